Background: an optimization exercise with open tools, aiming at small area, a short achievable clock period and few clock cycles. Do not read the settings as production practice.
At most, simulation tests tie the RTL to the original design; equivalence was not proved.
Order is by start time. A run may have started before the one above it ended, and the first run may already hold edits.
The series may have gaps, and a smaller design here may also do less where the tests do not look.
Only the layout flow was run in runs 2 to 6, 8 to 10 and 13 to 16; the RTL was not checked for function there.

**flow/constraint.sdc**
```tcl
create_clock -name core_clock -period 10.0 [get_ports {clk}]
set_input_delay 2.0000 -clock core_clock [delete_from_list [all_inputs] [get_ports {clk}]]
set_output_delay 2.0000 -clock core_clock [all_outputs]
set_load 0.01 [all_outputs]
```
**flow/design.v**
```verilog
`default_nettype none
package srt_pkg;
	parameter int APB_DATA_W = 32;	 
	parameter int EST_W = 5;	 
	typedef enum logic [2:0] {
		QD_ZERO = 3'b000,
		QD_POS1 = 3'b001,
		QD_POS2 = 3'b010,
		QD_NEG2 = 3'b110,
		QD_NEG1 = 3'b111
	} qdigit_e;
	typedef enum logic [7:0] {
		ADDR_DIVIDEND = 8'h00,
		ADDR_DIVISOR = 8'h04,	 
		ADDR_STATUS = 8'h08,
		ADDR_RESULT = 8'h0C	 
	} reg_addr_e;
endpackage
`default_nettype wire
`timescale 1ns/10ps
`default_nettype none
import srt_pkg::*;
module srt_qds (
	input logic [srt_pkg::EST_W-1:0] r_idx,	 
	input logic [srt_pkg::EST_W-1:0] d_idx,	 
	output srt_pkg::qdigit_e quotient
);
	logic r_neg;			 
	logic [EST_W-1:0] r_mag;	 
	logic [EST_W-1:0] thr_lo;	 
	logic [EST_W-1:0] thr_hi;	 
	logic is_zero;
	logic is_two;
	assign r_neg = r_idx[EST_W-1];
	assign r_mag = r_neg ? (~r_idx + 1'b1) : r_idx;
	always_comb begin
		case (d_idx[3:0])
			4'b1000: begin
				thr_lo = r_neg ? 5'd3 : 5'd2;
				thr_hi = r_neg ? 5'd7 : 5'd6;
			end
			4'b1001: begin
				thr_lo = r_neg ? 5'd3 : 5'd2;
				thr_hi = r_neg ? 5'd8 : 5'd7;
			end
			4'b1010: begin
				thr_lo = r_neg ? 5'd4 : 5'd3;
				thr_hi = r_neg ? 5'd9 : 5'd8;
			end
			4'b1011: begin
				thr_lo = r_neg ? 5'd4 : 5'd3;
				thr_hi = 5'd9;
			end
			4'b1100: begin
				thr_lo = r_neg ? 5'd5 : 5'd4;
				thr_hi = 5'd10;
			end
			4'b1101: begin
				thr_lo = r_neg ? 5'd5 : 5'd4;
				thr_hi = r_neg ? 5'd11 : 5'd10;
			end
			4'b1110: begin
				thr_lo = r_neg ? 5'd5 : 5'd4;
				thr_hi = 5'd11;
			end
			4'b1111: begin
				thr_lo = r_neg ? 5'd5 : 5'd4;
				thr_hi = 5'd12;
			end
			default: begin	 
				thr_lo = 5'd31;
				thr_hi = 5'd31;
			end
		endcase
	end
	assign is_zero = (r_mag < thr_lo);
	assign is_two = (r_mag >= thr_hi);
	always_comb begin
		if (is_zero)
			quotient = QD_ZERO;	 
		else if (is_two)
			quotient = r_neg ? QD_NEG2 : QD_POS2;
		else
			quotient = r_neg ? QD_NEG1 : QD_POS1;
	end
endmodule
`default_nettype wire
`timescale 1ns/10ps
`default_nettype none
module srt_prenorm #(
	parameter int DATA_WIDTH = 16
) (
	input logic clk,
	input logic arst_n,
	input logic launch,
	input logic [DATA_WIDTH-1:0] dividend,
	input logic [DATA_WIDTH-1:0] divisor,
	output logic valid,
	output logic [DATA_WIDTH+3:0] rem,
	output logic [DATA_WIDTH-1:0] div_norm,
	output logic [$clog2(DATA_WIDTH)-1:0] shift,
	output logic dbz,
	output logic [DATA_WIDTH-1:0] dividend_q
);
	localparam int R_W = DATA_WIDTH + 4;
	localparam int SH_W = $clog2(DATA_WIDTH);
	logic [SH_W-1:0] lz;			 
	logic found;
	logic [2*DATA_WIDTH-1:0] x_sh;		 
	logic [R_W-1:0] rem_init;
	always_comb begin
		lz = '0;
		found = 1'b0;
		for (int i = DATA_WIDTH - 1; i >= 0; i--) begin
			if (divisor[i])
				found = 1'b1;
			else if (!found)
				lz = lz + 1'b1;
		end
	end
	assign x_sh = {{DATA_WIDTH{1'b0}}, dividend} << lz;
	assign rem_init = R_W'(x_sh >> (DATA_WIDTH + 2));
	always_ff @(posedge clk or negedge arst_n) begin
		if (!arst_n)
			valid <= 1'b0;
		else
			valid <= launch;
	end
	always_ff @(posedge clk) begin
		if (launch) begin
			rem <= rem_init;
			div_norm <= divisor << lz;
			shift <= lz;
			dbz <= (divisor == '0);
			dividend_q <= dividend;
		end
	end
endmodule
`default_nettype wire
`timescale 1ns/10ps
`default_nettype none
import srt_pkg::*;
module srt_stage #(
	parameter int DATA_WIDTH = 16,
	parameter int STAGE = 0
) (
	input logic clk,
	input logic arst_n,
	input logic in_valid,
	input logic [DATA_WIDTH+3:0] in_rem,
	input logic [DATA_WIDTH-1:0] in_div,
	input logic [DATA_WIDTH+1:0] in_q,
	input logic [DATA_WIDTH+1:0] in_qm,
	input logic [$clog2(DATA_WIDTH)-1:0] in_shift,
	input logic in_dbz,
	input logic [DATA_WIDTH-1:0] in_dividend,
	output logic out_valid,
	output logic [DATA_WIDTH+3:0] out_rem,
	output logic [DATA_WIDTH-1:0] out_div,
	output logic [DATA_WIDTH+1:0] out_q,
	output logic [DATA_WIDTH+1:0] out_qm,
	output logic [$clog2(DATA_WIDTH)-1:0] out_shift,
	output logic out_dbz,
	output logic [DATA_WIDTH-1:0] out_dividend
);
	localparam int R_W = DATA_WIDTH + 4;
	localparam int Q_W = DATA_WIDTH + 2;
	localparam int BIT_POS = DATA_WIDTH + 1 - 2 * STAGE;	 
	logic [2*DATA_WIDTH-1:0] x_sh;
	logic [R_W-1:0] w;			 
	logic signed [6:0] r_top;		 
	logic [EST_W-1:0] r_idx;
	logic [EST_W-1:0] d_idx;
	logic [R_W-1:0] d_ext;
	srt_pkg::qdigit_e digit;
	logic [R_W-1:0] rem_next;
	logic [Q_W-1:0] q_next;
	logic [Q_W-1:0] qm_next;
	assign x_sh = {{DATA_WIDTH{1'b0}}, in_dividend} << in_shift;
	assign w = {in_rem[R_W-3:0], x_sh[BIT_POS -: 2]};
	assign r_top = $signed(w[R_W-1:DATA_WIDTH-3]);
	always_comb begin
		if (r_top > 7'sd15)
			r_idx = 5'sd15;
		else if (r_top < -7'sd15)
			r_idx = 5'b10001;
		else
			r_idx = r_top[EST_W-1:0];
	end
	assign d_idx = {1'b0, in_div[DATA_WIDTH-1 -: 4]};
	assign d_ext = R_W'(in_div);
	srt_qds u_qds (
		.r_idx(r_idx),
		.d_idx(d_idx),
		.quotient(digit)
	);
	always_comb begin
		case (digit)
			QD_POS1: begin
				rem_next = w - d_ext;
				q_next = {in_q[Q_W-3:0], 2'd1};
				qm_next = {in_q[Q_W-3:0], 2'd0};
			end
			QD_POS2: begin
				rem_next = w - (d_ext << 1);
				q_next = {in_q[Q_W-3:0], 2'd2};
				qm_next = {in_q[Q_W-3:0], 2'd1};
			end
			QD_NEG1: begin
				rem_next = w + d_ext;
				q_next = {in_qm[Q_W-3:0], 2'd3};
				qm_next = {in_qm[Q_W-3:0], 2'd2};
			end
			QD_NEG2: begin
				rem_next = w + (d_ext << 1);
				q_next = {in_qm[Q_W-3:0], 2'd2};
				qm_next = {in_qm[Q_W-3:0], 2'd1};
			end
			default: begin
				rem_next = w;
				q_next = {in_q[Q_W-3:0], 2'd0};
				qm_next = {in_qm[Q_W-3:0], 2'd3};
			end
		endcase
	end
	always_ff @(posedge clk or negedge arst_n) begin
		if (!arst_n)
			out_valid <= 1'b0;
		else
			out_valid <= in_valid;
	end
	always_ff @(posedge clk) begin
		out_rem <= rem_next;
		out_div <= in_div;
		out_q <= q_next;
		out_qm <= qm_next;
		out_shift <= in_shift;
		out_dbz <= in_dbz;
		out_dividend <= in_dividend;
	end
endmodule
`default_nettype wire
`timescale 1ns/10ps
`default_nettype none
module srt_postcorrect #(
	parameter int DATA_WIDTH = 16
) (
	input logic clk,
	input logic arst_n,
	input logic in_valid,
	input logic [DATA_WIDTH+3:0] in_rem,
	input logic [DATA_WIDTH-1:0] in_div,
	input logic [DATA_WIDTH+1:0] in_q,
	input logic [DATA_WIDTH+1:0] in_qm,
	input logic [$clog2(DATA_WIDTH)-1:0] in_shift,
	input logic in_dbz,
	input logic [DATA_WIDTH-1:0] in_dividend,
	output logic res_valid,
	output logic [DATA_WIDTH-1:0] quotient,
	output logic [DATA_WIDTH-1:0] remainder,
	output logic res_dbz
);
	localparam int R_W = DATA_WIDTH + 4;
	logic rem_neg;
	logic [R_W-1:0] rem_fix;		 
	logic [DATA_WIDTH+1:0] q_fix;
	logic [DATA_WIDTH-1:0] rem_sh;
	assign rem_neg = in_rem[R_W-1];
	assign rem_fix = rem_neg ? (in_rem + R_W'(in_div)) : in_rem;
	assign q_fix = rem_neg ? in_qm : in_q;	 
	assign rem_sh = rem_fix[DATA_WIDTH-1:0] >> in_shift;	 
	always_ff @(posedge clk or negedge arst_n) begin
		if (!arst_n)
			res_valid <= 1'b0;
		else
			res_valid <= in_valid;
	end
	always_ff @(posedge clk) begin
		res_dbz <= in_dbz;
		if (in_dbz) begin
			quotient <= '1;
			remainder <= in_dividend;
		end else begin
			quotient <= q_fix[DATA_WIDTH-1:0];
			remainder <= rem_sh;
		end
	end
endmodule
`default_nettype wire
`timescale 1ns/10ps
`default_nettype none
import srt_pkg::*;
module srt_apb_regs #(
	parameter int DATA_WIDTH = 16,
	parameter int FIFO_DEPTH = 4
) (
	input logic clk,
	input logic arst_n,
	input logic psel,
	input logic penable,
	input logic pwrite,
	input logic [7:0] paddr,
	input logic [srt_pkg::APB_DATA_W-1:0] pwdata,
	output logic [srt_pkg::APB_DATA_W-1:0] prdata,
	output logic pready,
	output logic pslverr,
	output logic launch,
	output logic [DATA_WIDTH-1:0] dividend,
	output logic [DATA_WIDTH-1:0] divisor,
	input logic res_valid,
	input logic [DATA_WIDTH-1:0] quotient,
	input logic [DATA_WIDTH-1:0] remainder,
	input logic res_dbz
);
	localparam int CNT_W = $clog2(FIFO_DEPTH + 1);
	localparam int PTR_W = $clog2(FIFO_DEPTH);
	localparam int ENT_W = 2 * DATA_WIDTH + 1;
	logic access;
	logic wr_div;
	logic rd_res;
	logic credits_full;			 
	logic pop;
	logic empty;
	logic [CNT_W-1:0] in_flight;
	logic [CNT_W-1:0] count;
	logic [PTR_W-1:0] wr_ptr;
	logic [PTR_W-1:0] rd_ptr;
	logic [ENT_W-1:0] mem [FIFO_DEPTH];	 
	logic [ENT_W-1:0] head;
	assign access = psel & penable;
	assign wr_div = access & pwrite & (paddr == ADDR_DIVISOR);
	assign rd_res = access & ~pwrite & (paddr == ADDR_RESULT);
	assign empty = (count == '0);
	assign credits_full = (int'(in_flight) + int'(count)) >= FIFO_DEPTH;
	assign launch = wr_div & ~credits_full;
	assign divisor = pwdata[DATA_WIDTH-1:0];
	assign pop = rd_res & ~empty;
	assign head = mem[rd_ptr];
	assign pready = 1'b1;			 
	assign pslverr = (wr_div & credits_full) | (rd_res & empty);
	always_ff @(posedge clk) begin
		if (access && pwrite && paddr == ADDR_DIVIDEND)
			dividend <= pwdata[DATA_WIDTH-1:0];
		if (res_valid)
			mem[wr_ptr] <= {res_dbz, remainder, quotient};
	end
	always_ff @(posedge clk or negedge arst_n) begin
		if (!arst_n) begin
			in_flight <= '0;
			count <= '0;
			wr_ptr <= '0;
			rd_ptr <= '0;
		end else begin
			in_flight <= in_flight + CNT_W'(launch) - CNT_W'(res_valid);
			count <= count + CNT_W'(res_valid) - CNT_W'(pop);
			if (res_valid)
				wr_ptr <= (wr_ptr == PTR_W'(FIFO_DEPTH - 1)) ? '0 : wr_ptr + 1'b1;
			if (pop)
				rd_ptr <= (rd_ptr == PTR_W'(FIFO_DEPTH - 1)) ? '0 : rd_ptr + 1'b1;
		end
	end
	always_comb begin
		prdata = '0;
		case (paddr)
			ADDR_DIVIDEND: prdata = APB_DATA_W'(dividend);
			ADDR_STATUS: prdata = {24'b0, 4'(count), 2'b0, head[ENT_W-1] & ~empty, ~empty};
			ADDR_RESULT: begin
				if (!empty)
					prdata = {16'(head[ENT_W-2:DATA_WIDTH]), 16'(head[DATA_WIDTH-1:0])};
			end
			default: prdata = '0;
		endcase
	end
endmodule
`default_nettype wire
`timescale 1ns/10ps
`default_nettype none
import srt_pkg::*;
module srt_div_top #(
	parameter int DATA_WIDTH = 16,
	parameter int FIFO_DEPTH = 4
) (
	input logic clk,
	input logic arst_n,
	input logic psel,
	input logic penable,
	input logic pwrite,
	input logic [7:0] paddr,
	input logic [srt_pkg::APB_DATA_W-1:0] pwdata,
	output logic [srt_pkg::APB_DATA_W-1:0] prdata,
	output logic pready,
	output logic pslverr
);
	localparam int NUM_STAGES = DATA_WIDTH / 2 + 1;	 
	localparam int R_W = DATA_WIDTH + 4;
	localparam int Q_W = DATA_WIDTH + 2;
	localparam int SH_W = $clog2(DATA_WIDTH);
	logic launch;
	logic [DATA_WIDTH-1:0] dividend;
	logic [DATA_WIDTH-1:0] divisor;
	logic res_valid;
	logic [DATA_WIDTH-1:0] quotient;
	logic [DATA_WIDTH-1:0] remainder;
	logic res_dbz;
	logic v_c [NUM_STAGES+1];
	logic [R_W-1:0] rem_c [NUM_STAGES+1];
	logic [DATA_WIDTH-1:0] div_c [NUM_STAGES+1];
	logic [Q_W-1:0] q_c [NUM_STAGES+1];
	logic [Q_W-1:0] qm_c [NUM_STAGES+1];
	logic [SH_W-1:0] sh_c [NUM_STAGES+1];
	logic dbz_c [NUM_STAGES+1];
	logic [DATA_WIDTH-1:0] dvd_c [NUM_STAGES+1];
	assign q_c[0] = '0;
	assign qm_c[0] = '1;	 
	srt_apb_regs #(.DATA_WIDTH(DATA_WIDTH), .FIFO_DEPTH(FIFO_DEPTH)) u_apb_regs (
		.clk(clk), .arst_n(arst_n),
		.psel(psel), .penable(penable), .pwrite(pwrite), .paddr(paddr),
		.pwdata(pwdata), .prdata(prdata), .pready(pready), .pslverr(pslverr),
		.launch(launch), .dividend(dividend), .divisor(divisor),
		.res_valid(res_valid), .quotient(quotient), .remainder(remainder),
		.res_dbz(res_dbz)
	);
	srt_prenorm #(.DATA_WIDTH(DATA_WIDTH)) u_prenorm (
		.clk(clk), .arst_n(arst_n),
		.launch(launch), .dividend(dividend), .divisor(divisor),
		.valid(v_c[0]), .rem(rem_c[0]), .div_norm(div_c[0]),
		.shift(sh_c[0]), .dbz(dbz_c[0]), .dividend_q(dvd_c[0])
	);
	for (genvar g = 0; g < NUM_STAGES; g++) begin : g_stage
		srt_stage #(.DATA_WIDTH(DATA_WIDTH), .STAGE(g)) u_stage (
			.clk(clk), .arst_n(arst_n),
			.in_valid(v_c[g]), .in_rem(rem_c[g]), .in_div(div_c[g]),
			.in_q(q_c[g]), .in_qm(qm_c[g]), .in_shift(sh_c[g]),
			.in_dbz(dbz_c[g]), .in_dividend(dvd_c[g]),
			.out_valid(v_c[g+1]), .out_rem(rem_c[g+1]), .out_div(div_c[g+1]),
			.out_q(q_c[g+1]), .out_qm(qm_c[g+1]), .out_shift(sh_c[g+1]),
			.out_dbz(dbz_c[g+1]), .out_dividend(dvd_c[g+1])
		);
	end
	srt_postcorrect #(.DATA_WIDTH(DATA_WIDTH)) u_postcorrect (
		.clk(clk), .arst_n(arst_n),
		.in_valid(v_c[NUM_STAGES]), .in_rem(rem_c[NUM_STAGES]),
		.in_div(div_c[NUM_STAGES]), .in_q(q_c[NUM_STAGES]), .in_qm(qm_c[NUM_STAGES]),
		.in_shift(sh_c[NUM_STAGES]), .in_dbz(dbz_c[NUM_STAGES]),
		.in_dividend(dvd_c[NUM_STAGES]),
		.res_valid(res_valid), .quotient(quotient), .remainder(remainder),
		.res_dbz(res_dbz)
	);
endmodule
`default_nettype wire
```
**flow/config.mk**
```make
export PLATFORM = sky130hd
export DESIGN_NAME = srt_div_top
export DESIGN_NICKNAME = srt_div_top
export VERILOG_FILES = /design/flow/design.v
export SDC_FILE = /design/flow/constraint.sdc
export NUM_CORES = 4
export LEC_CHECK = 0
export CAP_MARGIN = 20
export CORE_MARGIN = 2
export CORE_UTILIZATION = 45
export PLACE_DENSITY = 0.6
export SLEW_MARGIN = 20
```
**flow/run.sh**
```bash
#!/bin/bash
# synth_recipe.tcl (not shown) runs the flow's synth.tcl, then flattens the netlist and writes it again
# the make line also repeats each setting of config.mk as NAME=value (left out here)
make -C /OpenROAD-flow-scripts/flow DESIGN_CONFIG=/design/flow/config.mk WORK_HOME=/design/flow/orfs CLKGATE_MAP_FILE= SYNTH_SCRIPT=/design/flow/synth_recipe.tcl finish
```
==> results_dict.tcl, run 1 <==
set metrics [dict create \
    status "finished clean" \
    worstMarginPinSlew_ns 1.02 \
    dieWidth_um 341 \
    worstPathRequired_ns 10.40 \
    grt_usage_pct 20.3 \
    rsz0062_at_grt "no" \
    rows 123 \
    synth_seq_area_share_pct 38.9 \
    slew_viol_final 0 \
    gp_congestion 0.867 \
    fin_area_mm2 0.0574 \
    min_from "g_stage[7].u_stage.out_dbz$_DFF_P_" \
    fin_crit_ns 9.45 \
    hp-class "reg2reg" \
    drt-total-wl_mm 121 \
    cts_made_buffers 93 \
    wl_per_cell_um 17.1 \
    placed_area_mm2 0.0539 \
    worstSetupStartpointType "input pin" \
    synth_ff_type "dfxtp_1" \
    hold_violations 0 \
    die_area_mm2 0.117 \
    grt-ovfl-total 0 \
    synth_nets 5911 \
    cp-startpoint "pwdata[14]" \
    crit_end "u_prenorm.div_norm[13]$_DFFE_PP_" \
    cap_violations 0 \
    dr.pass1.iters 5 \
    syn_avg_cell_area_um2 9.42 \
    reg2reg_depth 28 \
    max_stage_delay_ns 0.34 \
    grt_max_degree 52 \
    maxSlewHeadroom_pct 31.9 \
    crit_top_cell "ha_1" \
    io-pin-count 79 \
    min_path_cells 0 \
    grt_pass1_wl_mm 195 \
    postRouteAntennaNets 0 \
    synthDistinctLibCells 95 \
    fp.dieH_um 341 \
    grt_pass1_vias 37100 \
    core_mm2 0.113 \
    cp_data_arrival_time_ns 9.85 \
    ys_ff_latch 890 \
    worstSkewPairLatency_ns 0.70 \
    r2r-start "g_stage[5].u_stage.out_rem[17]$_DFF_P_" \
    synth-edff-count 198 \
    fin_nets 5975 \
    path_class "in2reg" \
    fin_hold_ws_ns 0.299 \
    rrSetupSlack_ns 2.13 \
    place_hpwl_mm 90.4 \
    finalCritPeriodShare_pct 94.5 \
    cts_tree "done" \
    drc_errors 0 \
    final_core_util_pct 51.0 \
    layout-drive-gt1-share_pct 11.3 \
    r2r-end "g_stage[6].u_stage.out_rem[17]$_DFF_P_" \
    ys_async_sr_fraction_pct 2.36 \
    yosysWarnings 24 \
    slowest_stage "mux2_2" \
    fmax_mhz 106 \
    dp.cells 6896 \
    diodes 0 \
    critPathMaxFanout 8 \
    h-tree-depth 3 \
    antenna_found_initial 0 \
    clock_skew_ns 0.0553 \
    setup_violations 0 \
    io_buffers 61 \
    endpoint_kind "flop" \
    clk_pin_slew_ns 0.06 \
    num-fill-cells 10400 \
    via_per_inst 5.41 \
    area_delta_synth_final_pct 12.1 \
    final_cells 7078 \
    cts_sinks 890 \
    clockBufferDepth 3 \
    via_count 38300 \
    syn_inst 5436 \
    first_iter_violations 2444 \
    syn_area_mm2 0.0512 \
    initial_utilization_pct 45.5 \
    cts-root-buf "clkbuf_16" \
]
-- area by class of cell --
| type | instances | area, µm² | area share [%] |
|---|---|---|---|
| clock buffer | 128 | 2750 | 4.78 |
| multi-input combinational | 4079 | 29700 | 51.8 |
| timing repair buffer | 191 | 1640 | 2.85 |
| inverter | 245 | 922 | 1.61 |
| sequential | 890 | 19900 | 34.7 |
| clock inverter | 45 | 598 | 1.04 |
| tap | 1500 | 1880 | 3.27 |
-- routing by layer --
| metal | share of wire, % | GRT usage [%] |
|---|---|---|
| met1 | 47 | 27.3 |
| met2 | 48 | 35.1 |
| met3 | 2.8 | 2.29 |
| met4 | 2.0 | 4.61 |
| met5 | 0 | 0 |
-- synth_stat cells, drive strengths merged (24+ instances only) --
master	instances	share of area [%]
dfxtp	671	26
nor2	538	3.9
nand2	429	3.1
ha	410	10
a21oi	400	3.9
o21ai	284	2.8
xnor2	249	4.3
inv	243	1.8
xor2	232	4.0
edfxtp	198	12
clkbuf	191	1.4
mux2	164	3.6
nor3	121	1.2
mux2i	93	1.8
a21o	86	1.3
nor2b	85	1.0
mux4	71	3.1
or3	68	0.83
nand2b	66	0.81
and2	63	0.77
nand3	54	0.53
a31oi	49	0.60
and3	47	0.57
o21a	47	0.69
a21boi	38	0.56
a211o	35	0.60
nor3b	35	0.51
buf	31	0.30
or2	29	0.35
o211ai	25	0.37
a211oi	24	0.36
nor4	24	0.29
-- cell usage in the layout, fill, tap and decap left out, types with 58 or more instances in the layout --
master	instances
nand2_1	429
edfxtp_1	198
nor2b_1	85
nor2_1	534
o21ai_0	277
nand2b_1	63
mux2i_1	87
or3_1	68
mux2_2	163
and2_1	62
clkbuf_16	98
dfxtp_1	670
inv_1	236
xnor2_1	246
buf_4	125
a21oi_1	394
ha_1	408
a21o_1	86
mux4_2	71
nor3_1	119
clkdlybuf4s50_1	58
xor2_1	231
-- registers in the layout, summed over array words and instances, names as in the netlist, 2 cells and up --
signal	count
u_prenorm.dividend_q	16
g_stage.u_stage.out_rem	161
g_stage.u_stage.out_dividend	144
u_postcorrect.quotient	16
u_postcorrect.remainder	16
g_stage.u_stage.out_valid	9
u_prenorm.shift	4
u_prenorm.rem	13
u_apb_regs.count	3
u_apb_regs.rd_ptr	2
u_apb_regs.in_flight	3
u_prenorm.div_norm	16
u_apb_regs.mem	132
g_stage.u_stage.out_qm	72
g_stage.u_stage.out_dbz	9
u_apb_regs.wr_ptr	2
g_stage.u_stage.out_q	72
g_stage.u_stage.out_shift	36
g_stage.u_stage.out_div	144
u_apb_regs.dividend	16
-- stage by stage --
step | TNS, ns | setup WS (ns)
after global routing | 0 | 0.0505
after global placement | -14.69 | -0.640
after floorplan | -1.23 | -0.138
after CTS | 0 | 0.0204
after detailed placement | -16.04 | -0.696
final | 0 | 0.553
-- worst min-delay path by stage --
stage / end / slack (ns)
CTS: g_stage[8].u_stage.out_dbz$_DFF_P_ / 0.30
detailed placement: g_stage[5].u_stage.out_dbz$_DFF_P_ / 0.31
global route: g_stage[8].u_stage.out_dbz$_DFF_P_ / 0.31
floorplan: g_stage[1].u_stage.out_dbz$_DFF_P_ / 0.31
global placement: g_stage[2].u_stage.out_dbz$_DFF_P_ / 0.31
finish: g_stage[8].u_stage.out_dbz$_DFF_P_ / 0.30
-- cells by family after synthesis --
family | after synthesis | share of synthesized area (%)
AOI/OAI and AO/OA | 1210 | 14.9
xor gates and xnor gates | 483 | 8.33
adders and majority gates | 430 | 10.8
buffers and inverters | 467 | 3.50
DFF | 890 | 38.9
muxes | 328 | 8.54
other | 1 | 0.00732
and+or+nand+nor | 1627 | 15.1
-- critical path, delay by kind of cell --
kind                       cells  cell delay, ns
AOI/OAI and AO/OA             12            1.59
adders and majority gates      8            2.13
buffers and inverters          6            0.65
muxes                          7            1.30
xor gates and xnor gates       5            0.77
and+or+nand+nor               12            1.38
-- what timing repair did --
item                                   CTS  global route
endpoints found under the hold margin    0             0
resized for setup                        1            14
setup endpoints to repair                4            31
hold buffers                             0             0
pin swaps                                0             5
setup buffers                            0             9
Testbench counts, summed over its fixed seeds: cycles 22,448.
Power of run 1 is not shown: the default activity estimate is doubtful for this run.
==> run 2: changes to the inputs <==
==> flow/design.v (replaced) <==
`default_nettype none
package srt_pkg;
	parameter int APB_DATA_W = 32;	 
	parameter int EST_W = 5;	 
	typedef enum logic [2:0] {
		QD_ZERO = 3'b000,
		QD_POS1 = 3'b001,
		QD_POS2 = 3'b010,
		QD_NEG2 = 3'b110,
		QD_NEG1 = 3'b111
	} qdigit_e;
	typedef enum logic [7:0] {
		ADDR_DIVIDEND = 8'h00,
		ADDR_DIVISOR = 8'h04,	 
		ADDR_STATUS = 8'h08,
		ADDR_RESULT = 8'h0C	 
	} reg_addr_e;
endpackage
`default_nettype wire
`timescale 1ns/10ps
`default_nettype none
module srt_div_top (
	input logic clk,
	input logic arst_n,
	input logic psel,
	input logic penable,
	input logic pwrite,
	input logic [7:0] paddr,
	input logic [srt_pkg::APB_DATA_W-1:0] pwdata,
	output logic [srt_pkg::APB_DATA_W-1:0] prdata,
	output logic pready,
	output logic pslverr
);
	localparam logic [7:0] A_DVD = 8'h00;
	localparam logic [7:0] A_DVS = 8'h04;
	localparam logic [7:0] A_STS = 8'h08;
	localparam logic [7:0] A_RES = 8'h0C;
	logic [15:0] dividend;
	logic [31:0] slot [4];		 
	logic [3:0] sdbz;		 
	logic [2:0] n_out;		 
	logic [2:0] n_rdy;		 
	logic [1:0] n_pend;		 
	logic [1:0] wr_ptr;		 
	logic [1:0] rd_ptr;		 
	logic [1:0] u_ptr;		 
	logic wbf;			 
	logic busy;			 
	logic [2:0] cnt;		 
	logic [15:0] ur;		 
	logic [15:0] uq;		 
	logic [15:0] ud;		 
	logic pre_dbz;			 
	logic pre_skip;
	logic dvd_wr_q;			 
	logic div_wr_q;			 
	logic rd_res_q;			 
	assign pready = 1'b1;
	logic setup;
	logic launch;
	logic pop;
	logic [2:0] n_rdy_vis;		 
	assign setup = psel & ~penable;
	assign launch = div_wr_q & penable;
	assign pop = rd_res_q & penable;
	assign n_rdy_vis = n_rdy + {2'b0, wbf};
	always_ff @(posedge clk or negedge arst_n) begin
		if (!arst_n) begin
			dvd_wr_q <= 1'b0;
			div_wr_q <= 1'b0;
			rd_res_q <= 1'b0;
		end else begin
			dvd_wr_q <= setup & pwrite & (paddr == A_DVD);
			div_wr_q <= setup & pwrite & (paddr == A_DVS) & (n_out != 3'd4);
			rd_res_q <= setup & ~pwrite & (paddr == A_RES) & (n_rdy_vis != 3'd0);
		end
	end
	always_ff @(posedge clk) begin
		pslverr <= (pwrite & (paddr == A_DVS) & (n_out == 3'd4)) |
			(~pwrite & (paddr == A_RES) & (n_rdy_vis == 3'd0));
		case (paddr)
			A_DVD: prdata <= {16'b0, dividend};
			A_STS: prdata <= {24'b0, 1'b0, n_rdy_vis, 2'b0,
				sdbz[rd_ptr] & (n_rdy_vis != 3'd0), n_rdy_vis != 3'd0};
			A_RES: prdata <= (n_rdy_vis != 3'd0) ? slot[rd_ptr] : 32'b0;
			default: prdata <= 32'b0;
		endcase
	end
	always_ff @(posedge clk) begin
		if (dvd_wr_q & penable)
			dividend <= pwdata[15:0];
	end
	function automatic logic [16:0] step(input logic [15:0] r, input logic b,
			input logic [15:0] d);
		logic [16:0] x;
		logic [17:0] s;
		x = {r, b};
		s = {1'b0, x} - {2'b0, d};
		step = s[17] ? {x[15:0], 1'b0} : {s[15:0], 1'b1};
	endfunction
	logic [16:0] st1;
	logic [16:0] st2;
	logic [15:0] nr;		 
	logic [15:0] nq;
	assign st1 = step(ur, uq[15], ud);
	assign st2 = step(st1[16:1], uq[14], ud);
	assign nr = st2[16:1];
	assign nq = {uq[13:0], st1[0], st2[0]};
	logic last;			 
	logic fin;			 
	logic pend_bus;			 
	logic load_pend;		 
	logic load_new;			 
	logic pend_store;		 
	logic [1:0] nxt_ptr;
	logic [31:0] ops;		 
	logic [31:0] bus;
	logic [15:0] la;		 
	logic [15:0] lb;
	logic l_dbz;			 
	logic l_skip;			 
	logic [15:0] lr;		 
	logic [15:0] lq;
	logic [2:0] lcnt;
	assign last = busy & (cnt == 3'd0);
	assign pend_bus = (n_pend != 2'd0) | (busy & ~last);
	assign fin = last & ~(div_wr_q & (n_pend != 2'd0));
	assign load_pend = fin & (n_pend != 2'd0);
	assign load_new = div_wr_q & ~pend_bus;
	assign pend_store = launch & pend_bus;
	assign nxt_ptr = u_ptr + 2'd1;
	assign ops = slot[nxt_ptr];
	assign bus = (div_wr_q & pend_bus) ? {dividend, pwdata[15:0]} : {nr, nq};
	always_ff @(posedge clk) begin
		pre_dbz <= (pwdata[15:0] == 16'b0);
		pre_skip <= (dividend[15:8] < pwdata[15:0]);
	end
	assign la = load_pend ? ops[31:16] : dividend;
	assign lb = load_pend ? ops[15:0] : pwdata[15:0];
	assign l_dbz = load_pend ? (ops[15:0] == 16'b0) : pre_dbz;
	assign l_skip = load_pend ? (ops[31:24] < ops[15:0]) : pre_skip;
	always_comb begin
		if (l_dbz) begin
			lr = {2'b0, la[15:2]};
			lq = {la[1:0], 14'h3fff};
			lcnt = 3'd0;
		end else if (l_skip) begin
			lr = {8'b0, la[15:8]};
			lq = {la[7:0], 8'b0};
			lcnt = 3'd3;
		end else begin
			lr = 16'b0;
			lq = la;
			lcnt = 3'd7;
		end
	end
	always_ff @(posedge clk or negedge arst_n) begin
		if (!arst_n) begin
			busy <= 1'b0;
			cnt <= 3'd0;
			u_ptr <= 2'd3;
			wr_ptr <= 2'd0;
			rd_ptr <= 2'd0;
			n_out <= 3'd0;
			n_rdy <= 3'd0;
			n_pend <= 2'd0;
			wbf <= 1'b0;
		end else begin
			if (load_pend | (launch & ~pend_bus)) begin
				busy <= 1'b1;
				cnt <= lcnt;
				u_ptr <= nxt_ptr;
			end else if (fin) begin
				busy <= 1'b0;
			end else if (busy & ~last) begin
				cnt <= cnt - 3'd1;
			end
			if (launch)
				wr_ptr <= wr_ptr + 2'd1;
			if (pop)
				rd_ptr <= rd_ptr + 2'd1;
			n_out <= n_out + {2'b0, launch} - {2'b0, pop};
			n_rdy <= n_rdy + {2'b0, wbf} - {2'b0, pop};
			n_pend <= n_pend + {1'b0, pend_store} - {1'b0, load_pend};
			wbf <= fin;
		end
	end
	always_ff @(posedge clk) begin
		if (load_pend | load_new) begin
			ur <= lr;
			uq <= lq;
			ud <= lb;
		end else if (busy & ~last) begin
			ur <= nr;
			uq <= nq;
		end
		for (int i = 0; i < 4; i++) begin
			if ((div_wr_q & pend_bus & (wr_ptr == 2'(i))) | (fin & (u_ptr == 2'(i))))
				slot[i] <= bus;
			if (div_wr_q & (wr_ptr == 2'(i)))
				sdbz[i] <= pre_dbz;
		end
	end
endmodule
`default_nettype wire
==> run 2 against run 1 <==
Still clean on timing, DRC and antenna. Synthesized area is 74% lower. Utilization is 0.98 points higher. Register-to-register slack better by 2.1 ns. Count of clock-buffer cells in the layout is 90 lower. Clock skew is 0.027 ns lower. Critical path depth is 32 lower. Sequential share of layout area is 12 points higher. Final area is 73% lower. Worst hold slack better by 0.18 ns.
==> results_dict.tcl, run 2 <==
set metrics [dict create \
    status "finished clean" \
    via_count 10100 \
    largest_reg_flops 128 \
    synth_ff_type "edfxtp_1" \
    antenna_found_initial 0 \
    h-tree-depth 1 \
    worstSkewPairLatency_ns 0.56 \
    path_class "reg2reg" \
    ys_async_sr_fraction_pct 8.70 \
    fin_nets 1385 \
    layout-drive-gt1-share_pct 8.68 \
    reg.largest.list "slot (128), prdata (32)" \
    post_cts_resized 0 \
    cts_made_buffers 28 \
    gp_congestion 0.963 \
    r2r-start "ud[1]$_DFFE_PN_" \
    area_delta_synth_final_pct 14.5 \
    hp-class "reg2reg" \
    final_common_cell "edfxtp_1" \
    maxSlewHeadroom_pct 28.1 \
    syn_inst 1226 \
    reg2reg_depth 18 \
    min_from "n_out[2]$_DFF_PN0_" \
    synth_nets 1343 \
    grt_pass1_wl_mm 56.7 \
    grt-ovfl-total 0 \
    dr.pass1.iters 7 \
    fmax_mhz 173 \
    rsz0062_at_grt "no" \
    slew_viol_final 0 \
    place_hpwl_mm 26.1 \
    grt_pass1_vias 9776 \
    syn_area_mm2 0.0134 \
    grt_usage_pct 23.8 \
    fp.dieH_um 176 \
    drc_errors 0 \
    clockBufferDepth 3 \
    cts_tree "done" \
    diodes 0 \
    max_stage_delay_ns 0.63 \
    io_buffers 61 \
    cap_violations 0 \
    via_per_inst 6.01 \
    cp_data_arrival_time_ns 6.04 \
    rows 63 \
    grt_max_degree 64 \
    setup_violations 0 \
    placed_area_mm2 0.0143 \
    critPathMaxFanout 33 \
    post-synth-top-count-cell "edfxtp_1" \
    ys_ff_latch 253 \
    worstMarginPinSlew_ns 1.08 \
    worstPathRequired_ns 10.25 \
    clock_skew_ns 0.0286 \
    mostFrequentLayoutCells "edfxtp_1, nor2_1, nand2_1" \
    num-fill-cells 2607 \
    ys_top_cells_by_count "edfxtp_1, nor2_1, nand2_1" \
    initial_utilization_pct 45.4 \
    yosys.area.top_type "edfxtp_1" \
    r2r-end "slot[1][31]$_DFFE_PP_" \
    dieWidth_um 176 \
    postRouteAntennaNets 0 \
    hold_violations 0 \
    cts_setup_buffers 0 \
    cp_cell_sequence "inv_1 -> ha_1 -> nor2b_4 -> o31a_1 -> o211ai_2 -> nand3_2 -> a21boi_4 -> mux2i_2 -> ha_1 -> nor2b_1 -> o31ai_1 -> a21o_1 -> a31oi_1 -> o41ai_2 -> o21ai_2 -> buf_4 -> nand2b_1 -> a31oi_1" \
    ctsHoldBuffers 0 \
    die_area_mm2 0.0311 \
    clk_pin_slew_ns 0.06 \
    largest_register "slot" \
    cts-root-buf "clkbuf_16" \
    first_iter_violations 1442 \
    finalCritPeriodShare_pct 57.9 \
    fin_crit_ns 5.79 \
    synthDistinctLibCells 83 \
    synth_seq_area_share_pct 53.4 \
    multi_input_area_mm2 0.00570 \
    syn_avg_cell_area_um2 10.9 \
    yosysTopAreaCellShare_pct 44.0 \
    fin_setup_tns_ns 0 \
    slowest_stage "a21boi_4" \
    io-pin-count 79 \
    synth-edff-count 196 \
    rrSetupSlack_ns 4.21 \
    seq_area_mm2 0.00714 \
    fin_ws_ns 4.21 \
    wl_per_cell_um 22.1 \
    synth_area_leaders "edfxtp_1, ha_1, dfxtp_1" \
    endpoint_kind "flop" \
    core_mm2 0.0295 \
    hold-path-endpoint "n_out[2]$_DFF_PN0_" \
    drt-total-wl_mm 37.0 \
    min_path_cells 1 \
    place_ws_ns 4.30 \
    fin_area_mm2 0.0153 \
    cts_sinks 253 \
    worstSetupStartpointType "flop" \
    yosysWarnings 2 \
]
==> run 2: worst max-delay path, delay by kind of cell (launching register included) <==
family | cells | cell delay [ns]
compound gates | 9 | 3.07
buf+inv | 2 | 0.38
flops | 1 | 0.46
fa+ha+maj | 2 | 0.50
mux | 1 | 0.37
simple gates | 4 | 0.65
==> run 2: cells by family (layout without fill, tap and decap cells) <==
logic type / after synthesis / count (layout) / share of synthesized area (%)
other cells: 1 / 1 / 0.0280
flops: 253 / 253 / 53.4
xor+xnor: 29 / 29 / 1.90
compound gates: 353 / 353 / 18.6
fa+ha+maj: 72 / 72 / 6.90
simple gates: 343 / 343 / 11.5
buf+inv: 130 / 194 / 4.07
mux: 45 / 45 / 3.65
==> run 2: worst max path at each step <==
stage	start	endpoint	slack, ns
3_3_place_gp	ud[1]$_DFFE_PN_	slot[0][31]$_DFFE_PP_	4.30
6_report	ud[1]$_DFFE_PN_	slot[1][31]$_DFFE_PP_	4.21
5_1_grt	ud[1]$_DFFE_PN_	slot[0][16]$_DFFE_PP_	3.85
3_5_place_dp	ud[1]$_DFFE_PN_	slot[0][31]$_DFFE_PP_	4.30
2_1_floorplan	ud[1]$_DFFE_PN_	slot[0][16]$_DFFE_PP_	5.56
4_1_cts	ud[1]$_DFFE_PN_	slot[1][31]$_DFFE_PP_	4.24
==> run 2: metrics by stage <==
step / util, % / hold slack [ns] / instances
global placement: 48.5 / 0.455 / 1628
floorplan: - / 0.438 / 1226
finish: 52.0 / 0.476 / 1680
CTS: 52.0 / 0.477 / 1680
global route: 52.0 / 0.506 / 1680
detailed placement: 48.5 / 0.465 / 1628
==> run 2: layer usage <==
layer | vias to the layer above | routed length, µm | global-route usage, %
met5 | - | 0 | 0
met4 | 0 | 975 | 6.44
met3 | 64 | 2850 | 3.42
met2 | 424 | 17600 | 40.0
met1 | 4899 | 15600 | 32.4
li1 | 4711 | - | -
==> run 2: final cells by class <==
class / instances / area share [%]
Tap cell: 390 / 3.19
Clock inverter: 14 / 1.52
Clock buffer: 38 / 5.08
Timing Repair Buffer: 78 / 4.79
Sequential cell: 253 / 46.6
Inverter: 64 / 1.57
Multi-Input combinational cell: 843 / 37.2
Power of run 2 is not shown: the default activity estimate is doubtful for this run.
==> run 3: changes to the inputs <==
--- a/flow/design.v
+++ b/flow/design.v
@@ -52,6 +52,8 @@
 	logic [15:0] ud;		 
 	logic pre_dbz;			 
 	logic pre_skip;
+	logic [17:0] pre_d3;		 
+	logic [17:0] ud3;		 
 	logic dvd_wr_q;			 
 	logic div_wr_q;			 
 	logic rd_res_q;			 
@@ -90,22 +92,31 @@
 		if (dvd_wr_q & penable)
 			dividend <= pwdata[15:0];
 	end
-	function automatic logic [16:0] step(input logic [15:0] r, input logic b,
-			input logic [15:0] d);
-		logic [16:0] x;
-		logic [17:0] s;
+	function automatic logic [17:0] step(input logic [15:0] r, input logic [1:0] b,
+			input logic [15:0] d, input logic [17:0] d3);
+		logic [17:0] x;
+		logic [18:0] s1;
+		logic [18:0] s2;
+		logic [18:0] s3;
 		x = {r, b};
-		s = {1'b0, x} - {2'b0, d};
-		step = s[17] ? {x[15:0], 1'b0} : {s[15:0], 1'b1};
+		s1 = {1'b0, x} - {3'b0, d};
+		s2 = {1'b0, x} - {2'b0, d, 1'b0};
+		s3 = {1'b0, x} - {1'b0, d3};
+		if (!s3[18])
+			step = {s3[15:0], 2'd3};
+		else if (!s2[18])
+			step = {s2[15:0], 2'd2};
+		else if (!s1[18])
+			step = {s1[15:0], 2'd1};
+		else
+			step = {x[15:0], 2'd0};
 	endfunction
-	logic [16:0] st1;
-	logic [16:0] st2;
+	logic [17:0] st;
 	logic [15:0] nr;		 
 	logic [15:0] nq;
-	assign st1 = step(ur, uq[15], ud);
-	assign st2 = step(st1[16:1], uq[14], ud);
-	assign nr = st2[16:1];
-	assign nq = {uq[13:0], st1[0], st2[0]};
+	assign st = step(ur, uq[15:14], ud, ud3);
+	assign nr = st[17:2];
+	assign nq = {uq[13:0], st[1:0]};
 	logic last;			 
 	logic fin;			 
 	logic pend_bus;			 
@@ -134,6 +145,7 @@
 	always_ff @(posedge clk) begin
 		pre_dbz <= (pwdata[15:0] == 16'b0);
 		pre_skip <= (dividend[15:8] < pwdata[15:0]);
+		pre_d3 <= {2'b0, pwdata[15:0]} + {1'b0, pwdata[15:0], 1'b0};
 	end
 	assign la = load_pend ? ops[31:16] : dividend;
 	assign lb = load_pend ? ops[15:0] : pwdata[15:0];
@@ -190,6 +202,7 @@
 			ur <= lr;
 			uq <= lq;
 			ud <= lb;
+			ud3 <= load_pend ? ({2'b0, ops[15:0]} + {1'b0, ops[15:0], 1'b0}) : pre_d3;
 		end else if (busy & ~last) begin
 			ur <= nr;
 			uq <= nq;
==> run 3 against run 2 <==
Wire length grew 31%. Critical path depth shrank 6. Synthesized area grew 25%. First-iteration DRC count shrank 2.6%. Utilization shrank 0.42 points.
==> results_dict.tcl, run 3 <==
set metrics [dict create \
    initial_utilization_pct 45.7 \
    dieWidth_um 197 \
    syn_area_mm2 0.0167 \
    rrSetupSlack_ns 4.83 \
    r2r-end "uq[9]$_DFFE_PP_" \
    post_cts_resized 0 \
    synth_nets 1829 \
    core_mm2 0.0366 \
    synth_ff_type "edfxtp_1" \
    gp_congestion 0.940 \
    cp-startpoint "u_ptr[0]$_DFFE_PN1N_" \
    mostFrequentLayoutCells "edfxtp_1, nor2_1, nand2_1" \
    num-fill-cells 3341 \
    fin_crit_ns 5.17 \
    first_iter_violations 1405 \
    synth_area_leaders "edfxtp_1, ha_1, dfxtp_1" \
    grt_pass1_vias 12400 \
    cts_setup_buffers 0 \
    grt-ovfl-total 0 \
    diodes 0 \
    status "finished clean" \
    yosysWarnings 2 \
    via_per_inst 6.04 \
    maxSlewHeadroom_pct 26.7 \
    critPathMaxFanout 47 \
    r2r-start "u_ptr[0]$_DFFE_PN1N_" \
    cp_data_arrival_time_ns 5.45 \
    cts-root-buf "clkbuf_16" \
    post-synth-top-count-cell "edfxtp_1" \
    synthDistinctLibCells 81 \
    crit_end "uq[9]$_DFFE_PP_" \
    io_buffers 61 \
    final_common_cell "edfxtp_1" \
    endpoint_kind "flop" \
    setup_violations 0 \
    syn_inst 1645 \
    via_count 13200 \
    worstMarginPinSlew_ns 1.10 \
    fin_setup_tns_ns 0 \
    grt_pass1_wl_mm 74.8 \
    antenna_found_initial 0 \
    ys_top_cells_by_count "edfxtp_1, nor2_1, nand2_1" \
    cts_made_buffers 31 \
    worstPathRequired_ns 10.28 \
    cts_tree "done" \
    grt_usage_pct 25.2 \
    clockBufferDepth 3 \
    synth-edff-count 214 \
    drt-total-wl_mm 48.6 \
    slew_viol_final 0 \
    largest_register "slot" \
    fmax_mhz 194 \
    rsz0062_at_grt "no" \
    hp-class "reg2reg" \
    finalCritPeriodShare_pct 51.7 \
    drc_errors 0 \
    syn_avg_cell_area_um2 10.2 \
    h-tree-depth 1 \
    cap_violations 0 \
    reg2reg_depth 12 \
    layout-drive-gt1-share_pct 7.01 \
    rows 70 \
    dr.pass1.iters 8 \
    reg.largest.list "slot (128), prdata (32)" \
    synth_seq_area_share_pct 48.0 \
    worstSetupStartpointType "flop" \
    worstSkewPairLatency_ns 0.59 \
    die_area_mm2 0.0387 \
    multi_input_area_mm2 0.00803 \
    wl_per_cell_um 22.3 \
    io-pin-count 79 \
    largest_reg_flops 128 \
    postRouteAntennaNets 0 \
    clk_pin_slew_ns 0.06 \
    area_delta_synth_final_pct 12.7 \
    ctsHoldBuffers 0 \
    ys_ff_latch 289 \
    yosys.area.top_type "edfxtp_1" \
    ys_async_sr_fraction_pct 7.61 \
    clock_skew_ns 0.0297 \
    seq_area_mm2 0.00804 \
    fin_nets 1872 \
    hold_violations 0 \
    place_hpwl_mm 34.4 \
    fp.dieH_um 197 \
    grt_max_degree 84 \
    yosysTopAreaCellShare_pct 38.4 \
    cts_sinks 289 \
    path_class "reg2reg" \
]
run 3: cell types whose count changed after synthesis, sizes merged, moves of 18 or more:
cell	change
a21oi	+46
inv	+38
o21ai	+47
ha	+65
nand2	+34
dfxtp	+18
nor2	+43
xnor2	+19
edfxtp	+18
run 3: layout make-up:
| cell class | count | share of cell area [%] |
|---|---|---|
| Clock buffer | 36 | 4.26 |
| Clock inverter | 22 | 1.28 |
| Inverter | 103 | 2.06 |
| Multi-Input combinational cell | 1179 | 42.5 |
| Sequential cell | 289 | 42.6 |
| Tap cell | 468 | 3.10 |
| Timing Repair Buffer | 84 | 4.13 |
run 3: how the worst min path moves through the flow:
stage,startpoint,endpoint,slack (ns),depth (start not counted)
finish,n_out[2]$_DFF_PN0_,n_out[2]$_DFF_PN0_,0.46,1
global route,n_out[2]$_DFF_PN0_,n_out[2]$_DFF_PN0_,0.51,1
CTS,n_out[2]$_DFF_PN0_,n_out[2]$_DFF_PN0_,0.47,1
detailed placement,n_out[2]$_DFF_PN0_,n_out[2]$_DFF_PN0_,0.46,1
global placement,n_out[2]$_DFF_PN0_,n_out[2]$_DFF_PN0_,0.45,1
floorplan,n_out[2]$_DFF_PN0_,n_out[2]$_DFF_PN0_,0.44,1
run 3: through the flow:
step	hold slack [ns]	worst slack (ns)	cells	cell area, µm²	utilization (%)
6_report	0.461	4.83	2181	18900	51.5
2_1_floorplan	0.438	5.85	1645	16700	-
3_5_place_dp	0.457	4.79	2123	17800	48.7
3_3_place_gp	0.455	4.83	2123	17800	48.7
4_1_cts	0.467	4.96	2181	18900	51.5
5_1_grt	0.508	4.71	2181	18900	51.5
run 3: per-layer routing:
metal	routed length (µm)	up-vias	track usage, %
li1	-	6183	-
met1	21800	6357	35.6
met2	22200	547	41.1
met4	1320	0	7.07
met3	3290	86	2.99
met5	0	-	0
run 3: kinds of logic (layout without fill, tap and decap cells):
logic type      after synthesis  count (layout)  synth area share [%]
compound gates              495             495                  20.1
buf+inv                     177             245                  4.16
fa+ha+maj                   140             140                  10.7
simple gates                447             447                  11.6
flops                       289             289                  48.0
other cells                   1               1                0.0224
mux                          31              31                  1.97
xor+xnor                     65              65                  3.40
run 3: worst max-delay path: stages, from the launching register on:
cell and delay (ns):
dfstp_2 0.58, ha_1 0.87, inv_1 0.09, buf_4 0.33
o21ai_0 0.79, ha_1 0.38, a21o_1 0.18, a2111oi_0 0.37
o21ai_1 0.17, a31oi_2 0.18, buf_4 0.33, mux2i_1 0.44
a31oi_1 0.14
Power of run 3 is not shown: the default activity estimate is doubtful for this run.
==> run 4: changes to the inputs <==
--- a/flow/config.mk
+++ b/flow/config.mk
@@ -9,4 +9,5 @@
 export CORE_MARGIN = 2
 export CORE_UTILIZATION = 45
 export PLACE_DENSITY = 0.6
+export SETUP_SLACK_MARGIN = 5
 export SLEW_MARGIN = 20
==> run 4 against run 3 <==
Non-clock buffer count grew 1. Synthesized area is the same. Global-route usage is the same. Wire length shrank 0.13%. Sequential share of layout area is essentially flat. Register-to-register slack gained 0.31 ns. Critical endpoint unchanged.
==> results_dict.tcl, run 4 <==
set metrics [dict create \
    largest_register "slot" \
    reg2reg_depth 12 \
    dr.pass1.iters 9 \
    r2r-end "uq[9]$_DFFE_PP_" \
    cap_violations 0 \
    status "finished clean" \
    rows 70 \
    crit_top_cell "buf_4" \
    num-fill-cells 3339 \
    synth_nets 1829 \
    max_stage_delay_ns 0.78 \
    dieWidth_um 197 \
    path_buf_inv 3 \
    clock_skew_ns 0.0283 \
    syn_inst 1645 \
    synth_area_leaders "edfxtp_1, ha_1, dfxtp_1" \
    r2r-start "u_ptr[0]$_DFFE_PN1N_" \
    slew_viol_final 0 \
    initial_utilization_pct 45.7 \
    wl_per_cell_um 22.2 \
    h-tree-depth 1 \
    via_count 13100 \
    rsz0062_at_grt "no" \
    seq_area_mm2 0.00804 \
    worstPathRequired_ns 10.28 \
    multi_input_area_mm2 0.00803 \
    cts_made_buffers 31 \
    synth_compound_area_share_pct 20.1 \
    ctsHoldBuffers 0 \
    clockBufferDepth 3 \
    worstSetupStartpointType "flop" \
    grt_usage_pct 25.2 \
    yosysWarnings 2 \
    grt_max_degree 84 \
    rrSetupSlack_ns 5.15 \
    grt_pass1_wl_mm 74.8 \
    layout-drive-gt1-share_pct 7.12 \
    cp_cell_sequence "ha_2 -> inv_1 -> buf_4 -> o21ai_0 -> ha_1 -> a21o_1 -> a2111oi_0 -> o21ai_1 -> a31oi_2 -> buf_4 -> mux2i_1 -> a31oi_1" \
    path_class "reg2reg" \
    post-synth-top-count-cell "edfxtp_1" \
    min_from "n_out[2]$_DFF_PN0_" \
    min_path_cells 1 \
    crit_family "compound AO/OA/AOI/OAI gates" \
    synthSimpleGateAreaFrac_pct 11.6 \
    yosys.area.top_type "edfxtp_1" \
    worstSkewPairLatency_ns 0.59 \
    slowest_stage "o21ai_0" \
    area_delta_synth_final_pct 12.8 \
    cp_data_arrival_time_ns 5.13 \
    finalCritPeriodShare_pct 48.5 \
    endpoint_kind "flop" \
    synth-edff-count 214 \
    drc_errors 0 \
    synth_ff_type "edfxtp_1" \
    fmax_mhz 206 \
    reg.largest.list "slot (128), prdata (32)" \
    fin_crit_ns 4.85 \
    syn_area_mm2 0.0167 \
    ys_top_cells_by_count "edfxtp_1, nor2_1, nand2_1" \
    synthDistinctLibCells 81 \
    yosysTopAreaCellShare_pct 38.4 \
    ys_ff_latch 289 \
    largest_reg_flops 128 \
    mostFrequentLayoutCells "edfxtp_1, nor2_1, nand2_1" \
    synth_fa_ha_area_share_pct 10.7 \
    ys_async_sr_fraction_pct 7.61 \
    grt_pass1_vias 12400 \
    drt-total-wl_mm 48.5 \
    synth_xor_xnor_area_share_pct 3.40 \
    via_per_inst 6.00 \
    cts_tree "done" \
    worstMarginPinSlew_ns 1.15 \
    place_hpwl_mm 34.4 \
    cts-root-buf "clkbuf_16" \
    core_mm2 0.0366 \
    clk_pin_slew_ns 0.06 \
    die_area_mm2 0.0387 \
    first_iter_violations 1470 \
    hold_violations 0 \
    grt-ovfl-total 0 \
    synth_seq_area_share_pct 48.0 \
    antenna_found_initial 0 \
    synth_comb_area_leader "compound AO/OA/AOI/OAI gates" \
    hp-class "reg2reg" \
    hold-path-endpoint "n_out[2]$_DFF_PN0_" \
    cts_sinks 289 \
    fin_nets 1873 \
    diodes 0 \
    io-pin-count 79 \
    syn_avg_cell_area_um2 10.2 \
    synthMuxAreaShare_pct 1.97 \
    fp.dieH_um 197 \
    setup_violations 0 \
    critPathMaxFanout 47 \
    gp_congestion 0.940 \
    final_common_cell "edfxtp_1" \
    postRouteAntennaNets 0 \
    io_buffers 61 \
    fin_setup_tns_ns 0 \
    maxSlewHeadroom_pct 22.8 \
]
-- run 4: worst max-delay path by stage --
stage                               startpoint  depth (start not counted)            endpoint  slack [ns]
after floorplan                      pwdata[2]                         11  pre_d3[17]$_DFF_P_        5.85
after global placement               pwdata[2]                         12  pre_d3[17]$_DFF_P_        4.83
after detailed placement             pwdata[2]                         12  pre_d3[17]$_DFF_P_        4.79
after CTS                 u_ptr[0]$_DFFE_PN1N_                         17   ud3[15]$_DFFE_PN_        5.13
after global routing      u_ptr[0]$_DFFE_PN1N_                         18   ud3[15]$_DFFE_PN_        5.01
final                     u_ptr[0]$_DFFE_PN1N_                         12     uq[9]$_DFFE_PP_        5.15
-- run 4: logic make-up after synthesis --
logic type               count (synthesis)
XOR/XNOR                                65
flip-flops                             289
multiplexers                            31
AO/OA/AOI/OAI                          495
AND/OR/NAND/NOR                        447
buffers and inverters                  177
adder cells (fa/ha/maj)                140
other                                    1
-- run 4: repair_timing --
action,in CTS,in global routing
endpoints found under the setup margin,2,3
pin swaps,0,1
gates cloned,0,0
resized for setup,1,0
setup buffers,0,1
-- run 4: area by class of cell --
| type | count | area share (%) |
|---|---|---|
| tap | 468 | 3.10 |
| sequential | 289 | 42.6 |
| inverter | 103 | 2.06 |
| timing repair buffer | 85 | 4.16 |
| multi-input combinational | 1179 | 42.5 |
| clock buffer | 36 | 4.26 |
| clock inverter | 22 | 1.28 |
-- run 4: routing by layer --
metal  up-vias  part of all wire (%)  global-route usage (%)
met3        82                   7.3                    2.99
met5         -                     0                       0
met1      6274                    45                    35.6
met4         0                   2.7                    7.07
li1       6179                     -                       -
met2       547                    45                    41.1
-- run 4: metrics by stage --
| stage | cell area (µm²) | hold slack (ns) | worst slack (ns) | cells | util (%) |
|---|---|---|---|---|---|
| 3_5_place_dp | 17800 | 0.457 | 4.79 | 2123 | 48.7 |
| 4_1_cts | 18900 | 0.467 | 5.13 | 2181 | 51.6 |
| 2_1_floorplan | 16700 | 0.438 | 5.85 | 1645 | - |
| 6_report | 18900 | 0.461 | 5.15 | 2182 | 51.6 |
| 5_1_grt | 18900 | 0.508 | 5.01 | 2182 | 51.6 |
| 3_3_place_gp | 17800 | 0.455 | 4.83 | 2123 | 48.7 |
Power of run 4 is not shown: the default activity estimate is doubtful for this run.
==> run 5: changes to the inputs <==
--- a/flow/design.v
+++ b/flow/design.v
@@ -52,8 +52,6 @@
 	logic [15:0] ud;		 
 	logic pre_dbz;			 
 	logic pre_skip;
-	logic [17:0] pre_d3;		 
-	logic [17:0] ud3;		 
 	logic dvd_wr_q;			 
 	logic div_wr_q;			 
 	logic rd_res_q;			 
@@ -92,31 +90,22 @@
 		if (dvd_wr_q & penable)
 			dividend <= pwdata[15:0];
 	end
-	function automatic logic [17:0] step(input logic [15:0] r, input logic [1:0] b,
-			input logic [15:0] d, input logic [17:0] d3);
-		logic [17:0] x;
-		logic [18:0] s1;
-		logic [18:0] s2;
-		logic [18:0] s3;
+	function automatic logic [16:0] step(input logic [15:0] r, input logic b,
+			input logic [15:0] d);
+		logic [16:0] x;
+		logic [17:0] s;
 		x = {r, b};
-		s1 = {1'b0, x} - {3'b0, d};
-		s2 = {1'b0, x} - {2'b0, d, 1'b0};
-		s3 = {1'b0, x} - {1'b0, d3};
-		if (!s3[18])
-			step = {s3[15:0], 2'd3};
-		else if (!s2[18])
-			step = {s2[15:0], 2'd2};
-		else if (!s1[18])
-			step = {s1[15:0], 2'd1};
-		else
-			step = {x[15:0], 2'd0};
+		s = {1'b0, x} - {2'b0, d};
+		step = s[17] ? {x[15:0], 1'b0} : {s[15:0], 1'b1};
 	endfunction
-	logic [17:0] st;
+	logic [16:0] st1;
+	logic [16:0] st2;
 	logic [15:0] nr;		 
 	logic [15:0] nq;
-	assign st = step(ur, uq[15:14], ud, ud3);
-	assign nr = st[17:2];
-	assign nq = {uq[13:0], st[1:0]};
+	assign st1 = step(ur, uq[15], ud);
+	assign st2 = step(st1[16:1], uq[14], ud);
+	assign nr = st2[16:1];
+	assign nq = {uq[13:0], st1[0], st2[0]};
 	logic last;			 
 	logic fin;			 
 	logic pend_bus;			 
@@ -145,7 +134,6 @@
 	always_ff @(posedge clk) begin
 		pre_dbz <= (pwdata[15:0] == 16'b0);
 		pre_skip <= (dividend[15:8] < pwdata[15:0]);
-		pre_d3 <= {2'b0, pwdata[15:0]} + {1'b0, pwdata[15:0], 1'b0};
 	end
 	assign la = load_pend ? ops[31:16] : dividend;
 	assign lb = load_pend ? ops[15:0] : pwdata[15:0];
@@ -202,7 +190,6 @@
 			ur <= lr;
 			uq <= lq;
 			ud <= lb;
-			ud3 <= load_pend ? ({2'b0, ops[15:0]} + {1'b0, ops[15:0], 1'b0}) : pre_d3;
 		end else if (busy & ~last) begin
 			ur <= nr;
 			uq <= nq;
==> flow/flow/run.sh (new file) <==
#!/bin/bash
set -euo pipefail
MARGIN=$(cat flow/margin.txt)
bash standard.sh synth > synth.log 2>&1
bash standard.sh SETUP_SLACK_MARGIN=$MARGIN finish > layout.log 2>&1
==> flow/flow/margin.txt (new file) <==
6.5
==> flow/standard.sh (new file) <==
#!/bin/bash
# synth_recipe.tcl (not shown) runs the flow's synth.tcl, then flattens the netlist and writes it again
# the make line also repeats each setting of config.mk as NAME=value (left out here)
make -C /OpenROAD-flow-scripts/flow DESIGN_CONFIG=/design/flow/config.mk WORK_HOME=/design/flow/orfs CLKGATE_MAP_FILE= SYNTH_SCRIPT=/design/flow/synth_recipe.tcl "${@:-finish}"
--- a/flow/config.mk
+++ b/flow/config.mk
@@ -9,5 +9,4 @@
 export CORE_MARGIN = 2
 export CORE_UTILIZATION = 45
 export PLACE_DENSITY = 0.6
-export SETUP_SLACK_MARGIN = 5
 export SLEW_MARGIN = 20
removed: flow/run.sh
==> run 5 against run 4 <==
Final cell count shrank 20%. Non-clock buffer count grew 64. Global-route usage grew 1.6 points. Register-to-register slack gained 0.07 ns. Count of clock-buffer cells in the layout grew 6. Flip-flop and latch count shrank 36. Utilization grew 6.4 points. Critical path depth grew 9. Sequential share of layout area shrank 0.80 points. Worst hold slack gained 0.0083 ns. Largest cell class unchanged.
==> results_dict.tcl, run 5 <==
set metrics [dict create \
    status "finished clean" \
    fp.dieH_um 176 \
    io-pin-count 79 \
    grt_pass1_vias 10700 \
    grt_usage_pct 26.9 \
    cap_violations 0 \
    clk_pin_slew_ns 0.06 \
    slew_viol_final 0 \
    final_common_cell "edfxtp_1" \
    reg.largest.list "slot (128), prdata (32)" \
    initial_utilization_pct 45.4 \
    postRouteAntennaNets 0 \
    clockBufferDepth 3 \
    antenna_found_initial 0 \
    fmax_mhz 209 \
    syn_avg_cell_area_um2 10.9 \
    grt-ovfl-total 0 \
    clock_skew_ns 0.0217 \
    yosys.area.top_type "edfxtp_1" \
    rows 63 \
    first_iter_violations 1439 \
    hp-class "reg2reg" \
    wl_per_cell_um 24.1 \
    cp_data_arrival_time_ns 5.14 \
    synthDistinctLibCells 83 \
    fin_nets 1460 \
    final_core_util_pct 57.9 \
    fin_hold_ws_ns 0.469 \
    ys_async_sr_fraction_pct 8.70 \
    hold_violations 0 \
    worstSetupStartpointType "flop" \
    dieWidth_um 176 \
    synth-edff-count 196 \
    area_delta_synth_final_pct 27.7 \
    synth_nets 1343 \
    grt_max_degree 67 \
    num-fill-cells 2449 \
    largest_reg_flops 128 \
    yosysTopAreaCellShare_pct 44.0 \
    core_mm2 0.0295 \
    ys_ff_latch 253 \
    worstMarginPinSlew_ns 0.953 \
    syn_inst 1226 \
    cts_sinks 253 \
    drc_errors 0 \
    worstSkewPairLatency_ns 0.56 \
    yosysWarnings 2 \
    maxSlewHeadroom_pct 36.5 \
    path_class "reg2reg" \
    drt-total-wl_mm 42.3 \
    via_count 10800 \
    synth_seq_area_share_pct 53.4 \
    place_hpwl_mm 26.2 \
    synth_ff_type "edfxtp_1" \
    rsz0062_at_grt "yes" \
    worstPathRequired_ns 10.36 \
    syn_area_mm2 0.0134 \
    diodes 0 \
    fin_setup_tns_ns 0 \
    dr.pass1.iters 8 \
    die_area_mm2 0.0311 \
    ctsHoldBuffers 0 \
    h-tree-depth 1 \
    post-synth-top-count-cell "edfxtp_1" \
    via_per_inst 6.15 \
    ys_top_cells_by_count "edfxtp_1, nor2_1, nand2_1" \
    gp_congestion 0.952 \
    endpoint_kind "flop" \
    fin_crit_ns 4.78 \
    finalCritPeriodShare_pct 47.8 \
    mostFrequentLayoutCells "edfxtp_1, nor2_1, nand2_1" \
    setup_violations 0 \
    synth_area_leaders "edfxtp_1, ha_1, dfxtp_1" \
    cts-root-buf "clkbuf_16" \
    cts_tree "done" \
    cts_made_buffers 29 \
    largest_register "slot" \
    layout-drive-gt1-share_pct 22.0 \
    grt_pass1_wl_mm 62.9 \
    io_buffers 61 \
    critPathMaxFanout 8 \
]
==> run 5: per-layer routing <==
| metal | GRT usage (%) | wire [µm] | up-vias |
|---|---|---|---|
| met5 | 0 | 0 | - |
| li1 | - | - | 4880 |
| met3 | 5.88 | 4050 | 119 |
| met1 | 34.4 | 16700 | 5237 |
| met4 | 11.0 | 1850 | 0 |
| met2 | 44.2 | 19700 | 568 |
==> run 5: worst max-delay path: stages (launching register included) <==
cell	delay, ns
edfxtp_1	0.46
inv_2	0.14
ha_4	0.22
o21a_1	0.17
o31a_1	0.14
o211ai_2	0.26
nand3_2	0.18
a21boi_4	0.18
buf_12	0.15
buf_4	0.15
mux2i_4	0.31
ha_4	0.26
o211a_4	0.24
o31ai_4	0.08
a21o_1	0.25
a31oi_4	0.13
o41ai_4	0.28
o21ai_4	0.15
buf_12	0.17
buf_16	0.16
mux2i_4	0.21
a21oi_2	0.27
==> run 5: metrics by stage <==
stage	cells	setup WS (ns)	area, µm²
6_report	1756	5.22	17100
5_1_grt	1756	5.10	17100
4_1_cts	1738	5.06	16600
3_5_place_dp	1629	4.19	14400
3_3_place_gp	1629	4.25	14400
2_1_floorplan	1226	5.70	13500
==> run 5: final cells by class <==
class / count / area [µm²] / area share, %
inverter: 64 / 245 / 1.44
multi-input combinational: 846 / 6710 / 39.3
timing repair buffer: 149 / 1580 / 9.25
clock buffer: 42 / 785 / 4.59
sequential: 253 / 7140 / 41.8
tap: 390 / 488 / 2.86
clock inverter: 12 / 140 / 0.820
==> run 5: timing repair <==
action	4_1_cts	5_1_grt
gates cloned	9	0
pin swaps	51	32
setup buffers	46	18
gates resized for setup	147	62
setup endpoints to repair	115	157
==> run 5: final timing paths <==
kind	startpoint	to	slack, ns	depth (start not counted)
setup / recovery	ud[2]$_DFFE_PN_	slot[3][18]$_DFFE_PP_	5.22	21
hold / removal	n_out[2]$_DFF_PN0_	n_out[2]$_DFF_PN0_	0.47	1
setup reg to reg	ud[2]$_DFFE_PN_	slot[3][18]$_DFFE_PP_	5.22	21
hold reg to reg	n_out[2]$_DFF_PN0_	n_out[2]$_DFF_PN0_	0.47	1
max in group asynchronous	arst_n	u_ptr[0]$_DFFE_PN1N_	8.24	1
min in group asynchronous	arst_n	n_out[0]$_DFF_PN0_	1.40	1
==> run 5: kinds of logic after synthesis <==
family | after synthesis | share of synthesized area (%)
xor+xnor | 29 | 1.90
other cells | 1 | 0.0280
simple gates | 343 | 11.5
flops | 253 | 53.4
compound gates | 353 | 18.6
mux | 45 | 3.65
fa+ha+maj | 72 | 6.90
buf+inv | 130 | 4.07
Power of run 5 is not shown: the default activity estimate is doubtful for this run.
==> run 6: changes to the inputs <==
--- a/flow/design.v
+++ b/flow/design.v
@@ -52,6 +52,8 @@
 	logic [15:0] ud;		 
 	logic pre_dbz;			 
 	logic pre_skip;
+	logic [17:0] pre_d3;		 
+	logic [17:0] ud3;		 
 	logic dvd_wr_q;			 
 	logic div_wr_q;			 
 	logic rd_res_q;			 
@@ -90,22 +92,31 @@
 		if (dvd_wr_q & penable)
 			dividend <= pwdata[15:0];
 	end
-	function automatic logic [16:0] step(input logic [15:0] r, input logic b,
-			input logic [15:0] d);
-		logic [16:0] x;
-		logic [17:0] s;
+	function automatic logic [17:0] step(input logic [15:0] r, input logic [1:0] b,
+			input logic [15:0] d, input logic [17:0] d3);
+		logic [17:0] x;
+		logic [18:0] s1;
+		logic [18:0] s2;
+		logic [18:0] s3;
 		x = {r, b};
-		s = {1'b0, x} - {2'b0, d};
-		step = s[17] ? {x[15:0], 1'b0} : {s[15:0], 1'b1};
+		s1 = {1'b0, x} - {3'b0, d};
+		s2 = {1'b0, x} - {2'b0, d, 1'b0};
+		s3 = {1'b0, x} - {1'b0, d3};
+		if (!s3[18])
+			step = {s3[15:0], 2'd3};
+		else if (!s2[18])
+			step = {s2[15:0], 2'd2};
+		else if (!s1[18])
+			step = {s1[15:0], 2'd1};
+		else
+			step = {x[15:0], 2'd0};
 	endfunction
-	logic [16:0] st1;
-	logic [16:0] st2;
+	logic [17:0] st;
 	logic [15:0] nr;		 
 	logic [15:0] nq;
-	assign st1 = step(ur, uq[15], ud);
-	assign st2 = step(st1[16:1], uq[14], ud);
-	assign nr = st2[16:1];
-	assign nq = {uq[13:0], st1[0], st2[0]};
+	assign st = step(ur, uq[15:14], ud, ud3);
+	assign nr = st[17:2];
+	assign nq = {uq[13:0], st[1:0]};
 	logic last;			 
 	logic fin;			 
 	logic pend_bus;			 
@@ -134,6 +145,7 @@
 	always_ff @(posedge clk) begin
 		pre_dbz <= (pwdata[15:0] == 16'b0);
 		pre_skip <= (dividend[15:8] < pwdata[15:0]);
+		pre_d3 <= {2'b0, pwdata[15:0]} + {1'b0, pwdata[15:0], 1'b0};
 	end
 	assign la = load_pend ? ops[31:16] : dividend;
 	assign lb = load_pend ? ops[15:0] : pwdata[15:0];
@@ -190,6 +202,7 @@
 			ur <= lr;
 			uq <= lq;
 			ud <= lb;
+			ud3 <= load_pend ? ({2'b0, ops[15:0]} + {1'b0, ops[15:0], 1'b0}) : pre_d3;
 		end else if (busy & ~last) begin
 			ur <= nr;
 			uq <= nq;
==> run 6 against run 5 <==
First-iteration DRC count increased by 23%. Utilization increased by 1.7 points. Critical path type unchanged. Synthesized area is 25% higher. Setup slack better by 0.88 ns. Fmax is 23% higher. Highest routed layer unchanged. Wire length grew 32%. Clock skew grew 0.0010 ns. Still clean on timing, DRC and antenna. Sequential share of layout area fell by 5.0 points. Largest cell class is now multi-input gates. Worst hold slack better by 0.016 ns. Register-to-register slack improved by 0.88 ns.
==> results_dict.tcl, run 6 <==
set metrics [dict create \
    place_hpwl_mm 34.3 \
    gp_congestion 0.955 \
    fmax_mhz 256 \
    drc_errors 0 \
    io-pin-count 79 \
    h-tree-depth 1 \
    clk_pin_slew_ns 0.06 \
    largest_register "slot" \
    clock_skew_ns 0.0228 \
    path_class "reg2reg" \
    dr.pass1.iters 6 \
    layout-drive-gt1-share_pct 24.6 \
    ys_async_sr_fraction_pct 7.61 \
    rows 70 \
    drt-total-wl_mm 55.6 \
    post-synth-top-count-cell "edfxtp_1" \
    largest_reg_flops 128 \
    synth-edff-count 214 \
    antenna_found_initial 0 \
    maxSlewHeadroom_pct 36.5 \
    yosys.area.top_type "edfxtp_1" \
    grt_usage_pct 27.8 \
    synthDistinctLibCells 81 \
    initial_utilization_pct 45.7 \
    finalCritPeriodShare_pct 39.0 \
    die_area_mm2 0.0387 \
    cts-root-buf "clkbuf_16" \
    synth_nets 1829 \
    cts_sinks 289 \
    grt-ovfl-total 0 \
    fin_setup_tns_ns 0 \
    cts_made_buffers 31 \
    synth_seq_area_share_pct 48.0 \
    worstSetupStartpointType "flop" \
    fin_nets 2019 \
    syn_inst 1645 \
    synth_ff_type "edfxtp_1" \
    hold_violations 0 \
    rsz0062_at_grt "yes" \
    dieWidth_um 197 \
    setup_violations 0 \
    grt_max_degree 84 \
    slew_viol_final 0 \
    io_buffers 61 \
    core_mm2 0.0366 \
    postRouteAntennaNets 0 \
    diodes 0 \
    syn_avg_cell_area_um2 10.2 \
    fin_crit_ns 3.90 \
    first_iter_violations 1771 \
    worstSkewPairLatency_ns 0.60 \
    endpoint_kind "flop" \
    grt_pass1_wl_mm 81.9 \
    worstPathRequired_ns 10.32 \
    reg.largest.list "slot (128), prdata (32)" \
    fp.dieH_um 197 \
    wl_per_cell_um 23.9 \
    cap_violations 0 \
    via_count 14300 \
    final_common_cell "edfxtp_1" \
    ys_top_cells_by_count "edfxtp_1, nor2_1, nand2_1" \
    critPathMaxFanout 6 \
    yosysTopAreaCellShare_pct 38.4 \
    cts_tree "done" \
    via_per_inst 6.15 \
    mostFrequentLayoutCells "edfxtp_1, nor2_1, nand2_1" \
    syn_area_mm2 0.0167 \
    clockBufferDepth 3 \
    hp-class "reg2reg" \
    status "finished clean" \
    area_delta_synth_final_pct 30.4 \
    yosysWarnings 2 \
    synth_area_leaders "edfxtp_1, ha_1, dfxtp_1" \
    grt_pass1_vias 13800 \
    ys_ff_latch 289 \
    worstMarginPinSlew_ns 0.953 \
    cp_data_arrival_time_ns 4.22 \
]
-- run 6: per-layer routing --
layer / track usage (%) / share of wire (%) / vias to the layer above
met3: 3.63 / 8.5 / 168
met5: 0 / 0 / -
met4: 10.8 / 4.7 / 0
met2: 44.9 / 45 / 737
li1: - / - / 6477
met1: 38.1 / 42 / 6937
-- run 6: metrics by stage --
stage	area, µm²	std cells	utilization, %	hold WS, ns	setup slack (ns)
6_report	21800	2327	59.6	0.486	6.10
4_1_cts	20700	2282	56.5	0.484	6.21
3_5_place_dp	17900	2120	49.0	0.473	4.85
2_1_floorplan	16900	1645	-	0.438	5.99
3_3_place_gp	17900	2120	49.0	0.453	4.92
5_1_grt	21800	2327	59.6	0.506	6.03
-- run 6: critical path, cell delays in order, from the launching register on --
cell and delay [ns]:
dfstp_2 0.59, inv_4 0.07, ha_4 0.18, buf_12 0.14
a222oi_1 0.24, buf_4 0.20, a21o_4 0.17, inv_4 0.05
ha_4 0.16, ha_4 0.17, o21ai_2 0.15, nand3_2 0.11
nand3_2 0.10, o21ai_2 0.07, o21a_1 0.14, a221o_1 0.38
buf_6 0.14, o41ai_4 0.27, xor2_1 0.18, o21ai_1 0.10
-- run 6: repair_timing --
| item | 4_1_cts | 5_1_grt |
|---|---|---|
| pin swaps | 69 | 60 |
| setup buffers | 98 | 42 |
| gates cloned | 7 | 3 |
| resized for setup | 227 | 148 |
| endpoints found under the setup margin | 175 | 177 |
| hold buffers | 0 | 0 |
-- run 6: path summary, 6_finish.rpt --
path / startpoint / to / slack, ns / depth (start not counted)
min in group asynchronous: arst_n / n_out[1]$_DFF_PN0_ / 1.38 / 1
worst max register to register: u_ptr[1]$_DFFE_PN1N_ / ud3[15]$_DFFE_PN_ / 6.10 / 19
max in group asynchronous: arst_n / u_ptr[0]$_DFFE_PN1N_ / 8.25 / 1
worst max-delay path: u_ptr[1]$_DFFE_PN1N_ / ud3[15]$_DFFE_PN_ / 6.10 / 19
worst min register to register: n_pend[1]$_DFF_PN0_ / n_pend[1]$_DFF_PN0_ / 0.49 / 1
worst min-delay path: n_pend[1]$_DFF_PN0_ / n_pend[1]$_DFF_PN0_ / 0.49 / 1
-- run 6: cell type report --
class | instances | area [µm²]
clock buffer | 36 | 805
clock inverter | 21 | 234
fill | 2983 | 14800
inverter | 103 | 432
multi-input combinational | 1180 | 9350
sequential | 289 | 8040
tap | 468 | 586
timing repair buffer | 230 | 2380
-- run 6: kinds of logic after synthesis --
| group | Yosys count | share of synthesized area, % |
|---|---|---|
| multiplexers | 31 | 1.97 |
| AO/OA/AOI/OAI | 495 | 20.1 |
| XOR/XNOR | 65 | 3.40 |
| AND/OR/NAND/NOR | 447 | 11.6 |
| flip-flops | 289 | 48.0 |
| adder cells (fa/ha/maj) | 140 | 10.7 |
| buffers and inverters | 177 | 4.16 |
| other | 1 | 0.0224 |
Power of run 6 is not shown: the default activity estimate is doubtful for this run.
==> run 7: changes to the inputs <==
--- a/flow/design.v
+++ b/flow/design.v
@@ -46,14 +46,13 @@
 	logic [1:0] u_ptr;		 
 	logic wbf;			 
 	logic busy;			 
-	logic [2:0] cnt;		 
+	logic [3:0] cnt;		 
 	logic [15:0] ur;		 
 	logic [15:0] uq;		 
 	logic [15:0] ud;		 
 	logic pre_dbz;			 
-	logic pre_skip;
-	logic [17:0] pre_d3;		 
-	logic [17:0] ud3;		 
+	logic [1:0] pre_skip;
+	logic [1:0] sskip [4];		 
 	logic dvd_wr_q;			 
 	logic div_wr_q;			 
 	logic rd_res_q;			 
@@ -92,31 +91,16 @@
 		if (dvd_wr_q & penable)
 			dividend <= pwdata[15:0];
 	end
-	function automatic logic [17:0] step(input logic [15:0] r, input logic [1:0] b,
-			input logic [15:0] d, input logic [17:0] d3);
-		logic [17:0] x;
-		logic [18:0] s1;
-		logic [18:0] s2;
-		logic [18:0] s3;
-		x = {r, b};
-		s1 = {1'b0, x} - {3'b0, d};
-		s2 = {1'b0, x} - {2'b0, d, 1'b0};
-		s3 = {1'b0, x} - {1'b0, d3};
-		if (!s3[18])
-			step = {s3[15:0], 2'd3};
-		else if (!s2[18])
-			step = {s2[15:0], 2'd2};
-		else if (!s1[18])
-			step = {s1[15:0], 2'd1};
-		else
-			step = {x[15:0], 2'd0};
-	endfunction
-	logic [17:0] st;
+	logic [16:0] sx;
+	logic [17:0] sd;
+	logic sq;
 	logic [15:0] nr;		 
 	logic [15:0] nq;
-	assign st = step(ur, uq[15:14], ud, ud3);
-	assign nr = st[17:2];
-	assign nq = {uq[13:0], st[1:0]};
+	assign sx = {ur, uq[15]};
+	assign sd = {1'b0, sx} - {2'b0, ud};
+	assign sq = ~sd[17];
+	assign nr = sq ? sd[15:0] : sx[15:0];
+	assign nq = {uq[14:0], sq};
 	logic last;			 
 	logic fin;			 
 	logic pend_bus;			 
@@ -129,11 +113,12 @@
 	logic [15:0] la;		 
 	logic [15:0] lb;
 	logic l_dbz;			 
-	logic l_skip;			 
+	logic [1:0] l_skip;		 
 	logic [15:0] lr;		 
 	logic [15:0] lq;
-	logic [2:0] lcnt;
-	assign last = busy & (cnt == 3'd0);
+	logic [3:0] lcnt;
+	logic [1:0] skip_w;		 
+	assign last = busy & (cnt == 4'd0);
 	assign pend_bus = (n_pend != 2'd0) | (busy & ~last);
 	assign fin = last & ~(div_wr_q & (n_pend != 2'd0));
 	assign load_pend = fin & (n_pend != 2'd0);
@@ -142,34 +127,58 @@
 	assign nxt_ptr = u_ptr + 2'd1;
 	assign ops = slot[nxt_ptr];
 	assign bus = (div_wr_q & pend_bus) ? {dividend, pwdata[15:0]} : {nr, nq};
+	always_comb begin
+		if (dividend[15:4] < pwdata[15:0])
+			skip_w = 2'd3;
+		else if (dividend[15:8] < pwdata[15:0])
+			skip_w = 2'd2;
+		else if (dividend[15:12] < pwdata[15:0])
+			skip_w = 2'd1;
+		else
+			skip_w = 2'd0;
+	end
 	always_ff @(posedge clk) begin
 		pre_dbz <= (pwdata[15:0] == 16'b0);
-		pre_skip <= (dividend[15:8] < pwdata[15:0]);
-		pre_d3 <= {2'b0, pwdata[15:0]} + {1'b0, pwdata[15:0], 1'b0};
+		pre_skip <= skip_w;
 	end
 	assign la = load_pend ? ops[31:16] : dividend;
 	assign lb = load_pend ? ops[15:0] : pwdata[15:0];
-	assign l_dbz = load_pend ? (ops[15:0] == 16'b0) : pre_dbz;
-	assign l_skip = load_pend ? (ops[31:24] < ops[15:0]) : pre_skip;
+	assign l_dbz = load_pend ? sdbz[nxt_ptr] : pre_dbz;
+	assign l_skip = load_pend ? sskip[nxt_ptr] : pre_skip;
 	always_comb begin
 		if (l_dbz) begin
-			lr = {2'b0, la[15:2]};
-			lq = {la[1:0], 14'h3fff};
-			lcnt = 3'd0;
-		end else if (l_skip) begin
-			lr = {8'b0, la[15:8]};
-			lq = {la[7:0], 8'b0};
-			lcnt = 3'd3;
+			lr = {1'b0, la[15:1]};
+			lq = {la[0], 15'h7fff};
+			lcnt = 4'd0;
 		end else begin
-			lr = 16'b0;
-			lq = la;
-			lcnt = 3'd7;
+			case (l_skip)
+				2'd3: begin
+					lr = {4'b0, la[15:4]};
+					lq = {la[3:0], 12'b0};
+					lcnt = 4'd3;
+				end
+				2'd2: begin
+					lr = {8'b0, la[15:8]};
+					lq = {la[7:0], 8'b0};
+					lcnt = 4'd7;
+				end
+				2'd1: begin
+					lr = {12'b0, la[15:12]};
+					lq = {la[11:0], 4'b0};
+					lcnt = 4'd11;
+				end
+				default: begin
+					lr = 16'b0;
+					lq = la;
+					lcnt = 4'd15;
+				end
+			endcase
 		end
 	end
 	always_ff @(posedge clk or negedge arst_n) begin
 		if (!arst_n) begin
 			busy <= 1'b0;
-			cnt <= 3'd0;
+			cnt <= 4'd0;
 			u_ptr <= 2'd3;
 			wr_ptr <= 2'd0;
 			rd_ptr <= 2'd0;
@@ -185,7 +194,7 @@
 			end else if (fin) begin
 				busy <= 1'b0;
 			end else if (busy & ~last) begin
-				cnt <= cnt - 3'd1;
+				cnt <= cnt - 4'd1;
 			end
 			if (launch)
 				wr_ptr <= wr_ptr + 2'd1;
@@ -202,7 +211,6 @@
 			ur <= lr;
 			uq <= lq;
 			ud <= lb;
-			ud3 <= load_pend ? ({2'b0, ops[15:0]} + {1'b0, ops[15:0], 1'b0}) : pre_d3;
 		end else if (busy & ~last) begin
 			ur <= nr;
 			uq <= nq;
@@ -210,8 +218,10 @@
 		for (int i = 0; i < 4; i++) begin
 			if ((div_wr_q & pend_bus & (wr_ptr == 2'(i))) | (fin & (u_ptr == 2'(i))))
 				slot[i] <= bus;
-			if (div_wr_q & (wr_ptr == 2'(i)))
+			if (div_wr_q & (wr_ptr == 2'(i))) begin
 				sdbz[i] <= pre_dbz;
+				sskip[i] <= pre_skip;
+			end
 		end
 	end
 endmodule
==> flow/run.sh (new file) <==
#!/bin/bash
# synth_recipe.tcl (not shown) runs the flow's synth.tcl, then flattens the netlist and writes it again
# the make line also repeats each setting of config.mk as NAME=value (left out here)
make -C /OpenROAD-flow-scripts/flow DESIGN_CONFIG=/design/flow/config.mk WORK_HOME=/design/flow/orfs CLKGATE_MAP_FILE= SYNTH_SCRIPT=/design/flow/synth_recipe.tcl finish
removed: flow/flow/run.sh
removed: flow/flow/margin.txt
removed: flow/standard.sh
==> run 7 against run 6 <==
Synthesized cell count shrank 30%. Largest cell class is now flip-flops and latches. Wire length shrank 33%. Via count shrank 33%. Critical endpoint is now pre_skip[0]$_SDFF_PN1_. Still clean.
==> results_dict.tcl, run 7 <==
set metrics [dict create \
    status "finished clean" \
    fmax_mhz 274 \
    ys_async_sr_fraction_pct 8.75 \
    area_delta_synth_final_pct 14.4 \
    worstPathRequired_ns 10.44 \
    fin_crit_ns 3.66 \
    final_common_cell "edfxtp_1" \
    synth_compound_area_share_pct 16.7 \
    io_buffers 61 \
    yosys.area.top_type "edfxtp_1" \
    cp_data_arrival_time_ns 4.09 \
    grt_pass1_wl_mm 56.3 \
    min_path_cells 1 \
    syn_inst 1150 \
    syn_avg_cell_area_um2 11.4 \
    cap_violations 0 \
    first_iter_violations 1267 \
    dr.pass1.iters 8 \
    slew_viol_final 0 \
    fin_setup_tns_ns 0 \
    slowest_stage "clkdlybuf4s50_1" \
    worstSkewPairLatency_ns 0.56 \
    die_area_mm2 0.0304 \
    reg.largest.list "slot (128), prdata (32)" \
    grt_usage_pct 24.4 \
    cts_sinks 263 \
    clockBufferDepth 3 \
    ys_ff_latch 263 \
    initial_utilization_pct 45.7 \
    max_stage_delay_ns 0.53 \
    post-synth-top-count-cell "edfxtp_1" \
    largest_reg_flops 128 \
    finalCritPeriodShare_pct 36.6 \
    drc_errors 0 \
    mostFrequentLayoutCells "edfxtp_1, nor2_1, nand2_1" \
    core_mm2 0.0286 \
    maxSlewHeadroom_pct 24.8 \
    rows 62 \
    post_cts_resized 0 \
    critPathMaxFanout 4 \
    antenna_found_initial 0 \
    largest_register "slot" \
    synthMuxAreaShare_pct 5.34 \
    yosysTopAreaCellShare_pct 46.8 \
    clock_skew_ns 0.0156 \
    drt-total-wl_mm 37.1 \
    worstMarginPinSlew_ns 1.10 \
    final_core_util_pct 52.3 \
    ys_top_cells_by_count "edfxtp_1, nor2_1, nand2_1" \
    cts_made_buffers 29 \
    fp.dieH_um 174 \
    path_class "in2reg" \
    hold_violations 0 \
    h-tree-depth 1 \
    synth_fa_ha_area_share_pct 6.24 \
    layout-drive-gt1-share_pct 8.56 \
    rsz0062_at_grt "no" \
    worstSetupStartpointType "input pin" \
    synth_seq_area_share_pct 56.8 \
    synth_nets 1259 \
    cp_cell_sequence "clkdlybuf4s50_1 -> inv_1 -> ha_1 -> a21o_1 -> a221oi_1 -> o21ai_0 -> a21oi_1 -> nor3_1 -> a211o_1" \
    via_per_inst 6.00 \
    setup_violations 0 \
    grt-ovfl-total 0 \
    synth_ff_type "edfxtp_1" \
    syn_area_mm2 0.0131 \
    hp-class "reg2reg" \
    yosysWarnings 3 \
    synthSimpleGateAreaFrac_pct 9.38 \
    cts-root-buf "clkbuf_16" \
    num-fill-cells 2519 \
    endpoint_kind "flop" \
    gp_congestion 0.976 \
    synth_comb_area_leader "compound AO/OA/AOI/OAI gates" \
    postRouteAntennaNets 0 \
    synth_area_leaders "edfxtp_1, ha_1, dfxtp_1" \
    synth-edff-count 204 \
    synthDistinctLibCells 68 \
    wl_per_cell_um 23.2 \
    diodes 0 \
    ctsHoldBuffers 0 \
    reg2reg_depth 10 \
    cts_setup_buffers 0 \
    via_count 9589 \
    cts_tree "done" \
    fin_nets 1301 \
    place_hpwl_mm 24.4 \
    io-pin-count 79 \
    dieWidth_um 174 \
    grt_pass1_vias 9447 \
    grt_max_degree 65 \
    synth_xor_xnor_area_share_pct 1.27 \
    clk_pin_slew_ns 0.06 \
]
==> run 7: cell types whose count changed in the layout (fill, tap and decap cells not counted), sizes merged, moves of 19 or more <==
cell | before | now
buf | 172 | 20
ha | 134 | 62
a21oi | 144 | 80
nor2 | 170 | 115
nand2 | 154 | 103
o21ai | 130 | 91
inv | 100 | 67
xnor2 | 45 | 14
mux2i | 24 | 51
a31oi | 25 | 4
a21o | 27 | 7
o21a | 23 | 4
==> run 7: routing by layer <==
| layer | up-vias | wire [µm] | track usage, % |
|---|---|---|---|
| met5 | - | 0 | 0 |
| met2 | 415 | 17500 | 40.6 |
| met3 | 62 | 2680 | 2.76 |
| met4 | 0 | 986 | 7.26 |
| met1 | 4673 | 15900 | 33.9 |
| li1 | 4439 | - | - |
==> run 7: final timing paths <==
path | startpoint | endpoint | slack (ns)
hold / removal | n_out[2]$_DFF_PN0_ | n_out[2]$_DFF_PN0_ | 0.46
hold reg to reg | n_out[2]$_DFF_PN0_ | n_out[2]$_DFF_PN0_ | 0.46
min in group asynchronous | arst_n | n_rdy[2]$_DFF_PN0_ | 1.42
setup / recovery | pwdata[5] | pre_skip[0]$_SDFF_PN1_ | 6.34
max in group asynchronous | arst_n | u_ptr[0]$_DFFE_PN1N_ | 8.20
setup reg to reg | u_ptr[0]$_DFFE_PN1N_ | ur[2]$_DFFE_PP_ | 6.40
==> run 7: final cells by class <==
cell class              instances  area (µm²)  area share [%]
flip-flops and latches        263        7420            49.6
clock buffers                  34         764            5.11
clock inverters                20         174            1.16
repair buffers                 80         748            5.00
multi-input cells             751        5120            34.2
inverters                      67         256            1.71
well taps                     384         480            3.21
==> run 7: critical path: cells and delay by family <==
family	cells	cell delay, ns
adder cells (fa/ha/maj)	1	0.32
buffers and inverters	2	0.65
AND/OR/NAND/NOR	1	0.08
AO/OA/AOI/OAI	5	1.04
==> run 7: logic make-up after synthesis <==
logic type | after synthesis
AOI/OAI and AO/OA | 318
and+or+nand+nor | 284
DFF | 263
buffers and inverters | 136
muxes | 65
adders and majority gates | 64
xor gates and xnor gates | 19
other | 1
==> run 7: metrics by stage <==
| step | worst slack (ns) | instance area, µm² | instances | hold WS, ns |
|---|---|---|---|---|
| floorplan | 6.60 | 13100 | 1150 | 0.438 |
| global placement | 5.73 | 14000 | 1544 | 0.456 |
| detailed placement | 5.77 | 14000 | 1545 | 0.458 |
| CTS | 6.34 | 15000 | 1599 | 0.467 |
| global route | 6.24 | 15000 | 1599 | 0.484 |
| finish | 6.34 | 15000 | 1599 | 0.461 |
Testbench counts for the RTL of run 7, summed over its fixed seeds: cycles 24,558.
Power of run 7 is not shown: the default activity estimate is doubtful for this run.
==> run 8: changes to the inputs <==
--- a/flow/design.v
+++ b/flow/design.v
@@ -44,6 +44,7 @@
 	logic [1:0] wr_ptr;		 
 	logic [1:0] rd_ptr;		 
 	logic [1:0] u_ptr;		 
+	logic [1:0] nxt_ptr;		 
 	logic wbf;			 
 	logic busy;			 
 	logic [3:0] cnt;		 
@@ -51,6 +52,7 @@
 	logic [15:0] uq;		 
 	logic [15:0] ud;		 
 	logic pre_dbz;			 
+	logic [2:0] pre_c;		 
 	logic [1:0] pre_skip;
 	logic [1:0] sskip [4];		 
 	logic dvd_wr_q;			 
@@ -62,8 +64,8 @@
 	logic pop;
 	logic [2:0] n_rdy_vis;		 
 	assign setup = psel & ~penable;
-	assign launch = div_wr_q & penable;
-	assign pop = rd_res_q & penable;
+	assign launch = div_wr_q;
+	assign pop = rd_res_q;
 	assign n_rdy_vis = n_rdy + {2'b0, wbf};
 	always_ff @(posedge clk or negedge arst_n) begin
 		if (!arst_n) begin
@@ -88,7 +90,7 @@
 		endcase
 	end
 	always_ff @(posedge clk) begin
-		if (dvd_wr_q & penable)
+		if (dvd_wr_q)
 			dividend <= pwdata[15:0];
 	end
 	logic [16:0] sx;
@@ -107,7 +109,6 @@
 	logic load_pend;		 
 	logic load_new;			 
 	logic pend_store;		 
-	logic [1:0] nxt_ptr;
 	logic [31:0] ops;		 
 	logic [31:0] bus;
 	logic [15:0] la;		 
@@ -117,30 +118,20 @@
 	logic [15:0] lr;		 
 	logic [15:0] lq;
 	logic [3:0] lcnt;
-	logic [1:0] skip_w;		 
 	assign last = busy & (cnt == 4'd0);
 	assign pend_bus = (n_pend != 2'd0) | (busy & ~last);
 	assign fin = last & ~(div_wr_q & (n_pend != 2'd0));
 	assign load_pend = fin & (n_pend != 2'd0);
 	assign load_new = div_wr_q & ~pend_bus;
 	assign pend_store = launch & pend_bus;
-	assign nxt_ptr = u_ptr + 2'd1;
 	assign ops = slot[nxt_ptr];
 	assign bus = (div_wr_q & pend_bus) ? {dividend, pwdata[15:0]} : {nr, nq};
-	always_comb begin
-		if (dividend[15:4] < pwdata[15:0])
-			skip_w = 2'd3;
-		else if (dividend[15:8] < pwdata[15:0])
-			skip_w = 2'd2;
-		else if (dividend[15:12] < pwdata[15:0])
-			skip_w = 2'd1;
-		else
-			skip_w = 2'd0;
-	end
 	always_ff @(posedge clk) begin
 		pre_dbz <= (pwdata[15:0] == 16'b0);
-		pre_skip <= skip_w;
-	end
+		pre_c <= {dividend[15:4] < pwdata[15:0], dividend[15:8] < pwdata[15:0],
+			dividend[15:12] < pwdata[15:0]};
+	end
+	assign pre_skip = pre_c[2] ? 2'd3 : pre_c[1] ? 2'd2 : pre_c[0] ? 2'd1 : 2'd0;
 	assign la = load_pend ? ops[31:16] : dividend;
 	assign lb = load_pend ? ops[15:0] : pwdata[15:0];
 	assign l_dbz = load_pend ? sdbz[nxt_ptr] : pre_dbz;
@@ -180,6 +171,7 @@
 			busy <= 1'b0;
 			cnt <= 4'd0;
 			u_ptr <= 2'd3;
+			nxt_ptr <= 2'd0;
 			wr_ptr <= 2'd0;
 			rd_ptr <= 2'd0;
 			n_out <= 3'd0;
@@ -191,6 +183,7 @@
 				busy <= 1'b1;
 				cnt <= lcnt;
 				u_ptr <= nxt_ptr;
+				nxt_ptr <= nxt_ptr + 2'd1;
 			end else if (fin) begin
 				busy <= 1'b0;
 			end else if (busy & ~last) begin
==> flow/flow/run.sh (new file) <==
#!/bin/bash
set -euo pipefail
MARGIN=$(cat flow/margin.txt)
bash standard.sh synth > synth.log 2>&1
bash standard.sh "SETUP_SLACK_MARGIN=$MARGIN" \
	"BUFFER_PORTS_ARGS=-buffer_cell sky130_fd_sc_hd__buf_2" finish > layout.log 2>&1
==> flow/flow/margin.txt (new file) <==
6.7
==> flow/standard.sh (new file) <==
#!/bin/bash
# synth_recipe.tcl (not shown) runs the flow's synth.tcl, then flattens the netlist and writes it again
# the make line also repeats each setting of config.mk as NAME=value (left out here)
make -C /OpenROAD-flow-scripts/flow DESIGN_CONFIG=/design/flow/config.mk WORK_HOME=/design/flow/orfs CLKGATE_MAP_FILE= SYNTH_SCRIPT=/design/flow/synth_recipe.tcl "${@:-finish}"
removed: flow/run.sh
==> run 8 against run 7 <==
Still clean. Synthesized cell count rose by 0.78%. Register-to-register slack improved by 0.40 ns. Setup slack better by 0.45 ns. Flip-flop and latch count rose by 3. Final area shrank 1.8%. First-iteration DRC count is 12% lower. Count of clock-buffer cells in the layout fell by 2. Sequential share of layout area rose by 1.4 points. Critical endpoint is now ur[3]$_DFFE_PP_. Highest routed layer unchanged.
==> results_dict.tcl, run 8 <==
set metrics [dict create \
    status "finished clean" \
    ctsHoldBuffers 0 \
    grt_pass1_wl_mm 55.0 \
    r2r-end "ur[3]$_DFFE_PP_" \
    path_depth 13 \
    synthDistinctLibCells 66 \
    syn_avg_cell_area_um2 11.1 \
    io-pin-count 79 \
    endpoint_kind "flop" \
    cp-startpoint "cnt[0]$_DFFE_PN0P_" \
    yosys.area.top_type "edfxtp_1" \
    area_delta_synth_final_pct 14.1 \
    synth-edff-count 204 \
    worstSetupStartpointType "flop" \
    ys_top_cells_by_count "edfxtp_1, nor2_1, a21oi_1" \
    crit_top_cell "nand2_1" \
    maxSlewHeadroom_pct 33.2 \
    worstMarginPinSlew_ns 1.00 \
    grt_usage_pct 23.7 \
    first_iter_violations 1120 \
    syn_inst 1159 \
    slew_viol_final 0 \
    max_stage_delay_ns 0.41 \
    yosysTopAreaCellShare_pct 47.6 \
    largest_register "slot" \
    core_mm2 0.0280 \
    worstPathRequired_ns 10.28 \
    wl_per_cell_um 22.5 \
    h-tree-depth 1 \
    critPathMaxFanout 42 \
    reg2reg_depth 13 \
    synth_ff_type "edfxtp_1" \
    yosysWarnings 3 \
    worstSkewPairLatency_ns 0.55 \
    postRouteAntennaNets 0 \
    hold_violations 0 \
    rrSetupSlack_ns 6.80 \
    fin_nets 1310 \
    ys_async_sr_fraction_pct 9.40 \
    largest_reg_flops 128 \
    ys_ff_latch 266 \
    finalCritPeriodShare_pct 32.0 \
    cp_data_arrival_time_ns 3.48 \
    min_path_cells 1 \
    drc_errors 0 \
    via_per_inst 6.06 \
    rows 61 \
    cp_cell_sequence "inv_1 -> ha_1 -> nor3b_2 -> nand2_1 -> or3_1 -> buf_6 -> clkinv_8 -> o21ai_1 -> buf_4 -> nand2_1 -> nor2_1 -> a22oi_1 -> o221ai_1" \
    setup_violations 0 \
    synth_area_leaders "edfxtp_1, dfxtp_1, ha_1" \
    grt_pass1_vias 9640 \
    final_common_cell "edfxtp_1" \
    r2r-start "cnt[0]$_DFFE_PN0P_" \
    reg.largest.list "slot (128), prdata (32)" \
    die_area_mm2 0.0300 \
    initial_utilization_pct 46.0 \
    mostFrequentLayoutCells "edfxtp_1, nor2_1, a21oi_1" \
    grt_max_degree 66 \
    via_count 9730 \
    cts-root-buf "clkbuf_16" \
    hp-class "reg2reg" \
    syn_area_mm2 0.0129 \
    layout-drive-gt1-share_pct 14.5 \
    diodes 0 \
    antenna_found_initial 0 \
    slowest_stage "dfrtp_1" \
    clk_pin_slew_ns 0.06 \
    path_class "reg2reg" \
    crit_end "ur[3]$_DFFE_PP_" \
    cap_violations 0 \
    fin_crit_ns 3.20 \
    clock_skew_ns 0.0142 \
    rsz0062_at_grt "yes" \
    fin_setup_tns_ns 0 \
    drt-total-wl_mm 36.1 \
    synth_nets 1265 \
    fmax_mhz 312 \
    dieWidth_um 173 \
    post-synth-top-count-cell "edfxtp_1" \
    dr.pass1.iters 9 \
    place_hpwl_mm 23.3 \
    path_buf_inv 4 \
    cts_made_buffers 29 \
    crit_family "simple AND/OR/NAND/NOR gates" \
    cts_tree "done" \
    clockBufferDepth 3 \
    grt-ovfl-total 0 \
    cts_sinks 266 \
    synth_seq_area_share_pct 58.2 \
    io_buffers 61 \
    fp.dieH_um 173 \
    gp_congestion 0.925 \
]
## run 8: changes by cell type after synthesis, sizes merged, moves of 9 or more
cell   before  now
mux2i      51   16
a21oi      80  110
nor2      115  145
a21o        7   21
inv        66   56
o21ai      91  101
o22ai      18    9
## run 8: repair_timing
action                     in CTS  in global routing
pin swaps                       0                  2
setup endpoints to repair      86                 66
gates resized for setup         9                 19
setup buffers                   0                  1
## run 8: cell type report
| cell class | instances | area [µm²] |
|---|---|---|
| timing repair buffer | 83 | 493 |
| fill | 2451 | 13300 |
| clock inverter | 22 | 214 |
| tap | 378 | 473 |
| sequential | 266 | 7500 |
| multi-input combinational | 767 | 5020 |
| inverter | 57 | 231 |
| clock buffer | 32 | 768 |
## run 8: cells by family (layout without fill, tap and decap cells)
kind of cell,Yosys count,after routing,share of synthesized area [%]
mux,22,22,1.94
compound gates,362,362,18.6
flops,266,266,58.2
buf+inv,126,194,3.92
simple gates,301,301,9.88
other cells,1,1,0.0291
fa+ha+maj,61,61,6.04
xor+xnor,20,20,1.36
## run 8: worst min-delay path by stage
stage / endpoint / startpoint / slack, ns
5_1_grt: n_out[2]$_DFF_PN0_ / n_out[2]$_DFF_PN0_ / 0.50
2_1_floorplan: n_out[2]$_DFF_PN0_ / n_out[2]$_DFF_PN0_ / 0.44
6_report: n_out[2]$_DFF_PN0_ / n_out[2]$_DFF_PN0_ / 0.47
4_1_cts: n_out[2]$_DFF_PN0_ / n_out[2]$_DFF_PN0_ / 0.48
3_3_place_gp: n_out[2]$_DFF_PN0_ / n_out[2]$_DFF_PN0_ / 0.45
3_5_place_dp: n_out[2]$_DFF_PN0_ / n_out[2]$_DFF_PN0_ / 0.46
## run 8: routing by layer
| layer | part of all wire (%) | global-route usage, % | vias to the layer above |
|---|---|---|---|
| met5 | 0 | 0 | - |
| met4 | 3.5 | 9.50 | 0 |
| met3 | 7.2 | 3.12 | 80 |
| met2 | 48 | 39.4 | 410 |
| met1 | 41 | 31.6 | 4772 |
| li1 | - | - | 4468 |
## run 8: metrics by stage
stage	cells	utilization [%]	area [µm²]	setup WS [ns]	hold slack [ns]
after floorplan	1159	-	12900	6.09	0.438
after global placement	1550	48.6	13600	6.05	0.453
after detailed placement	1550	48.6	13600	6.02	0.463
after CTS	1604	52.2	14600	6.70	0.476
after global routing	1605	52.5	14700	6.60	0.499
final	1605	52.5	14700	6.80	0.471
Power of run 8 is not shown: the default activity estimate is doubtful for this run.
==> run 9: changes to the inputs <==
--- a/flow/design.v
+++ b/flow/design.v
@@ -36,25 +36,27 @@
 	localparam logic [7:0] A_STS = 8'h08;
 	localparam logic [7:0] A_RES = 8'h0C;
 	logic [15:0] dividend;
-	logic [31:0] slot [4];		 
-	logic [3:0] sdbz;		 
+	logic [31:0] slot [3];		 
+	logic [2:0] sdbz;		 
+	logic [1:0] sskip [3];		 
+	logic [2:0] wr_oh;		 
+	logic [2:0] rd_oh;		 
+	logic [2:0] nx_oh;		 
 	logic [2:0] n_out;		 
 	logic [2:0] n_rdy;		 
+	logic [1:0] n_sres;		 
 	logic [1:0] n_pend;		 
-	logic [1:0] wr_ptr;		 
-	logic [1:0] rd_ptr;		 
-	logic [1:0] u_ptr;		 
-	logic [1:0] nxt_ptr;		 
 	logic wbf;			 
 	logic busy;			 
+	logic hold;			 
 	logic [3:0] cnt;		 
 	logic [15:0] ur;		 
 	logic [15:0] uq;		 
 	logic [15:0] ud;		 
+	logic udbz;			 
 	logic pre_dbz;			 
 	logic [2:0] pre_c;		 
 	logic [1:0] pre_skip;
-	logic [1:0] sskip [4];		 
 	logic dvd_wr_q;			 
 	logic div_wr_q;			 
 	logic rd_res_q;			 
@@ -63,10 +65,22 @@
 	logic launch;
 	logic pop;
 	logic [2:0] n_rdy_vis;		 
+	logic [31:0] head;		 
+	logic head_dbz;
 	assign setup = psel & ~penable;
 	assign launch = div_wr_q;
 	assign pop = rd_res_q;
 	assign n_rdy_vis = n_rdy + {2'b0, wbf};
+	always_comb begin
+		if (n_sres != 2'd0) begin
+			head = ({32{rd_oh[0]}} & slot[0]) | ({32{rd_oh[1]}} & slot[1]) |
+				({32{rd_oh[2]}} & slot[2]);
+			head_dbz = |(rd_oh & sdbz);
+		end else begin
+			head = {ur, uq};
+			head_dbz = udbz;
+		end
+	end
 	always_ff @(posedge clk or negedge arst_n) begin
 		if (!arst_n) begin
 			dvd_wr_q <= 1'b0;
@@ -84,8 +98,8 @@
 		case (paddr)
 			A_DVD: prdata <= {16'b0, dividend};
 			A_STS: prdata <= {24'b0, 1'b0, n_rdy_vis, 2'b0,
-				sdbz[rd_ptr] & (n_rdy_vis != 3'd0), n_rdy_vis != 3'd0};
-			A_RES: prdata <= (n_rdy_vis != 3'd0) ? slot[rd_ptr] : 32'b0;
+				head_dbz & (n_rdy_vis != 3'd0), n_rdy_vis != 3'd0};
+			A_RES: prdata <= (n_rdy_vis != 3'd0) ? head : 32'b0;
 			default: prdata <= 32'b0;
 		endcase
 	end
@@ -104,38 +118,53 @@
 	assign nr = sq ? sd[15:0] : sx[15:0];
 	assign nq = {uq[14:0], sq};
 	logic last;			 
+	logic idle;			 
+	logic pend_store;		 
 	logic fin;			 
-	logic pend_bus;			 
-	logic load_pend;		 
+	logic swap;			 
+	logic fin_new;			 
+	logic fin_hold;			 
+	logic move_new;			 
 	logic load_new;			 
-	logic pend_store;		 
+	logic [2:0] wsel;		 
+	logic [31:0] bus;		 
+	logic bus_dbz;
 	logic [31:0] ops;		 
-	logic [31:0] bus;
 	logic [15:0] la;		 
 	logic [15:0] lb;
-	logic l_dbz;			 
+	logic l_dbz;
 	logic [1:0] l_skip;		 
 	logic [15:0] lr;		 
 	logic [15:0] lq;
 	logic [3:0] lcnt;
 	assign last = busy & (cnt == 4'd0);
-	assign pend_bus = (n_pend != 2'd0) | (busy & ~last);
-	assign fin = last & ~(div_wr_q & (n_pend != 2'd0));
-	assign load_pend = fin & (n_pend != 2'd0);
-	assign load_new = div_wr_q & ~pend_bus;
-	assign pend_store = launch & pend_bus;
-	assign ops = slot[nxt_ptr];
-	assign bus = (div_wr_q & pend_bus) ? {dividend, pwdata[15:0]} : {nr, nq};
+	assign idle = ~busy & ~hold;
+	assign pend_store = launch & busy & ~(last & (n_pend == 2'd0));
+	assign fin = last & ~pend_store;
+	assign swap = fin & (n_pend != 2'd0);
+	assign fin_new = fin & (n_pend == 2'd0) & launch;
+	assign fin_hold = fin & (n_pend == 2'd0) & ~launch;
+	assign move_new = hold & launch;
+	assign load_new = launch & ~pend_store;
+	assign ops = ({32{nx_oh[0]}} & slot[0]) | ({32{nx_oh[1]}} & slot[1]) |
+		({32{nx_oh[2]}} & slot[2]);
+	assign wsel = pend_store ? wr_oh :
+		swap ? nx_oh :
+		(fin_new | move_new) ? wr_oh : 3'b000;
+	assign bus = pend_store ? {dividend, pwdata[15:0]} :
+		hold ? {ur, uq} : {nr, nq};
+	assign bus_dbz = pend_store ? pre_dbz : udbz;
 	always_ff @(posedge clk) begin
 		pre_dbz <= (pwdata[15:0] == 16'b0);
 		pre_c <= {dividend[15:4] < pwdata[15:0], dividend[15:8] < pwdata[15:0],
 			dividend[15:12] < pwdata[15:0]};
 	end
 	assign pre_skip = pre_c[2] ? 2'd3 : pre_c[1] ? 2'd2 : pre_c[0] ? 2'd1 : 2'd0;
-	assign la = load_pend ? ops[31:16] : dividend;
-	assign lb = load_pend ? ops[15:0] : pwdata[15:0];
-	assign l_dbz = load_pend ? sdbz[nxt_ptr] : pre_dbz;
-	assign l_skip = load_pend ? sskip[nxt_ptr] : pre_skip;
+	assign la = swap ? ops[31:16] : dividend;
+	assign lb = swap ? ops[15:0] : pwdata[15:0];
+	assign l_dbz = swap ? |(nx_oh & sdbz) : pre_dbz;
+	assign l_skip = swap ? (({2{nx_oh[0]}} & sskip[0]) | ({2{nx_oh[1]}} & sskip[1]) |
+		({2{nx_oh[2]}} & sskip[2])) : pre_skip;
 	always_comb begin
 		if (l_dbz) begin
 			lr = {1'b0, la[15:1]};
@@ -169,52 +198,60 @@
 	always_ff @(posedge clk or negedge arst_n) begin
 		if (!arst_n) begin
 			busy <= 1'b0;
+			hold <= 1'b0;
 			cnt <= 4'd0;
-			u_ptr <= 2'd3;
-			nxt_ptr <= 2'd0;
-			wr_ptr <= 2'd0;
-			rd_ptr <= 2'd0;
+			wr_oh <= 3'b001;
+			rd_oh <= 3'b001;
+			nx_oh <= 3'b001;
 			n_out <= 3'd0;
 			n_rdy <= 3'd0;
+			n_sres <= 2'd0;
 			n_pend <= 2'd0;
 			wbf <= 1'b0;
 		end else begin
-			if (load_pend | (launch & ~pend_bus)) begin
+			if (swap | load_new) begin
 				busy <= 1'b1;
 				cnt <= lcnt;
-				u_ptr <= nxt_ptr;
-				nxt_ptr <= nxt_ptr + 2'd1;
 			end else if (fin) begin
 				busy <= 1'b0;
 			end else if (busy & ~last) begin
 				cnt <= cnt - 4'd1;
 			end
-			if (launch)
-				wr_ptr <= wr_ptr + 2'd1;
-			if (pop)
-				rd_ptr <= rd_ptr + 2'd1;
+			if (fin_hold)
+				hold <= 1'b1;
+			else if (move_new | (pop & (n_sres == 2'd0)))
+				hold <= 1'b0;
+			if (pend_store | fin_new | move_new)
+				wr_oh <= {wr_oh[1:0], wr_oh[2]};
+			if (swap | fin_new | move_new)
+				nx_oh <= {nx_oh[1:0], nx_oh[2]};
+			if (pop & (n_sres != 2'd0))
+				rd_oh <= {rd_oh[1:0], rd_oh[2]};
 			n_out <= n_out + {2'b0, launch} - {2'b0, pop};
 			n_rdy <= n_rdy + {2'b0, wbf} - {2'b0, pop};
-			n_pend <= n_pend + {1'b0, pend_store} - {1'b0, load_pend};
+			n_sres <= n_sres + {1'b0, swap | fin_new | move_new} -
+				{1'b0, pop & (n_sres != 2'd0)};
+			n_pend <= n_pend + {1'b0, pend_store} - {1'b0, swap};
 			wbf <= fin;
 		end
 	end
 	always_ff @(posedge clk) begin
-		if (load_pend | load_new) begin
+		if (swap | load_new) begin
 			ur <= lr;
 			uq <= lq;
 			ud <= lb;
-		end else if (busy & ~last) begin
+			udbz <= l_dbz;
+		end else if ((busy & ~last) | fin_hold) begin
 			ur <= nr;
 			uq <= nq;
 		end
-		for (int i = 0; i < 4; i++) begin
-			if ((div_wr_q & pend_bus & (wr_ptr == 2'(i))) | (fin & (u_ptr == 2'(i))))
+		for (int i = 0; i < 3; i++) begin
+			if (wsel[i]) begin
 				slot[i] <= bus;
-			if (div_wr_q & (wr_ptr == 2'(i))) begin
-				sdbz[i] <= pre_dbz;
+				sdbz[i] <= bus_dbz;
+			end
+			if (pend_store & wr_oh[i])
 				sskip[i] <= pre_skip;
-			end
 		end
 	end
 endmodule
==> flow/flow/margin.txt (replaced) <==
6.8
==> run 9 against run 8 <==
Setup slack improved by 0.085 ns. Count of clock-buffer cells in the layout increased by 5. Non-clock buffer count increased by 1. Utilization decreased by 0.93 points. Sequential share of layout area decreased by 3.8 points. Flip-flop and latch count decreased by 30. Synthesized cell count decreased by 0.95%. Register-to-register slack improved by 0.14 ns. Synthesized area decreased by 3.6%. Highest routed layer unchanged. Global-route usage increased by 2.3 points.
==> results_dict.tcl, run 9 <==
set metrics [dict create \
    crit_family "simple AND/OR/NAND/NOR gates" \
    fin_crit_ns 3.12 \
    ys_async_sr_fraction_pct 12.3 \
    placed_area_mm2 0.0129 \
    reg.largest.list "slot (96), prdata (32)" \
    core_mm2 0.0270 \
    slowest_stage "a211oi_2" \
    syn_area_mm2 0.0124 \
    critPathMaxFanout 17 \
    use_met2_pct 40.8 \
    grt_use_met3_pct 3.84 \
    grt_max_degree 53 \
    die_area_mm2 0.0289 \
    drt-total-wl_mm 37.7 \
    hold_violations 0 \
    ys_ff_latch 236 \
    io-pin-count 79 \
    status "finished clean" \
    synth_compound_area_share_pct 20.8 \
    initial_utilization_pct 45.9 \
    clock_skew_ns 0.0225 \
    finalCritPeriodShare_pct 31.2 \
    cts_tree "done" \
    min_from "n_out[2]$_DFF_PN0_" \
    slew_viol_final 0 \
    place_hpwl_mm 25.1 \
    grt_pass1_wl_mm 56.7 \
    ys_top_cells_by_count "edfxtp_1, nand2_1, a21oi_1, o21ai_0, nor2_1" \
    grt_usage_pct 26.1 \
    cts_sinks 236 \
    synth_comb_area_leader "compound AO/OA/AOI/OAI gates" \
    cp_cell_sequence "buf_2 -> nor4_1 -> nor3b_2 -> nand4b_1 -> buf_4 -> buf_4 -> a211oi_2" \
    worstMarginPinSlew_ns 1.09 \
    worstSetupStartpointType "input pin" \
    worstPathRequired_ns 10.39 \
    ctsHoldBuffers 0 \
    cp-startpoint "paddr[5]" \
    path_buf_inv 3 \
    crit_top_cell "buf_4" \
    mostFrequentLayoutCells "edfxtp_1, nand2_1, a21oi_1, o21ai_0, nor2_1" \
    synth_nets 1243 \
    r2r-start "cnt[0]$_DFFE_PN0P_" \
    max_stage_delay_ns 0.37 \
    synth_xor_xnor_area_share_pct 1.06 \
    synthMuxAreaShare_pct 4.27 \
    diodes 0 \
    postRouteAntennaNets 0 \
    synth_fa_ha_area_share_pct 5.16 \
    synthDistinctLibCells 80 \
    grt-ovfl-total 0 \
    num-fill-cells 2403 \
    clk_pin_slew_ns 0.06 \
    first_iter_violations 1376 \
    post-synth-top-count-cell "edfxtp_1" \
    h-tree-depth 1 \
    via_count 9726 \
    grt_pass1_vias 9277 \
    largest_register "slot" \
    layout-drive-gt1-share_pct 14.2 \
    gp_congestion 0.910 \
    synthSimpleGateAreaFrac_pct 10.8 \
    setup_violations 0 \
    wl_per_cell_um 24.5 \
    antenna_found_initial 0 \
    hp-class "reg2reg" \
    clockBufferDepth 3 \
    dieWidth_um 170 \
    maxSlewHeadroom_pct 27.6 \
    yosysTopAreaCellShare_pct 41.1 \
    fmax_mhz 321 \
    area_delta_synth_final_pct 12.2 \
    cts_made_buffers 26 \
    syn_inst 1148 \
    drc_errors 0 \
    largest_reg_flops 96 \
    top_usage_layer "met2" \
    rsz0062_at_grt "yes" \
    path_class "in2reg" \
    endpoint_kind "flop" \
    cp_data_arrival_time_ns 3.51 \
    fin_area_mm2 0.0139 \
    fp.dieH_um 170 \
    fin_setup_tns_ns 0 \
    synth-edff-count 170 \
    cap_violations 0 \
    synth_ff_type "edfxtp_1" \
    rows 60 \
    yosysWarnings 3 \
    syn_avg_cell_area_um2 10.8 \
    dr.pass1.iters 8 \
    worstSkewPairLatency_ns 0.55 \
    yosys.area.top_type "edfxtp_1" \
    io_buffers 61 \
    synth_seq_area_share_pct 53.0 \
    synth_area_leaders "edfxtp_1, dfxtp_1, a222oi_1" \
    fin_nets 1277 \
    use_met1_pct 37.9 \
    via_per_inst 6.30 \
    final_common_cell "edfxtp_1" \
    cts-root-buf "clkbuf_16" \
]
-- run 9: cell types whose count changed in the layout (fill, tap and decap cells not counted), sizes merged, moves of 7 or more --
| cell | delta |
|---|---|
| nor2 | -69 |
| edfxtp | -34 |
| mux2i | +25 |
| nor3 | +22 |
| a211oi | +20 |
| a21oi | -14 |
| ha | -11 |
| nand3 | +11 |
| a21o | -8 |
| o21a | +7 |
| or3 | +7 |
-- run 9: per-layer routing --
metal	routed length (µm)	vias up
met5	0	-
met4	964	0
met3	3370	66
met2	16800	494
met1	16600	4684
li1	-	4482
-- run 9: repair_timing --
| item | 4_1_cts | 5_1_grt |
|---|---|---|
| gates resized for setup | 11 | 10 |
| setup buffers | 6 | 3 |
| gates cloned | 1 | 0 |
| endpoints found under the setup margin | 82 | 65 |
| pin swaps | 1 | 2 |
-- run 9: layout make-up --
| class | count | area, µm² | share of cell area, % |
|---|---|---|---|
| clock buffers | 37 | 743 | 5.34 |
| clock inverters | 11 | 141 | 1.02 |
| inverters | 56 | 235 | 1.69 |
| multi-input cells | 778 | 5300 | 38.1 |
| flip-flops and latches | 236 | 6580 | 47.2 |
| well taps | 341 | 427 | 3.06 |
| repair buffers | 84 | 497 | 3.57 |
-- run 9: kinds of logic after synthesis --
| group | after synthesis |
|---|---|
| fa+ha+maj | 50 |
| compound gates | 378 |
| xor+xnor | 15 |
| buf+inv | 135 |
| simple gates | 284 |
| other cells | 1 |
| mux | 49 |
| flops | 236 |
-- run 9: path summary, 6_finish.rpt --
| path | end | slack, ns | cells past startpoint |
|---|---|---|---|
| min in group asynchronous | wr_oh[2]$_DFFE_PN0P_ | 1.48 | 1 |
| worst max-delay path | prdata[30]$_DFF_P_ | 6.88 | 7 |
| worst max register to register | ur[7]$_DFFE_PP_ | 6.94 | 12 |
| max in group asynchronous | rd_oh[1]$_DFFE_PN0P_ | 8.02 | 1 |
| worst min register to register | n_out[2]$_DFF_PN0_ | 0.46 | 1 |
| worst min-delay path | n_out[2]$_DFF_PN0_ | 0.46 | 1 |
-- run 9: worst register-to-register path: stages (launching register included) --
cell and delay [ns]:
dfrtp_1 0.36, inv_1 0.07, ha_1 0.27, nand4bb_4 0.21, o211a_1 0.19, clkbuf_8 0.38
inv_8 0.14, nand2b_1 0.25, clkinv_8 0.24, nand2_1 0.33, nor3_1 0.08, a21oi_1 0.17
o21ai_0 0.11
-- run 9: per-stage QoR --
| step | setup WS (ns) | instances | utilization (%) | hold slack (ns) |
|---|---|---|---|---|
| floorplan | 6.87 | 1148 | - | 0.438 |
| global placement | 5.33 | 1485 | 47.6 | 0.459 |
| detailed placement | 5.32 | 1485 | 47.6 | 0.459 |
| CTS | 6.82 | 1540 | 51.3 | 0.470 |
| global route | 6.75 | 1543 | 51.5 | 0.474 |
| finish | 6.88 | 1543 | 51.5 | 0.463 |
Power of run 9 is not shown: the default activity estimate is doubtful for this run.
==> run 10: changes to the inputs <==
==> flow/flow/margin.txt (replaced) <==
7.1
==> run 10 against run 9 <==
Worst hold slack gained 0.013 ns. Still clean on timing, DRC and antenna. Register-to-register slack gained 0.16 ns. Largest cell class unchanged. Critical path type unchanged. Flip-flop and latch count is the same.
==> results_dict.tcl, run 10 <==
set metrics [dict create \
    grt_use_met3_pct 4.07 \
    yosysTopAreaCellShare_pct 41.1 \
    hp-class "reg2reg" \
    rsz0062_at_grt "yes" \
    initial_utilization_pct 45.9 \
    layout-drive-gt1-share_pct 21.2 \
    critPathMaxFanout 8 \
    drt-total-wl_mm 40.8 \
    worstPathRequired_ns 10.44 \
    path_class "in2reg" \
    use_met2_pct 44.1 \
    mostFrequentLayoutCells "edfxtp_1, nand2_1, a21oi_1" \
    die_area_mm2 0.0289 \
    fin_area_mm2 0.0147 \
    dp.cells 1485 \
    endpoint_kind "flop" \
    synth_nets 1243 \
    largest_register "slot" \
    area_delta_synth_final_pct 18.0 \
    cp_data_arrival_time_ns 3.42 \
    num-fill-cells 2345 \
    syn_avg_cell_area_um2 10.8 \
    fp.dieH_um 170 \
    gp_congestion 0.933 \
    syn_inst 1148 \
    post-synth-top-count-cell "edfxtp_1" \
    final_common_cell "edfxtp_1" \
    antenna_found_initial 1 \
    postRouteAntennaNets 0 \
    final_cells 1564 \
    cts_made_buffers 27 \
    dieWidth_um 170 \
    fin_crit_ns 2.98 \
    cts_sinks 236 \
    cts-root-buf "clkbuf_16" \
    yosys.area.top_type "edfxtp_1" \
    r2r-start "ur[1]$_DFFE_PP_" \
    maxSlewHeadroom_pct 34.8 \
    syn_area_mm2 0.0124 \
    grt_max_degree 61 \
    worstSkewPairLatency_ns 0.53 \
    status "finished clean" \
    io-pin-count 79 \
    grt_usage_pct 27.3 \
    hold_violations 0 \
    via_per_inst 6.45 \
    synthDistinctLibCells 80 \
    reg2reg_depth 8 \
    reg.largest.list "slot (96), prdata (32)" \
    grt-ovfl-total 0 \
    yosysWarnings 3 \
    cts_tree "done" \
    fmax_mhz 336 \
    rrSetupSlack_ns 7.10 \
    clk_pin_slew_ns 0.06 \
    finalCritPeriodShare_pct 29.8 \
    synth-edff-count 170 \
    rows 60 \
    hold-path-endpoint "n_out[2]$_DFF_PN0_" \
    core_mm2 0.0270 \
    dr.pass1.iters 6 \
    top_usage_layer "met2" \
    ctsHoldBuffers 0 \
    grt_pass1_vias 9501 \
    fin_setup_tns_ns 0 \
    diodes 0 \
    worstMarginPinSlew_ns 0.978 \
    h-tree-depth 1 \
    drc_errors 0 \
    grt_pass1_wl_mm 59.1 \
    setup_violations 0 \
    wl_per_cell_um 26.1 \
    place_hpwl_mm 26.2 \
    largest_reg_flops 96 \
    min_path_cells 1 \
    synth_area_leaders "edfxtp_1, dfxtp_1, a222oi_1" \
    placed_area_mm2 0.0129 \
    min_from "n_out[2]$_DFF_PN0_" \
    io_buffers 61 \
    first_iter_violations 1242 \
    r2r-end "slot[2][22]$_DFFE_PP_" \
    synth_seq_area_share_pct 53.0 \
    fin_nets 1298 \
    cap_violations 0 \
    clock_skew_ns 0.00778 \
    via_count 10100 \
    ys_async_sr_fraction_pct 12.3 \
    use_met1_pct 38.3 \
    synth_ff_type "edfxtp_1" \
    ys_top_cells_by_count "edfxtp_1, nand2_1, a21oi_1, o21ai_0, nor2_1" \
    ys_ff_latch 236 \
    slew_viol_final 0 \
    worstSetupStartpointType "input pin" \
    clockBufferDepth 3 \
]
==> run 10: cell counts after synthesis <==
Identical to the previous run, type by type.
==> run 10: final cells by class <==
type                            count  area [µm²]  area share, %
Inverter                           56         267           1.82
Clock buffer                       36         759           5.18
Tap cell                          341         427           2.91
Sequential cell                   236        6600           45.0
Multi-Input combinational cell    779        5610           38.3
Clock inverter                     13         149           1.02
Timing Repair Buffer              103         841           5.74
==> run 10: how the worst max path moves through the flow <==
stage / slack [ns] / from / end / cells past startpoint
global route: 6.99 / paddr[6] / prdata[31]$_DFF_P_ / 7
detailed placement: 5.62 / paddr[5] / prdata[16]$_DFF_P_ / 6
floorplan: 6.89 / paddr[5] / prdata[14]$_DFF_P_ / 7
CTS: 7.01 / pslverr$_DFF_P_ / pslverr / 1
global placement: 5.62 / paddr[5] / prdata[16]$_DFF_P_ / 6
finish: 7.02 / paddr[6] / prdata[31]$_DFF_P_ / 7
==> run 10: repair_timing <==
action	in CTS	in global routing
setup endpoints to repair	195	143
cloned	1	5
pin swaps	6	8
setup buffers	10	14
gates resized for setup	44	81
==> run 10: worst max-delay path, cell delays in order <==
cell and delay, ns:
buf_6 0.10, nor4_4 0.27, nor3b_4 0.27, nand4b_1 0.19, buf_6 0.21, clkbuf_16 0.19, a211oi_2 0.18
==> run 10: per-layer routing <==
| layer | wire length [µm] | share of wire (%) | vias to the layer above |
|---|---|---|---|
| met2 | 18800 | 46 | 558 |
| met5 | 0 | 0 | - |
| met1 | 17200 | 42 | 4939 |
| li1 | - | - | 4524 |
| met4 | 1120 | 2.7 | 0 |
| met3 | 3630 | 8.9 | 71 |
==> run 10: metrics by stage <==
step / hold WS [ns] / util [%] / setup WS (ns)
6_report: 0.476 / 54.2 / 7.02
3_5_place_dp: 0.466 / 47.9 / 5.62
2_1_floorplan: 0.438 / - / 6.89
3_3_place_gp: 0.460 / 47.9 / 5.62
4_1_cts: 0.479 / 52.3 / 7.01
5_1_grt: 0.502 / 54.2 / 6.99
==> run 10: cell families (layout without fill, tap and decap cells) <==
family | after synthesis | after routing | synth area share [%]
AO/OA/AOI/OAI | 378 | 378 | 20.8
XOR/XNOR | 15 | 15 | 1.06
adder cells (fa/ha/maj) | 50 | 50 | 5.16
buffers and inverters | 135 | 208 | 4.85
flip-flops | 236 | 236 | 53.0
multiplexers | 49 | 50 | 4.27
other | 1 | 1 | 0.0302
AND/OR/NAND/NOR | 284 | 285 | 10.8
Power of run 10 is not shown: the default activity estimate is doubtful for this run.
==> run 11: changes to the inputs <==
--- a/flow/design.v
+++ b/flow/design.v
@@ -49,6 +49,7 @@
 	logic wbf;			 
 	logic busy;			 
 	logic hold;			 
+	logic last;			 
 	logic [3:0] cnt;		 
 	logic [15:0] ur;		 
 	logic [15:0] uq;		 
@@ -117,7 +118,6 @@
 	assign sq = ~sd[17];
 	assign nr = sq ? sd[15:0] : sx[15:0];
 	assign nq = {uq[14:0], sq};
-	logic last;			 
 	logic idle;			 
 	logic pend_store;		 
 	logic fin;			 
@@ -137,7 +137,6 @@
 	logic [15:0] lr;		 
 	logic [15:0] lq;
 	logic [3:0] lcnt;
-	assign last = busy & (cnt == 4'd0);
 	assign idle = ~busy & ~hold;
 	assign pend_store = launch & busy & ~(last & (n_pend == 2'd0));
 	assign fin = last & ~pend_store;
@@ -198,6 +197,7 @@
 	always_ff @(posedge clk or negedge arst_n) begin
 		if (!arst_n) begin
 			busy <= 1'b0;
+			last <= 1'b0;
 			hold <= 1'b0;
 			cnt <= 4'd0;
 			wr_oh <= 3'b001;
@@ -212,10 +212,13 @@
 			if (swap | load_new) begin
 				busy <= 1'b1;
 				cnt <= lcnt;
+				last <= l_dbz;
 			end else if (fin) begin
 				busy <= 1'b0;
+				last <= 1'b0;
 			end else if (busy & ~last) begin
 				cnt <= cnt - 4'd1;
+				last <= (cnt == 4'd1);
 			end
 			if (fin_hold)
 				hold <= 1'b1;
==> flow/flow/margin.txt (replaced) <==
6.9
--- a/flow/config.mk
+++ b/flow/config.mk
@@ -8,5 +8,8 @@
 export CAP_MARGIN = 20
 export CORE_MARGIN = 2
 export CORE_UTILIZATION = 45
+export CTS_BUF_LIST = sky130_fd_sc_hd__clkbuf_16
+export CTS_CLUSTER_DIAMETER = 60
+export CTS_CLUSTER_SIZE = 20
 export PLACE_DENSITY = 0.6
 export SLEW_MARGIN = 20
==> run 11 against run 10 <==
Wire length shrank 7.2%. Critical path depth grew 4. Highest routed layer unchanged. Utilization shrank 2.5 points. Still clean on timing, DRC and antenna. Flip-flop and latch count grew 1. Setup slack lost 0.051 ns. Critical endpoint is now slot[1][23]$_DFFE_PP_. Global-route usage shrank 1.3 points. Fmax shrank 1.7%.
==> results_dict.tcl, run 11 <==
set metrics [dict create \
    syn_inst 1135 \
    yosysTopAreaCellShare_pct 41.4 \
    worstSetupStartpointType "flop" \
    initial_utilization_pct 45.7 \
    ys_async_sr_fraction_pct 12.7 \
    endpoint_kind "flop" \
    wl_per_cell_um 24.5 \
    post-synth-top-count-cell "edfxtp_1" \
    die_area_mm2 0.0287 \
    maxSlewHeadroom_pct 29.6 \
    cts-root-buf "clkbuf_16" \
    critPathMaxFanout 8 \
    crit_top_cell "buf_4" \
    gp_congestion 0.940 \
    mostFrequentLayoutCells "edfxtp_1, nand2_1, o21ai_0" \
    yosysWarnings 3 \
    dr.pass1.iters 7 \
    num-fill-cells 2406 \
    cap_violations 0 \
    drc_errors 0 \
    grt-ovfl-total 0 \
    ctsHoldBuffers 0 \
    synth_area_leaders "edfxtp_1, dfxtp_1, dfrtp_1" \
    fin_crit_ns 3.03 \
    synthDistinctLibCells 68 \
    via_count 9809 \
    antenna_found_initial 0 \
    clockBufferDepth 3 \
    cts_sinks 237 \
    core_mm2 0.0270 \
    slew_viol_final 0 \
    via_per_inst 6.36 \
    max_stage_delay_ns 0.45 \
    postRouteAntennaNets 0 \
    syn_area_mm2 0.0123 \
    finalCritPeriodShare_pct 30.3 \
    io-pin-count 79 \
    rsz0062_at_grt "no" \
    cp_cell_sequence "ha_2 -> a21o_1 -> a31oi_4 -> a211oi_4 -> a311oi_2 -> o211ai_1 -> buf_4 -> buf_6 -> buf_4 -> mux2i_1 -> a21oi_1" \
    cp_data_arrival_time_ns 3.25 \
    synth_ff_type "edfxtp_1" \
    crit_family "compound AO/OA/AOI/OAI gates" \
    largest_register "slot" \
    grt_usage_pct 26.0 \
    r2r-start "ur[3]$_DFFE_PP_" \
    area_delta_synth_final_pct 13.2 \
    grt_pass1_wl_mm 56.1 \
    grt_pass1_vias 9164 \
    min_path_cells 1 \
    diodes 0 \
    clk_pin_slew_ns 0.07 \
    path_class "reg2reg" \
    fmax_mhz 330 \
    yosys.area.top_type "edfxtp_1" \
    fin_setup_tns_ns 0 \
    reg.largest.list "slot (96), prdata (32)" \
    synth_nets 1231 \
    hp-class "reg2reg" \
    r2r-end "slot[1][23]$_DFFE_PP_" \
    drt-total-wl_mm 37.8 \
    hold-path-endpoint "n_out[2]$_DFF_PN0_" \
    largest_reg_flops 96 \
    dieWidth_um 169 \
    worstSkewPairLatency_ns 0.53 \
    grt_max_degree 46 \
    cts_made_buffers 21 \
    first_iter_violations 1351 \
    seq_area_mm2 0.00661 \
    h-tree-depth 1 \
    place_hpwl_mm 24.8 \
    clock_skew_ns 0.0181 \
    ys_ff_latch 237 \
    min_from "n_out[2]$_DFF_PN0_" \
    synth-edff-count 170 \
    ys_top_cells_by_count "edfxtp_1, o21ai_0, nand2_1" \
    multi_input_area_mm2 0.00537 \
    worstMarginPinSlew_ns 1.06 \
    final_common_cell "edfxtp_1" \
    setup_violations 0 \
    fp.dieH_um 169 \
    worstPathRequired_ns 10.22 \
    io_buffers 61 \
    rows 60 \
    path_buf_inv 3 \
    rrSetupSlack_ns 6.97 \
    status "finished clean" \
    syn_avg_cell_area_um2 10.9 \
    fin_nets 1284 \
    hold_violations 0 \
    reg2reg_depth 11 \
    layout-drive-gt1-share_pct 17.3 \
    cts_tree "done" \
    slowest_stage "edfxtp_1" \
    synth_seq_area_share_pct 53.6 \
]
run 11: cell types whose count changed in the layout (fill, tap and decap cells not counted), sizes merged, moves of 6 or more:
cell,before,now
clkbuf,40,21
a22oi,2,8
or3,8,2
o22ai,9,16
nor3,32,13
nand2b,10,17
buf,99,105
a21oi,96,77
nor2,76,92
mux2,9,15
run 11: worst max path at each step:
stage | from | slack (ns) | to | depth (start not counted)
after floorplan | paddr[5] | 6.89 | prdata[16]$_DFF_P_ | 5
after global placement | div_wr_q$_DFF_PN0_ | 6.03 | ur[1]$_DFFE_PP_ | 8
after detailed placement | div_wr_q$_DFF_PN0_ | 6.01 | ur[1]$_DFFE_PP_ | 8
after CTS | ur[0]$_DFFE_PP_ | 6.92 | slot[1][28]$_DFFE_PP_ | 9
after global routing | ur[3]$_DFFE_PP_ | 6.89 | slot[0][23]$_DFFE_PP_ | 11
final | ur[3]$_DFFE_PP_ | 6.97 | slot[1][23]$_DFFE_PP_ | 11
run 11: metrics by stage:
| stage | hold slack, ns | utilization [%] | area, µm² | instances | worst slack [ns] |
|---|---|---|---|---|---|
| floorplan | 0.438 | - | 12300 | 1135 | 6.89 |
| global placement | 0.453 | 47.8 | 12900 | 1481 | 6.03 |
| detailed placement | 0.462 | 47.8 | 12900 | 1481 | 6.01 |
| CTS | 0.478 | 50.9 | 13700 | 1529 | 6.92 |
| global route | 0.503 | 51.7 | 13900 | 1543 | 6.89 |
| finish | 0.473 | 51.7 | 13900 | 1543 | 6.97 |
run 11: worst register-to-register path: stages (launching register included):
cell and delay [ns]:
edfxtp_1 0.45, ha_2 0.44, a21o_1 0.20, a31oi_4 0.06
a211oi_4 0.35, a311oi_2 0.19, o211ai_1 0.21, buf_4 0.16
buf_6 0.17, buf_4 0.15, mux2i_1 0.22, a21oi_1 0.14
run 11: cell type report:
class | instances | area share [%]
clock buffer | 21 | 3.77
multi-input combinational | 773 | 38.6
timing repair buffer | 105 | 4.61
sequential | 237 | 47.4
inverter | 50 | 1.37
tap | 341 | 3.06
clock inverter | 16 | 1.23
run 11: what timing repair did:
action,4_1_cts,5_1_grt
endpoints found under the setup margin,188,104
pin swaps,3,3
setup buffers,11,13
gates cloned,0,1
gates resized for setup,15,30
run 11: cell families (layout without fill, tap and decap cells):
logic type      count (synthesis)  count (layout)  share of synthesized area [%]
compound gates                359             359                           19.9
xor+xnor                       23              23                           1.64
fa+ha+maj                      51              51                           5.30
buf+inv                       125             192                           4.24
flops                         237             237                           53.6
mux                            56              56                           4.70
other cells                     1               1                         0.0304
simple gates                  283             283                           10.6
run 11: layer usage:
metal | global-route usage [%] | up-vias | share of wire, %
met5 | 0 | - | 0
met4 | 6.39 | 0 | 2.2
met3 | 3.73 | 63 | 9.0
met2 | 40.0 | 480 | 44
met1 | 38.7 | 4819 | 45
li1 | - | 4447 | -
Testbench counts for the RTL of run 11, summed over its fixed seeds: cycles 24,558.
Power of run 11 is not shown: the default activity estimate is doubtful for this run.
==> run 12: changes to the inputs <==
--- a/flow/config.mk
+++ b/flow/config.mk
@@ -8,8 +8,5 @@
 export CAP_MARGIN = 20
 export CORE_MARGIN = 2
 export CORE_UTILIZATION = 45
-export CTS_BUF_LIST = sky130_fd_sc_hd__clkbuf_16
-export CTS_CLUSTER_DIAMETER = 60
-export CTS_CLUSTER_SIZE = 20
 export PLACE_DENSITY = 0.6
 export SLEW_MARGIN = 20
==> run 12 against run 11 <==
Count of clock-buffer cells in the layout is 19 higher. Flip-flop and latch count stayed put. Still clean. Largest cell class unchanged. Clock skew is 0.0082 ns lower. Worst hold slack worse by 0.0027 ns.
==> results_dict.tcl, run 12 <==
set metrics [dict create \
    dr.pass1.iters 8 \
    drc_errors 0 \
    grt_pass1_vias 9174 \
    setup_violations 0 \
    dieWidth_um 169 \
    status "finished clean" \
    grt-ovfl-total 0 \
    maxSlewHeadroom_pct 28.2 \
    ctsHoldBuffers 0 \
    layout-drive-gt1-share_pct 16.4 \
    ys_ff_latch 237 \
    antenna_found_initial 0 \
    largest_register "slot" \
    clockBufferDepth 3 \
    worstSetupStartpointType "flop" \
    finalCritPeriodShare_pct 30.3 \
    path_class "reg2reg" \
    synth_area_leaders "edfxtp_1, dfxtp_1, dfrtp_1" \
    largest_reg_flops 96 \
    place_hpwl_mm 24.8 \
    clk_pin_slew_ns 0.06 \
    syn_area_mm2 0.0123 \
    ys_top_cells_by_count "edfxtp_1, o21ai_0, nand2_1" \
    cts-root-buf "clkbuf_16" \
    cts_sinks 237 \
    grt_pass1_wl_mm 56.2 \
    rows 60 \
    fin_crit_ns 3.03 \
    cp_data_arrival_time_ns 3.27 \
    via_count 9848 \
    slew_viol_final 0 \
    area_delta_synth_final_pct 14.2 \
    drt-total-wl_mm 37.9 \
    mostFrequentLayoutCells "edfxtp_1, nand2_1, o21ai_0" \
    fin_nets 1287 \
    post-synth-top-count-cell "edfxtp_1" \
    fmax_mhz 329 \
    h-tree-depth 1 \
    worstMarginPinSlew_ns 1.08 \
    wl_per_cell_um 24.4 \
    endpoint_kind "flop" \
    via_per_inst 6.35 \
    hp-class "reg2reg" \
    grt_max_degree 46 \
    syn_inst 1135 \
    fin_hold_ws_ns 0.470 \
    synth-edff-count 170 \
    gp_congestion 0.940 \
    io-pin-count 79 \
    synthDistinctLibCells 68 \
    hold_violations 0 \
    cts_tree "done" \
    io_buffers 61 \
    synth_seq_area_share_pct 53.6 \
    yosys.area.top_type "edfxtp_1" \
    first_iter_violations 1449 \
    cap_violations 0 \
    yosysWarnings 3 \
    yosysTopAreaCellShare_pct 41.4 \
    rsz0062_at_grt "no" \
    rrSetupSlack_ns 6.97 \
    die_area_mm2 0.0287 \
    grt_usage_pct 26.0 \
    initial_utilization_pct 45.7 \
    critPathMaxFanout 8 \
    syn_avg_cell_area_um2 10.9 \
    synth_nets 1231 \
    core_mm2 0.0270 \
    fp.dieH_um 169 \
    postRouteAntennaNets 0 \
    synth_ff_type "edfxtp_1" \
    ys_async_sr_fraction_pct 12.7 \
    diodes 0 \
    fin_setup_tns_ns 0 \
    clock_skew_ns 0.00993 \
    worstSkewPairLatency_ns 0.54 \
    cts_made_buffers 26 \
    final_common_cell "edfxtp_1" \
    worstPathRequired_ns 10.23 \
    reg.largest.list "slot (96), prdata (32)" \
]
-- run 12: changes by cell type in the layout (fill, tap and decap cells not counted), moves of 5 or more --
cell	delta
clkbuf_1	+8
clkbuf_16	+8
mux2i_1	+5
mux2i_2	-5
-- run 12: path summary, 6_finish.rpt --
check                                    from                     to  depth (start not counted)
setup / recovery              ud[6]$_DFFE_PN_  slot[0][25]$_DFFE_PP_                         12
hold / removal             n_out[2]$_DFF_PN0_     n_out[2]$_DFF_PN0_                          1
setup reg to reg              ud[6]$_DFFE_PN_  slot[0][25]$_DFFE_PP_                         12
hold reg to reg            n_out[2]$_DFF_PN0_     n_out[2]$_DFF_PN0_                          1
max in group asynchronous              arst_n   rd_oh[1]$_DFFE_PN0P_                          1
min in group asynchronous              arst_n     n_out[1]$_DFF_PN0_                          1
-- run 12: what timing repair did --
item | in CTS | in global routing
setup endpoints to repair | 186 | 120
pin swaps | 3 | 3
gates resized for setup | 11 | 27
gates cloned | 0 | 1
setup buffers | 12 | 10
-- run 12: final cells by class --
class	instances	area [µm²]
sequential	237	6610
tap	341	427
inverter	50	191
multi-input combinational	773	5360
timing repair buffer	103	624
clock inverter	7	57.6
clock buffer	40	797
fill	2380	12900
-- run 12: cell families after synthesis --
family,after synthesis,share of synthesized area (%)
flops,237,53.6
fa+ha+maj,51,5.30
buf+inv,125,4.24
xor+xnor,23,1.64
compound gates,359,19.9
mux,56,4.70
simple gates,283,10.6
other cells,1,0.0304
-- run 12: metrics by stage --
stage                     cells  instance area [µm²]  setup WS [ns]  utilization (%)
after floorplan            1135                12300           6.89                -
after global routing       1551                14100           6.80             52.2
after detailed placement   1481                12900           6.01             47.8
final                      1551                14100           6.97             52.2
after CTS                  1540                13900           6.77             51.5
after global placement     1481                12900           6.03             47.8
-- run 12: worst max-delay path, cell delays in order (launching register included) --
cell      delay (ns)
edfxtp_1        0.37
inv_1           0.18
ha_1            0.32
a21oi_1         0.27
o21ai_1         0.16
and3_1          0.23
a311oi_4        0.27
o211ai_1        0.14
buf_4           0.17
buf_6           0.15
buf_4           0.14
mux2i_1         0.18
a21oi_1         0.15
-- run 12: layer usage --
| layer | share of wire [%] | up-vias | GRT usage, % |
|---|---|---|---|
| met5 | 0 | - | 0 |
| met4 | 2.2 | 0 | 6.76 |
| met3 | 9.2 | 60 | 4.17 |
| met2 | 44 | 489 | 39.7 |
| met1 | 45 | 4845 | 38.6 |
| li1 | - | 4454 | - |
Power of run 12 is not shown: the default activity estimate is doubtful for this run.
==> run 13: changes to the inputs <==
--- a/flow/design.v
+++ b/flow/design.v
@@ -42,11 +42,8 @@
 	logic [2:0] wr_oh;		 
 	logic [2:0] rd_oh;		 
 	logic [2:0] nx_oh;		 
-	logic [2:0] n_out;		 
-	logic [2:0] n_rdy;		 
 	logic [1:0] n_sres;		 
 	logic [1:0] n_pend;		 
-	logic wbf;			 
 	logic busy;			 
 	logic hold;			 
 	logic last;			 
@@ -65,13 +62,19 @@
 	logic setup;
 	logic launch;
 	logic pop;
-	logic [2:0] n_rdy_vis;		 
+	logic [2:0] n_rdy;		 
+	logic rdy_nz;			 
+	logic full;			 
+	logic [2:0] n_sp;
 	logic [31:0] head;		 
 	logic head_dbz;
 	assign setup = psel & ~penable;
 	assign launch = div_wr_q;
 	assign pop = rd_res_q;
-	assign n_rdy_vis = n_rdy + {2'b0, wbf};
+	assign n_rdy = {1'b0, n_sres} + {2'b0, hold};
+	assign rdy_nz = (n_sres != 2'd0) | hold;
+	assign n_sp = {1'b0, n_sres} + {1'b0, n_pend};
+	assign full = n_sp[2] | ((n_sp == 3'd3) & (busy | hold));
 	always_comb begin
 		if (n_sres != 2'd0) begin
 			head = ({32{rd_oh[0]}} & slot[0]) | ({32{rd_oh[1]}} & slot[1]) |
@@ -89,18 +92,18 @@
 			rd_res_q <= 1'b0;
 		end else begin
 			dvd_wr_q <= setup & pwrite & (paddr == A_DVD);
-			div_wr_q <= setup & pwrite & (paddr == A_DVS) & (n_out != 3'd4);
-			rd_res_q <= setup & ~pwrite & (paddr == A_RES) & (n_rdy_vis != 3'd0);
-		end
-	end
-	always_ff @(posedge clk) begin
-		pslverr <= (pwrite & (paddr == A_DVS) & (n_out == 3'd4)) |
-			(~pwrite & (paddr == A_RES) & (n_rdy_vis == 3'd0));
+			div_wr_q <= setup & pwrite & (paddr == A_DVS) & ~full;
+			rd_res_q <= setup & ~pwrite & (paddr == A_RES) & rdy_nz;
+		end
+	end
+	always_ff @(posedge clk) begin
+		pslverr <= (pwrite & (paddr == A_DVS) & full) |
+			(~pwrite & (paddr == A_RES) & ~rdy_nz);
 		case (paddr)
 			A_DVD: prdata <= {16'b0, dividend};
-			A_STS: prdata <= {24'b0, 1'b0, n_rdy_vis, 2'b0,
-				head_dbz & (n_rdy_vis != 3'd0), n_rdy_vis != 3'd0};
-			A_RES: prdata <= (n_rdy_vis != 3'd0) ? head : 32'b0;
+			A_STS: prdata <= {24'b0, 1'b0, n_rdy, 2'b0,
+				head_dbz & rdy_nz, rdy_nz};
+			A_RES: prdata <= rdy_nz ? head : 32'b0;
 			default: prdata <= 32'b0;
 		endcase
 	end
@@ -203,11 +206,8 @@
 			wr_oh <= 3'b001;
 			rd_oh <= 3'b001;
 			nx_oh <= 3'b001;
-			n_out <= 3'd0;
-			n_rdy <= 3'd0;
 			n_sres <= 2'd0;
 			n_pend <= 2'd0;
-			wbf <= 1'b0;
 		end else begin
 			if (swap | load_new) begin
 				busy <= 1'b1;
@@ -230,12 +230,9 @@
 				nx_oh <= {nx_oh[1:0], nx_oh[2]};
 			if (pop & (n_sres != 2'd0))
 				rd_oh <= {rd_oh[1:0], rd_oh[2]};
-			n_out <= n_out + {2'b0, launch} - {2'b0, pop};
-			n_rdy <= n_rdy + {2'b0, wbf} - {2'b0, pop};
 			n_sres <= n_sres + {1'b0, swap | fin_new | move_new} -
 				{1'b0, pop & (n_sres != 2'd0)};
 			n_pend <= n_pend + {1'b0, pend_store} - {1'b0, swap};
-			wbf <= fin;
 		end
 	end
 	always_ff @(posedge clk) begin
--- a/flow/config.mk
+++ b/flow/config.mk
@@ -8,5 +8,8 @@
 export CAP_MARGIN = 20
 export CORE_MARGIN = 2
 export CORE_UTILIZATION = 45
+export CTS_BUF_LIST = sky130_fd_sc_hd__clkbuf_8
+export CTS_CLUSTER_DIAMETER = 60
+export CTS_CLUSTER_SIZE = 16
 export PLACE_DENSITY = 0.6
 export SLEW_MARGIN = 20
==> run 13 against run 12 <==
Synthesized cell count is 8.5% higher. Synthesized area is 2.5% higher. First-iteration DRC count is 6.1% lower. Fmax is 2.1% lower. Sequential share of layout area is 1.0 points lower. Non-clock buffer count is 8 lower. Die area is 2.4% higher. Global-route usage is 2.4 points higher. Flip-flop and latch count is 7 lower. Largest cell class unchanged.
==> results_dict.tcl, run 13 <==
set metrics [dict create \
    status "finished clean" \
    syn_area_mm2 0.0126 \
    synth_area_leaders "edfxtp_1, dfxtp_1, a222oi_1" \
    clock_skew_ns 0.0171 \
    rows 61 \
    ctsHoldBuffers 0 \
    worstPathRequired_ns 10.17 \
    fmax_mhz 323 \
    largest_reg_flops 96 \
    fin_crit_ns 3.10 \
    drt-total-wl_mm 41.7 \
    fin_nets 1355 \
    hold_violations 0 \
    gp_congestion 0.988 \
    wl_met3_mm 4.07 \
    drc_errors 0 \
    fin_hold_ws_ns 0.568 \
    worstSkewPairLatency_ns 0.57 \
    worstSetupStartpointType "flop" \
    grt_usage_pct 28.4 \
    ys_top_cells_by_count "edfxtp_1, nand2_1, o21ai_0" \
    dieWidth_um 171 \
    ys_async_sr_fraction_pct 10.0 \
    ys_ff_latch 230 \
    initial_utilization_pct 45.6 \
    cp_data_arrival_time_ns 3.27 \
    grt_pass1_vias 10500 \
    r2r-start "hold$_DFFE_PN0P_" \
    area_delta_synth_final_pct 10.7 \
    via_per_inst 6.52 \
    maxSlewHeadroom_pct 23.8 \
    dr.pass1.iters 9 \
    fp.dieH_um 171 \
    yosys.area.top_type "edfxtp_1" \
    wl_met2_mm 19.0 \
    first_iter_violations 1361 \
    grt-ovfl-total 0 \
    via_count 10800 \
    mostFrequentLayoutCells "edfxtp_1, nand2_1, o21ai_0" \
    layout-drive-gt1-share_pct 14.9 \
    cts-root-buf "clkbuf_8" \
    synth-edff-count 170 \
    worstMarginPinSlew_ns 1.14 \
    hp-class "reg2reg" \
    met1Wirelength_mm 17.3 \
    largest_register "slot" \
    rsz0062_at_grt "yes" \
    synth_nets 1325 \
    setup_violations 0 \
    place_hpwl_mm 27.7 \
    cts_made_buffers 22 \
    final_core_util_pct 50.5 \
    die_area_mm2 0.0294 \
    yosysWarnings 3 \
    final_common_cell "edfxtp_1" \
    post-synth-top-count-cell "edfxtp_1" \
    routed.top_layer "met4" \
    path_class "reg2reg" \
    critPathMaxFanout 33 \
    postRouteAntennaNets 0 \
    io-pin-count 79 \
    h-tree-depth 1 \
    synth_ff_type "edfxtp_1" \
    synthDistinctLibCells 85 \
    wl_per_cell_um 25.1 \
    cp-startpoint "hold$_DFFE_PN0P_" \
    cts_sinks 230 \
    reg.largest.list "slot (96), prdata (32)" \
    io_buffers 61 \
    syn_avg_cell_area_um2 10.2 \
    antenna_found_initial 1 \
    cts_tree "done" \
    yosysTopAreaCellShare_pct 40.4 \
    endpoint_kind "flop" \
    min_from "wr_oh[1]$_DFFE_PN0P_" \
    grt_pass1_wl_mm 62.7 \
    finalCritPeriodShare_pct 31.0 \
    grt_max_degree 60 \
    slew_viol_final 0 \
    core_mm2 0.0277 \
    syn_inst 1232 \
    cap_violations 0 \
    clk_pin_slew_ns 0.09 \
    clockBufferDepth 3 \
    synth_seq_area_share_pct 50.9 \
    fin_setup_tns_ns 0 \
]
run 13: final timing paths:
path / to / slack, ns / cells after the start
max: slot[2][3]$_DFFE_PP_ / 6.90 / 4
min: wr_oh[1]$_DFFE_PN0P_ / 0.57 / 1
max reg2reg: slot[2][3]$_DFFE_PP_ / 6.90 / 4
min reg2reg: wr_oh[1]$_DFFE_PN0P_ / 0.57 / 1
max in group asynchronous: rd_oh[2]$_DFFE_PN0P_ / 8.20 / 1
min in group asynchronous: n_pend[1]$_DFF_PN0_ / 1.41 / 1
run 13: logic make-up (layout without fill, tap and decap cells):
logic type,count (synthesis),in the layout,synth area share (%)
compound gates,425,426,23.1
mux,40,40,3.30
xor+xnor,11,11,0.763
simple gates,335,335,12.5
flops,230,230,50.9
buf+inv,142,187,4.57
other cells,1,2,0.0297
fa+ha+maj,48,48,4.88
run 13: through the flow:
stage	setup slack, ns	cells	area, µm²
global route	6.80	1656	14000
CTS	6.87	1646	13800
finish	6.90	1657	14000
floorplan	6.91	1232	12600
detailed placement	6.54	1602	13200
global placement	6.39	1601	13200
run 13: area by class of cell:
cell class | count | area [µm²]
fillers | 2581 | 13700
flip-flops and latches | 230 | 6430
multi-input cells | 861 | 5810
repair buffers | 95 | 562
well taps | 378 | 473
clock buffers | 27 | 372
inverters | 52 | 199
clock inverters | 13 | 138
diodes | 1 | 2.50
run 13: per-layer routing:
layer | GRT usage [%] | vias up
li1 | - | 4859
met1 | 38.8 | 5294
met2 | 45.6 | 562
met3 | 4.81 | 95
met4 | 10.5 | 0
met5 | 0 | -
run 13: critical path, cell delays in order, from the launching register on:
cell and delay, ns:
dfrtp_2 0.82, inv_1 0.55, nor2_1 0.21, o31a_1 0.18
a22o_2 0.92
run 13: what timing repair did:
action                                  in CTS  in global routing
gates resized for setup                      9                 17
endpoints found under the setup margin      91                161
pin swaps                                    2                  4
gates cloned                                 1                  0
setup buffers                                3                 10
Power of run 13 is not shown: the default activity estimate is doubtful for this run.
==> run 14: changes to the inputs <==
--- a/flow/config.mk
+++ b/flow/config.mk
@@ -7,9 +7,9 @@
 export LEC_CHECK = 0
 export CAP_MARGIN = 20
 export CORE_MARGIN = 2
-export CORE_UTILIZATION = 45
-export CTS_BUF_LIST = sky130_fd_sc_hd__clkbuf_8
+export CORE_UTILIZATION = 60
+export CTS_BUF_LIST = sky130_fd_sc_hd__clkbuf_16
 export CTS_CLUSTER_DIAMETER = 60
-export CTS_CLUSTER_SIZE = 16
-export PLACE_DENSITY = 0.6
+export CTS_CLUSTER_SIZE = 20
+export PLACE_DENSITY = 0.75
 export SLEW_MARGIN = 20
==> run 14 against run 13 <==
Register-to-register slack barely moved. Final cell count fell by 6.7%. Setup slack got worse by 0.0081 ns. Non-clock buffer count fell by 2. Flip-flop and latch count did not move. Global-route usage rose by 8.0 points. Critical path depth rose by 2. Final area rose by 0.13%. Worst hold slack got worse by 0.0054 ns. Critical path type unchanged. Critical endpoint is now ur[3]$_DFFE_PP_. Largest cell class unchanged.
==> results_dict.tcl, run 14 <==
set metrics [dict create \
    status "finished clean" \
    fin_nets 1351 \
    crit_family "compound AO/OA/AOI/OAI gates" \
    fin_ws_ns 6.89 \
    clock_skew_ns 0.0212 \
    synth_comb_area_leader "compound AO/OA/AOI/OAI gates" \
    synth_compound_area_share_pct 23.1 \
    post-synth-top-count-cell "edfxtp_1" \
    postRouteAntennaNets 0 \
    fin_area_mm2 0.0140 \
    syn_avg_cell_area_um2 10.2 \
    h-tree-depth 1 \
    yosys.area.top_type "edfxtp_1" \
    largest_register "slot" \
    synth_area_leaders "edfxtp_1, dfxtp_1, a222oi_1" \
    synthSimpleGateAreaFrac_pct 12.5 \
    dieWidth_um 149 \
    synthDistinctLibCells 85 \
    cts_tree "done" \
    gp_congestion 0.970 \
    num-fill-cells 1677 \
    fmax_mhz 322 \
    worstMarginPinSlew_ns 1.14 \
    ys_top_cells_by_count "edfxtp_1, nand2_1, o21ai_0" \
    path_class "reg2reg" \
    io_buffers 61 \
    synth_seq_area_share_pct 50.9 \
    core_mm2 0.0208 \
    slew_viol_final 0 \
    io-pin-count 79 \
    worstPathRequired_ns 10.20 \
    grt_usage_pct 36.4 \
    yosysWarnings 3 \
    ys_ff_latch 230 \
    synth_ff_type "edfxtp_1" \
    synth-edff-count 170 \
    worstSetupStartpointType "flop" \
    cap_violations 0 \
    endpoint_kind "flop" \
    mostFrequentLayoutCells "edfxtp_1, o21ai_0, nand2_1" \
    slowest_stage "a222oi_1" \
    diodes 0 \
    cp_data_arrival_time_ns 3.31 \
    grt_pass1_vias 10200 \
    maxSlewHeadroom_pct 23.3 \
    hold_violations 0 \
    yosysTopAreaCellShare_pct 40.4 \
    grt_pass1_wl_mm 61.1 \
    cts-root-buf "clkbuf_16" \
    area_delta_synth_final_pct 10.9 \
    fin_setup_tns_ns 0 \
    place_ws_ns 5.87 \
    rows 53 \
    synth_xor_xnor_area_share_pct 0.763 \
    grt_max_degree 69 \
    grt-ovfl-total 0 \
    layout-drive-gt1-share_pct 14.4 \
    cts_sinks 230 \
    cp_cell_sequence "buf_4 -> a222oi_1 -> nand3_1 -> a21boi_0 -> a22oi_1 -> o32ai_1" \
    multi_input_area_mm2 0.00583 \
    dr.pass1.iters 7 \
    initial_utilization_pct 60.6 \
    seq_area_mm2 0.00643 \
    clk_pin_slew_ns 0.07 \
    first_iter_violations 1888 \
    placed_area_mm2 0.0131 \
    largest_reg_flops 96 \
    die_area_mm2 0.0222 \
    path_buf_inv 1 \
    place_hpwl_mm 27.1 \
    drc_errors 0 \
    ctsHoldBuffers 0 \
    drt-total-wl_mm 40.6 \
    rrSetupSlack_ns 6.89 \
    clockBufferDepth 3 \
    synth_fa_ha_area_share_pct 4.88 \
    fin_crit_ns 3.11 \
    synth_nets 1325 \
    cts_made_buffers 19 \
    critPathMaxFanout 38 \
    finalCritPeriodShare_pct 31.1 \
    syn_inst 1232 \
    syn_area_mm2 0.0126 \
    synthMuxAreaShare_pct 3.30 \
    via_per_inst 7.08 \
    wl_per_cell_um 26.3 \
    rsz0062_at_grt "yes" \
    via_count 10900 \
    ys_async_sr_fraction_pct 10.0 \
    fp.dieH_um 149 \
    antenna_found_initial 0 \
    hp-class "reg2reg" \
    setup_violations 0 \
    final_common_cell "edfxtp_1" \
    worstSkewPairLatency_ns 0.53 \
    max_stage_delay_ns 0.96 \
    reg.largest.list "slot (96), prdata (32)" \
]
run 14: cell counts after synthesis:
No cell type changed its count.
run 14: timing repair:
action                                  4_1_cts  5_1_grt
hold endpoints to repair                      0        0
resized for setup                            15       17
endpoints found under the setup margin      164      149
pin swaps                                     1        4
gates cloned                                  1        1
setup buffers                                 5        5
run 14: path summary, 6_finish.rpt:
path                                 startpoint  cells after the start              endpoint
setup / recovery           nx_oh[1]$_DFFE_PN0P_                      6       ur[3]$_DFFE_PP_
hold / removal             wr_oh[1]$_DFFE_PN0P_                      1  wr_oh[2]$_DFFE_PN0P_
setup reg to reg           nx_oh[1]$_DFFE_PN0P_                      6       ur[3]$_DFFE_PP_
hold reg to reg            wr_oh[1]$_DFFE_PN0P_                      1  wr_oh[2]$_DFFE_PN0P_
max in group asynchronous                arst_n                      1      hold$_DFFE_PN0P_
min in group asynchronous                arst_n                      1    div_wr_q$_DFF_PN0_
run 14: routing by layer:
| metal | global-route usage, % | part of all wire, % | vias to the layer above |
|---|---|---|---|
| li1 | - | - | 4845 |
| met1 | 50.8 | 39 | 5232 |
| met2 | 57.6 | 45 | 749 |
| met3 | 6.30 | 12 | 123 |
| met4 | 13.3 | 3.9 | 0 |
| met5 | 0 | 0 | - |
run 14: cells by family (layout without fill, tap and decap cells):
family | count (synthesis) | after routing
AOI/OAI and AO/OA | 425 | 425
and+or+nand+nor | 335 | 336
DFF | 230 | 230
buffers and inverters | 142 | 180
adders and majority gates | 48 | 48
muxes | 40 | 40
xor gates and xnor gates | 11 | 11
other | 1 | 1
run 14: per-stage QoR:
| step | hold WS (ns) | utilization (%) | instances |
|---|---|---|---|
| 4_1_cts | 0.560 | 66.6 | 1540 |
| 6_report | 0.562 | 67.2 | 1546 |
| 3_5_place_dp | 0.544 | 63.0 | 1500 |
| 3_3_place_gp | 0.531 | 63.0 | 1500 |
| 2_1_floorplan | 0.480 | - | 1232 |
| 5_1_grt | 0.589 | 67.2 | 1546 |
run 14: area by class of cell:
class                           instances  area share (%)
Clock buffer                           19            3.40
Clock inverter                         15            1.14
Inverter                               52            1.43
Multi-Input combinational cell        861            41.6
Sequential cell                       230            45.9
Tap cell                              275            2.46
Timing Repair Buffer                   93            3.98
Timing Repair inverter                  1          0.0536
Power of run 14 is not shown: the default activity estimate is doubtful for this run.
==> run 15: changes to the inputs <==
--- a/flow/design.v
+++ b/flow/design.v
@@ -117,7 +117,25 @@
 	logic [15:0] nr;		 
 	logic [15:0] nq;
 	assign sx = {ur, uq[15]};
-	assign sd = {1'b0, sx} - {2'b0, ud};
+	logic [16:0] bg [6];		 
+	logic [16:0] bp [6];		 
+	logic [16:0] sdx;		 
+	assign sdx = sx ^ {1'b0, ud};
+	assign bg[0] = ~sx & {1'b0, ud};
+	assign bp[0] = ~sdx;
+	for (genvar l = 0; l < 5; l++) begin : g_lvl
+		for (genvar i = 0; i < 17; i++) begin : g_bit
+			if ((i >> l) & 1) begin : g_comb
+				localparam int J = ((i >> l) << l) - 1;
+				assign bg[l+1][i] = bg[l][i] | (bp[l][i] & bg[l][J]);
+				assign bp[l+1][i] = bp[l][i] & bp[l][J];
+			end else begin : g_pass
+				assign bg[l+1][i] = bg[l][i];
+				assign bp[l+1][i] = bp[l][i];
+			end
+		end
+	end
+	assign sd = {bg[5][16], sdx ^ {bg[5][15:0], 1'b0}};
 	assign sq = ~sd[17];
 	assign nr = sq ? sd[15:0] : sx[15:0];
 	assign nq = {uq[14:0], sq};
--- a/flow/config.mk
+++ b/flow/config.mk
@@ -7,9 +7,9 @@
 export LEC_CHECK = 0
 export CAP_MARGIN = 20
 export CORE_MARGIN = 2
-export CORE_UTILIZATION = 60
+export CORE_UTILIZATION = 45
 export CTS_BUF_LIST = sky130_fd_sc_hd__clkbuf_16
 export CTS_CLUSTER_DIAMETER = 60
 export CTS_CLUSTER_SIZE = 20
-export PLACE_DENSITY = 0.75
+export PLACE_DENSITY = 0.6
 export SLEW_MARGIN = 20
==> run 15 against run 14 <==
Fmax grew 1.6%. Critical path depth shrank 5. Still clean on timing, DRC and antenna. Sequential share of layout area grew 1.7 points. Final cell count shrank 3.3%. Critical endpoint is now prdata[31].
==> results_dict.tcl, run 15 <==
set metrics [dict create \
    status "finished clean" \
    grt_max_degree 66 \
    path_depth 1 \
    largest_register "slot" \
    grt_pass1_vias 9276 \
    reg.largest.list "slot (96), prdata (32)" \
    endpoint_kind "output pin" \
    h-tree-depth 1 \
    cts_made_buffers 24 \
    yosysWarnings 5 \
    path_class "reg2out" \
    fmax_mhz 327 \
    clk_pin_slew_ns 0.08 \
    synth_area_leaders "edfxtp_1, dfxtp_1, a222oi_1" \
    layout-drive-gt1-share_pct 16.3 \
    hp-class "reg2reg" \
    mostFrequentLayoutCells "edfxtp_1, nand2_1, o21ai_0, a21oi_1, a222oi_1" \
    maxSlewHeadroom_pct 37.1 \
    setup_violations 0 \
    yosysTopAreaCellShare_pct 43.0 \
    rsz0062_at_grt "no" \
    synth_nets 1200 \
    grt_pass1_wl_mm 56.7 \
    cts_tree "done" \
    ys_top_cells_by_count "edfxtp_1, nand2_1, o21ai_0" \
    wl_per_cell_um 25.4 \
    fin_setup_tns_ns 0 \
    clock_skew_ns 0.0358 \
    area_delta_synth_final_pct 13.6 \
    die_area_mm2 0.0277 \
    cp_cell_sequence "buf_2" \
    diodes 0 \
    via_count 9667 \
    antenna_found_initial 0 \
    first_iter_violations 1530 \
    ys_ff_latch 230 \
    syn_inst 1105 \
    initial_utilization_pct 45.7 \
    yosys.area.top_type "edfxtp_1" \
    fin_nets 1237 \
    synth_ff_type "edfxtp_1" \
    clockBufferDepth 3 \
    post-synth-top-count-cell "edfxtp_1" \
    num-fill-cells 2381 \
    largest_reg_flops 96 \
    crit_family "flip-flops" \
    max_stage_delay_ns 0.37 \
    syn_avg_cell_area_um2 10.8 \
    postRouteAntennaNets 0 \
    synth-edff-count 170 \
    final_common_cell "edfxtp_1" \
    dr.pass1.iters 10 \
    synth_seq_area_share_pct 54.1 \
    rows 59 \
    min_path_cells 1 \
    worstSetupStartpointType "flop" \
    slowest_stage "dfxtp_1" \
    finalCritPeriodShare_pct 30.6 \
    hold_violations 0 \
    grt_usage_pct 26.4 \
    path_buf_inv 1 \
    fp.dieH_um 166 \
    ys_async_sr_fraction_pct 10.0 \
    drc_errors 0 \
    worstPathRequired_ns 8.00 \
    dieWidth_um 166 \
    io-pin-count 79 \
    cts_sinks 230 \
    syn_area_mm2 0.0119 \
    slew_viol_final 0 \
    io_buffers 61 \
    fin_crit_ns 3.06 \
    drt-total-wl_mm 37.9 \
    core_mm2 0.0260 \
    seq_area_mm2 0.00643 \
    multi_input_area_mm2 0.00504 \
    cp_data_arrival_time_ns 1.06 \
    synthDistinctLibCells 69 \
    place_hpwl_mm 23.7 \
    critPathMaxFanout 1 \
    cap_violations 0 \
    ctsHoldBuffers 0 \
    worstSkewPairLatency_ns 0.56 \
    gp_congestion 0.946 \
    worstMarginPinSlew_ns 0.944 \
    grt-ovfl-total 0 \
    cts-root-buf "clkbuf_16" \
    reg2reg_depth 9 \
    via_per_inst 6.47 \
]
run 15: layout make-up:
class | count | area share, %
Clock buffer | 24 | 4.45
Timing Repair Buffer | 90 | 4.27
Multi-Input combinational cell | 752 | 37.4
Clock inverter | 20 | 1.87
Sequential cell | 230 | 47.7
Inverter | 44 | 1.26
Tap cell | 335 | 3.11
run 15: kinds of logic (layout without fill, tap and decap cells):
family	count (synthesis)	after routing	synth area share (%)
adder cells (fa/ha/maj)	50	50	5.58
buffers and inverters	124	178	4.42
AND/OR/NAND/NOR	274	275	10.4
other	1	1	0.0316
flip-flops	230	230	54.1
XOR/XNOR	18	18	1.33
AO/OA/AOI/OAI	380	380	21.7
multiplexers	28	28	2.44
run 15: path summary, 6_finish.rpt:
kind / end / slack [ns] / start
setup / recovery: prdata[31] / 6.94 / prdata[31]$_DFF_P_
hold / removal: wr_oh[1]$_DFFE_PN0P_ / 0.56 / wr_oh[1]$_DFFE_PN0P_
setup reg to reg: slot[0][18]$_DFFE_PP_ / 6.95 / ur[2]$_DFFE_PP_
hold reg to reg: wr_oh[1]$_DFFE_PN0P_ / 0.56 / wr_oh[1]$_DFFE_PN0P_
max in group asynchronous: rd_oh[2]$_DFFE_PN0P_ / 8.16 / arst_n
min in group asynchronous: div_wr_q$_DFF_PN0_ / 1.42 / arst_n
run 15: metal layers:
metal / global-route usage (%) / routed length, µm / vias up
li1: - / - / 4340
met1: 38.2 / 15700 / 4742
met2: 41.3 / 17200 / 504
met3: 3.78 / 3770 / 81
met4: 8.73 / 1240 / 0
met5: 0 / 0 / -
run 15: repair_timing:
| item | CTS | global route |
|---|---|---|
| gates resized for setup | 10 | 20 |
| cloned | 0 | 2 |
| setup buffers | 5 | 6 |
| pin swaps | 8 | 8 |
| endpoints found under the setup margin | 95 | 83 |
run 15: stage by stage:
| stage | util, % | instances | hold WS, ns | worst slack (ns) | area (µm²) |
|---|---|---|---|---|---|
| after global routing | 51.9 | 1495 | 0.596 | 6.92 | 13500 |
| final | 51.9 | 1495 | 0.559 | 6.94 | 13500 |
| after global placement | 47.8 | 1438 | 0.545 | 5.88 | 12400 |
| after floorplan | - | 1105 | 0.467 | 6.91 | 11900 |
| after CTS | 51.4 | 1487 | 0.563 | 6.86 | 13400 |
| after detailed placement | 47.8 | 1438 | 0.546 | 5.85 | 12400 |
Power of run 15 is not shown: the default activity estimate is doubtful for this run.
==> run 16: changes to the inputs <==
--- a/flow/config.mk
+++ b/flow/config.mk
@@ -7,9 +7,9 @@
 export LEC_CHECK = 0
 export CAP_MARGIN = 20
 export CORE_MARGIN = 2
-export CORE_UTILIZATION = 45
+export CORE_UTILIZATION = 35
 export CTS_BUF_LIST = sky130_fd_sc_hd__clkbuf_16
 export CTS_CLUSTER_DIAMETER = 60
 export CTS_CLUSTER_SIZE = 20
-export PLACE_DENSITY = 0.6
+export PLACE_DENSITY = 0.5
 export SLEW_MARGIN = 20
==> run 16 against run 15 <==
Fmax up 0.57%. Flip-flop and latch count is the same. Die area is 28% higher. Register-to-register slack is essentially flat. Final area about the same. Count of clock-buffer cells in the layout fell by 1. First-iteration DRC count decreased by 20%. Clock skew shrank 0.018 ns.
==> results_dict.tcl, run 16 <==
set metrics [dict create \
    status "finished clean" \
    yosysWarnings 5 \
    yosysTopAreaCellShare_pct 43.0 \
    fin_setup_tns_ns 0 \
    r2r-end "slot[0][24]$_DFFE_PP_" \
    hp-class "reg2reg" \
    min_path_cells 1 \
    largest_reg_flops 96 \
    dr.pass1.iters 5 \
    die_area_mm2 0.0354 \
    rrSetupSlack_ns 6.96 \
    fp.dieH_um 188 \
    maxSlewHeadroom_pct 36.1 \
    ctsHoldBuffers 0 \
    clockBufferDepth 3 \
    layout-drive-gt1-share_pct 15.4 \
    grt_pass1_vias 9207 \
    endpoint_kind "flop" \
    io_buffers 61 \
    cap_violations 0 \
    core_mm2 0.0334 \
    initial_utilization_pct 35.5 \
    fin_crit_ns 3.04 \
    post-synth-top-count-cell "edfxtp_1" \
    grt_use_met3_pct 2.83 \
    use_met2_pct 34.4 \
    rsz0062_at_grt "yes" \
    syn_avg_cell_area_um2 10.8 \
    worstSetupStartpointType "flop" \
    worstMarginPinSlew_ns 0.958 \
    syn_area_mm2 0.0119 \
    clock_skew_ns 0.0182 \
    top_usage_layer "met2" \
    cts_made_buffers 22 \
    cts_sinks 230 \
    final_cells 1603 \
    rows 67 \
    critPathMaxFanout 33 \
    r2r-start "uq[15]$_DFFE_PP_" \
    grt_usage_pct 22.1 \
    area_delta_synth_final_pct 13.7 \
    cts-root-buf "clkbuf_16" \
    grt-ovfl-total 0 \
    hold-path-endpoint "wr_oh[0]$_DFFE_PN1P_" \
    clk_pin_slew_ns 0.08 \
    antenna_found_initial 0 \
    worstSkewPairLatency_ns 0.53 \
    first_iter_violations 1225 \
    final_core_util_pct 40.4 \
    h-tree-depth 1 \
    ys_ff_latch 230 \
    place_ws_ns 5.79 \
    place_hpwl_mm 25.8 \
    grt_pass1_wl_mm 59.2 \
    io-pin-count 79 \
    cts_tree "done" \
    drc_errors 0 \
    path_class "reg2reg" \
    final_common_cell "edfxtp_1" \
    via_count 9493 \
    synth_area_leaders "edfxtp_1, dfxtp_1, a222oi_1" \
    synth-edff-count 170 \
    ys_top_cells_by_count "edfxtp_1, nand2_1, o21ai_0" \
    reg2reg_depth 10 \
    fmax_mhz 329 \
    yosys.area.top_type "edfxtp_1" \
    synthDistinctLibCells 69 \
    worstPathRequired_ns 10.29 \
    fin_nets 1234 \
    syn_inst 1105 \
    wl_per_cell_um 24.8 \
    reg.largest.list "slot (96), prdata (32)" \
    min_from "wr_oh[2]$_DFFE_PN0P_" \
    largest_register "slot" \
    gp_congestion 0.924 \
    cp_data_arrival_time_ns 3.33 \
    drt-total-wl_mm 39.8 \
    synth_seq_area_share_pct 54.1 \
    setup_violations 0 \
    slew_viol_final 0 \
    use_met1_pct 32.9 \
    grt_max_degree 66 \
    synth_ff_type "edfxtp_1" \
    diodes 0 \
    hold_violations 0 \
    ys_async_sr_fraction_pct 10.0 \
    via_per_inst 5.92 \
    finalCritPeriodShare_pct 30.4 \
    synth_nets 1200 \
    mostFrequentLayoutCells "edfxtp_1, nand2_1, o21ai_0" \
    dieWidth_um 188 \
    postRouteAntennaNets 0 \
    fin_ws_ns 6.96 \
    dp.cells 1554 \
]
run 16: area by class of cell:
type / instances / area, µm²
Timing Repair Buffer: 89 / 548
Clock buffer: 23 / 576
Inverter: 44 / 170
Clock inverter: 17 / 164
Multi-Input combinational cell: 752 / 5060
Tap cell: 448 / 561
Fill cell: 3247 / 19900
Sequential cell: 230 / 6430
run 16: kinds of logic (layout without fill, tap and decap cells):
family	count (synthesis)	after routing	share of synthesized area (%)
xor+xnor	18	18	1.33
fa+ha+maj	50	50	5.58
buf+inv	124	173	4.42
simple gates	274	275	10.4
compound gates	380	380	21.7
mux	28	28	2.44
other cells	1	1	0.0316
flops	230	230	54.1
run 16: worst max path at each step:
stage / start / to / cells past startpoint
2_1_floorplan: paddr[5] / prdata[16]$_DFF_P_ / 7
3_3_place_gp: paddr[5] / prdata[30]$_DFF_P_ / 6
3_5_place_dp: paddr[5] / prdata[19]$_DFF_P_ / 6
4_1_cts: paddr[5] / prdata[19]$_DFF_P_ / 6
5_1_grt: uq[15]$_DFFE_PP_ / ur[12]$_DFFE_PP_ / 11
6_report: uq[15]$_DFFE_PP_ / slot[0][24]$_DFFE_PP_ / 10
run 16: metal layers:
layer / wire, µm / vias up
met4: 904 / 0
met3: 3160 / 59
li1: - / 4330
met1: 18100 / 4650
met5: 0 / -
met2: 17600 / 454
run 16: worst max-delay path, cell delays in order (launching register included):
cell,delay (ns)
edfxtp_1,0.41
inv_1,0.06
ha_1,0.19
fa_2,0.40
a211oi_4,0.30
o211ai_2,0.20
a211oi_2,0.31
o32a_1,0.23
buf_12,0.20
o21ai_0,0.12
o211ai_1,0.38
run 16: repair_timing:
item,CTS,global route
cloned,0,1
setup endpoints to repair,104,96
endpoints found under the hold margin,0,0
pin swaps,2,5
setup buffers,4,4
gates resized for setup,5,21
run 16: metrics by stage:
| stage | hold WS, ns | cell area [µm²] |
|---|---|---|
| final | 0.545 | 13500 |
| after detailed placement | 0.546 | 12600 |
| after global placement | 0.554 | 12600 |
| after floorplan | 0.467 | 11900 |
| after global routing | 0.564 | 13500 |
| after CTS | 0.550 | 13400 |
Power of run 16 is not shown: the default activity estimate is doubtful for this run.
==> run 17: changes to the inputs <==
--- a/flow/design.v
+++ b/flow/design.v
@@ -139,14 +139,14 @@
 	assign sq = ~sd[17];
 	assign nr = sq ? sd[15:0] : sx[15:0];
 	assign nq = {uq[14:0], sq};
-	logic idle;			 
-	logic pend_store;		 
-	logic fin;			 
-	logic swap;			 
-	logic fin_new;			 
+	logic pend;			 
+	logic pop_held;			 
+	logic swap_f;			 
+	logic swap_h;			 
+	logic swap;
+	logic load_i;			 
+	logic load;
 	logic fin_hold;			 
-	logic move_new;			 
-	logic load_new;			 
 	logic [2:0] wsel;		 
 	logic [31:0] bus;		 
 	logic bus_dbz;
@@ -158,33 +158,31 @@
 	logic [15:0] lr;		 
 	logic [15:0] lq;
 	logic [3:0] lcnt;
-	assign idle = ~busy & ~hold;
-	assign pend_store = launch & busy & ~(last & (n_pend == 2'd0));
-	assign fin = last & ~pend_store;
-	assign swap = fin & (n_pend != 2'd0);
-	assign fin_new = fin & (n_pend == 2'd0) & launch;
-	assign fin_hold = fin & (n_pend == 2'd0) & ~launch;
-	assign move_new = hold & launch;
-	assign load_new = launch & ~pend_store;
+	assign pend = (n_pend != 2'd0);
+	assign pop_held = pop & (n_sres == 2'd0);
+	assign swap_f = last & pend & ~launch;
+	assign swap_h = hold & pend & ~launch & ~pop_held;
+	assign swap = swap_f | swap_h;
+	assign load_i = ~busy & ~hold & pend;
+	assign load = swap | load_i;
+	assign fin_hold = last & ~pend;
 	assign ops = ({32{nx_oh[0]}} & slot[0]) | ({32{nx_oh[1]}} & slot[1]) |
 		({32{nx_oh[2]}} & slot[2]);
-	assign wsel = pend_store ? wr_oh :
-		swap ? nx_oh :
-		(fin_new | move_new) ? wr_oh : 3'b000;
-	assign bus = pend_store ? {dividend, pwdata[15:0]} :
+	assign wsel = launch ? wr_oh : swap ? nx_oh : 3'b000;
+	assign bus = launch ? {dividend, pwdata[15:0]} :
 		hold ? {ur, uq} : {nr, nq};
-	assign bus_dbz = pend_store ? pre_dbz : udbz;
+	assign bus_dbz = launch ? pre_dbz : udbz;
 	always_ff @(posedge clk) begin
 		pre_dbz <= (pwdata[15:0] == 16'b0);
 		pre_c <= {dividend[15:4] < pwdata[15:0], dividend[15:8] < pwdata[15:0],
 			dividend[15:12] < pwdata[15:0]};
 	end
 	assign pre_skip = pre_c[2] ? 2'd3 : pre_c[1] ? 2'd2 : pre_c[0] ? 2'd1 : 2'd0;
-	assign la = swap ? ops[31:16] : dividend;
-	assign lb = swap ? ops[15:0] : pwdata[15:0];
-	assign l_dbz = swap ? |(nx_oh & sdbz) : pre_dbz;
-	assign l_skip = swap ? (({2{nx_oh[0]}} & sskip[0]) | ({2{nx_oh[1]}} & sskip[1]) |
-		({2{nx_oh[2]}} & sskip[2])) : pre_skip;
+	assign la = ops[31:16];
+	assign lb = ops[15:0];
+	assign l_dbz = |(nx_oh & sdbz);
+	assign l_skip = ({2{nx_oh[0]}} & sskip[0]) | ({2{nx_oh[1]}} & sskip[1]) |
+		({2{nx_oh[2]}} & sskip[2]);
 	always_comb begin
 		if (l_dbz) begin
 			lr = {1'b0, la[15:1]};
@@ -227,11 +225,11 @@
 			n_sres <= 2'd0;
 			n_pend <= 2'd0;
 		end else begin
-			if (swap | load_new) begin
+			if (load) begin
 				busy <= 1'b1;
 				cnt <= lcnt;
 				last <= l_dbz;
-			end else if (fin) begin
+			end else if (fin_hold) begin
 				busy <= 1'b0;
 				last <= 1'b0;
 			end else if (busy & ~last) begin
@@ -240,21 +238,20 @@
 			end
 			if (fin_hold)
 				hold <= 1'b1;
-			else if (move_new | (pop & (n_sres == 2'd0)))
+			else if (swap_h | pop_held)
 				hold <= 1'b0;
-			if (pend_store | fin_new | move_new)
+			if (launch)
 				wr_oh <= {wr_oh[1:0], wr_oh[2]};
-			if (swap | fin_new | move_new)
+			if (load)
 				nx_oh <= {nx_oh[1:0], nx_oh[2]};
-			if (pop & (n_sres != 2'd0))
+			if ((pop & ~pop_held) | load_i)
 				rd_oh <= {rd_oh[1:0], rd_oh[2]};
-			n_sres <= n_sres + {1'b0, swap | fin_new | move_new} -
-				{1'b0, pop & (n_sres != 2'd0)};
-			n_pend <= n_pend + {1'b0, pend_store} - {1'b0, swap};
-		end
-	end
-	always_ff @(posedge clk) begin
-		if (swap | load_new) begin
+			n_sres <= n_sres + {1'b0, swap} - {1'b0, pop & ~pop_held};
+			n_pend <= n_pend + {1'b0, launch} - {1'b0, load};
+		end
+	end
+	always_ff @(posedge clk) begin
+		if (load) begin
 			ur <= lr;
 			uq <= lq;
 			ud <= lb;
@@ -268,7 +265,7 @@
 				slot[i] <= bus;
 				sdbz[i] <= bus_dbz;
 			end
-			if (pend_store & wr_oh[i])
+			if (launch & wr_oh[i])
 				sskip[i] <= pre_skip;
 		end
 	end
--- a/flow/config.mk
+++ b/flow/config.mk
@@ -7,9 +7,9 @@
 export LEC_CHECK = 0
 export CAP_MARGIN = 20
 export CORE_MARGIN = 2
-export CORE_UTILIZATION = 35
+export CORE_UTILIZATION = 45
 export CTS_BUF_LIST = sky130_fd_sc_hd__clkbuf_16
 export CTS_CLUSTER_DIAMETER = 60
 export CTS_CLUSTER_SIZE = 20
-export PLACE_DENSITY = 0.5
+export PLACE_DENSITY = 0.6
 export SLEW_MARGIN = 20
==> run 17 against run 16 <==
Synthesized area fell by 3.5%. Die area fell by 24%. Count of clock-buffer cells in the layout rose by 2. Clock skew rose by 0.0012 ns. Global-route usage rose by 2.9 points. Sequential share of layout area rose by 1.5 points. Critical path depth fell by 9. Critical path type is now reg2out. Critical endpoint is now prdata[3].
==> results_dict.tcl, run 17 <==
set metrics [dict create \
    reg.largest.list "slot (96), prdata (32)" \
    cp_cell_sequence "buf_2" \
    cap_violations 0 \
    gp_congestion 0.850 \
    crit_family "flip-flops" \
    largest_register "slot" \
    hp-class "reg2reg" \
    grt_usage_pct 25.0 \
    maxSlewHeadroom_pct 27.6 \
    diodes 0 \
    cts_sinks 230 \
    h-tree-depth 1 \
    yosysWarnings 5 \
    path_class "reg2out" \
    ys_async_sr_fraction_pct 10.0 \
    min_from "wr_oh[1]$_DFFE_PN0P_" \
    ys_ff_latch 230 \
    io-pin-count 79 \
    synth-edff-count 170 \
    layout-drive-gt1-share_pct 15.9 \
    drc_errors 0 \
    use_met2_pct 40.3 \
    syn_inst 1043 \
    status "finished clean" \
    critPathMaxFanout 1 \
    slowest_stage "dfxtp_1" \
    cts_made_buffers 22 \
    grt-ovfl-total 0 \
    synth_area_leaders "edfxtp_1, dfxtp_1, a222oi_1" \
    path_buf_inv 1 \
    wl_per_cell_um 23.7 \
    setup_violations 0 \
    yosys.area.top_type "edfxtp_1" \
    syn_avg_cell_area_um2 11.0 \
    fp.dieH_um 164 \
    clockBufferDepth 3 \
    rsz0062_at_grt "yes" \
    grt_use_met3_pct 3.38 \
    area_delta_synth_final_pct 14.3 \
    io_buffers 61 \
    worstPathRequired_ns 8.00 \
    initial_utilization_pct 45.6 \
    die_area_mm2 0.0268 \
    yosysTopAreaCellShare_pct 44.6 \
    via_per_inst 6.21 \
    core_mm2 0.0251 \
    grt_max_degree 58 \
    synthDistinctLibCells 65 \
    grt_pass1_vias 8479 \
    syn_area_mm2 0.0115 \
    worstMarginPinSlew_ns 1.09 \
    synth_seq_area_share_pct 56.1 \
    antenna_found_initial 0 \
    max_stage_delay_ns 0.38 \
    mostFrequentLayoutCells "edfxtp_1, nand2_1, o21ai_0" \
    rows 58 \
    slew_viol_final 0 \
    largest_reg_flops 96 \
    worstSetupStartpointType "flop" \
    cts-root-buf "clkbuf_16" \
    fmax_mhz 327 \
    ys_top_cells_by_count "edfxtp_1, nand2_1, o21ai_0" \
    clk_pin_slew_ns 0.08 \
    drt-total-wl_mm 34.0 \
    rrSetupSlack_ns 6.99 \
    hold_violations 0 \
    place_hpwl_mm 20.8 \
    via_count 8891 \
    postRouteAntennaNets 0 \
    final_common_cell "edfxtp_1" \
    finalCritPeriodShare_pct 30.6 \
    use_met1_pct 35.5 \
    fin_nets 1180 \
    cp_data_arrival_time_ns 1.06 \
    endpoint_kind "output pin" \
    synth_ff_type "edfxtp_1" \
    dieWidth_um 164 \
    cts_tree "done" \
    top_usage_layer "met2" \
    fin_setup_tns_ns 0 \
    worstSkewPairLatency_ns 0.53 \
    fin_crit_ns 3.06 \
    synth_nets 1138 \
    cp-startpoint "prdata[3]$_DFF_P_" \
    grt_pass1_wl_mm 50.8 \
    post-synth-top-count-cell "edfxtp_1" \
    dr.pass1.iters 9 \
    clock_skew_ns 0.0194 \
    first_iter_violations 1463 \
    r2r-start "uq[15]$_DFFE_PP_" \
]
run 17: layout make-up:
type,count,area (µm²)
multi-input combinational,677,4550
clock inverter,15,203
sequential,230,6430
inverter,60,245
timing repair buffer,94,632
fill,2238,12000
tap,330,413
clock buffer,25,626
run 17: worst paths after layout:
| check | endpoint | cells after the start |
|---|---|---|
| worst max-delay path | prdata[3] | 1 |
| worst max register to register | slot[0][26]$_DFFE_PP_ | 12 |
| worst min register to register | wr_oh[1]$_DFFE_PN0P_ | 1 |
| max in group asynchronous | hold$_DFFE_PN0P_ | 1 |
| min in group asynchronous | wr_oh[1]$_DFFE_PN0P_ | 1 |
| worst min-delay path | wr_oh[1]$_DFFE_PN0P_ | 1 |
run 17: cell families after synthesis:
family	count (synthesis)	share of synthesized area [%]
XOR/XNOR	16	1.22
other	1	0.0327
AO/OA/AOI/OAI	322	19.4
AND/OR/NAND/NOR	255	9.83
adder cells (fa/ha/maj)	50	5.79
flip-flops	230	56.1
multiplexers	33	2.97
buffers and inverters	136	4.65
run 17: through the flow:
step	cell area, µm²	util, %	std cells	hold WS (ns)	setup slack, ns
floorplan	11500	-	1043	0.444	6.84
global placement	12100	48.1	1379	0.455	6.45
detailed placement	12100	48.1	1379	0.463	6.41
CTS	12900	51.5	1420	0.481	6.85
global route	13100	52.1	1431	0.516	6.81
finish	13100	52.1	1431	0.475	6.94
run 17: timing repair:
| item | CTS | global route |
|---|---|---|
| hold buffers | 0 | 0 |
| setup buffers | 1 | 8 |
| cloned | 0 | 2 |
| pin swaps | 0 | 6 |
| gates resized for setup | 7 | 11 |
| endpoints found under the setup margin | 42 | 40 |
run 17: per-layer routing:
metal  share of wire, %  vias to the layer above  wire, µm
met2                 46                      470     15700
met5                  0                        -         0
met4                2.2                        0       740
li1                   -                     4045         -
met3                9.2                       52      3130
met1                 43                     4324     14500
Testbench counts for the RTL of run 17, summed over its fixed seeds: cycles 24,578.
Power of run 17 is not shown: the default activity estimate is doubtful for this run.
==> run 18: changes to the inputs <==
--- a/flow/config.mk
+++ b/flow/config.mk
@@ -7,9 +7,9 @@
 export LEC_CHECK = 0
 export CAP_MARGIN = 20
 export CORE_MARGIN = 2
-export CORE_UTILIZATION = 45
+export CORE_UTILIZATION = 35
 export CTS_BUF_LIST = sky130_fd_sc_hd__clkbuf_16
-export CTS_CLUSTER_DIAMETER = 60
-export CTS_CLUSTER_SIZE = 20
-export PLACE_DENSITY = 0.6
+export CTS_CLUSTER_DIAMETER = 80
+export CTS_CLUSTER_SIZE = 30
+export PLACE_DENSITY = 0.5
 export SLEW_MARGIN = 20
==> run 18 against run 17 <==
Via count fell by 1.5%. Still clean. First-iteration DRC count fell by 16%. Clock skew rose by 0.0013 ns.
==> results_dict.tcl, run 18 <==
set metrics [dict create \
    cts_sinks 230 \
    synthDistinctLibCells 65 \
    ys_async_sr_fraction_pct 10.0 \
    rsz0062_at_grt "yes" \
    final_common_cell "edfxtp_1" \
    yosys.area.top_type "edfxtp_1" \
    setup_violations 0 \
    critPathMaxFanout 15 \
    reg.largest.list "slot (96), prdata (32)" \
    antenna_found_initial 0 \
    fin_hold_ws_ns 0.481 \
    largest_register "slot" \
    gp_congestion 0.800 \
    yosysTopAreaCellShare_pct 44.6 \
    dr.pass1.iters 7 \
    rrSetupSlack_ns 6.93 \
    cts_made_buffers 16 \
    grt-ovfl-total 0 \
    layout-drive-gt1-share_pct 15.8 \
    worstMarginPinSlew_ns 1.01 \
    initial_utilization_pct 35.4 \
    wl_met2_mm 16.3 \
    first_iter_violations 1236 \
    largest_reg_flops 96 \
    cts_tree "done" \
    final_core_util_pct 40.4 \
    synth_ff_type "edfxtp_1" \
    io-pin-count 79 \
    synth_area_leaders "edfxtp_1, dfxtp_1, a222oi_1" \
    final_cells 1533 \
    rows 66 \
    ys_top_cells_by_count "edfxtp_1, nand2_1, o21ai_0" \
    path_class "reg2reg" \
    drc_errors 0 \
    die_area_mm2 0.0342 \
    fin_setup_tns_ns 0 \
    grt_pass1_wl_mm 53.5 \
    postRouteAntennaNets 0 \
    syn_inst 1043 \
    cap_violations 0 \
    io_buffers 61 \
    num-fill-cells 3203 \
    clock_skew_ns 0.0208 \
    syn_area_mm2 0.0115 \
    fin_crit_ns 3.07 \
    worstPathRequired_ns 10.22 \
    status "finished clean" \
    yosysWarnings 5 \
    dp.cells 1492 \
    area_delta_synth_final_pct 14.2 \
    dieWidth_um 185 \
    worstSetupStartpointType "flop" \
    diodes 0 \
    cts-root-buf "clkbuf_16" \
    post-synth-top-count-cell "edfxtp_1" \
    syn_avg_cell_area_um2 11.0 \
    maxSlewHeadroom_pct 32.9 \
    h-tree-depth 1 \
    via_count 8754 \
    fin_nets 1176 \
    hp-class "reg2reg" \
    hold_violations 0 \
    r2r-end "slot[0][20]$_DFFE_PP_" \
    slew_viol_final 0 \
    routed.top_layer "met4" \
    endpoint_kind "flop" \
    place_hpwl_mm 22.4 \
    fp.dieH_um 185 \
    finalCritPeriodShare_pct 30.7 \
    clockBufferDepth 3 \
    synth_seq_area_share_pct 56.1 \
    cp-startpoint "uq[15]$_DFFE_PP_" \
    cp_data_arrival_time_ns 3.29 \
    via_per_inst 5.71 \
    ctsHoldBuffers 0 \
    grt_max_degree 58 \
    fmax_mhz 325 \
    grt_pass1_vias 8573 \
    met1Wirelength_mm 16.1 \
    synth_nets 1138 \
    worstSkewPairLatency_ns 0.51 \
    wl_met3_mm 3.16 \
    core_mm2 0.0324 \
    ys_ff_latch 230 \
    drt-total-wl_mm 35.9 \
    crit_end "slot[0][20]$_DFFE_PP_" \
    reg2reg_depth 12 \
    mostFrequentLayoutCells "edfxtp_1, nand2_1, o21ai_0" \
    synth-edff-count 170 \
    clk_pin_slew_ns 0.10 \
    grt_usage_pct 20.8 \
    r2r-start "uq[15]$_DFFE_PP_" \
    wl_per_cell_um 23.4 \
]
## run 18: kinds of logic after synthesis
group / count (synthesis) / synth area share, %
XOR/XNOR: 16 / 1.22
flip-flops: 230 / 56.1
adder cells (fa/ha/maj): 50 / 5.79
AO/OA/AOI/OAI: 322 / 19.4
other: 1 / 0.0327
multiplexers: 33 / 2.97
AND/OR/NAND/NOR: 255 / 9.83
buffers and inverters: 136 / 4.65
## run 18: worst min path at each step
| stage | startpoint | to | slack [ns] | depth (start not counted) |
|---|---|---|---|---|
| 2_1_floorplan | dividend[2]$_DFFE_PP_ | prdata[2]$_DFF_P_ | 0.44 | 2 |
| 3_5_place_dp | wr_oh[1]$_DFFE_PN0P_ | wr_oh[1]$_DFFE_PN0P_ | 0.47 | 1 |
| 5_1_grt | wr_oh[2]$_DFFE_PN0P_ | wr_oh[2]$_DFFE_PN0P_ | 0.50 | 1 |
| 4_1_cts | wr_oh[1]$_DFFE_PN0P_ | wr_oh[1]$_DFFE_PN0P_ | 0.49 | 1 |
| 3_3_place_gp | wr_oh[2]$_DFFE_PN0P_ | wr_oh[2]$_DFFE_PN0P_ | 0.46 | 1 |
| 6_report | wr_oh[1]$_DFFE_PN0P_ | wr_oh[1]$_DFFE_PN0P_ | 0.48 | 1 |
## run 18: worst max-delay path, stage by stage, from the launching register on
cell	delay, ns
edfxtp_1	0.44
inv_1	0.07
ha_2	0.18
fa_2	0.40
a211oi_4	0.30
o211ai_2	0.19
and4_4	0.20
o31ai_4	0.35
buf_6	0.18
clkbuf_16	0.17
nand2_1	0.06
o21ai_0	0.10
a21oi_1	0.15
## run 18: timing repair
action                     4_1_cts  5_1_grt
pin swaps                        0        9
gates cloned                     0        3
setup endpoints to repair       65       34
resized for setup                9       26
setup buffers                    1        8
## run 18: routing by layer
layer  vias to the layer above  global-route usage [%]
met3                        32                    4.74
li1                       4020                       -
met5                         -                       0
met2                       384                    33.5
met4                         0                    3.84
met1                      4318                    29.1
## run 18: layout make-up
type	instances	area [µm²]	share of cell area [%]
Timing Repair Buffer	96	671	5.13
Clock buffer	17	425	3.25
Tap cell	442	553	4.23
Inverter	60	241	1.85
Multi-Input combinational cell	677	4600	35.1
Sequential cell	230	6430	49.1
Clock inverter	11	166	1.27
## run 18: stage by stage
| stage | area [µm²] | worst slack (ns) |
|---|---|---|
| floorplan | 11500 | 6.84 |
| global placement | 12200 | 6.20 |
| detailed placement | 12200 | 6.26 |
| CTS | 12900 | 6.83 |
| global route | 13100 | 6.81 |
| finish | 13100 | 6.93 |
Power of run 18 is not shown: the default activity estimate is doubtful for this run.
==> run 19: changes to the inputs <==
==> flow/flow/run.sh (replaced) <==
#!/bin/bash
set -euo pipefail
MARGIN=$(cat flow/margin.txt)
bash standard.sh synth > synth.log 2>&1
bash standard.sh "SETUP_SLACK_MARGIN=$MARGIN" \
	"BUFFER_PORTS_ARGS=-buffer_cell sky130_fd_sc_hd__buf_1" finish > layout.log 2>&1
==> run 19 against run 18 <==
Critical path depth down 1. Global-route usage down 0.16 points. Fmax up 1.7%. Final cell count down 0.26%.
==> results_dict.tcl, run 19 <==
set metrics [dict create \
    grt-ovfl-total 0 \
    critPathMaxFanout 15 \
    clockBufferDepth 3 \
    r2r-end "slot[0][23]$_DFFE_PP_" \
    synth-edff-count 170 \
    slew_viol_final 0 \
    die_area_mm2 0.0342 \
    rows 66 \
    worstSkewPairLatency_ns 0.50 \
    area_delta_synth_final_pct 12.4 \
    maxSlewHeadroom_pct 20.8 \
    largest_reg_flops 96 \
    postRouteAntennaNets 0 \
    largest_register "slot" \
    syn_avg_cell_area_um2 11.0 \
    grt_usage_pct 20.7 \
    cts_tree "done" \
    drt-total-wl_mm 35.5 \
    synth_ff_type "edfxtp_1" \
    layout-drive-gt1-share_pct 9.84 \
    grt_pass1_wl_mm 53.1 \
    clock_skew_ns 0.0259 \
    status "finished clean" \
    diodes 0 \
    yosys.area.top_type "edfxtp_1" \
    first_iter_violations 1339 \
    rsz0062_at_grt "yes" \
    worstSetupStartpointType "flop" \
    via_per_inst 5.70 \
    dieWidth_um 185 \
    cts_made_buffers 15 \
    fin_nets 1174 \
    h-tree-depth 1 \
    setup_violations 0 \
    worstPathRequired_ns 10.29 \
    ys_top_cells_by_count "edfxtp_1, nand2_1, o21ai_0" \
    wl_per_cell_um 23.2 \
    r2r-start "uq[15]$_DFFE_PP_" \
    mostFrequentLayoutCells "edfxtp_1, nand2_1, o21ai_0" \
    cp_data_arrival_time_ns 3.31 \
    rrSetupSlack_ns 6.98 \
    clk_pin_slew_ns 0.11 \
    yosysWarnings 5 \
    initial_utilization_pct 35.4 \
    reg2reg_depth 11 \
    hold_violations 0 \
    core_mm2 0.0324 \
    ys_ff_latch 230 \
    grt_max_degree 58 \
    synth_seq_area_share_pct 56.1 \
    cap_violations 0 \
    dr.pass1.iters 7 \
    path_class "reg2reg" \
    endpoint_kind "flop" \
    via_count 8713 \
    fin_setup_tns_ns 0 \
    worstMarginPinSlew_ns 1.18 \
    synthDistinctLibCells 65 \
    syn_area_mm2 0.0115 \
    reg.largest.list "slot (96), prdata (32)" \
    io_buffers 61 \
    grt_pass1_vias 8516 \
    drc_errors 0 \
    place_hpwl_mm 22.3 \
    fmax_mhz 331 \
    syn_inst 1043 \
    yosysTopAreaCellShare_pct 44.6 \
    cp-startpoint "uq[15]$_DFFE_PP_" \
    ys_async_sr_fraction_pct 10.0 \
    ctsHoldBuffers 0 \
    io-pin-count 79 \
    hp-class "reg2reg" \
    post-synth-top-count-cell "edfxtp_1" \
    synth_area_leaders "edfxtp_1, dfxtp_1, a222oi_1" \
    fp.dieH_um 185 \
    antenna_found_initial 0 \
    gp_congestion 0.803 \
    final_common_cell "edfxtp_1" \
    cts_sinks 230 \
    synth_nets 1138 \
    cts-root-buf "clkbuf_16" \
    fin_crit_ns 3.02 \
    crit_end "slot[0][23]$_DFFE_PP_" \
    finalCritPeriodShare_pct 30.2 \
]
-- run 19: cell types whose count changed in the layout (fill, tap and decap cells not counted), sizes merged --
cell	change
clkbuf	-2
buf	-1
clkinvlp	+1
clkinv	-1
inv	-1
-- run 19: stage by stage --
step                hold WS (ns)  utilization [%]  setup slack (ns)  cells  cell area (µm²)
finish                     0.484             39.8              6.98   1529            12900
global route               0.502             39.8              6.87   1529            12900
CTS                        0.487             39.2              6.74   1520            12700
detailed placement         0.465             37.6              6.21   1494            12200
global placement           0.454             37.6              6.23   1494            12200
floorplan                  0.444                -              6.84   1043            11500
-- run 19: worst max-delay path, stage by stage (launching register included) --
cell and delay (ns):
edfxtp_1 0.43, inv_1 0.06, ha_1 0.20, fa_2 0.40, a211oi_4 0.30, o211ai_2 0.19
and4_4 0.23, o31ai_4 0.24, buf_4 0.19, clkbuf_16 0.17, o21ai_0 0.10, a21oi_1 0.29
-- run 19: logic make-up after synthesis --
logic type,Yosys count,share of synthesized area (%)
compound gates,322,19.4
fa+ha+maj,50,5.79
other cells,1,0.0327
xor+xnor,16,1.22
simple gates,255,9.83
mux,33,2.97
buf+inv,136,4.65
flops,230,56.1
-- run 19: worst min-delay path by stage --
stage	startpoint	endpoint	slack [ns]	cells after the start
finish	wr_oh[1]$_DFFE_PN0P_	wr_oh[1]$_DFFE_PN0P_	0.48	1
global route	wr_oh[1]$_DFFE_PN0P_	wr_oh[1]$_DFFE_PN0P_	0.50	1
CTS	wr_oh[1]$_DFFE_PN0P_	wr_oh[1]$_DFFE_PN0P_	0.49	1
detailed placement	wr_oh[1]$_DFFE_PN0P_	wr_oh[1]$_DFFE_PN0P_	0.47	1
global placement	wr_oh[2]$_DFFE_PN0P_	wr_oh[2]$_DFFE_PN0P_	0.45	1
floorplan	dividend[2]$_DFFE_PP_	prdata[2]$_DFF_P_	0.44	2
-- run 19: metal layers --
metal	routed length (µm)	GRT usage, %	share of wire [%]	up-vias
met1	16200	30.4	46	4279
met3	2800	2.93	7.9	39
met5	0	0	0	-
met4	573	4.25	1.6	0
li1	-	-	-	4024
met2	15900	32.5	45	371
-- run 19: timing repair --
action,in CTS,in global routing
pin swaps,0,6
gates resized for setup,9,22
endpoints found under the setup margin,66,53
hold endpoints to repair,0,0
cloned,0,2
setup buffers,1,7
-- run 19: area by class of cell --
type / count / area, µm²
inverter: 60 / 241
fill: 3243 / 19500
clock inverter: 10 / 128
sequential: 230 / 6430
multi-input combinational: 677 / 4580
timing repair buffer: 95 / 567
clock buffer: 15 / 375
tap: 442 / 553
Power of run 19 is not shown: the default activity estimate is doubtful for this run.
==> run 20: changes to the inputs <==
==> flow/flow/run.sh (replaced) <==
#!/bin/bash
set -euo pipefail
MARGIN=$(cat flow/margin.txt)
bash standard.sh synth > synth.log 2>&1
bash standard.sh "SETUP_SLACK_MARGIN=$MARGIN" \
	"BUFFER_PORTS_ARGS=-buffer_cell sky130_fd_sc_hd__buf_2" finish > layout.log 2>&1
--- a/flow/config.mk
+++ b/flow/config.mk
@@ -7,9 +7,9 @@
 export LEC_CHECK = 0
 export CAP_MARGIN = 20
 export CORE_MARGIN = 2
-export CORE_UTILIZATION = 35
+export CORE_UTILIZATION = 45
 export CTS_BUF_LIST = sky130_fd_sc_hd__clkbuf_16
 export CTS_CLUSTER_DIAMETER = 80
 export CTS_CLUSTER_SIZE = 30
-export PLACE_DENSITY = 0.5
+export PLACE_DENSITY = 0.6
 export SLEW_MARGIN = 20
==> run 20 against run 19 <==
Sequential share of layout area is 0.23 points higher. Flip-flop and latch count stayed put. Still clean on timing, DRC and antenna. Critical path type is now reg2out. Utilization is 11 points higher. Final cell count is 7.3% lower.
==> results_dict.tcl, run 20 <==
set metrics [dict create \
    crit_family "flip-flops" \
    mostFrequentLayoutCells "edfxtp_1, nand2_1, o21ai_0" \
    num-fill-cells 2269 \
    dp.cells 1379 \
    path_class "reg2out" \
    h-tree-depth 1 \
    final_common_cell "edfxtp_1" \
    critPathMaxFanout 1 \
    path_depth 1 \
    synth_seq_area_share_pct 56.1 \
    grt-ovfl-total 0 \
    via_per_inst 6.29 \
    fp.dieH_um 164 \
    synthDistinctLibCells 65 \
    maxSlewHeadroom_pct 27.9 \
    fin_crit_ns 3.06 \
    cts_made_buffers 15 \
    fin_hold_ws_ns 0.484 \
    worstMarginPinSlew_ns 1.08 \
    diodes 0 \
    syn_area_mm2 0.0115 \
    largest_register "slot" \
    postRouteAntennaNets 0 \
    via_count 8913 \
    layout-drive-gt1-share_pct 15.0 \
    cp_data_arrival_time_ns 1.06 \
    fmax_mhz 327 \
    gp_congestion 0.850 \
    yosysWarnings 5 \
    drc_errors 0 \
    ys_ff_latch 230 \
    io-pin-count 79 \
    core_mm2 0.0251 \
    synth_nets 1138 \
    synth-edff-count 170 \
    worstPathRequired_ns 8.00 \
    synth_area_leaders "edfxtp_1, dfxtp_1, a222oi_1" \
    ys_top_cells_by_count "edfxtp_1, nand2_1, o21ai_0" \
    drt-total-wl_mm 33.6 \
    path_buf_inv 1 \
    yosysTopAreaCellShare_pct 44.6 \
    die_area_mm2 0.0268 \
    status "finished clean" \
    r2r-end "slot[2][16]$_DFFE_PP_" \
    min_path_cells 1 \
    grt_usage_pct 24.8 \
    fin_setup_tns_ns 0 \
    hold_violations 0 \
    fin_nets 1175 \
    endpoint_kind "output pin" \
    syn_inst 1043 \
    grt_pass1_vias 8383 \
    finalCritPeriodShare_pct 30.6 \
    clockBufferDepth 3 \
    grt_max_degree 58 \
    clk_pin_slew_ns 0.10 \
    io_buffers 61 \
    grt_pass1_wl_mm 50.3 \
    reg.largest.list "slot (96), prdata (32)" \
    largest_reg_flops 96 \
    fin_area_mm2 0.0128 \
    ys_async_sr_fraction_pct 10.0 \
    min_from "wr_oh[1]$_DFFE_PN0P_" \
    cp_cell_sequence "buf_2" \
    setup_violations 0 \
    placed_area_mm2 0.0121 \
    dieWidth_um 164 \
    slew_viol_final 0 \
    yosys.area.top_type "edfxtp_1" \
    wl_per_cell_um 23.7 \
    place_hpwl_mm 20.8 \
    cts_sinks 230 \
    final_cells 1418 \
    worstSetupStartpointType "flop" \
    post-synth-top-count-cell "edfxtp_1" \
    syn_avg_cell_area_um2 11.0 \
    rsz0062_at_grt "yes" \
    slowest_stage "dfxtp_1" \
    worstSkewPairLatency_ns 0.50 \
    clock_skew_ns 0.0282 \
    dr.pass1.iters 7 \
    first_iter_violations 1428 \
    cts_tree "done" \
    max_stage_delay_ns 0.40 \
    area_delta_synth_final_pct 11.9 \
    cts-root-buf "clkbuf_16" \
    synth_ff_type "edfxtp_1" \
    hp-class "reg2reg" \
    rrSetupSlack_ns 7.01 \
    hold-path-endpoint "wr_oh[1]$_DFFE_PN0P_" \
    rows 58 \
    initial_utilization_pct 45.6 \
    r2r-start "uq[15]$_DFFE_PP_" \
    reg2reg_depth 12 \
    cap_violations 0 \
    antenna_found_initial 0 \
]
==> run 20: cell families (layout without fill, tap and decap cells) <==
kind of cell	Yosys count	in the layout	share of synthesized area (%)
AND/OR/NAND/NOR	255	255	9.83
other	1	1	0.0327
multiplexers	33	33	2.97
flip-flops	230	230	56.1
AO/OA/AOI/OAI	322	322	19.4
XOR/XNOR	16	16	1.22
adder cells (fa/ha/maj)	50	50	5.79
buffers and inverters	136	181	4.65
==> run 20: how the worst max path moves through the flow <==
| stage | startpoint | endpoint |
|---|---|---|
| floorplan | pwdata[1] | pre_c[1]$_DFF_P_ |
| global placement | n_sres[1]$_DFF_PN0_ | n_pend[1]$_DFF_PN0_ |
| detailed placement | n_sres[1]$_DFF_PN0_ | n_pend[1]$_DFF_PN0_ |
| CTS | n_sres[1]$_DFF_PN0_ | n_pend[1]$_DFF_PN0_ |
| global route | n_sres[0]$_DFF_PN0_ | n_pend[1]$_DFF_PN0_ |
| finish | prdata[3]$_DFF_P_ | prdata[3] |
==> run 20: metal layers <==
metal / part of all wire, % / GRT usage, % / vias to the layer above
li1: - / - / 4020
met1: 42 / 35.5 / 4398
met2: 46 / 40.0 / 450
met3: 9.4 / 3.56 / 45
met4: 2.1 / 6.34 / 0
met5: 0 / 0 / -
==> run 20: repair_timing <==
item / CTS / global route
hold buffers: 0 / 0
gates resized for setup: 8 / 12
gates cloned: 0 / 2
pin swaps: 0 / 6
setup endpoints to repair: 39 / 41
setup buffers: 1 / 10
==> run 20: metrics by stage <==
step	setup slack, ns	util, %
after global placement	6.45	48.1
after global routing	6.81	51.1
final	6.94	51.1
after detailed placement	6.41	48.1
after floorplan	6.84	-
after CTS	6.93	50.3
==> run 20: cell type report <==
class	count	area (µm²)	share of cell area [%]
clock inverter	10	138	1.07
inverter	60	245	1.91
timing repair buffer	96	659	5.14
multi-input combinational	677	4560	35.6
clock buffer	15	375	2.93
tap	330	413	3.22
sequential	230	6430	50.2
Power of run 20 is not shown: the default activity estimate is doubtful for this run.
==> run 21: changes to the inputs <==
==> flow/flow/run.sh (replaced) <==
#!/bin/bash
set -euo pipefail
MARGIN=$(cat flow/margin.txt)
bash standard.sh synth > synth.log 2>&1
bash standard.sh "SETUP_SLACK_MARGIN=$MARGIN" \
	"BUFFER_PORTS_ARGS=-buffer_cell sky130_fd_sc_hd__buf_1" finish > layout.log 2>&1
==> flow/flow/margin.txt (replaced) <==
6.7
--- a/flow/config.mk
+++ b/flow/config.mk
@@ -7,9 +7,9 @@
 export LEC_CHECK = 0
 export CAP_MARGIN = 20
 export CORE_MARGIN = 2
-export CORE_UTILIZATION = 45
+export CORE_UTILIZATION = 35
 export CTS_BUF_LIST = sky130_fd_sc_hd__clkbuf_16
 export CTS_CLUSTER_DIAMETER = 80
 export CTS_CLUSTER_SIZE = 30
-export PLACE_DENSITY = 0.6
+export PLACE_DENSITY = 0.5
 export SLEW_MARGIN = 20
==> run 21 against run 20 <==
Clock skew is 0.0057 ns lower. Sequential share of layout area is 0.62 points higher. Flip-flop and latch count stayed put. Die area is 28% higher. Still clean.
==> results_dict.tcl, run 21 <==
set metrics [dict create \
    h-tree-depth 1 \
    clock_skew_ns 0.0225 \
    min_path_cells 1 \
    fin_hold_ws_ns 0.486 \
    grt-ovfl-total 0 \
    crit_family "flip-flops" \
    fmax_mhz 323 \
    core_mm2 0.0324 \
    hp-class "reg2reg" \
    die_area_mm2 0.0342 \
    min_from "wr_oh[2]$_DFFE_PN0P_" \
    initial_utilization_pct 35.4 \
    finalCritPeriodShare_pct 31.0 \
    synth-edff-count 170 \
    fin_setup_tns_ns 0 \
    syn_area_mm2 0.0115 \
    yosysWarnings 5 \
    place_hpwl_mm 23.0 \
    cts_tree "done" \
    endpoint_kind "output pin" \
    r2r-start "n_sres[1]$_DFF_PN0_" \
    via_count 8665 \
    syn_avg_cell_area_um2 11.0 \
    drc_errors 0 \
    cap_violations 0 \
    yosys.area.top_type "edfxtp_1" \
    hold_violations 0 \
    synthDistinctLibCells 65 \
    ctsHoldBuffers 0 \
    worstMarginPinSlew_ns 1.14 \
    max_stage_delay_ns 0.42 \
    setup_violations 0 \
    area_delta_synth_final_pct 10.5 \
    critPathMaxFanout 1 \
    grt_pass1_wl_mm 53.9 \
    use_met1_pct 30.6 \
    mostFrequentLayoutCells "edfxtp_1, nand2_1, o21ai_0" \
    ys_top_cells_by_count "edfxtp_1, nand2_1, o21ai_0" \
    final_common_cell "edfxtp_1" \
    ys_async_sr_fraction_pct 10.0 \
    io-pin-count 79 \
    top_usage_layer "met2" \
    yosysTopAreaCellShare_pct 44.6 \
    via_per_inst 5.71 \
    io_buffers 61 \
    fin_crit_ns 3.10 \
    hold-path-endpoint "wr_oh[2]$_DFFE_PN0P_" \
    rows 66 \
    layout-drive-gt1-share_pct 7.72 \
    use_met2_pct 34.2 \
    synth_area_leaders "edfxtp_1, dfxtp_1, a222oi_1" \
    drt-total-wl_mm 35.3 \
    diodes 0 \
    dieWidth_um 185 \
    synth_seq_area_share_pct 56.1 \
    path_depth 1 \
    grt_pass1_vias 8608 \
    rrSetupSlack_ns 6.91 \
    antenna_found_initial 0 \
    maxSlewHeadroom_pct 23.5 \
    cts_sinks 230 \
    gp_congestion 0.811 \
    ys_ff_latch 230 \
    cts-root-buf "clkbuf_16" \
    r2r-end "n_pend[1]$_DFF_PN0_" \
    worstSkewPairLatency_ns 0.50 \
    largest_reg_flops 96 \
    path_buf_inv 1 \
    fin_area_mm2 0.0127 \
    worstSetupStartpointType "flop" \
    path_class "reg2out" \
    largest_register "slot" \
    synth_ff_type "edfxtp_1" \
    clk_pin_slew_ns 0.09 \
    grt_use_met3_pct 2.34 \
    grt_max_degree 58 \
    reg2reg_depth 14 \
    slew_viol_final 0 \
    fin_nets 1162 \
    slowest_stage "dfxtp_1" \
    cts_made_buffers 15 \
    clockBufferDepth 3 \
    dr.pass1.iters 9 \
    grt_usage_pct 21.1 \
    post-synth-top-count-cell "edfxtp_1" \
    cp_cell_sequence "buf_1" \
    num-fill-cells 3237 \
    placed_area_mm2 0.0121 \
    first_iter_violations 1187 \
    reg.largest.list "slot (96), prdata (32)" \
    synth_nets 1138 \
    postRouteAntennaNets 0 \
    syn_inst 1043 \
    cp_data_arrival_time_ns 1.10 \
    wl_per_cell_um 23.3 \
    worstPathRequired_ns 8.00 \
    rsz0062_at_grt "yes" \
    fp.dieH_um 185 \
    status "finished clean" \
]
[run 21: cell counts after synthesis]
Identical to the previous run, type by type.
[run 21: timing repair]
action / 4_1_cts / 5_1_grt
resized for setup: 7 / 4
endpoints found under the setup margin: 106 / 14
setup buffers: 0 / 1
pin swaps: 0 / 0
[run 21: final cells by class]
| class | count | area, µm² | share of cell area [%] |
|---|---|---|---|
| clock buffer | 15 | 375 | 2.97 |
| multi-input combinational | 677 | 4540 | 35.9 |
| timing repair buffer | 83 | 419 | 3.31 |
| sequential | 230 | 6430 | 50.8 |
| inverter | 60 | 225 | 1.78 |
| clock inverter | 10 | 118 | 0.929 |
| tap | 442 | 553 | 4.37 |
[run 21: per-stage QoR]
stage | instances | utilization [%] | setup slack, ns
finish | 1517 | 39.1 | 6.90
global route | 1517 | 39.1 | 6.67
CTS | 1516 | 39.0 | 6.75
detailed placement | 1491 | 37.4 | 6.26
global placement | 1491 | 37.4 | 6.26
floorplan | 1043 | - | 6.72
[run 21: cells by family after synthesis]
logic type                 Yosys count  share of synthesized area, %
buffers and inverters              136                          4.65
other                                1                        0.0327
AOI/OAI and AO/OA                  322                          19.4
xor gates and xnor gates            16                          1.22
and+or+nand+nor                    255                          9.83
adders and majority gates           50                          5.79
DFF                                230                          56.1
muxes                               33                          2.97
[run 21: per-layer routing]
metal  vias up  part of all wire, %
li1       3999                    -
met1      4316                   46
met2       316                   46
met3        34                  6.8
met4         0                  1.2
met5         -                    0
[run 21: worst max-delay path by stage]
stage	start	endpoint	slack [ns]
2_1_floorplan	pwdata[1]	pre_c[1]$_DFF_P_	6.72
4_1_cts	n_sres[1]$_DFF_PN0_	n_pend[1]$_DFF_PN0_	6.75
3_5_place_dp	n_sres[1]$_DFF_PN0_	ur[15]$_SDFFCE_PN0P_	6.26
6_report	prdata[2]$_DFF_P_	prdata[2]	6.90
5_1_grt	n_sres[1]$_DFF_PN0_	n_pend[1]$_DFF_PN0_	6.67
3_3_place_gp	n_sres[1]$_DFF_PN0_	ur[15]$_SDFFCE_PN0P_	6.26
Power of run 21 is not shown: the default activity estimate is doubtful for this run.
==> run 22: changes to the inputs <==
==> flow/flow/margin.txt (replaced) <==
7.2
==> run 22 against run 21 <==
Still clean. Register-to-register slack gained 0.25 ns. Worst hold slack worse by 0.00088 ns. Count of clock-buffer cells in the layout rose by 3. Utilization increased by 4.5 points. Setup slack better by 0.11 ns. Via count grew 4.1%. Fmax up 3.7%. Flip-flop and latch count unchanged. Wire length up 9.1%. Critical endpoint is now prdata[3].
==> results_dict.tcl, run 22 <==
set metrics [dict create \
    ys_top_cells_by_count "edfxtp_1, nand2_1, o21ai_0" \
    grt_pass1_wl_mm 55.3 \
    synth-edff-count 170 \
    cap_violations 0 \
    fmax_mhz 335 \
    critPathMaxFanout 1 \
    synth_ff_type "edfxtp_1" \
    worstMarginPinSlew_ns 1.06 \
    worstSkewPairLatency_ns 0.51 \
    slew_viol_final 0 \
    path_class "reg2out" \
    status "finished clean" \
    crit_family "flip-flops" \
    gp_congestion 0.811 \
    final_core_util_pct 43.6 \
    drc_errors 0 \
    cts_tree "done" \
    io-pin-count 79 \
    synthDistinctLibCells 65 \
    clockBufferDepth 3 \
    yosysWarnings 5 \
    fin_nets 1199 \
    hold_violations 0 \
    synth_area_leaders "edfxtp_1, dfxtp_1, a222oi_1" \
    setup_violations 0 \
    io_buffers 61 \
    cts-root-buf "clkbuf_16" \
    dieWidth_um 185 \
    max_stage_delay_ns 0.37 \
    core_mm2 0.0324 \
    grt_usage_pct 21.9 \
    diodes 0 \
    dp.cells 1489 \
    fin_crit_ns 2.99 \
    first_iter_violations 1179 \
    path_buf_inv 1 \
    hp-class "reg2reg" \
    die_area_mm2 0.0342 \
    cts_sinks 230 \
    fin_setup_tns_ns 0 \
    syn_avg_cell_area_um2 11.0 \
    fp.dieH_um 185 \
    clock_skew_ns 0.0224 \
    via_per_inst 5.81 \
    worstPathRequired_ns 8.00 \
    rows 66 \
    rsz0062_at_grt "yes" \
    cp_cell_sequence "buf_6" \
    postRouteAntennaNets 0 \
    synth_seq_area_share_pct 56.1 \
    ys_async_sr_fraction_pct 10.0 \
    yosys.area.top_type "edfxtp_1" \
    largest_reg_flops 96 \
    dr.pass1.iters 8 \
    final_common_cell "edfxtp_1" \
    reg.largest.list "slot (96), prdata (32)" \
    slowest_stage "dfxtp_4" \
    clk_pin_slew_ns 0.11 \
    initial_utilization_pct 35.4 \
    yosysTopAreaCellShare_pct 44.6 \
    largest_register "slot" \
    cts_made_buffers 15 \
    antenna_found_initial 0 \
    wl_per_cell_um 24.8 \
    synth_nets 1138 \
    place_hpwl_mm 22.6 \
    via_count 9022 \
    layout-drive-gt1-share_pct 23.7 \
    cp_data_arrival_time_ns 0.99 \
    mostFrequentLayoutCells "edfxtp_1, nand2_1, nor2_1" \
    finalCritPeriodShare_pct 29.9 \
    maxSlewHeadroom_pct 29.0 \
    post-synth-top-count-cell "edfxtp_1" \
    num-fill-cells 3091 \
    grt_pass1_vias 8612 \
    worstSetupStartpointType "flop" \
    final_cells 1554 \
    fin_area_mm2 0.0141 \
    grt-ovfl-total 0 \
    syn_inst 1043 \
    drt-total-wl_mm 38.5 \
    h-tree-depth 1 \
    area_delta_synth_final_pct 23.2 \
    placed_area_mm2 0.0122 \
    ys_ff_latch 230 \
    syn_area_mm2 0.0115 \
    grt_max_degree 58 \
    endpoint_kind "output pin" \
]
run 22: cell counts after synthesis:
No cell type changed its count.
run 22: what timing repair did:
item | CTS | global route
setup buffers | 11 | 20
endpoints found under the hold margin | 0 | 0
pin swaps | 13 | 40
gates resized for setup | 137 | 117
setup endpoints to repair | 298 | 143
hold buffers | 0 | 0
cloned | 5 | 4
run 22: final cells by class:
class	instances	area (µm²)	area share (%)
clock inverter	7	97.6	0.691
clock buffer	18	450	3.19
inverter	60	250	1.77
tap	442	553	3.92
timing repair buffer	118	1150	8.14
sequential	230	6460	45.8
multi-input combinational	679	5150	36.5
run 22: worst register-to-register path, stage by stage (launching register included):
cell	delay, ns
edfxtp_1	0.40
inv_1	0.06
ha_2	0.17
fa_2	0.39
a211oi_4	0.32
o211ai_4	0.15
and4_4	0.19
o31ai_4	0.17
buf_6	0.20
buf_12	0.18
o21ai_4	0.09
a221oi_4	0.31
run 22: per-layer routing:
metal	track usage, %	up-vias	part of all wire (%)	wire, µm
met1	31.4	4505	45	17200
met5	0	-	0	0
met3	3.54	48	7.6	2920
met4	5.75	0	2.3	894
li1	-	4080	-	-
met2	34.5	389	45	17500
run 22: worst paths after layout:
kind | start | endpoint | slack [ns] | cells past startpoint
worst max-delay path | prdata[3]$_DFF_P_ | prdata[3] | 7.01 | 1
worst min-delay path | wr_oh[2]$_DFFE_PN0P_ | wr_oh[2]$_DFFE_PN0P_ | 0.48 | 1
worst max register to register | uq[15]$_DFFE_PP_ | slot[0][17]$_DFFE_PP_ | 7.16 | 11
worst min register to register | wr_oh[2]$_DFFE_PN0P_ | wr_oh[2]$_DFFE_PN0P_ | 0.48 | 1
max in group asynchronous | arst_n | wr_oh[0]$_DFFE_PN1P_ | 8.22 | 2
min in group asynchronous | arst_n | n_pend[1]$_DFF_PN0_ | 1.46 | 2
run 22: per-stage QoR:
stage,hold WS [ns],setup slack (ns)
after floorplan,0.446,6.84
after global placement,0.454,6.01
after detailed placement,0.461,5.97
after CTS,0.488,6.99
after global routing,0.534,6.99
final,0.485,7.01
run 22: logic make-up after synthesis:
| family | count (synthesis) | share of synthesized area [%] |
|---|---|---|
| AOI/OAI and AO/OA | 322 | 19.4 |
| xor gates and xnor gates | 16 | 1.22 |
| adders and majority gates | 50 | 5.79 |
| buffers and inverters | 136 | 4.65 |
| DFF | 230 | 56.1 |
| muxes | 33 | 2.97 |
| other | 1 | 0.0327 |
| and+or+nand+nor | 255 | 9.83 |
Power of run 22 is not shown: the default activity estimate is doubtful for this run.
==> run 23: changes to the inputs <==
==> flow/flow/margin.txt (replaced) <==
7.4
==> run 23 against run 22 <==
Wire length up 5.5%. Final area up 4.6%. Critical path depth unchanged. Register-to-register slack worse by 0.07 ns. Via count up 3.5%. Final cell count up 1.5%. Worst hold slack worse by 0.00097 ns. First-iteration DRC count down 0.42%. Still clean. Clock skew up 0.010 ns. Highest routed layer unchanged.
==> results_dict.tcl, run 23 <==
set metrics [dict create \
    fin_crit_ns 2.98 \
    grt_use_met3_pct 4.21 \
    io-pin-count 79 \
    drc_errors 0 \
    first_iter_violations 1174 \
    seq_area_mm2 0.00646 \
    worstSkewPairLatency_ns 0.52 \
    ys_async_sr_fraction_pct 10.0 \
    worstPathRequired_ns 8.00 \
    dieWidth_um 185 \
    cp_data_arrival_time_ns 0.98 \
    setup_violations 0 \
    clock_skew_ns 0.0329 \
    largest_register "slot" \
    synth_ff_type "edfxtp_1" \
    h-tree-depth 1 \
    ys_top_cells_by_count "edfxtp_1, nand2_1, o21ai_0" \
    largest_reg_flops 96 \
    dr.pass1.iters 8 \
    grt-ovfl-total 0 \
    diodes 0 \
    synthDistinctLibCells 65 \
    slowest_stage "dfxtp_2" \
    max_stage_delay_ns 0.34 \
    fmax_mhz 336 \
    clk_pin_slew_ns 0.11 \
    syn_inst 1043 \
    synth_nets 1138 \
    use_met2_pct 38.4 \
    mostFrequentLayoutCells "edfxtp_1, nand2_1, a222oi_1" \
    path_buf_inv 1 \
    top_usage_layer "met2" \
    fin_setup_tns_ns 0 \
    rsz0062_at_grt "yes" \
    via_per_inst 5.92 \
    core_mm2 0.0324 \
    via_count 9339 \
    use_met1_pct 32.0 \
    critPathMaxFanout 1 \
    die_area_mm2 0.0342 \
    maxSlewHeadroom_pct 27.9 \
    cts_tree "done" \
    drt-total-wl_mm 40.6 \
    worstSetupStartpointType "flop" \
    postRouteAntennaNets 0 \
    yosys.area.top_type "edfxtp_1" \
    clockBufferDepth 3 \
    cts_sinks 230 \
    grt_pass1_wl_mm 59.6 \
    crit_family "flip-flops" \
    hp-class "reg2reg" \
    ctsHoldBuffers 0 \
    yosysWarnings 5 \
    status "finished clean" \
    yosysTopAreaCellShare_pct 44.6 \
    path_class "reg2out" \
    io_buffers 61 \
    num-fill-cells 3095 \
    final_common_cell "edfxtp_1" \
    synth_area_leaders "edfxtp_1, dfxtp_1, a222oi_1" \
    grt_pass1_vias 9196 \
    fp.dieH_um 185 \
    cts-root-buf "clkbuf_16" \
    place_hpwl_mm 23.0 \
    synth-edff-count 170 \
    ys_ff_latch 230 \
    worstMarginPinSlew_ns 1.08 \
    synth_seq_area_share_pct 56.1 \
    multi_input_area_mm2 0.00549 \
    wl_per_cell_um 25.7 \
    layout-drive-gt1-share_pct 29.0 \
    cts_made_buffers 15 \
    cp_cell_sequence "buf_6" \
    antenna_found_initial 0 \
    reg.largest.list "slot (96), prdata (32)" \
    syn_area_mm2 0.0115 \
    endpoint_kind "output pin" \
    grt_usage_pct 23.7 \
    post-synth-top-count-cell "edfxtp_1" \
    gp_congestion 0.823 \
    hold_violations 0 \
    initial_utilization_pct 35.4 \
    cap_violations 0 \
    rows 66 \
    area_delta_synth_final_pct 28.8 \
    slew_viol_final 0 \
    grt_max_degree 54 \
    finalCritPeriodShare_pct 29.8 \
    fin_nets 1222 \
    syn_avg_cell_area_um2 11.0 \
]
-- run 23: cell types whose count changed in the layout (fill, tap and decap cells not counted), moves of 4 or more --
cell and delta:
nor2_4 +12, buf_1 -4, buf_12 +4, o21ai_4 +7, a21oi_2 +6, a21oi_1 -7
o21ai_1 -8, nor2_1 -13, clkbuf_16 -5, buf_6 +10
-- run 23: kinds of logic after synthesis --
logic type               count (synthesis)  synth area share [%]
other                                    1                0.0327
adder cells (fa/ha/maj)                 50                  5.79
multiplexers                            33                  2.97
flip-flops                             230                  56.1
XOR/XNOR                                16                  1.22
buffers and inverters                  136                  4.65
AND/OR/NAND/NOR                        255                  9.83
AO/OA/AOI/OAI                          322                  19.4
-- run 23: path summary, 6_finish.rpt --
kind	startpoint	end	slack, ns	depth (start not counted)
max	prdata[9]$_DFF_P_	prdata[9]	7.02	1
min in group asynchronous	arst_n	nx_oh[2]$_DFFE_PN0N_	1.46	2
min reg2reg	wr_oh[1]$_DFFE_PN0P_	wr_oh[1]$_DFFE_PN0P_	0.48	1
min	wr_oh[1]$_DFFE_PN0P_	wr_oh[1]$_DFFE_PN0P_	0.48	1
max in group asynchronous	arst_n	nx_oh[0]$_DFFE_PN1N_	8.24	2
max reg2reg	uq[15]$_DFFE_PP_	slot[0][30]$_DFFE_PP_	7.09	12
-- run 23: stage by stage --
| stage | area [µm²] | hold slack [ns] | utilization [%] | setup WS [ns] | instances |
|---|---|---|---|---|---|
| 4_1_cts | 14200 | 0.486 | 43.7 | 7.01 | 1556 |
| 6_report | 14800 | 0.484 | 45.6 | 7.02 | 1578 |
| 3_5_place_dp | 12200 | 0.462 | 37.7 | 5.85 | 1488 |
| 3_3_place_gp | 12200 | 0.454 | 37.7 | 5.90 | 1488 |
| 5_1_grt | 14800 | 0.513 | 45.6 | 6.99 | 1578 |
| 2_1_floorplan | 11600 | 0.446 | - | 6.84 | 1043 |
-- run 23: layer usage --
layer	vias to the layer above	share of wire, %
met5	-	0
met4	0	3.1
met3	73	9.3
met2	481	46
met1	4648	41
li1	4137	-
-- run 23: timing repair --
item	4_1_cts	5_1_grt
endpoints found under the setup margin	311	164
pin swaps	54	36
resized for setup	248	95
gates cloned	11	4
setup buffers	31	18
-- run 23: cell type report --
type | count | share of cell area [%]
flip-flops and latches | 230 | 43.7
clock buffers | 15 | 2.54
multi-input cells | 681 | 37.2
repair buffers | 139 | 10.2
well taps | 442 | 3.75
inverters | 60 | 1.66
clock inverters | 11 | 0.907
Power of run 23 is not shown: the default activity estimate is doubtful for this run.
==> run 24: changes to the inputs <==
==> flow/flow/margin.txt (replaced) <==
7.0
==> run 24 against run 23 <==
Synthesized cell count stayed put. Still clean. Register-to-register slack hardly changed. Via count fell by 4.2%. Non-clock buffer count decreased by 41. Count of clock-buffer cells in the layout unchanged. Critical path type unchanged. Final cell count fell by 2.7%. Die area did not move. Clock skew increased by 0.0054 ns. Wire length decreased by 8.0%.
==> results_dict.tcl, run 24 <==
set metrics [dict create \
    status "finished clean" \
    fin_setup_tns_ns 0 \
    synth_area_leaders "edfxtp_1, dfxtp_1, a222oi_1" \
    critPathMaxFanout 1 \
    grt_pass1_vias 8763 \
    cap_violations 0 \
    antenna_found_initial 0 \
    synthMuxAreaShare_pct 2.97 \
    clockBufferDepth 3 \
    post-synth-top-count-cell "edfxtp_1" \
    synth_nets 1138 \
    yosysWarnings 5 \
    ys_async_sr_fraction_pct 10.0 \
    max_stage_delay_ns 0.34 \
    grt_pass1_wl_mm 54.5 \
    slew_viol_final 0 \
    fp.dieH_um 185 \
    synth_xor_xnor_area_share_pct 1.22 \
    synth_seq_area_share_pct 56.1 \
    cts_made_buffers 15 \
    endpoint_kind "output pin" \
    setup_violations 0 \
    h-tree-depth 1 \
    cts-root-buf "clkbuf_16" \
    core_mm2 0.0324 \
    clk_pin_slew_ns 0.11 \
    synth_comb_area_leader "compound AO/OA/AOI/OAI gates" \
    drc_errors 0 \
    fin_crit_ns 2.98 \
    dr.pass1.iters 7 \
    layout-drive-gt1-share_pct 16.2 \
    syn_inst 1043 \
    clock_skew_ns 0.0383 \
    io-pin-count 79 \
    ctsHoldBuffers 0 \
    wl_per_cell_um 24.3 \
    seq_area_mm2 0.00644 \
    yosysTopAreaCellShare_pct 44.6 \
    die_area_mm2 0.0342 \
    worstMarginPinSlew_ns 1.41 \
    place_hpwl_mm 22.7 \
    worstPathRequired_ns 8.00 \
    fin_nets 1178 \
    dieWidth_um 185 \
    num-fill-cells 3218 \
    finalCritPeriodShare_pct 29.8 \
    cts_tree "done" \
    multi_input_area_mm2 0.00473 \
    mostFrequentLayoutCells "edfxtp_1, nand2_1, nor2_1" \
    syn_area_mm2 0.0115 \
    worstSetupStartpointType "flop" \
    via_count 8948 \
    synthDistinctLibCells 65 \
    synthSimpleGateAreaFrac_pct 9.83 \
    fmax_mhz 336 \
    cp_cell_sequence "buf_6" \
    yosys.area.top_type "edfxtp_1" \
    grt_max_degree 58 \
    largest_register "slot" \
    rows 66 \
    via_per_inst 5.83 \
    crit_family "flip-flops" \
    postRouteAntennaNets 0 \
    synth_fa_ha_area_share_pct 5.79 \
    synth_ff_type "edfxtp_1" \
    ys_ff_latch 230 \
    final_common_cell "edfxtp_1" \
    largest_reg_flops 96 \
    syn_avg_cell_area_um2 11.0 \
    grt_usage_pct 21.2 \
    drt-total-wl_mm 37.3 \
    area_delta_synth_final_pct 15.5 \
    slowest_stage "dfxtp_2" \
    path_buf_inv 1 \
    path_class "reg2out" \
    hold_violations 0 \
    reg.largest.list "slot (96), prdata (32)" \
    synth_compound_area_share_pct 19.4 \
    cp_data_arrival_time_ns 0.98 \
    cts_sinks 230 \
    worstSkewPairLatency_ns 0.53 \
    first_iter_violations 1322 \
    ys_top_cells_by_count "edfxtp_1, nand2_1, o21ai_0" \
    synth-edff-count 170 \
    gp_congestion 0.825 \
    rrSetupSlack_ns 7.09 \
    hp-class "reg2reg" \
    rsz0062_at_grt "yes" \
    maxSlewHeadroom_pct 5.40 \
    initial_utilization_pct 35.4 \
    grt-ovfl-total 0 \
    io_buffers 61 \
]
run 24: cell types whose count changed in the layout (fill, tap and decap cells not counted), moves of 13 or more:
| cell | change |
|---|---|
| nor2_1 | +18 |
| o21ai_4 | -18 |
| nand2_1 | +17 |
| nand2_4 | -17 |
| nor2_4 | -14 |
| a21oi_1 | +13 |
| o21ai_0 | +18 |
| buf_6 | -34 |
run 24: logic make-up (layout without fill, tap and decap cells):
kind of cell / Yosys count / in the layout
compound gates: 322 / 322
simple gates: 255 / 256
flops: 230 / 230
buf+inv: 136 / 184
fa+ha+maj: 50 / 50
mux: 33 / 33
xor+xnor: 16 / 16
other cells: 1 / 2
run 24: final timing paths:
check,startpoint,cells after the start,endpoint
setup / recovery,prdata[4]$_DFF_P_,1,prdata[4]
hold / removal,wr_oh[1]$_DFFE_PN0P_,1,wr_oh[1]$_DFFE_PN0P_
setup reg to reg,uq[15]$_DFFE_PP_,13,slot[0][18]$_DFFE_PP_
hold reg to reg,wr_oh[1]$_DFFE_PN0P_,1,wr_oh[1]$_DFFE_PN0P_
max in group asynchronous,arst_n,2,nx_oh[0]$_DFFE_PN1N_
min in group asynchronous,arst_n,2,wr_oh[2]$_DFFE_PN0P_
run 24: metal layers:
layer  global-route usage (%)  wire length (µm)
met1                     30.3             16400
met2                     33.3             16800
met3                     2.93              3150
met4                     6.98               948
met5                        0                 0
run 24: layout make-up:
| cell class | count | area share (%) |
|---|---|---|
| timing repair buffer | 98 | 5.54 |
| tap | 442 | 4.18 |
| sequential | 230 | 48.7 |
| clock buffer | 15 | 2.84 |
| multi-input combinational | 678 | 35.7 |
| inverter | 60 | 1.84 |
| clock inverter | 11 | 1.19 |
| antenna | 1 | 0.0189 |
run 24: per-stage QoR:
stage	hold slack, ns	worst slack, ns	std cells	instance area (µm²)	utilization [%]
after floorplan	0.444	6.84	1043	11500	-
after global placement	0.455	5.87	1491	12200	37.6
after detailed placement	0.461	5.85	1491	12200	37.6
after CTS	0.485	6.94	1524	13000	40.0
after global routing	0.487	6.99	1534	13200	40.9
final	0.482	7.02	1535	13200	40.9
run 24: what timing repair did:
item / 4_1_cts / 5_1_grt
endpoints found under the setup margin: 272 / 98
pin swaps: 7 / 10
resized for setup: 64 / 52
setup buffers: 5 / 7
cloned: 2 / 3
Power of run 24 is not shown: the default activity estimate is doubtful for this run.

[afterwards: timing with drivers on the ports]
Ports are ideal in the flow. The routed layouts listed here were re-timed in OpenROAD. Step 1, drivers: a clkbuf_16 drives clk and a buf_2 each remaining input, both assumed. Step 2 also shifts input and output timing later by t, the mid clock arrival at the registers, as if the neighbouring blocks saw the same clock. Three values: no drivers, after step 1, after step 2; two values: the first two.
| run | shift t [ns] | setup slack, ns | worst hold slack (ns) | worst data-port slew with drivers (ns) | cell pins on the clock port's net |
|---|---|---|---|---|---|
| run 1 | 0.741 | 0.553 / 0.594 / -0.147 | 0.299 / 0.299 / 0.299 | 0.04 | 1 |
| run 2 | 0.597 | 4.213 / 4.213 / 4.213 | 0.476 / 0.476 / 0.476 | 0.04 | 1 |
| run 3 | 0.630 | 4.834 / 4.834 / 4.735 | 0.461 / 0.461 / 0.461 | 0.03 | 1 |
| run 4 | 0.631 | 5.148 / 5.148 / 4.736 | 0.461 / 0.461 / 0.461 | 0.03 | 1 |
| run 5 | 0.603 | 5.216 / 5.216 / 5.216 | 0.469 / 0.469 / 0.469 | 0.03 | 1 |
| run 6 | 0.639 | 6.098 / 6.098 / 5.773 | 0.486 / 0.486 / 0.486 | 0.08 | 1 |
| run 7 | 0.600 | 6.345 / 6.362 / 5.762 | 0.461 / 0.461 / 0.461 | 0.04 | 1 |
| run 8 | 0.595 | 6.798 / 6.798 / 6.369 | 0.471 / 0.471 / 0.471 | 0.04 | 1 |
| run 9 | 0.588 | 6.883 / 6.912 / 6.324 | 0.463 / 0.463 / 0.463 | 0.03 | 1 |
| run 10 | 0.582 | 7.024 / 6.980 / 6.462 | 0.476 / 0.476 / 0.476 | 0.05 | 1 |
| run 11 | 0.568 | 6.973 / 6.935 / 6.459 | 0.473 / 0.473 / 0.473 | 0.04 | 1 |
| run 12 | 0.588 | 6.965 / 6.932 / 6.456 | 0.470 / 0.470 / 0.470 | 0.04 | 1 |
| run 13 | 0.605 | 6.901 / 6.901 / 6.537 | 0.568 / 0.568 / 0.568 | 0.04 | 1 |
| run 14 | 0.567 | 6.893 / 6.893 / 6.498 | 0.562 / 0.562 / 0.562 | 0.03 | 1 |
| run 15 | 0.592 | 6.943 / 6.893 / 6.511 | 0.559 / 0.559 / 0.559 | 0.04 | 1 |
| run 16 | 0.576 | 6.960 / 6.919 / 6.500 | 0.545 / 0.545 / 0.545 | 0.03 | 1 |
| run 17 | 0.567 | 6.944 / 6.897 / 6.496 | 0.475 / 0.475 / 0.475 | 0.03 | 1 |
| run 18 | 0.548 | 6.927 / 6.927 / 6.506 | 0.481 / 0.481 / 0.481 | 0.04 | 1 |
| run 19 | 0.541 | 6.980 / 6.936 / 6.519 | 0.484 / 0.484 / 0.484 | 0.04 | 1 |
| run 20 | 0.537 | 6.944 / 6.897 / 6.487 | 0.484 / 0.484 / 0.484 | 0.03 | 1 |
| run 21 | 0.534 | 6.902 / 6.852 / 6.405 | 0.486 / 0.486 / 0.486 | 0.03 | 1 |
| run 22 | 0.546 | 7.012 / 6.961 / 6.608 | 0.485 / 0.485 / 0.485 | 0.06 | 1 |
| run 23 | 0.560 | 7.024 / 6.969 / 6.587 | 0.484 / 0.484 / 0.484 | 0.06 | 1 |
| run 24 | 0.560 | 7.025 / 6.975 / 6.538 | 0.482 / 0.482 / 0.482 | 0.03 | 1 |
With both steps, setup timing fails in run 1, where it was met with ideal ports. The setup slack of run 1, which loses most, moves by +0.041 ns with the drivers and by -0.700 ns with both steps.
